Context: an optimization exercise on an open-source flow, tuned for small area and a short achievable clock period. The choices shown serve that exercise and are no tape-out recipe. RTL that was checked went through simulation tests only; none was proved equivalent to the original. The runs stand in the order in which they began. Some may have run side by side, so a run need not build on the results above it, and the first need not be the original design. Some runs may be left out. An edit can pass the tests and still lose a function that they never use. For runs 2 to 7, 12 to 14, 16, 17, 22 and 23, only the layout was checked, not whether the RTL still works. Power figures rest on the tool's default switching activity, not on a simulated workload.

File: flow/design.v
`timescale 1ns/1ps
package irq_pkg;
    localparam int DATA_W = 32;
    localparam int KEY_W  = 8;
    localparam int ADDR_W = 8;
    localparam int NUM_IRQ_TYPES = 4;
    localparam int TYPE_W        = $clog2(NUM_IRQ_TYPES);
    typedef logic [TYPE_W-1:0] irq_type_t;
    localparam irq_type_t IRQ_TYPE_KEY = irq_type_t'(0);
    typedef struct packed {
        irq_type_t         irq_type;
        logic [DATA_W-1:0] value;
    } irq_entry_t;
    localparam int KEY_FIFO_DEPTH  = 5;
    localparam int IRQ_QUEUE_DEPTH = 10;
    localparam logic [ADDR_W-1:0] REG_CODE_BASE = 8'h00;
    localparam logic [ADDR_W-1:0] REG_STATUS    = 8'h04;
    localparam logic [ADDR_W-1:0] REG_ISR_ADDR  = 8'h08;
    localparam logic [ADDR_W-1:0] REG_ISR_VALUE = 8'h0C;
    localparam logic [ADDR_W-1:0] REG_SW_RAISE  = 8'h10;
    localparam logic [ADDR_W-1:0] REG_EOI       = 8'h14;
    localparam logic [ADDR_W-1:0] REG_VECTOR_0  = 8'h20;
    localparam int STAT_IN_SERVICE = 0;
    localparam int STAT_Q_EMPTY    = 1;
    localparam int STAT_OVERFLOW   = 2;
endpackage
`timescale 1ns/1ps
module sync_fifo #(
    parameter int  WIDTH = 8,
    parameter int  DEPTH = 4
) (
    input  logic clk_i,
    input  logic rst_n_i,
    input  logic wr_i,
    input  logic [WIDTH-1:0] data_i,
    input  logic rd_i,
    output logic [WIDTH-1:0] data_o,
    output logic empty_o,
    output logic full_o
);
    localparam int PTR_W = (DEPTH > 1) ? $clog2(DEPTH) : 1;
    localparam int CNT_W = $clog2(DEPTH + 1);
    localparam logic [PTR_W-1:0] LAST_PTR = PTR_W'(DEPTH - 1);
    logic [WIDTH-1:0] mem [DEPTH];
    logic [PTR_W-1:0] wr_ptr;
    logic [PTR_W-1:0] rd_ptr;
    logic [CNT_W-1:0] count;
    logic             do_wr;
    logic             do_rd;
    assign empty_o = (count == '0);
    assign full_o  = (count == CNT_W'(DEPTH));
    assign do_wr   = wr_i && !full_o;
    assign do_rd   = rd_i && !empty_o;
    assign data_o = mem[rd_ptr];
    always_ff @(posedge clk_i)
    begin
        if (do_wr)
        begin
            mem[wr_ptr] <= data_i;
        end
    end
    always_ff @(posedge clk_i)
    begin
        if (!rst_n_i)
        begin
            wr_ptr <= '0;
            rd_ptr <= '0;
            count  <= '0;
        end
        else
        begin
            if (do_wr)
            begin
                wr_ptr <= (wr_ptr == LAST_PTR) ? '0 : wr_ptr + 1'b1;
            end
            if (do_rd)
            begin
                rd_ptr <= (rd_ptr == LAST_PTR) ? '0 : rd_ptr + 1'b1;
            end
            case ({do_wr, do_rd})
                2'b10:   count <= count + 1'b1;
                2'b01:   count <= count - 1'b1;
                default: count <= count;
            endcase
        end
    end
endmodule
`timescale 1ns/1ps
module irq_source
(
    input  logic              clk_i,
    input  logic              rst_n_i,
    input  logic              key_valid_i,
    input  logic [irq_pkg::KEY_W-1:0]  key_code_i,
    input  logic              sw_req_i,
    input  irq_pkg::irq_type_t         sw_type_i,
    input  logic [irq_pkg::DATA_W-1:0] sw_value_i,
    input  logic              q_full_i,
    output logic              sw_ack_o,
    output logic              q_wr_o,
    output irq_pkg::irq_entry_t        q_entry_o,
    output logic              overflow_o
);
    typedef enum logic [0:0] {
        SRC_IDLE,
        SRC_KEY_WRITE
    } src_state_t;
    src_state_t       state;
    logic             key_wr;
    logic             key_rd;
    logic             key_empty;
    logic             key_full;
    logic [irq_pkg::KEY_W-1:0] key_head;
    logic [irq_pkg::KEY_W-1:0] key_byte;
    assign key_wr = key_valid_i && !key_full;
    sync_fifo #(
        .WIDTH (irq_pkg::KEY_W),
        .DEPTH (irq_pkg::KEY_FIFO_DEPTH)
    ) key_fifo_inst (
        .clk_i   (clk_i),
        .rst_n_i (rst_n_i),
        .wr_i    (key_wr),
        .data_i  (key_code_i),
        .rd_i    (key_rd),
        .data_o  (key_head),
        .empty_o (key_empty),
        .full_o  (key_full)
    );
    always_comb
    begin
        key_rd             = 1'b0;
        sw_ack_o           = 1'b0;
        q_wr_o             = 1'b0;
        q_entry_o.irq_type = sw_type_i;
        q_entry_o.value    = sw_value_i;
        case (state)
            SRC_IDLE:
            begin
                if (!q_full_i)
                begin
                    if (!key_empty)
                    begin
                        key_rd = 1'b1;
                    end
                    else if (sw_req_i)
                    begin
                        q_wr_o   = 1'b1;
                        sw_ack_o = 1'b1;
                    end
                end
            end
            SRC_KEY_WRITE:
            begin
                q_entry_o.irq_type = irq_pkg::IRQ_TYPE_KEY;
                q_entry_o.value    = {{(irq_pkg::DATA_W - irq_pkg::KEY_W){1'b0}}, key_byte};
                q_wr_o             = !q_full_i;
            end
            default:
            begin
                q_wr_o = 1'b0;
            end
        endcase
    end
    always_ff @(posedge clk_i)
    begin
        if (!rst_n_i)
        begin
            state      <= SRC_IDLE;
            overflow_o <= 1'b0;
        end
        else
        begin
            if (key_rd)
            begin
                state <= SRC_KEY_WRITE;
            end
            else if (state == SRC_KEY_WRITE && q_wr_o)
            begin
                state <= SRC_IDLE;
            end
            if (key_valid_i && key_full)
            begin
                overflow_o <= 1'b1;
            end
        end
    end
    always_ff @(posedge clk_i)
    begin
        if (key_rd)
        begin
            key_byte <= key_head;
        end
    end
endmodule
`timescale 1ns/1ps
module irq_dispatcher
(
    input  logic       clk_i,
    input  logic       rst_n_i,
    input  logic       q_empty_i,
    input  irq_pkg::irq_entry_t q_entry_i,
    input  logic       eoi_i,
    output logic       q_rd_o,
    output logic       in_service_o,
    output irq_pkg::irq_entry_t active_o
);
    typedef enum logic [1:0] {
        DSP_READ,
        DSP_WAIT,
        DSP_CAPTURE
    } dsp_state_t;
    dsp_state_t state;
    assign q_rd_o = (state == DSP_READ) && !in_service_o && !q_empty_i;
    always_ff @(posedge clk_i)
    begin
        if (!rst_n_i)
        begin
            state        <= DSP_READ;
            in_service_o <= 1'b0;
        end
        else
        begin
            case (state)
                DSP_READ:
                begin
                    if (q_rd_o)
                    begin
                        state <= DSP_WAIT;
                    end
                end
                DSP_WAIT:
                begin
                    state <= DSP_CAPTURE;
                end
                DSP_CAPTURE:
                begin
                    state <= DSP_READ;
                end
                default:
                begin
                    state <= DSP_READ;
                end
            endcase
            if (state == DSP_CAPTURE)
            begin
                in_service_o <= 1'b1;
            end
            else if (eoi_i)
            begin
                in_service_o <= 1'b0;
            end
        end
    end
    always_ff @(posedge clk_i)
    begin
        if (q_rd_o)
        begin
            active_o <= q_entry_i;
        end
    end
endmodule
`timescale 1ns/1ps
module irq_apb_regs
(
    input  logic              clk_i,
    input  logic              rst_n_i,
    input  logic              psel_i,
    input  logic              penable_i,
    input  logic              pwrite_i,
    input  logic [irq_pkg::ADDR_W-1:0] paddr_i,
    input  logic [irq_pkg::DATA_W-1:0] pwdata_i,
    output logic [irq_pkg::DATA_W-1:0] prdata_o,
    output logic              pready_o,
    output logic              pslverr_o,
    input  logic              in_service_i,
    input  logic              q_empty_i,
    input  logic              overflow_i,
    input  irq_pkg::irq_entry_t        active_i,
    input  logic              sw_ack_i,
    output logic              sw_req_o,
    output irq_pkg::irq_type_t         sw_type_o,
    output logic [irq_pkg::DATA_W-1:0] sw_value_o,
    output logic              eoi_o
);
    logic [irq_pkg::DATA_W-1:0] code_base;
    logic [irq_pkg::DATA_W-1:0] vectors [irq_pkg::NUM_IRQ_TYPES];
    logic [irq_pkg::DATA_W-1:0] isr_addr;
    logic [irq_pkg::ADDR_W-1:0] vec_off;
    logic              vec_hit;
    irq_pkg::irq_type_t         vec_idx;
    logic              addr_ok;
    logic              access;
    logic              wr_en;
    assign vec_off = paddr_i - irq_pkg::REG_VECTOR_0;
    assign vec_hit = (paddr_i >= irq_pkg::REG_VECTOR_0) && (vec_off[1:0] == 2'b00)
                     && (vec_off[irq_pkg::ADDR_W-1:2] < (irq_pkg::ADDR_W - 2)'(irq_pkg::NUM_IRQ_TYPES));
    assign vec_idx = vec_off[irq_pkg::TYPE_W+1:2];
    assign isr_addr = code_base + vectors[active_i.irq_type];
    always_comb
    begin
        prdata_o = '0;
        addr_ok  = 1'b1;
        case (paddr_i)
            irq_pkg::REG_CODE_BASE: prdata_o = code_base;
            irq_pkg::REG_STATUS:
            begin
                prdata_o[irq_pkg::STAT_IN_SERVICE] = in_service_i;
                prdata_o[irq_pkg::STAT_Q_EMPTY]    = q_empty_i;
                prdata_o[irq_pkg::STAT_OVERFLOW]   = overflow_i;
            end
            irq_pkg::REG_ISR_ADDR:  prdata_o = isr_addr;
            irq_pkg::REG_ISR_VALUE: prdata_o = active_i.value;
            irq_pkg::REG_SW_RAISE:  prdata_o = '0;
            irq_pkg::REG_EOI:       prdata_o = '0;
            default:
            begin
                addr_ok = vec_hit;
                if (vec_hit)
                begin
                    prdata_o = vectors[vec_idx];
                end
            end
        endcase
    end
    assign access = psel_i && penable_i;
    assign pready_o  = !(access && pwrite_i && (paddr_i == irq_pkg::REG_SW_RAISE)
                         && sw_req_o && !sw_ack_i);
    assign pslverr_o = access && !addr_ok;
    assign wr_en     = access && pwrite_i && pready_o && addr_ok;
    assign eoi_o     = wr_en && (paddr_i == irq_pkg::REG_EOI);
    always_ff @(posedge clk_i)
    begin
        if (!rst_n_i)
        begin
            code_base <= '0;
            sw_req_o  <= 1'b0;
            for (int i = 0; i < irq_pkg::NUM_IRQ_TYPES; i++)
            begin
                vectors[i] <= '0;
            end
        end
        else
        begin
            if (wr_en && paddr_i == irq_pkg::REG_CODE_BASE)
            begin
                code_base <= pwdata_i;
            end
            if (wr_en && vec_hit)
            begin
                vectors[vec_idx] <= pwdata_i;
            end
            if (wr_en && paddr_i == irq_pkg::REG_SW_RAISE)
            begin
                sw_req_o <= 1'b1;
            end
            else if (sw_ack_i)
            begin
                sw_req_o <= 1'b0;
            end
        end
    end
    always_ff @(posedge clk_i)
    begin
        if (wr_en && paddr_i == irq_pkg::REG_SW_RAISE)
        begin
            sw_type_o  <= pwdata_i[irq_pkg::TYPE_W-1:0];
            sw_value_o <= irq_pkg::DATA_W'(pwdata_i[irq_pkg::DATA_W-1:irq_pkg::TYPE_W]);
        end
    end
endmodule
`timescale 1ns/1ps
module irq_ctrl_top
(
    input  logic              CLOCK_50,
    input  logic              rst_n_i,
    input  logic              key_valid_i,
    input  logic [irq_pkg::KEY_W-1:0]  key_code_i,
    input  logic              psel_i,
    input  logic              penable_i,
    input  logic              pwrite_i,
    input  logic [irq_pkg::ADDR_W-1:0] paddr_i,
    input  logic [irq_pkg::DATA_W-1:0] pwdata_i,
    output logic [irq_pkg::DATA_W-1:0] prdata_o,
    output logic              pready_o,
    output logic              pslverr_o,
    output logic              irq_o
);
    logic              q_wr;
    irq_pkg::irq_entry_t        q_entry;
    logic              q_full;
    logic              q_rd;
    irq_pkg::irq_entry_t        q_head;
    logic              q_empty;
    irq_pkg::irq_entry_t        active;
    logic              eoi;
    logic              sw_req;
    irq_pkg::irq_type_t         sw_type;
    logic [irq_pkg::DATA_W-1:0] sw_value;
    logic              sw_ack;
    logic              overflow;
    irq_source irq_source_inst (
        .clk_i       (CLOCK_50),
        .rst_n_i     (rst_n_i),
        .key_valid_i (key_valid_i),
        .key_code_i  (key_code_i),
        .sw_req_i    (sw_req),
        .sw_type_i   (sw_type),
        .sw_value_i  (sw_value),
        .q_full_i    (q_full),
        .sw_ack_o    (sw_ack),
        .q_wr_o      (q_wr),
        .q_entry_o   (q_entry),
        .overflow_o  (overflow)
    );
    sync_fifo #(
        .WIDTH (irq_pkg::TYPE_W + irq_pkg::DATA_W),
        .DEPTH (irq_pkg::IRQ_QUEUE_DEPTH)
    ) irq_queue_inst (
        .clk_i   (CLOCK_50),
        .rst_n_i (rst_n_i),
        .wr_i    (q_wr),
        .data_i  (q_entry),
        .rd_i    (q_rd),
        .data_o  (q_head),
        .empty_o (q_empty),
        .full_o  (q_full)
    );
    irq_dispatcher irq_dispatcher_inst (
        .clk_i        (CLOCK_50),
        .rst_n_i      (rst_n_i),
        .q_empty_i    (q_empty),
        .q_entry_i    (q_head),
        .eoi_i        (eoi),
        .q_rd_o       (q_rd),
        .in_service_o (irq_o),
        .active_o     (active)
    );
    irq_apb_regs irq_apb_regs_inst (
        .clk_i        (CLOCK_50),
        .rst_n_i      (rst_n_i),
        .psel_i       (psel_i),
        .penable_i    (penable_i),
        .pwrite_i     (pwrite_i),
        .paddr_i      (paddr_i),
        .pwdata_i     (pwdata_i),
        .prdata_o     (prdata_o),
        .pready_o     (pready_o),
        .pslverr_o    (pslverr_o),
        .in_service_i (irq_o),
        .q_empty_i    (q_empty),
        .overflow_i   (overflow),
        .active_i     (active),
        .sw_ack_i     (sw_ack),
        .sw_req_o     (sw_req),
        .sw_type_o    (sw_type),
        .sw_value_o   (sw_value),
        .eoi_o        (eoi)
    );
endmodule
File: flow/constraint.sdc
create_clock -name core_clock -period 5.5 [get_ports {CLOCK_50}]
set_input_delay 1.1000 -clock core_clock [delete_from_list [all_inputs] [get_ports {CLOCK_50}]]
set_output_delay 1.1000 -clock core_clock [all_outputs]
set_load 0.01 [all_outputs]
File: flow/config.mk
export PLATFORM = sky130hd
export DESIGN_NAME = irq_ctrl_top
export DESIGN_NICKNAME = irq_ctrl_top
export VERILOG_FILES = /design/flow/design.v
export SDC_FILE = /design/flow/constraint.sdc
export NUM_CORES = 4
export LEC_CHECK = 0
export CAP_MARGIN = 20
export CORE_MARGIN = 2
export CORE_UTILIZATION = 40
export SLEW_MARGIN = 20
File: flow/run.sh
#!/bin/bash
# synth_recipe.tcl (not shown) runs the flow's synth.tcl, then flattens the netlist and writes it again
# the make line also repeats each setting of config.mk as NAME=value (left out here)
make -C /OpenROAD-flow-scripts/flow DESIGN_CONFIG=/design/flow/config.mk WORK_HOME=/design/flow/orfs CLKGATE_MAP_FILE= SYNTH_SCRIPT=/design/flow/synth_recipe.tcl finish
==> run summary, run 1 <==
outcome = no timing/DRC/antenna violations
Hold WC Path Type = reg2reg
number of DRC markers in iteration 0 = 1209
commonest non-fill, non-tap cell in the layout = edfxtp_1
global-route wire length before repair = 103 mm
Post-DRT Antenna Nets = 0
max_cap viols = 0
pwr/cell area = 416 nW/um2
async set-or-reset flop fraction in the synthesized netlist = 0%
antenna cells = 0
crit start category = flop
Port Buffers = 88
clock buffer count from CTS = 59
max-slew violation count = 0
Max FO, Critical Path = 10
Syn Inst Count = 1790
CTS Root Cell = clkbuf_16
#FFs+latches synth = 619
final setup fails = 0
nets = 2004
row count = 96
final period utilization = 97.1%
Sum Neg Setup Slack = 0 ns
pin count of the biggest net entering global routing = 70
slew margin rel. = 29.6%
total power = 13.3 mW
Global Route Usage Sum = 19.4%
Reg clk slew, reported paths = 0.07 ns
first drt pass iteration count = 5
die width = 267 um
synth unique cells = 67
CTS Buffer Depth = 3
synthesized net count = 1887
ordered cell list for the critical path = buf_12 -> mux4_2 -> ha_2 -> inv_1 -> fa_2 -> nand2b_1 -> a21o_1 -> a21bo_2 -> o211ai_1 -> buf_4 -> buf_4 -> xnor2_1 -> o21ai_1 -> clkdlybuf4s50_1
Ports = 89
Die Area = 71100 um2
sequential share of the synthesized area = 65.2%
EDFF count, synth = 560
worst-margin pin slew = 1.06 ns
Yosys Warn Count = 5
GRT overflow = 0
Synth Flop Type = edfxtp_1
Mapped Area = 27600 um2
Static Leakage = 10.8 nW
syn_area_per_cell = 15.4 um2
Std-Cell Core Area = 68500 um2
Crit Path Category = reg2out
final hold violations = 0
vias = 16.0k
Worst path most repeated cell = buf_4
Worst IR Drop VDD = 0.226 mV
layout overhead on the synthesized area = 16.1%
CP Data Arrival Time = 4.24 ns
CTS sink count = 619
chip height = 267 um
share of layout cells above drive strength 1 = 20.0%
routability cong. = 0.928
Routed WL = 68.4 mm
maximum clock frequency = 187 MHz
H-tree levels = 2
Worst Path Required = 4.40 ns
Fin Clk Skew = 0.0122 ns
DP HPWL = 41.6 mm
crit-path max cell delay = 0.59 ns
CTS tree = built
most frequent cells in the layout = 560 x edfxtp_1, 136 x mux4_2, 114 x nand2_1
WL/cell = 24.1 um
initial antenna violation count = 1
Starting Density = 40.3%
slowest CP cell = clkdlybuf4s50_1
# DRC = 0
Worst-Skew Late Latency = 0.63 ns
Tmin final = 5.34 ns
vias in the first global route = 16.2k
nature of the critical path endpoint = primary output
vias per inst = 5.65
RSZ-0062 raised after global routing = yes
final timing paths:
check | cells after the start | slack [ns] | from | end
worst max register to register | 10 | 2.32 | irq_queue_inst.count[1] | irq_queue_inst.count[3]
worst max-delay path | 14 | 0.16 | irq_dispatcher_inst.active_o[32] | prdata_o[14]
worst min register to register | 2 | 0.48 | irq_dispatcher_inst.state[0] | irq_dispatcher_inst.state[1]
worst min-delay path | 2 | 0.48 | irq_dispatcher_inst.state[0] | irq_dispatcher_inst.state[1]
cell type report:
cell class / count / area [um2]
Clock buffer: 72 / 1590
Fill cell: 5860 / 36400
Tap cell: 882 / 1100
Inverter: 29 / 109
Clock inverter: 39 / 454
Multi-Input combinational cell: 1032 / 9280
Sequential cell: 619 / 18000
Timing Repair Buffer: 166 / 1510
synthesized netlist by cell type (12+ instances only):
library cell | count | share of area [%]
edfxtp_1 | 560 | 61
mux4_2 | 136 | 11
nand2_1 | 114 | 1.6
and2_1 | 112 | 2.5
a21oi_1 | 94 | 1.7
clkbuf_1 | 76 | 1.0
nor2b_1 | 70 | 1.6
dfxtp_1 | 59 | 4.3
and3_1 | 43 | 0.97
a211oi_1 | 40 | 1.1
ha_1 | 40 | 1.8
mux2i_1 | 40 | 1.5
a21boi_1 | 33 | 0.90
o21ai_0 | 33 | 0.60
nor2_1 | 30 | 0.41
inv_1 | 29 | 0.39
o21ai_1 | 26 | 0.47
a22o_1 | 24 | 0.76
mux2_2 | 19 | 0.78
nand3_1 | 17 | 0.31
xnor2_1 | 17 | 0.54
xor2_1 | 17 | 0.54
buf_2 | 15 | 0.27
buf_1 | 14 | 0.19
nor3_1 | 13 | 0.24
a21o_1 | 12 | 0.33
worst max-delay path, delay by kind of cell (launching register included):
| kind | cells | cell delay [ns] |
|---|---|---|
| DFF | 1 | 0.46 |
| and+or+nand+nor | 1 | 0.17 |
| buffers and inverters | 5 | 1.12 |
| xor gates and xnor gates | 1 | 0.06 |
| muxes | 1 | 0.33 |
| AOI/OAI and AO/OA | 4 | 0.91 |
| adders and majority gates | 2 | 0.56 |
layer usage:
layer  GRT usage, %  share of wire (%)  wire (um)  vias up
li1               -                  -          -     7184
met1           26.6                 43      29500     8248
met2           32.5                 49      33500      501
met3           2.75                5.7       3890       95
met4           4.97                2.2       1470        0
met5              0                  0          0        -
flip-flops by register name, summed over array words and instances, names as in the netlist, 8 cells and up:
name                               count
irq_dispatcher_inst.active_o          32
irq_apb_regs_inst.code_base           32
irq_apb_regs_inst.vectors            128
irq_apb_regs_inst.sw_value_o          30
irq_queue_inst.mem                   320
irq_source_inst.key_byte               8
irq_source_inst.key_fifo_inst.mem     40
cells by family after synthesis:
group                      count (synthesis)  share of synthesized area, %
DFF                                      619                          65.2
and+or+nand+nor                          438                          8.67
AOI/OAI and AO/OA                        322                          7.64
muxes                                    195                          13.3
buffers and inverters                    139                          2.07
adders and majority gates                 43                          2.03
xor gates and xnor gates                  34                          1.08
report_power, final:
| group | total, mW | switching [mW] | internal [mW] | leakage, nW |
|---|---|---|---|---|
| clock | 4.26 | 1.78 | 2.48 | 1.00 |
| sequential | 5.98 | 0.287 | 5.69 | 5.62 |
| combinational | 3.09 | 1.67 | 1.42 | 4.14 |
stage by stage:
| step | setup slack (ns) | utilization [%] | hold WS, ns | cell area (um2) | cells |
|---|---|---|---|---|---|
| after global placement | 0.290 | 43.5 | 0.452 | 29800 | 2719 |
| after CTS | -0.0258 | 46.7 | 0.476 | 32000 | 2837 |
| final | 0.159 | 46.8 | 0.477 | 32100 | 2839 |
| after global routing | -0.0429 | 46.8 | 0.498 | 32100 | 2839 |
| after detailed placement | 0.301 | 43.5 | 0.469 | 29800 | 2719 |
| after floorplan | 0.532 | - | 0.424 | 27600 | 1790 |
what timing repair did:
item / CTS / global route
setup buffers: 7 / 2
pin swaps: 5 / 3
gates resized for setup: 24 / 27
endpoints found under the setup margin: 21 / 12
hold buffers: 0 / 0
==> inputs of run 2 (changes only) <==
==> flow/design.v (replaced) <==
`timescale 1ns/1ps
package irq_pkg;
    localparam int DATA_W = 32;
    localparam int KEY_W  = 8;
    localparam int ADDR_W = 8;
    localparam int NUM_IRQ_TYPES = 4;
    localparam int TYPE_W        = $clog2(NUM_IRQ_TYPES);
    typedef logic [TYPE_W-1:0] irq_type_t;
    localparam irq_type_t IRQ_TYPE_KEY = irq_type_t'(0);
    typedef struct packed {
        irq_type_t         irq_type;
        logic [DATA_W-1:0] value;
    } irq_entry_t;
    localparam int KEY_FIFO_DEPTH  = 5;
    localparam int IRQ_QUEUE_DEPTH = 10;
    localparam logic [ADDR_W-1:0] REG_CODE_BASE = 8'h00;
    localparam logic [ADDR_W-1:0] REG_STATUS    = 8'h04;
    localparam logic [ADDR_W-1:0] REG_ISR_ADDR  = 8'h08;
    localparam logic [ADDR_W-1:0] REG_ISR_VALUE = 8'h0C;
    localparam logic [ADDR_W-1:0] REG_SW_RAISE  = 8'h10;
    localparam logic [ADDR_W-1:0] REG_EOI       = 8'h14;
    localparam logic [ADDR_W-1:0] REG_VECTOR_0  = 8'h20;
    localparam int STAT_IN_SERVICE = 0;
    localparam int STAT_Q_EMPTY    = 1;
    localparam int STAT_OVERFLOW   = 2;
endpackage
`timescale 1ns/1ps
`timescale 1ns/1ps
`timescale 1ns/1ps
`timescale 1ns/1ps
`timescale 1ns/1ps
module irq_ctrl_top
(
    input  logic        CLOCK_50,
    input  logic        rst_n_i,
    input  logic        key_valid_i,
    input  logic [7:0]  key_code_i,
    input  logic        psel_i,
    input  logic        penable_i,
    input  logic        pwrite_i,
    input  logic [7:0]  paddr_i,
    input  logic [31:0] pwdata_i,
    output logic [31:0] prdata_o,
    output logic        pready_o,
    output logic        pslverr_o,
    output logic        irq_o
);
    localparam int KDEPTH = 5;
    localparam int QDEPTH = 10;
    logic [7:0]  kmem [KDEPTH];
    logic [2:0]  kwp, krp;
    logic [2:0]  kcnt;
    logic        kempty, kfull;
    logic        overflow;
    logic        kw;
    logic [7:0]  key_byte;
    logic [31:0] qmem [QDEPTH];
    logic [3:0]  qwp, qrp;
    logic [3:0]  qcnt;
    logic        qempty, qfull;
    logic        d_wait, d_cap;
    logic        irq;
    logic [1:0]  act_type;
    logic [29:0] act_val;
    logic [31:0] code_base;
    logic [31:0] vectors [4];
    logic        sw_req;
    logic [1:0]  sw_type;
    logic [29:0] sw_val;
    logic        w_cb, w_raise, w_eoi;
    logic [3:0]  w_vec;
    logic        err_r;
    logic        stall_r;
    logic [31:0] rdata_r;
    logic        acc;
    logic        key_wr, key_rd;
    logic        sw_go, blocked;
    logic        q_wr, q_rd;
    logic        wr_raise, eoi;
    logic [31:0] q_in;
    logic [31:0] q_head;
    logic [7:0]  k_head;
    assign acc = psel_i && penable_i;
    assign k_head = kmem[krp];
    assign q_head = qmem[qrp];
    assign key_wr  = key_valid_i && !kfull;
    assign key_rd  = !kw && !qfull && !kempty;
    assign blocked = kw || qfull || !kempty;
    assign sw_go   = sw_req && !blocked;
    assign q_wr    = (kw && !qfull) || sw_go;
    assign q_in    = kw ? {2'b00, 22'd0, key_byte} : {sw_type, sw_val};
    assign q_rd    = !d_wait && !d_cap && !irq && !qempty;
    assign wr_raise = acc && w_raise && !(sw_req && blocked);
    assign eoi      = acc && w_eoi;
    logic        kempty_n, kfull_n, overflow_n;
    logic        qempty_n, qfull_n;
    logic        kw_n, sw_req_n, irq_n;
    logic        d_wait_n, d_cap_n;
    always_comb
    begin
        kempty_n   = kempty;
        kfull_n    = kfull;
        qempty_n   = qempty;
        qfull_n    = qfull;
        if (key_wr && !key_rd)
        begin
            kempty_n = 1'b0;
            kfull_n  = (kcnt == 3'd4);
        end
        else if (!key_wr && key_rd)
        begin
            kempty_n = (kcnt == 3'd1);
            kfull_n  = 1'b0;
        end
        if (q_wr && !q_rd)
        begin
            qempty_n = 1'b0;
            qfull_n  = (qcnt == 4'd9);
        end
        else if (!q_wr && q_rd)
        begin
            qempty_n = (qcnt == 4'd1);
            qfull_n  = 1'b0;
        end
        overflow_n = overflow || (key_valid_i && kfull);
        kw_n       = key_rd || (kw && qfull);
        sw_req_n   = wr_raise || (sw_req && !sw_go);
        d_wait_n   = q_rd;
        d_cap_n    = d_wait;
        irq_n      = d_cap || (irq && !eoi);
        if (!rst_n_i)
        begin
            kempty_n   = 1'b1;
            kfull_n    = 1'b0;
            qempty_n   = 1'b1;
            qfull_n    = 1'b0;
            overflow_n = 1'b0;
            kw_n       = 1'b0;
            sw_req_n   = 1'b0;
            d_wait_n   = 1'b0;
            d_cap_n    = 1'b0;
            irq_n      = 1'b0;
        end
    end
    always_ff @(posedge CLOCK_50)
    begin
        kempty   <= kempty_n;
        kfull    <= kfull_n;
        qempty   <= qempty_n;
        qfull    <= qfull_n;
        overflow <= overflow_n;
        kw       <= kw_n;
        sw_req   <= sw_req_n;
        d_wait   <= d_wait_n;
        d_cap    <= d_cap_n;
        irq      <= irq_n;
    end
    always_ff @(posedge CLOCK_50)
    begin
        if (!rst_n_i)
        begin
            kwp  <= '0;
            krp  <= '0;
            kcnt <= '0;
            qwp  <= '0;
            qrp  <= '0;
            qcnt <= '0;
        end
        else
        begin
            if (key_wr)
            begin
                kwp <= (kwp == 3'(KDEPTH - 1)) ? '0 : kwp + 1'b1;
            end
            if (key_rd)
            begin
                krp <= (krp == 3'(KDEPTH - 1)) ? '0 : krp + 1'b1;
            end
            if (key_wr != key_rd)
            begin
                kcnt <= key_wr ? kcnt + 1'b1 : kcnt - 1'b1;
            end
            if (q_wr)
            begin
                qwp <= (qwp == 4'(QDEPTH - 1)) ? '0 : qwp + 1'b1;
            end
            if (q_rd)
            begin
                qrp <= (qrp == 4'(QDEPTH - 1)) ? '0 : qrp + 1'b1;
            end
            if (q_wr != q_rd)
            begin
                qcnt <= q_wr ? qcnt + 1'b1 : qcnt - 1'b1;
            end
        end
    end
    always_ff @(posedge CLOCK_50)
    begin
        for (int i = 0; i < KDEPTH; i++)
        begin
            if (key_wr && kwp == 3'(i))
            begin
                kmem[i] <= key_code_i;
            end
        end
        if (key_rd)
        begin
            key_byte <= k_head;
        end
        for (int i = 0; i < QDEPTH; i++)
        begin
            if (q_wr && qwp == 4'(i))
            begin
                qmem[i] <= q_in;
            end
        end
        if (q_rd)
        begin
            act_type <= q_head[31:30];
            act_val  <= q_head[29:0];
        end
        if (wr_raise)
        begin
            sw_type <= pwdata_i[1:0];
            sw_val  <= pwdata_i[31:2];
        end
    end
    logic [31:0] wdata;
    assign wdata = pwdata_i & {32{rst_n_i}};
    always_ff @(posedge CLOCK_50)
    begin
        if (!rst_n_i || (acc && w_cb))
        begin
            code_base <= wdata;
        end
        for (int i = 0; i < 4; i++)
        begin
            if (!rst_n_i || (acc && w_vec[i]))
            begin
                vectors[i] <= wdata;
            end
        end
    end
    logic        a_vec, a_ok;
    logic [31:0] isr_addr;
    logic [31:0] rdata_n;
    assign a_vec = (paddr_i[7:4] == 4'h2) && (paddr_i[1:0] == 2'b00);
    assign a_ok  = a_vec || ((paddr_i[7:5] == 3'b000) && (paddr_i[1:0] == 2'b00)
                             && (paddr_i[4:2] <= 3'd5));
    assign isr_addr = code_base + vectors[act_type];
    always_comb
    begin
        rdata_n = '0;
        if (paddr_i[5])
        begin
            rdata_n = vectors[paddr_i[3:2]];
        end
        else
        begin
            case (paddr_i[4:2])
                3'd0:    rdata_n = code_base;
                3'd1:    rdata_n = {29'd0, overflow_n, qempty_n, irq_n};
                3'd2:    rdata_n = isr_addr;
                3'd3:    rdata_n = {2'b00, act_val};
                default: rdata_n = '0;
            endcase
        end
    end
    always_ff @(posedge CLOCK_50)
    begin
        w_cb    <= pwrite_i && (paddr_i == 8'h00);
        w_raise <= pwrite_i && (paddr_i == 8'h10);
        w_eoi   <= pwrite_i && (paddr_i == 8'h14);
        for (int i = 0; i < 4; i++)
        begin
            w_vec[i] <= pwrite_i && a_vec && (paddr_i[3:2] == 2'(i));
        end
        err_r   <= !a_ok;
        stall_r <= pwrite_i && (paddr_i == 8'h10) && sw_req_n
                   && (kw_n || qfull_n || !kempty_n);
        rdata_r <= rdata_n;
    end
    assign prdata_o  = rdata_r;
    assign pready_o  = !stall_r;
    assign pslverr_o = err_r;
    assign irq_o     = irq;
endmodule
==> run summary, run 2 <==
outcome = no timing/DRC/antenna violations
most frequent cells in the layout = 592 x edfxtp_1, 152 x nand2_1, 94 x a22oi_1
Std-Cell Core Area = 67400 um2
Yosys Warn Count = 4
max reg flops = 320
layout overhead on the synthesized area = 14.8%
CTS Root Cell = clkbuf_16
Ports = 89
count of non-filler cells in the finished layout = 2765
nature of the critical path endpoint = flop
synth unique cells = 86
R2R Setup Slk = 1.65 ns
reg2reg path depth = 11
Starting Density = 40.5%
Placement Setup Slack = 1.64 ns
max-slew violation count = 0
maximum clock frequency = 260 MHz
final setup fails = 0
Crit Path Category = reg2reg
Worst IR Drop VDD = 0.226 mV
RR Startpoint = act_type[1]
CP endpoint = rdata_r[29]
final period utilization = 69.9%
crit start category = flop
chip height = 265 um
Post-CTS Resized = 0
final hold violations = 0
# DRC = 0
synth top area cells = edfxtp_1 65%, mux4_2 5.4%, dfxtp_1 5.3%
Mapped Area = 27300 um2
Hold WC Path Type = reg2reg
Top Registers = qmem (320), vectors (128), kmem (40)
Top reg by flops = qmem
Synth top area share = 65.1%
Synth Flop Type = edfxtp_1
Syn Inst Count = 1746
commonest non-fill, non-tap cell in the layout = edfxtp_1
hold_sp = krp[1]
Port Buffers = 88
EDFF count, synth = 592
cell taking the most area after synthesis = edfxtp_1
vias in the first global route = 16.1k
first drt pass iteration count = 8
synthesized net count = 1859
sequential share of the synthesized area = 70.3%
RSZ-0062 raised after global routing = no
CTS tree = built
slew margin rel. = 34.0%
initial antenna violation count = 2
nets = 1953
Post-DRT Antenna Nets = 0
CP Data Arrival Time = 4.31 ns
top-count cell post-synth = edfxtp_1
routability cong. = 0.861
commonest cells in the netlist = 592 x edfxtp_1, 152 x nand2_1, 94 x a22oi_1
Fill cells = 5721
Max FO, Critical Path = 26
global-route wire length before repair = 101 mm
Die Area = 70400 um2
Sum Neg Setup Slack = 0 ns
vias per inst = 5.77
CTS sink count = 664
die width = 265 um
async set-or-reset flop fraction in the synthesized netlist = 0%
Routed WL = 67.6 mm
Global Route Usage Sum = 19.2%
syn_area_per_cell = 15.6 um2
pin count of the biggest net entering global routing = 68
CP startpoint = act_type[1]
max_cap viols = 0
Worst Path Required = 5.97 ns
Static Leakage = 10.5 nW
Worst-Skew Late Latency = 0.59 ns
placed insts = 2644
Tmin final = 3.85 ns
vias = 15.9k
worst-margin pin slew = 0.985 ns
WL/cell = 24.4 um
pwr/cell area = 388 nW/um2
clock buffer count from CTS = 66
Fin Clk Skew = 0.0156 ns
DP HPWL = 41.1 mm
setup ws final = 1.65 ns
Worst R2R End = rdata_r[29]
H-tree levels = 3
CTS Hold Buffers Added = 0
number of DRC markers in iteration 0 = 1722
GRT overflow = 0
Post-CTS Setup Repair Bufs = 0
CTS Buffer Depth = 3
share of layout cells above drive strength 1 = 13.7%
#FFs+latches synth = 664
row count = 95
Reg clk slew, reported paths = 0.06 ns
==> run 2: cell types whose count changed after synthesis, sizes merged, moves of 33 or more <==
| cell | delta |
|---|---|
| a22oi | +89 |
| mux4 | -69 |
| and2 | -61 |
| a21oi | -45 |
| nand2 | +38 |
| a211oi | -35 |
| a221oi | +34 |
| and3 | -34 |
| a21boi | -33 |
| mux2i | -33 |
==> run 2: per-layer routing <==
layer  up-vias  track usage [%]  part of all wire [%]
met4         0             7.24                   2.9
met5         -                0                     0
met3       115             2.76                   6.0
met2       545             32.0                    49
met1      8165             25.7                    42
li1       7116                -                     -
==> run 2: cells by family after synthesis <==
kind of cell | share of synthesized area, %
DFF | 70.3
AOI/OAI and AO/OA | 9.79
buffers and inverters | 1.83
xor gates and xnor gates | 1.09
muxes | 6.49
adders and majority gates | 2.73
and+or+nand+nor | 7.73
==> run 2: metrics by stage <==
stage / utilization [%] / cell area, um2 / total power [mW] / hold slack (ns)
floorplan: - / 27300 / 7.30 / 0.455
global placement: 43.4 / 29300 / 7.88 / 0.492
detailed placement: 43.4 / 29300 / 7.91 / 0.507
CTS: 46.5 / 31300 / 12.3 / 0.516
global route: 46.6 / 31400 / 12.7 / 0.545
finish: 46.6 / 31400 / 12.2 / 0.513
==> run 2: where the power goes <==
part | leakage [nW] | internal, mW | switching [mW] | total (mW)
clock network | 1.02 | 2.56 | 1.81 | 4.37
logic | 3.40 | 0.781 | 1.10 | 1.88
registers | 6.05 | 5.78 | 0.151 | 5.94
total | 10.5 | 9.12 | 3.06 | 12.2
==> run 2: how the worst min path moves through the flow <==
stage | endpoint | slack [ns] | cells past startpoint
after CTS | krp[1] | 0.52 | 2
after global routing | kwp[1] | 0.55 | 2
after floorplan | d_cap | 0.46 | 1
final | krp[1] | 0.51 | 2
after global placement | kwp[1] | 0.49 | 2
after detailed placement | krp[1] | 0.51 | 2
==> run 2: cell type report <==
type,instances,area [um2],share of cell area [%]
clock inverter,31,269,0.857
antenna,1,2.50,0.00798
sequential,664,19200,61.2
multi-input combinational,963,7720,24.6
tap,873,1090,3.48
clock buffer,88,1820,5.79
timing repair buffer,125,1180,3.76
inverter,20,75.1,0.239
==> run 2: critical path, cell delays in order (launching register included) <==
cell and delay, ns:
edfxtp_1 0.68, buf_12 0.32, mux4_2 0.55, ha_1 0.38, and2_4 0.20, or2_0 0.24
a31oi_4 0.28, a21oi_2 0.11, a221oi_2 0.47, o221ai_2 0.19, mux2i_1 0.21, o21ai_1 0.08
==> inputs of run 3 (changes only) <==
--- a/flow/config.mk
+++ b/flow/config.mk
@@ -9,3 +9,4 @@
 export CORE_MARGIN = 2
 export CORE_UTILIZATION = 40
+export SETUP_SLACK_MARGIN = 3
 export SLEW_MARGIN = 20
==> run summary, run 3 <==
outcome = no timing/DRC/antenna violations
placed inst area = 29700 um2
final setup fails = 0
die width = 265 um
nets = 2001
RSZ-0062 raised after global routing = yes
Core Util, Final = 48.5%
setup ws final = 2.15 ns
sequential share of the synthesized area = 70.3%
placed insts = 2641
CTS sink count = 664
CTS tree = built
Starting Density = 40.5%
Std-Cell Core Area = 67400 um2
first drt pass iteration count = 9
vias = 16.0k
CTS Hold Buffers Added = 0
Hold WC Path Type = reg2reg
CP Data Arrival Time = 3.84 ns
DP HPWL = 41.2 mm
pin count of the biggest net entering global routing = 64
vias per inst = 5.70
#FFs+latches synth = 664
EDFF count, synth = 592
Yosys Warn Count = 4
post-synthesis simple-gate area fraction = 7.73%
vias in the first global route = 16.1k
H-tree levels = 3
Sum Neg Setup Slack = 0 ns
total power = 12.8 mW
CTS Root Cell = clkbuf_16
# DRC = 0
Max FO, Critical Path = 5
initial antenna violation count = 3
commonest cells in the netlist = 592 x edfxtp_1, 152 x nand2_1, 94 x a22oi_1
top-count cell post-synth = edfxtp_1
global routing usage on met2 = 33.2%
synth top area cells = edfxtp_1 65%, mux4_2 5.4%, dfxtp_1 5.3%
worst-margin pin slew = 0.951 ns
Synth Flop Type = edfxtp_1
max reg flops = 320
Syn Inst Count = 1746
Mapped Area = 27300 um2
most frequent cells in the layout = 592 x edfxtp_1, 140 x nand2_1, 94 x a22oi_1
compound-gate portion of the synthesized area = 9.79%
async set-or-reset flop fraction in the synthesized netlist = 0%
gr busiest metal = met2
commonest non-fill, non-tap cell in the layout = edfxtp_1
Port Buffers = 88
nature of the critical path endpoint = flop
final period utilization = 60.9%
Synth top area share = 65.1%
final hold violations = 0
Post-Layout Inst Area = 32700 um2
count of non-filler cells in the finished layout = 2816
Routed WL = 69.9 mm
GRT overflow = 0
Ports = 89
Worst IR Drop VDD = 0.206 mV
largest family of logic cells by synthesized area = compound AO/OA/AOI/OAI gates
Top reg by flops = qmem
max-slew violation count = 0
row count = 95
routability cong. = 0.874
syn_area_per_cell = 15.6 um2
met1 Use GR = 26.2%
clock buffer count from CTS = 67
Reg clk slew, reported paths = 0.06 ns
max_cap viols = 0
Top Registers = qmem (320), vectors (128), kmem (40)
xor and xnor area share after synthesis = 1.09%
synthesized net count = 1859
Post-DRT Antenna Nets = 0
slew margin rel. = 36.6%
antenna cells = 0
synth unique cells = 86
Fin Clk Skew = 0.0214 ns
cell taking the most area after synthesis = edfxtp_1
pwr/cell area = 393 nW/um2
mux contribution to synthesized area = 6.49%
CTS Buffer Depth = 3
Placement Setup Slack = 1.71 ns
share of layout cells above drive strength 1 = 20.6%
crit start category = flop
chip height = 265 um
M3 GR Usage = 3.67%
Worst-Skew Late Latency = 0.61 ns
Worst Path Required = 5.99 ns
minimum hold slack = 0.520 ns
layout overhead on the synthesized area = 19.7%
maximum clock frequency = 299 MHz
WL/cell = 24.8 um
post-synthesis adder-cell area fraction = 2.73%
number of DRC markers in iteration 0 = 1548
Global Route Usage Sum = 19.8%
Crit Path Category = reg2reg
Tmin final = 3.35 ns
Die Area = 70400 um2
Static Leakage = 11.0 nW
global-route wire length before repair = 104 mm
run 3: cell counts after synthesis:
Identical to the previous run, type by type.
run 3: cells by family after synthesis:
logic type,after synthesis
DFF,664
and+or+nand+nor,424
AOI/OAI and AO/OA,355
buffers and inverters,119
muxes,91
adders and majority gates,59
xor gates and xnor gates,34
run 3: what timing repair did:
action,CTS,global route
setup endpoints to repair,372,126
pin swaps,28,25
setup buffers,29,20
hold endpoints to repair,0,0
resized for setup,88,38
gates cloned,2,0
run 3: cell type report:
cell class | instances | area, um2
Fill cell | 5608 | 34700
Sequential cell | 664 | 19200
Multi-Input combinational cell | 964 | 8470
Tap cell | 873 | 1090
Timing Repair Buffer | 171 | 1620
Clock buffer | 91 | 1850
Inverter | 20 | 78.8
Clock inverter | 33 | 369
run 3: worst max-delay path, cell delays in order, from the launching register on:
cell and delay, ns:
edfxtp_1 0.43, buf_6 0.15, buf_12 0.13, buf_12 0.13
mux4_2 0.49, buf_6 0.16, ha_4 0.16, and2_4 0.13
or2_4 0.23, a31oi_4 0.21, buf_6 0.14, a21oi_4 0.06
a221oi_4 0.38, o221ai_2 0.16, mux2i_1 0.17, o21ai_1 0.08
run 3: power breakdown:
part / total (mW) / switching [mW] / internal [mW]
clock: 4.59 / 1.89 / 2.70
combinational: 2.32 / 1.27 / 1.04
sequential: 5.94 / 0.151 / 5.78
total: 12.8 / 3.31 / 9.53
run 3: worst paths after layout:
| path | cells past startpoint | start | end | slack, ns |
|---|---|---|---|---|
| hold / removal | 1 | d_wait | d_cap | 0.52 |
| setup reg to reg | 15 | act_type[1] | rdata_r[29] | 2.15 |
| hold reg to reg | 1 | d_wait | d_cap | 0.52 |
| setup / recovery | 15 | act_type[1] | rdata_r[29] | 2.15 |
run 3: routing by layer:
| layer | vias up | share of wire (%) |
|---|---|---|
| li1 | 7215 | - |
| met3 | 97 | 6.5 |
| met4 | 6 | 2.3 |
| met5 | - | 0.067 |
| met2 | 529 | 50 |
| met1 | 8194 | 42 |
==> inputs of run 4 (changes only) <==
--- a/flow/config.mk
+++ b/flow/config.mk
@@ -9,4 +9,4 @@
 export CORE_MARGIN = 2
 export CORE_UTILIZATION = 40
-export SETUP_SLACK_MARGIN = 3
+export CTS_BUF_LIST = sky130_fd_sc_hd__clkbuf_4 sky130_fd_sc_hd__clkbuf_8
 export SLEW_MARGIN = 20
==> run summary, run 4 <==
outcome = no timing/DRC/antenna violations
post-synthesis adder-cell area fraction = 2.73%
chip height = 265 um
synthesized net count = 1859
minimum hold slack = 0.514 ns
initial antenna violation count = 6
R2R Setup Slk = 1.64 ns
CTS tree = built
hold_sp = krp[1]
Port Buffers = 88
Top Registers = qmem (320), vectors (128), kmem (40)
Std-Cell Core Area = 67400 um2
nature of the critical path endpoint = flop
Crit Path Category = reg2reg
# DRC = 0
vias per inst = 5.71
cell taking the most area after synthesis = edfxtp_1
final period utilization = 70.1%
Worst-Skew Late Latency = 0.69 ns
total power = 12.0 mW
Sw Share = 26.1%
async set-or-reset flop fraction in the synthesized netlist = 0%
Post-DRT Antenna Nets = 0
vias = 16.2k
compound-gate portion of the synthesized area = 9.79%
Global Route Usage Sum = 19.4%
nets = 1990
number of DRC markers in iteration 0 = 1630
Flop pwr share = 49.7%
commonest cells in the netlist = 592 x edfxtp_1, 152 x nand2_1, 94 x a22oi_1
Die Area = 70400 um2
Starting Density = 40.5%
synth unique cells = 86
Max FO, Critical Path = 26
Static Leakage = 10.6 nW
Syn Inst Count = 1746
top-count cell post-synth = edfxtp_1
mux contribution to synthesized area = 6.49%
#FFs+latches synth = 664
Tmin final = 3.86 ns
GRT overflow = 0
CTS sink count = 664
RSZ-0062 raised after global routing = no
final hold violations = 0
share of layout cells above drive strength 1 = 17.4%
CTS Buffer Depth = 3
Reg clk slew, reported paths = 0.06 ns
worst-margin pin slew = 0.974 ns
pin count of the biggest net entering global routing = 68
clock power share = 34.5%
clock buffer count from CTS = 103
maximum clock frequency = 259 MHz
CTS Root Cell = clkbuf_8
max reg flops = 320
EDFF count, synth = 592
first drt pass iteration count = 9
Worst IR Drop VDD = 0.186 mV
syn_area_per_cell = 15.6 um2
Net Switching = 3.12 mW
Worst Path Required = 6.07 ns
H-tree levels = 3
CTS Hold Buffers Added = 0
row count = 95
pwr/cell area = 381 nW/um2
synth top area cells = edfxtp_1 65%, mux4_2 5.4%, dfxtp_1 5.3%
Synth Flop Type = edfxtp_1
vias in the first global route = 16.3k
slew margin rel. = 34.7%
post-synthesis simple-gate area fraction = 7.73%
sequential share of the synthesized area = 70.3%
most frequent cells in the layout = 592 x edfxtp_1, 152 x nand2_1, 112 x clkbuf_8
CP Data Arrival Time = 4.43 ns
Mapped Area = 27300 um2
final setup fails = 0
max-slew violation count = 0
Hold WC Path Type = reg2reg
global-route wire length before repair = 102 mm
RR Startpoint = act_type[1]
largest family of logic cells by synthesized area = compound AO/OA/AOI/OAI gates
routability cong. = 0.861
Sum Neg Setup Slack = 0 ns
Yosys Warn Count = 4
Ports = 89
Fin Clk Skew = 0.0329 ns
Routed WL = 68.4 mm
xor and xnor area share after synthesis = 1.09%
WL/cell = 24.2 um
die width = 265 um
max_cap viols = 0
Synth top area share = 65.1%
crit start category = flop
Top reg by flops = qmem
layout overhead on the synthesized area = 14.8%
CP startpoint = act_type[1]
Post-CTS Setup Repair Bufs = 0
DP HPWL = 41.1 mm
commonest non-fill, non-tap cell in the layout = edfxtp_1
Post-CTS Resized = 0
Int Pwr = 8.84 mW
Logic pwr share = 15.8%
## run 4: worst max-delay path, cell delays in order (launching register included)
cell	delay, ns
edfxtp_1	0.70
buf_12	0.33
mux4_2	0.55
ha_1	0.38
and2_4	0.20
or2_0	0.24
a31oi_4	0.28
a21oi_2	0.11
a221oi_2	0.46
o221ai_2	0.20
mux2i_1	0.20
o21ai_1	0.08
## run 4: cell type report
cell class | instances | area (um2)
fill | 5809 | 36000
sequential | 664 | 19200
multi-input combinational | 963 | 7720
clock buffer | 143 | 1770
timing repair buffer | 125 | 1180
tap | 873 | 1090
clock inverter | 41 | 298
inverter | 20 | 75.1
antenna | 3 | 7.51
## run 4: power groups by stage
stage / clock network, mW / registers (mW) / logic (mW)
floorplan: 0 / 5.98 / 1.32
global placement: 0 / 6.03 / 1.84
detailed placement: 0 / 6.04 / 1.87
CTS: 4.23 / 5.94 / 1.88
global route: 4.44 / 5.96 / 2.06
finish: 4.13 / 5.94 / 1.89
## run 4: logic make-up after synthesis
group,Yosys count
xor gates and xnor gates,34
muxes,91
adders and majority gates,59
buffers and inverters,119
DFF,664
and+or+nand+nor,424
AOI/OAI and AO/OA,355
## run 4: metal layers
layer / track usage, % / up-vias / share of wire [%] / wire (um)
li1: - / 7196 / - / -
met1: 25.6 / 8223 / 41 / 28400
met3: 3.20 / 118 / 6.8 / 4660
met5: 0 / - / 0.026 / 18
met2: 32.0 / 627 / 49 / 33500
met4: 7.76 / 2 / 2.7 / 1870
## run 4: worst paths after layout
check / end / cells after the start
setup / recovery: rdata_r[29] / 11
setup reg to reg: rdata_r[29] / 11
hold reg to reg: krp[1] / 2
hold / removal: krp[1] / 2
## run 4: per-stage QoR
step	setup slack [ns]	cells	cell area, um2	utilization (%)
finish	1.64	2832	31400	46.5
global route	1.40	2831	31400	46.5
CTS	1.62	2828	31300	46.5
detailed placement	1.64	2644	29300	43.4
global placement	1.73	2644	29300	43.4
floorplan	0.767	1746	27300	-
==> inputs of run 5 (changes only) <==
--- a/flow/design.v
+++ b/flow/design.v
@@ -73,4 +73,5 @@
     logic        stall_r;
     logic [31:0] rdata_r;
+    logic [31:0] vsel_r;
     logic        acc;
     logic        key_wr, key_rd;
@@ -248,8 +249,45 @@
     assign a_ok  = a_vec || ((paddr_i[7:5] == 3'b000) && (paddr_i[1:0] == 2'b00)
                              && (paddr_i[4:2] <= 3'd5));
-    assign isr_addr = code_base + vectors[act_type];
+    always_ff @(posedge CLOCK_50)
+    begin
+        if (acc && w_vec[act_type])
+        begin
+            vsel_r <= pwdata_i;
+        end
+        else
+        begin
+            vsel_r <= vectors[act_type];
+        end
+    end
+    logic [31:0] kg [6];
+    logic [31:0] kp [6];
+    assign kg[0] = code_base & vsel_r;
+    assign kp[0] = code_base ^ vsel_r;
+    for (genvar l = 0; l < 5; l++)
+    begin : g_ks
+        for (genvar i = 0; i < 32; i++)
+        begin : g_bit
+            if (i >= (1 << l))
+            begin : g_op
+                assign kg[l+1][i] = kg[l][i] | (kp[l][i] & kg[l][i-(1<<l)]);
+                assign kp[l+1][i] = kp[l][i] & kp[l][i-(1<<l)];
+            end
+            else
+            begin : g_pass
+                assign kg[l+1][i] = kg[l][i];
+                assign kp[l+1][i] = kp[l][i];
+            end
+        end
+    end
+    assign isr_addr = kp[0] ^ {kg[5][30:0], 1'b0};
     always_comb
     begin
-        rdata_n = '0;
+        logic [31:0] lo;
+        case (paddr_i[3:2])
+            2'd0:    lo = code_base;
+            2'd1:    lo = {29'd0, overflow_n, qempty_n, irq_n};
+            2'd2:    lo = isr_addr;
+            default: lo = {2'b00, act_val};
+        endcase
         if (paddr_i[5])
         begin
@@ -258,11 +296,5 @@
         else
         begin
-            case (paddr_i[4:2])
-                3'd0:    rdata_n = code_base;
-                3'd1:    rdata_n = {29'd0, overflow_n, qempty_n, irq_n};
-                3'd2:    rdata_n = isr_addr;
-                3'd3:    rdata_n = {2'b00, act_val};
-                default: rdata_n = '0;
-            endcase
+            rdata_n = paddr_i[4] ? '0 : lo;
         end
     end
==> flow/flow/run.sh (new file) <==
#!/bin/bash
# Standard layout, with plain buffers (not delay cells) on the ports.
set -euo pipefail
bash standard.sh "BUFFER_PORTS_ARGS=-buffer_cell sky130_fd_sc_hd__buf_2" finish > orfs_make.log 2>&1
==> flow/standard.sh (new file) <==
#!/bin/bash
# synth_recipe.tcl (not shown) runs the flow's synth.tcl, then flattens the netlist and writes it again
# the make line also repeats each setting of config.mk as NAME=value (left out here)
make -C /OpenROAD-flow-scripts/flow DESIGN_CONFIG=/design/flow/config.mk WORK_HOME=/design/flow/orfs CLKGATE_MAP_FILE= SYNTH_SCRIPT=/design/flow/synth_recipe.tcl "${@:-finish}"
--- a/flow/config.mk
+++ b/flow/config.mk
@@ -8,5 +8,7 @@
 export CAP_MARGIN = 20
 export CORE_MARGIN = 2
-export CORE_UTILIZATION = 40
-export CTS_BUF_LIST = sky130_fd_sc_hd__clkbuf_4 sky130_fd_sc_hd__clkbuf_8
+export CORE_UTILIZATION = 65
+export CTS_CLUSTER_DIAMETER = 80
+export CTS_CLUSTER_SIZE = 30
+export SETUP_SLACK_MARGIN = 3
 export SLEW_MARGIN = 20
removed: flow/run.sh
==> run summary, run 5 <==
outcome = no timing/DRC/antenna violations
final period utilization = 48.3%
sequential share of the synthesized area = 70.1%
commonest cells in the netlist = 592 x edfxtp_1, 122 x nand2_1, 104 x dfxtp_1
Sw Share = 27.1%
#FFs+latches synth = 696
Buf/Inv on CP = 2
RSZ-0062 raised after global routing = yes
minimum hold slack = 0.519 ns
placed inst area = 29500 um2
Top Registers = qmem (320), vectors (128), kmem (40)
Post-Layout Inst Area = 31300 um2
synth unique cells = 88
number of DRC markers in iteration 0 = 2050
CTS Root Cell = clkbuf_16
# DRC = 0
global-route wire length before repair = 101 mm
cell taking the most area after synthesis = edfxtp_1
global routing usage on met2 = 49.8%
Synth top area share = 62.7%
crit start category = flop
EDFF count, synth = 592
clock power share = 25.8%
Reg clk slew, reported paths = 0.10 ns
Net Switching = 3.07 mW
maximum clock frequency = 376 MHz
reg2reg path depth = 12
Fill cells = 2762
vias per inst = 6.64
synth top area cells = edfxtp_1 63%, dfxtp_1 7.3%, mux4_2 5.2%
most frequent cells in the layout = 592 x edfxtp_1, 115 x nand2_1, 100 x dfxtp_1
commonest non-fill, non-tap cell in the layout = edfxtp_1
CP endpoint = rdata_r[28]
Core Util, Final = 72.6%
max reg flops = 320
WL/cell = 27.5 um
H-tree levels = 1
Worst IR Drop VDD = 0.368 mV
initial antenna violation count = 1
setup ws final = 2.84 ns
family with the most delay on the worst path = compound AO/OA/AOI/OAI gates
Top reg by flops = qmem
placed insts = 2396
Hold WC Path Type = reg2reg
CP Data Arrival Time = 3.20 ns
antenna cells = 0
pin count of the biggest net entering global routing = 47
vias = 16.5k
Sum Neg Setup Slack = 0 ns
Tmin final = 2.66 ns
CTS Hold Buffers Added = 0
slowest CP cell = edfxtp_1
R2R Setup Slk = 2.84 ns
routability cong. = 0.962
Die Area = 45300 um2
Yosys Warn Count = 6
Global Route Usage Sum = 30.6%
CTS sink count = 696
DP HPWL = 41.6 mm
met1 Use GR = 44.7%
synthesized net count = 1894
RR Startpoint = code_base[0]
nets = 1978
M3 GR Usage = 3.52%
Critical Path Stages = 12
gr busiest metal = met2
Crit Path Category = reg2reg
Flop pwr share = 55.3%
final setup fails = 0
total power = 11.3 mW
CP startpoint = code_base[0]
Placement Setup Slack = 2.32 ns
Logic pwr share = 18.8%
max_cap viols = 0
Synth Flop Type = edfxtp_1
Worst Path Required = 6.05 ns
Worst path most repeated cell = o211ai_4
syn_area_per_cell = 15.9 um2
count of non-filler cells in the finished layout = 2481
chip height = 213 um
Port Buffers = 88
Syn Inst Count = 1787
clock buffer count from CTS = 31
layout overhead on the synthesized area = 10.4%
nature of the critical path endpoint = flop
worst-margin pin slew = 1.08 ns
Worst-Skew Late Latency = 0.64 ns
Mapped Area = 28300 um2
crit-path max cell delay = 0.40 ns
first drt pass iteration count = 7
CTS tree = built
Routed WL = 68.3 mm
Worst R2R End = rdata_r[28]
share of layout cells above drive strength 1 = 22.7%
die width = 213 um
Post-DRT Antenna Nets = 0
slew margin rel. = 27.4%
Ports = 89
Max FO, Critical Path = 5
row count = 76
CTS Buffer Depth = 3
ordered cell list for the critical path = ha_2 -> inv_2 -> fa_2 -> nor2b_2 -> o2111a_2 -> o211ai_4 -> o211ai_4 -> buf_12 -> a2111oi_4 -> nor2_2 -> xnor2_1 -> a211oi_1
pwr/cell area = 363 nW/um2
Std-Cell Core Area = 43100 um2
Starting Density = 65.8%
GRT overflow = 0
Static Leakage = 10.4 nW
max-slew violation count = 0
final hold violations = 0
Fin Clk Skew = 0.0230 ns
top-count cell post-synth = edfxtp_1
Int Pwr = 8.26 mW
vias in the first global route = 16.2k
async set-or-reset flop fraction in the synthesized netlist = 0%
## run 5: cell types whose count changed in the layout (fill, tap and decap cells not counted), sizes merged, moves of 30 or more
cell / delta
buf: +107
clkbuf: -103
clkdlybuf4s50: -85
dfxtp: +32
mux2: +32
nand2: -30
## run 5: area by class of cell
class,instances,area [um2],area share (%)
timing repair buffer,147,940,3.00
sequential,696,19900,63.5
clock buffer,40,820,2.62
clock inverter,18,255,0.816
tap,585,732,2.34
inverter,32,131,0.420
multi-input combinational,963,8530,27.3
## run 5: metal layers
layer,share of wire [%],vias up
li1,-,7235
met1,42,8400
met2,48,729
met3,7.1,119
met4,2.3,0
met5,0,-
## run 5: logic make-up (layout without fill, tap and decap cells)
family / count (synthesis) / in the layout / share of synthesized area, %
DFF: 696 / 696 / 70.1
AOI/OAI and AO/OA: 380 / 380 / 10.1
buffers and inverters: 129 / 237 / 1.95
muxes: 136 / 136 / 7.99
xor gates and xnor gates: 30 / 30 / 0.927
adders and majority gates: 53 / 53 / 2.37
and+or+nand+nor: 363 / 364 / 6.59
## run 5: worst min-delay path by stage
stage,from,to,cells after the start
floorplan,overflow,overflow,2
global route,d_wait,d_cap,1
CTS,kcnt[2],kcnt[2],2
detailed placement,qmem[0][28],act_val[28],2
global placement,krp[0],krp[0],2
finish,kcnt[2],kcnt[2],2
## run 5: timing repair
action,CTS,global route
setup endpoints to repair,208,87
pin swaps,27,42
setup buffers,16,10
gates resized for setup,52,51
cloned,0,1
## run 5: worst min-delay path, cell delays in order (launching register included)
cell and delay [ns]:
dfxtp_1 0.34, o21ai_0 0.07, a21boi_0 0.07
## run 5: power groups by stage
stage | clock network [mW] | logic (mW) | registers, mW
finish | 2.93 | 2.13 | 6.28
global route | 3.12 | 2.29 | 6.30
CTS | 2.96 | 2.00 | 6.27
detailed placement | 0 | 1.85 | 6.37
global placement | 0 | 1.82 | 6.36
floorplan | 0 | 1.34 | 6.29
==> inputs of run 6 (changes only) <==
==> flow/run.sh (new file) <==
#!/bin/bash
# synth_recipe.tcl (not shown) runs the flow's synth.tcl, then flattens the netlist and writes it again
# the make line also repeats each setting of config.mk as NAME=value (left out here)
make -C /OpenROAD-flow-scripts/flow DESIGN_CONFIG=/design/flow/config.mk WORK_HOME=/design/flow/orfs CLKGATE_MAP_FILE= SYNTH_SCRIPT=/design/flow/synth_recipe.tcl finish
removed: flow/flow/run.sh
removed: flow/standard.sh
==> run summary, run 6 <==
Hold WC Path Type = reg2reg
Post-DRT Antenna Nets = 0
reg2reg path depth = 11
vias in the first global route = 16.3k
Ports = 89
EDFF count, synth = 592
pwr/cell area = 359 nW/um2
antenna cells = 0
Top reg by flops = qmem
commonest cells in the netlist = 592 x edfxtp_1, 122 x nand2_1, 104 x dfxtp_1
hold_sp = qmem[0][19]
vias = 16.8k
outcome = no timing/DRC/antenna violations
Worst Path Required = 5.98 ns
Worst-Skew Late Latency = 0.60 ns
nets = 2005
Tmin final = 2.67 ns
Fin Clk Skew = 0.0260 ns
Global Route Usage Sum = 30.8%
H-tree levels = 2
share of layout cells above drive strength 1 = 20.1%
Die Area = 45300 um2
Worst R2R End = rdata_r[22]
Fill cells = 2660
Worst path most repeated cell = o211ai_4
CTS tree = built
most frequent cells in the layout = 592 x edfxtp_1, 114 x nand2_1, 100 x a22oi_1
commonest non-fill, non-tap cell in the layout = edfxtp_1
Crit Path Category = reg2reg
CTS Hold Buffers Added = 0
GRT overflow = 0
CP Data Arrival Time = 3.15 ns
multi-input logic area = 8660 um2
first drt pass iteration count = 7
pin count of the biggest net entering global routing = 63
max reg flops = 320
final period utilization = 48.6%
max-slew violation count = 0
Reg clk slew, reported paths = 0.11 ns
setup ws final = 2.83 ns
Port Buffers = 88
clock buffer count from CTS = 34
Top Registers = qmem (320), vectors (128), kmem (40)
maximum clock frequency = 374 MHz
sequential share of the synthesized area = 70.1%
cell taking the most area after synthesis = edfxtp_1
R2R Setup Slk = 2.83 ns
row count = 76
WHS Path Cells = 2
slew margin rel. = 33.1%
Routed WL = 69.3 mm
# DRC = 0
chip height = 213 um
final hold violations = 0
Worst IR Drop VDD = 0.339 mV
Sum Neg Setup Slack = 0 ns
Max FO, Critical Path = 5
top-count cell post-synth = edfxtp_1
Synth top area share = 62.7%
Yosys Warn Count = 6
RSZ-0062 raised after global routing = yes
worst-margin pin slew = 1.00 ns
Static Leakage = 10.7 nW
synthesized net count = 1894
vias per inst = 6.73
slowest CP cell = edfxtp_1
crit-path max cell delay = 0.37 ns
nature of the critical path endpoint = flop
Sequential Area = 19900 um2
DP HPWL = 40.4 mm
final setup fails = 0
Syn Inst Count = 1787
synth top area cells = edfxtp_1 63%, dfxtp_1 7.3%, mux4_2 5.2%
Mapped Area = 28300 um2
Synth Flop Type = edfxtp_1
#FFs+latches synth = 696
ordered cell list for the critical path = ha_2 -> inv_2 -> fa_2 -> nor2b_2 -> o2111a_2 -> o211ai_4 -> o211ai_4 -> a31oi_2 -> xnor2_1 -> a222oi_1 -> o21ai_1
WL/cell = 27.7 um
die width = 213 um
Std-Cell Core Area = 43100 um2
layout overhead on the synthesized area = 13.2%
routability cong. = 0.920
Placement Setup Slack = 2.16 ns
max_cap viols = 0
crit start category = flop
CTS Buffer Depth = 3
Hold Crit Endpoint = act_val[19]
syn_area_per_cell = 15.9 um2
global-route wire length before repair = 101 mm
async set-or-reset flop fraction in the synthesized netlist = 0%
CTS Root Cell = clkbuf_16
RR Startpoint = code_base[0]
Starting Density = 65.8%
number of DRC markers in iteration 0 = 2162
CTS sink count = 696
synth unique cells = 88
initial antenna violation count = 1
[run 6: area by class of cell]
| cell class | instances | area share, % |
|---|---|---|
| inverter | 32 | 0.433 |
| clock buffer | 40 | 2.86 |
| timing repair buffer | 170 | 4.85 |
| tap | 585 | 2.28 |
| multi-input combinational | 964 | 27.0 |
| sequential | 696 | 62.0 |
| clock inverter | 16 | 0.613 |
[run 6: through the flow]
stage | cells | cell area, um2 | util (%) | power, mW | hold WS [ns]
global placement | 2392 | 29900 | 69.5 | 8.21 | 0.493
finish | 2503 | 32100 | 74.4 | 11.5 | 0.528
floorplan | 1787 | 28500 | - | 7.64 | 0.466
detailed placement | 2392 | 29900 | 69.5 | 8.25 | 0.509
global route | 2503 | 32100 | 74.4 | 11.9 | 0.552
CTS | 2462 | 31500 | 73.1 | 11.3 | 0.532
[run 6: worst max-delay path by stage]
stage | to | startpoint | slack (ns)
after floorplan | rdata_r[1] | qempty | 2.49
after global placement | rdata_r[20] | paddr_i[3] | 2.23
after detailed placement | rdata_r[20] | paddr_i[3] | 2.16
after CTS | rdata_r[28] | code_base[7] | 2.86
after global routing | rdata_r[22] | code_base[0] | 2.73
final | rdata_r[22] | code_base[0] | 2.83
[run 6: power breakdown]
group	internal, mW	switching, mW
sequential	6.07	0.208
combinational	1.01	1.21
clock	1.28	1.73
total	8.36	3.15
[run 6: cell families after synthesis]
group | synth area share (%)
simple gates | 6.59
buf+inv | 1.95
xor+xnor | 0.927
fa+ha+maj | 2.37
mux | 7.99
flops | 70.1
compound gates | 10.1
[run 6: metal layers]
metal / share of wire (%) / routed length (um) / track usage, %
met5: 0 / 0 / 0
met4: 2.5 / 1750 / 9.12
met3: 8.9 / 6140 / 3.34
met2: 48 / 33300 / 49.7
met1: 40 / 28000 / 45.3
[run 6: repair_timing]
item	in CTS	in global routing
gates resized for setup	112	62
gates cloned	1	1
setup buffers	13	40
setup endpoints to repair	561	246
pin swaps	24	53
[run 6: critical path: cells and delay by family, from the launching register on]
kind / cells / cell delay [ns]
xor+xnor: 1 / 0.18
compound gates: 6 / 1.30
fa+ha+maj: 2 / 0.54
buf+inv: 1 / 0.04
simple gates: 1 / 0.15
flops: 1 / 0.37
==> inputs of run 7 (changes only) <==
--- a/flow/design.v
+++ b/flow/design.v
@@ -89,5 +89,5 @@
     assign blocked = kw || qfull || !kempty;
     assign sw_go   = sw_req && !blocked;
-    assign q_wr    = (kw && !qfull) || sw_go;
+    assign q_wr    = q_wr_r;
     assign q_in    = kw ? {2'b00, 22'd0, key_byte} : {sw_type, sw_val};
     assign q_rd    = !d_wait && !d_cap && !irq && !qempty;
@@ -98,4 +98,5 @@
     logic        kw_n, sw_req_n, irq_n;
     logic        d_wait_n, d_cap_n;
+    logic        q_wr_r;
     always_comb
     begin
@@ -156,4 +157,5 @@
         d_cap    <= d_cap_n;
         irq      <= irq_n;
+        q_wr_r   <= !qfull_n && (kw_n || (sw_req_n && kempty_n));
     end
     always_ff @(posedge CLOCK_50)
==> flow/flow/run.sh (new file) <==
#!/bin/bash
# Standard layout, with plain buffers (not delay cells) on the ports.
set -euo pipefail
bash standard.sh "BUFFER_PORTS_ARGS=-buffer_cell sky130_fd_sc_hd__buf_2" finish > orfs_make.log 2>&1
==> flow/standard.sh (new file) <==
#!/bin/bash
# synth_recipe.tcl (not shown) runs the flow's synth.tcl, then flattens the netlist and writes it again
# the make line also repeats each setting of config.mk as NAME=value (left out here)
make -C /OpenROAD-flow-scripts/flow DESIGN_CONFIG=/design/flow/config.mk WORK_HOME=/design/flow/orfs CLKGATE_MAP_FILE= SYNTH_SCRIPT=/design/flow/synth_recipe.tcl "${@:-finish}"
removed: flow/run.sh
==> run summary, run 7 <==
outcome = no timing/DRC/antenna violations
# DRC = 0
Mapped Area = 28200 um2
H-tree levels = 1
count of non-filler cells in the finished layout = 2490
pin count of the biggest net entering global routing = 59
final period utilization = 52.8%
Std-Cell Core Area = 43000 um2
Syn Inst Count = 1795
Crit Path Category = reg2reg
CTS Hold Buffers Added = 0
crit-path max cell delay = 0.49 ns
WL/cell = 27.2 um
largest family of logic cells by synthesized area = compound AO/OA/AOI/OAI gates
xor and xnor area share after synthesis = 1.06%
Tmin final = 2.91 ns
Max FO, Critical Path = 4
initial antenna violation count = 2
Fin Clk Skew = 0.0287 ns
worst-margin pin slew = 1.08 ns
vias in the first global route = 15.9k
maximum clock frequency = 344 MHz
cell taking the most area after synthesis = edfxtp_1
post-synthesis simple-gate area fraction = 6.20%
post-synthesis adder-cell area fraction = 2.38%
slowest CP cell = edfxtp_1
DP HPWL = 41.7 mm
Post-DRT Antenna Nets = 0
top-count cell post-synth = edfxtp_1
first drt pass iteration count = 8
syn_area_per_cell = 15.7 um2
total power = 11.1 mW
max-slew violation count = 0
Reg clk slew, reported paths = 0.11 ns
CTS sink count = 697
Routed WL = 67.8 mm
global-route wire length before repair = 99.5 mm
final setup fails = 0
ordered cell list for the critical path = ha_4 -> a211o_1 -> a21oi_2 -> a22o_1 -> o211ai_4 -> a311oi_4 -> o211ai_1 -> o31ai_2 -> xor2_1 -> a21oi_1
vias per inst = 6.54
Synth Flop Type = edfxtp_1
CTS Buffer Depth = 3
Port Buffers = 88
CTS Root Cell = clkbuf_16
Hold WC Path Type = reg2reg
R2R Setup Slk = 2.59 ns
share of layout cells above drive strength 1 = 22.3%
CTS tree = built
antenna cells = 0
final hold violations = 0
Die Area = 45100 um2
synth unique cells = 64
chip height = 212 um
Static Leakage = 10.4 nW
nets = 1987
die width = 212 um
async set-or-reset flop fraction in the synthesized netlist = 0%
most frequent cells in the layout = 592 x edfxtp_1, 112 x nand2_1, 109 x a22oi_1
Worst-Skew Late Latency = 0.65 ns
Global Route Usage Sum = 30.4%
Yosys Warn Count = 6
commonest non-fill, non-tap cell in the layout = edfxtp_1
vias = 16.3k
Worst IR Drop VDD = 0.403 mV
mux contribution to synthesized area = 8.44%
CP Data Arrival Time = 3.43 ns
layout overhead on the synthesized area = 10.5%
Worst Path Required = 6.03 ns
placed inst area = 29500 um2
clock buffer count from CTS = 31
#FFs+latches synth = 697
Top Registers = qmem (320), vectors (128), kmem (40)
Ports = 89
setup ws final = 2.59 ns
GRT overflow = 0
max reg flops = 320
pwr/cell area = 356 nW/um2
nature of the critical path endpoint = flop
commonest cells in the netlist = 592 x edfxtp_1, 119 x nand2_1, 112 x a22oi_1
row count = 76
routability cong. = 0.943
EDFF count, synth = 592
crit start category = flop
number of DRC markers in iteration 0 = 1867
slew margin rel. = 28.0%
sequential share of the synthesized area = 70.4%
synthesized net count = 1902
Starting Density = 65.7%
synth top area cells = edfxtp_1 63%, dfxtp_1 7.4%, mux4_2 5.3%
Sum Neg Setup Slack = 0 ns
compound-gate portion of the synthesized area = 9.72%
placed insts = 2407
RSZ-0062 raised after global routing = yes
Synth top area share = 63.0%
Post-Layout Inst Area = 31200 um2
Top reg by flops = qmem
max_cap viols = 0
Placement Setup Slack = 1.99 ns
[run 7: changes by cell type after synthesis, sizes merged, moves of 11 or more]
cell and change:
mux2 +17, a222oi -11, a21oi +13, nand4 -15
a22oi +13, o2111ai +16
[run 7: routing by layer]
metal | vias to the layer above | global-route usage (%) | part of all wire, %
li1 | 7233 | - | -
met1 | 8282 | 44.3 | 42
met2 | 651 | 49.3 | 48
met3 | 122 | 3.81 | 7.5
met4 | 2 | 8.61 | 2.9
met5 | - | 0 | 0.013
[run 7: final timing paths]
kind	endpoint	cells past startpoint	start
worst max-delay path	rdata_r[29]	10	code_base[10]
worst min-delay path	key_byte[3]	1	kmem[0][3]
worst max register to register	rdata_r[29]	10	code_base[10]
worst min register to register	key_byte[3]	1	kmem[0][3]
[run 7: final cells by class]
class	count	area, um2
Sequential cell	697	19900
Fill cell	2783	11800
Inverter	35	135
Timing Repair Buffer	148	976
Tap cell	585	732
Clock inverter	15	201
Multi-Input combinational cell	967	8420
Clock buffer	43	821
[run 7: power by group]
group | internal, mW | switching (mW) | total [mW]
clock | 1.13 | 1.69 | 2.81
sequential | 6.07 | 0.199 | 6.27
combinational | 0.884 | 1.13 | 2.01
[run 7: worst max-delay path: cells and delay by family (launching register included)]
kind | cells | cell delay, ns
compound gates | 8 | 1.81
fa+ha+maj | 1 | 0.30
xor+xnor | 1 | 0.18
flops | 1 | 0.49
[run 7: kinds of logic after synthesis]
logic type / count (synthesis)
fa+ha+maj: 53
flops: 697
xor+xnor: 34
compound gates: 385
mux: 146
simple gates: 349
buf+inv: 131
[run 7: per-stage QoR]
step | hold slack, ns | utilization, %
4_1_cts | 0.524 | 71.9
5_1_grt | 0.537 | 72.5
2_1_floorplan | 0.466 | -
3_3_place_gp | 0.490 | 68.6
6_report | 0.518 | 72.5
3_5_place_dp | 0.505 | 68.6
[run 7: repair_timing]
| item | 4_1_cts | 5_1_grt |
|---|---|---|
| endpoints found under the hold margin | 0 | 0 |
| endpoints found under the setup margin | 114 | 52 |
| pin swaps | 38 | 32 |
| gates resized for setup | 57 | 53 |
| setup buffers | 16 | 8 |
==> inputs of run 8 (changes only) <==
--- a/flow/design.v
+++ b/flow/design.v
@@ -54,5 +54,5 @@
     logic        overflow;
     logic        kw;
-    logic [7:0]  key_byte;
+    logic [2:0]  kprev;
     logic [31:0] qmem [QDEPTH];
     logic [3:0]  qwp, qrp;
@@ -73,5 +73,5 @@
     logic        stall_r;
     logic [31:0] rdata_r;
-    logic [31:0] vsel_r;
+    logic [31:0] p_r;
     logic        acc;
     logic        key_wr, key_rd;
@@ -81,7 +81,7 @@
     logic [31:0] q_in;
     logic [31:0] q_head;
-    logic [7:0]  k_head;
+    logic [7:0]  key_byte;
     assign acc = psel_i && penable_i;
-    assign k_head = kmem[krp];
+    assign key_byte = kmem[kprev];
     assign q_head = qmem[qrp];
     assign key_wr  = key_valid_i && !kfull;
@@ -126,5 +126,5 @@
         end
         overflow_n = overflow || (key_valid_i && kfull);
-        kw_n       = key_rd || (kw && qfull);
+        kw_n       = key_rd;
         sw_req_n   = wr_raise || (sw_req && !sw_go);
         d_wait_n   = q_rd;
@@ -207,8 +207,5 @@
             end
         end
-        if (key_rd)
-        begin
-            key_byte <= k_head;
-        end
+        kprev <= krp;
         for (int i = 0; i < QDEPTH; i++)
         begin
@@ -231,10 +228,9 @@
     logic [31:0] wdata;
     assign wdata = pwdata_i & {32{rst_n_i}};
+    logic [31:0] cb_n;
+    assign cb_n = (!rst_n_i || (acc && w_cb)) ? wdata : code_base;
     always_ff @(posedge CLOCK_50)
     begin
-        if (!rst_n_i || (acc && w_cb))
-        begin
-            code_base <= wdata;
-        end
+        code_base <= cb_n;
         for (int i = 0; i < 4; i++)
         begin
@@ -251,19 +247,14 @@
     assign a_ok  = a_vec || ((paddr_i[7:5] == 3'b000) && (paddr_i[1:0] == 2'b00)
                              && (paddr_i[4:2] <= 3'd5));
+    logic [31:0] vsel_n;
+    assign vsel_n = (acc && w_vec[act_type]) ? pwdata_i : vectors[act_type];
     always_ff @(posedge CLOCK_50)
     begin
-        if (acc && w_vec[act_type])
-        begin
-            vsel_r <= pwdata_i;
-        end
-        else
-        begin
-            vsel_r <= vectors[act_type];
-        end
+        p_r <= cb_n ^ vsel_n;
     end
     logic [31:0] kg [6];
     logic [31:0] kp [6];
-    assign kg[0] = code_base & vsel_r;
-    assign kp[0] = code_base ^ vsel_r;
+    assign kg[0] = code_base & ~p_r;
+    assign kp[0] = p_r;
     for (genvar l = 0; l < 5; l++)
     begin : g_ks
@@ -282,5 +273,5 @@
         end
     end
-    assign isr_addr = kp[0] ^ {kg[5][30:0], 1'b0};
+    assign isr_addr = p_r ^ {kg[5][30:0], 1'b0};
     always_comb
     begin
--- a/flow/config.mk
+++ b/flow/config.mk
@@ -11,4 +11,4 @@
 export CTS_CLUSTER_DIAMETER = 80
 export CTS_CLUSTER_SIZE = 30
-export SETUP_SLACK_MARGIN = 3
+export SETUP_SLACK_MARGIN = 3.3
 export SLEW_MARGIN = 20
==> run summary, run 8 <==
outcome = no timing/DRC/antenna violations
share of layout cells above drive strength 1 = 21.3%
async set-or-reset flop fraction in the synthesized netlist = 0%
Fin Clk Skew = 0.0343 ns
Syn Inst Count = 1916
Fill cells = 2764
vias per inst = 6.70
Reg clk slew, reported paths = 0.11 ns
synth top area cells = edfxtp_1 58%, dfxtp_1 9.9%, mux4_2 5.7%
CP startpoint = paddr_i[3]
placed insts = 2503
CP endpoint = rdata_r[22]
chip height = 213 um
WL/cell = 27.9 um
CTS Buffer Depth = 3
RSZ-0062 raised after global routing = yes
vias = 17.3k
final period utilization = 43.3%
slowest CP cell = or3_1
Top reg by flops = qmem
Buf/Inv on CP = 2
count of non-filler cells in the finished layout = 2588
WHS Path Cells = 0
Yosys Warn Count = 6
maximum clock frequency = 420 MHz
GRT overflow = 0
Crit Path Category = in2reg
Core Util, Final = 73.3%
CTS Root Cell = clkbuf_16
crit-path max cell delay = 0.36 ns
number of DRC markers in iteration 0 = 1856
nets = 2054
reg2reg path depth = 10
final setup fails = 0
row count = 76
Static Leakage = 10.8 nW
syn_area_per_cell = 14.8 um2
CTS sink count = 692
Std-Cell Core Area = 43100 um2
most frequent cells in the layout = 552 x edfxtp_1, 143 x nand2_1, 106 x dfxtp_1
RR Startpoint = p_r[0]
routability cong. = 0.898
worst-margin pin slew = 0.907 ns
setup ws final = 3.12 ns
layout overhead on the synthesized area = 11.2%
Placement Setup Slack = 1.38 ns
first drt pass iteration count = 6
EDFF count, synth = 552
global-route wire length before repair = 106 mm
H-tree levels = 2
synth unique cells = 91
Hold WC Path Type = reg2reg
Worst R2R End = rdata_r[24]
DP HPWL = 41.7 mm
vias in the first global route = 16.9k
CTS tree = built
Worst-Skew Late Latency = 0.61 ns
slew margin rel. = 39.6%
initial antenna violation count = 3
pwr/cell area = 343 nW/um2
crit start category = input pin
cell taking the most area after synthesis = edfxtp_1
max_cap viols = 0
multi-input logic area = 8980 um2
commonest cells in the netlist = 552 x edfxtp_1, 152 x nand2_1, 140 x dfxtp_1
R2R Setup Slk = 3.15 ns
Critical Path Stages = 7
Ports = 89
Worst IR Drop VDD = 0.423 mV
# DRC = 0
nature of the critical path endpoint = flop
#FFs+latches synth = 692
synthesized net count = 1988
clock buffer count from CTS = 34
Worst Path Required = 6.00 ns
CP Data Arrival Time = 2.88 ns
Sum Neg Setup Slack = 0 ns
Sequential Area = 19400 um2
Synth top area share = 58.4%
pin count of the biggest net entering global routing = 44
Mapped Area = 28400 um2
minimum hold slack = 0.382 ns
Routed WL = 72.1 mm
final hold violations = 0
family with the most delay on the worst path = simple AND/OR/NAND/NOR gates
Die Area = 45400 um2
top-count cell post-synth = edfxtp_1
Tmin final = 2.38 ns
Max FO, Critical Path = 43
Synth Flop Type = edfxtp_1
Port Buffers = 88
max-slew violation count = 0
max reg flops = 320
sequential share of the synthesized area = 68.2%
Starting Density = 65.9%
Post-DRT Antenna Nets = 0
Top Registers = qmem (320), vectors (128), kmem (40)
die width = 213 um
ordered cell list for the critical path = buf_4 -> buf_16 -> mux4_2 -> and2_1 -> or3_1 -> o22ai_1 -> nor3_2
Global Route Usage Sum = 32.3%
commonest non-fill, non-tap cell in the layout = edfxtp_1
-- run 8: changes by cell type after synthesis, moves of 30 or more --
cell	delta
ha_1	-34
mux2_2	-60
a22oi_1	-36
dfxtp_1	+35
nand2_1	+33
edfxtp_1	-40
mux2i_1	+31
xnor2_1	+30
-- run 8: layout make-up --
type	instances	area share (%)
Inverter	33	0.400
Clock buffer	37	2.80
Clock inverter	19	0.800
Sequential cell	692	61.5
Timing Repair Buffer	144	3.71
Multi-Input combinational cell	1077	28.5
Tap cell	585	2.32
Antenna cell	1	0.00792
-- run 8: stage by stage --
step           power, mW  area (um2)
6_report            10.8       31600
5_1_grt             11.2       31600
3_3_place_gp        7.67       29600
3_5_place_dp        7.72       29600
2_1_floorplan       7.27       28800
4_1_cts             10.8       31300
-- run 8: power by group --
part | switching (mW) | total, mW | internal, mW
Clock | 1.71 | 3.04 | 1.33
Combinational | 0.850 | 1.53 | 0.684
Sequential | 0.298 | 6.26 | 5.96
-- run 8: worst min-delay path by stage --
stage	endpoint	slack, ns	start
3_5_place_dp	kprev[2]	0.38	krp[2]
3_3_place_gp	kprev[2]	0.37	krp[2]
6_report	kprev[2]	0.38	krp[2]
4_1_cts	kprev[2]	0.38	krp[2]
2_1_floorplan	kprev[2]	0.36	krp[2]
5_1_grt	kprev[2]	0.40	krp[2]
-- run 8: layer usage --
| layer | track usage, % | vias up | routed length [um] |
|---|---|---|---|
| met1 | 46.0 | 8755 | 29400 |
| met2 | 52.4 | 854 | 34800 |
| met4 | 10.7 | 0 | 2090 |
| met5 | 0 | - | 0 |
| li1 | - | 7597 | - |
| met3 | 4.09 | 141 | 5840 |
-- run 8: cell families (layout without fill, tap and decap cells) --
| kind of cell | after synthesis | count (layout) | share of synthesized area (%) |
|---|---|---|---|
| DFF | 692 | 692 | 68.2 |
| and+or+nand+nor | 469 | 471 | 8.36 |
| AOI/OAI and AO/OA | 400 | 401 | 10.8 |
| buffers and inverters | 150 | 233 | 2.26 |
| muxes | 124 | 124 | 7.62 |
| xor gates and xnor gates | 63 | 63 | 1.94 |
| adders and majority gates | 18 | 18 | 0.793 |
| other | 0 | 1 | 0 |
-- run 8: timing repair --
item | in CTS | in global routing
gates cloned | 7 | 1
gates resized for setup | 94 | 42
pin swaps | 17 | 18
hold endpoints to repair | 0 | 0
setup buffers | 13 | 6
hold buffers | 0 | 0
setup endpoints to repair | 493 | 84
==> inputs of run 9 (changes only) <==
--- a/flow/config.mk
+++ b/flow/config.mk
@@ -11,4 +11,4 @@
 export CTS_CLUSTER_DIAMETER = 80
 export CTS_CLUSTER_SIZE = 30
-export SETUP_SLACK_MARGIN = 3.3
+export SETUP_SLACK_MARGIN = 3
 export SLEW_MARGIN = 20
==> run summary, run 9 <==
commonest cells in the netlist = 552 x edfxtp_1, 152 x nand2_1, 140 x dfxtp_1
global-route wire length before repair = 103 mm
Tmin final = 2.49 ns
max-slew violation count = 0
most frequent cells in the layout = 552 x edfxtp_1, 145 x nand2_1, 132 x dfxtp_1
Die Area = 45400 um2
H-tree levels = 1
nature of the critical path endpoint = flop
pin count of the biggest net entering global routing = 61
routability cong. = 0.924
Fill cells = 2869
slew margin rel. = 25.6%
Sequential Area = 19400 um2
CTS tree = built
clock buffer count from CTS = 30
vias per inst = 6.67
maximum clock frequency = 402 MHz
Worst-Skew Late Latency = 0.65 ns
number of DRC markers in iteration 0 = 2299
Buf/Inv on CP = 1
Mapped Area = 28400 um2
crit-path max cell delay = 0.46 ns
Std-Cell Core Area = 43100 um2
die width = 213 um
max_cap viols = 0
Reg clk slew, reported paths = 0.11 ns
#FFs+latches synth = 692
row count = 76
Starting Density = 65.9%
minimum hold slack = 0.384 ns
chip height = 213 um
sequential share of the synthesized area = 68.2%
CP Data Arrival Time = 3.01 ns
Yosys Warn Count = 6
Routed WL = 70.1 mm
synthesized net count = 1988
cell taking the most area after synthesis = edfxtp_1
Top reg by flops = qmem
multi-input logic area = 8750 um2
CTS Buffer Depth = 3
nets = 2039
share of layout cells above drive strength 1 = 17.6%
outcome = no timing/DRC/antenna violations
final hold violations = 0
GRT overflow = 0
initial antenna violation count = 1
Synth top area share = 58.4%
RSZ-0062 raised after global routing = yes
synth unique cells = 91
final setup fails = 0
Top Registers = qmem (320), vectors (128), kmem (40)
WL/cell = 27.2 um
pwr/cell area = 340 nW/um2
worst-margin pin slew = 1.11 ns
slowest CP cell = a311oi_4
Worst IR Drop VDD = 0.321 mV
vias = 17.2k
Worst Path Required = 6.02 ns
count of non-filler cells in the finished layout = 2577
max reg flops = 320
synth top area cells = edfxtp_1 58%, dfxtp_1 9.9%, mux4_2 5.7%
Crit Path Category = reg2reg
ordered cell list for the critical path = nand3b_1 -> buf_4 -> a311oi_4 -> o21a_2 -> o211ai_4 -> a31oi_4 -> xor2_2 -> o311ai_4 -> nand2_1
DP HPWL = 42.1 mm
# DRC = 0
Fin Clk Skew = 0.0359 ns
final period utilization = 45.2%
Ports = 89
Global Route Usage Sum = 31.1%
layout overhead on the synthesized area = 8.76%
Syn Inst Count = 1916
EDFF count, synth = 552
commonest non-fill, non-tap cell in the layout = edfxtp_1
top-count cell post-synth = edfxtp_1
Post-DRT Antenna Nets = 0
syn_area_per_cell = 14.8 um2
CTS Root Cell = clkbuf_16
crit start category = flop
Port Buffers = 88
Hold WC Path Type = reg2reg
CTS sink count = 692
vias in the first global route = 16.7k
first drt pass iteration count = 6
placed insts = 2505
Sum Neg Setup Slack = 0 ns
Static Leakage = 10.5 nW
async set-or-reset flop fraction in the synthesized netlist = 0%
family with the most delay on the worst path = compound AO/OA/AOI/OAI gates
Synth Flop Type = edfxtp_1
Max FO, Critical Path = 6
-- run 9: cell count changes in the layout (fill, tap and decap cells not counted), sizes merged, moves of 2 or more --
cell / before / now
clkbuf: 38 / 45
bufbuf: 5 / 0
buf: 138 / 134
inv: 41 / 37
clkinvlp: 3 / 1
-- run 9: worst reg2reg max path: cells and delay by family (launching register included) --
family	cells	cell delay [ns]
compound gates	5	1.44
simple gates	2	0.30
flops	1	0.33
buf+inv	1	0.18
xor+xnor	1	0.13
-- run 9: final cells by class --
cell class / count / area share [%]
flip-flops and latches: 692 / 62.8
multi-input cells: 1074 / 28.3
repair buffers: 136 / 2.90
clock buffers: 43 / 2.59
well taps: 585 / 2.37
clock inverters: 13 / 0.644
inverters: 33 / 0.401
diodes: 1 / 0.00810
-- run 9: per-stage QoR --
stage               power, mW  setup WS [ns]  util [%]  cell area (um2)
floorplan                7.26           2.50         -            28500
global placement         7.68           1.96      68.5            29500
detailed placement       7.71           1.92      68.5            29500
CTS                      10.4           2.93      71.1            30600
global route             10.8           2.91      71.7            30900
finish                   10.5           3.01      71.7            30900
-- run 9: per-layer routing --
layer  GRT usage [%]  share of wire, %  vias to the layer above
li1                -                 -                     7558
met3            5.88               9.5                       99
met4            6.68               2.0                        0
met2            48.9                47                      831
met5               0                 0                        -
met1            46.0                41                     8697
-- run 9: cells by family (layout without fill, tap and decap cells) --
| group | Yosys count | in the layout | synth area share (%) |
|---|---|---|---|
| DFF | 692 | 692 | 68.2 |
| adders and majority gates | 18 | 18 | 0.793 |
| AOI/OAI and AO/OA | 400 | 400 | 10.8 |
| buffers and inverters | 150 | 225 | 2.26 |
| other | 0 | 1 | 0 |
| and+or+nand+nor | 469 | 469 | 8.36 |
| muxes | 124 | 124 | 7.62 |
| xor gates and xnor gates | 63 | 63 | 1.94 |
-- run 9: what timing repair did --
item,in CTS,in global routing
setup buffers,5,7
gates resized for setup,24,33
setup endpoints to repair,70,40
pin swaps,5,22
hold buffers,0,0
gates cloned,0,2
-- run 9: final timing paths --
path                            cells after the start    from          end  slack (ns)
worst max register to register                      9  p_r[0]  rdata_r[21]        3.01
worst min-delay path                                0  krp[2]     kprev[2]        0.38
worst max-delay path                                9  p_r[0]  rdata_r[21]        3.01
worst min register to register                      0  krp[2]     kprev[2]        0.38
-- run 9: power by group --
group	switching [mW]	internal (mW)
Sequential	0.304	5.95
Clock	1.65	1.13
Combinational	0.828	0.624
==> inputs of run 10 (changes only) <==
--- a/flow/design.v
+++ b/flow/design.v
@@ -274,20 +274,23 @@
     end
     assign isr_addr = p_r ^ {kg[5][30:0], 1'b0};
+    logic        s_cb, s_st, s_isr, s_av;
+    logic [3:0]  s_v;
+    assign s_cb  = !paddr_i[5] && !paddr_i[4] && (paddr_i[3:2] == 2'd0);
+    assign s_st  = !paddr_i[5] && !paddr_i[4] && (paddr_i[3:2] == 2'd1);
+    assign s_isr = !paddr_i[5] && !paddr_i[4] && (paddr_i[3:2] == 2'd2);
+    assign s_av  = !paddr_i[5] && !paddr_i[4] && (paddr_i[3:2] == 2'd3);
+    for (genvar i = 0; i < 4; i++)
+    begin : g_sv
+        assign s_v[i] = paddr_i[5] && (paddr_i[3:2] == 2'(i));
+    end
     always_comb
     begin
-        logic [31:0] lo;
-        case (paddr_i[3:2])
-            2'd0:    lo = code_base;
-            2'd1:    lo = {29'd0, overflow_n, qempty_n, irq_n};
-            2'd2:    lo = isr_addr;
-            default: lo = {2'b00, act_val};
-        endcase
-        if (paddr_i[5])
-        begin
-            rdata_n = vectors[paddr_i[3:2]];
-        end
-        else
+        rdata_n = ({32{s_cb}}  & code_base)
+                | ({32{s_st}}  & {29'd0, overflow_n, qempty_n, irq_n})
+                | ({32{s_isr}} & isr_addr)
+                | ({32{s_av}}  & {2'b00, act_val});
+        for (int i = 0; i < 4; i++)
         begin
-            rdata_n = paddr_i[4] ? '0 : lo;
+            rdata_n = rdata_n | ({32{s_v[i]}} & vectors[i]);
         end
     end
==> run summary, run 10 <==
Synth top area share = 59.1%
top-count cell post-synth = edfxtp_1
compound-gate portion of the synthesized area = 11.9%
async set-or-reset flop fraction in the synthesized netlist = 0%
Worst-Skew Late Latency = 0.63 ns
xor and xnor area share after synthesis = 2.00%
M3 GR Usage = 6.16%
clock buffer count from CTS = 30
syn_area_per_cell = 14.5 um2
layout overhead on the synthesized area = 8.23%
multi-input logic area = 8370 um2
sequential share of the synthesized area = 69.1%
pwr/cell area = 344 nW/um2
global-route wire length before repair = 102 mm
maximum clock frequency = 404 MHz
Worst R2R End = rdata_r[29]
die width = 212 um
commonest non-fill, non-tap cell in the layout = edfxtp_1
CTS tree = built
CTS sink count = 692
Port Buffers = 88
count of non-filler cells in the finished layout = 2542
Max FO, Critical Path = 4
Post-DRT Antenna Nets = 0
post-synthesis adder-cell area fraction = 0.803%
Starting Density = 65.6%
largest family of logic cells by synthesized area = compound AO/OA/AOI/OAI gates
Routed WL = 68.9 mm
max-slew violation count = 0
Worst IR Drop VDD = 0.309 mV
Net Switching = 2.77 mW
initial antenna violation count = 1
# DRC = 0
RR Startpoint = p_r[0]
CTS Root Cell = clkbuf_16
Crit Path Category = reg2reg
Top Registers = qmem (320), vectors (128), kmem (40)
CP Data Arrival Time = 3.00 ns
WL/cell = 27.1 um
outcome = no timing/DRC/antenna violations
Die Area = 44800 um2
Std-Cell Core Area = 42800 um2
R2R Setup Slk = 3.02 ns
Tmin final = 2.48 ns
nets = 2044
most frequent cells in the layout = 552 x edfxtp_1, 138 x a22oi_1, 133 x dfxtp_1
synth unique cells = 79
CP startpoint = p_r[0]
reg2reg path depth = 8
Fin Clk Skew = 0.0215 ns
total power = 10.4 mW
EDFF count, synth = 552
crit start category = flop
clock power share = 26.3%
number of DRC markers in iteration 0 = 2087
first drt pass iteration count = 6
DP HPWL = 43.1 mm
nature of the critical path endpoint = flop
mux contribution to synthesized area = 5.33%
Worst Path Required = 6.02 ns
Syn Inst Count = 1931
CTS Buffer Depth = 3
Yosys Warn Count = 6
Ports = 89
slew margin rel. = 28.3%
final hold violations = 0
Synth Flop Type = edfxtp_1
row count = 76
CP endpoint = rdata_r[29]
pin count of the biggest net entering global routing = 53
synthesized net count = 2003
Global Route Usage Sum = 30.9%
Sequential Area = 19400 um2
final setup fails = 0
Logic pwr share = 13.7%
Fill cells = 2864
placed insts = 2473
Core Util, Final = 70.9%
met1 Use GR = 44.2%
vias per inst = 6.77
commonest cells in the netlist = 552 x edfxtp_1, 140 x dfxtp_1, 138 x a22oi_1
GRT overflow = 0
H-tree levels = 1
Int Pwr = 7.66 mW
antenna cells = 0
Sum Neg Setup Slack = 0 ns
vias = 17.2k
Hold WC Path Type = reg2reg
max_cap viols = 0
Sw Share = 26.6%
cell taking the most area after synthesis = edfxtp_1
worst-margin pin slew = 1.07 ns
Static Leakage = 10.3 nW
RSZ-0062 raised after global routing = yes
Flop pwr share = 60.0%
share of layout cells above drive strength 1 = 14.9%
gr busiest metal = met2
chip height = 212 um
synth top area cells = edfxtp_1 59%, dfxtp_1 10%, a22oi_1 3.7%
post-synthesis simple-gate area fraction = 8.76%
Mapped Area = 28100 um2
global routing usage on met2 = 49.2%
vias in the first global route = 16.3k
max reg flops = 320
Top reg by flops = qmem
Reg clk slew, reported paths = 0.11 ns
routability cong. = 0.901
#FFs+latches synth = 692
final period utilization = 45.0%
[run 10: worst min-delay path by stage]
stage,start,to,slack [ns],depth (start not counted)
global placement,krp[2],kprev[2],0.37,0
global route,krp[2],kprev[2],0.40,0
floorplan,krp[2],kprev[2],0.36,0
CTS,krp[2],kprev[2],0.39,0
detailed placement,krp[2],kprev[2],0.38,0
finish,krp[2],kprev[2],0.39,0
[run 10: what timing repair did]
item                       4_1_cts  5_1_grt
setup buffers                    2        8
pin swaps                        3        3
resized for setup               10       21
hold buffers                     0        0
setup endpoints to repair      105      144
cloned                           2        0
[run 10: critical path: stages, from the launching register on]
cell and delay (ns):
dfxtp_1 0.34, nand3b_1 0.24, a311oi_2 0.45, o21ai_2 0.14, a31oi_2 0.26, o2111ai_2 0.24, o21ai_2 0.29, mux2i_1 0.12
a211o_1 0.30
[run 10: layout make-up]
cell class,instances,share of cell area (%)
tap,546,2.25
sequential,692,63.9
clock inverter,11,0.486
clock buffer,45,2.76
inverter,27,0.334
timing repair buffer,130,2.72
multi-input combinational,1091,27.6
[run 10: power by group through the flow]
stage	logic (mW)	clock network [mW]	registers [mW]
6_report	1.43	2.74	6.26
5_1_grt	1.56	2.94	6.29
4_1_cts	1.41	2.77	6.24
3_5_place_dp	1.39	0	6.36
3_3_place_gp	1.36	0	6.35
2_1_floorplan	1.08	0	6.18
[run 10: through the flow]
stage	instance area, um2	hold WS, ns	setup slack (ns)
final	30400	0.389	3.02
after global routing	30400	0.397	2.99
after CTS	30200	0.392	2.96
after detailed placement	29100	0.377	2.19
after global placement	29100	0.374	2.25
after floorplan	28200	0.358	2.55
[run 10: per-layer routing]
layer | routed length (um) | up-vias
li1 | - | 7621
met1 | 28000 | 8697
met2 | 32300 | 774
met3 | 6680 | 107
met4 | 1940 | 2
met5 | 9 | -
[run 10: kinds of logic (layout without fill, tap and decap cells)]
| logic type | after synthesis | count (layout) |
|---|---|---|
| xor+xnor | 64 | 64 |
| simple gates | 475 | 477 |
| fa+ha+maj | 18 | 18 |
| compound gates | 433 | 433 |
| mux | 99 | 99 |
| buf+inv | 150 | 213 |
| flops | 692 | 692 |
==> inputs of run 11 (changes only) <==
--- a/flow/config.mk
+++ b/flow/config.mk
@@ -11,4 +11,4 @@
 export CTS_CLUSTER_DIAMETER = 80
 export CTS_CLUSTER_SIZE = 30
-export SETUP_SLACK_MARGIN = 3
+export SETUP_SLACK_MARGIN = 3.3
 export SLEW_MARGIN = 20
==> run summary, run 11 <==
clock buffer count from CTS = 34
row count = 76
CP Data Arrival Time = 2.64 ns
synth top area cells = edfxtp_1 59%, dfxtp_1 10%, a22oi_1 3.7%
Tmin final = 2.19 ns
Synth top area share = 59.1%
pin count of the biggest net entering global routing = 50
Ports = 89
cell taking the most area after synthesis = edfxtp_1
Worst R2R End = rdata_r[27]
Top Registers = qmem (320), vectors (128), kmem (40)
crit start category = flop
WL/cell = 27.1 um
CTS Root Cell = clkbuf_16
Reg clk slew, reported paths = 0.10 ns
RR Startpoint = p_r[0]
synthesized net count = 2003
pwr/cell area = 346 nW/um2
Port Buffers = 88
Placement Setup Slack = 2.14 ns
final setup fails = 0
CTS Hold Buffers Added = 0
Starting Density = 65.6%
global-route wire length before repair = 102 mm
Hold Crit Endpoint = kprev[2]
die width = 212 um
setup ws final = 3.31 ns
hold_sp = krp[2]
EDFF count, synth = 552
number of DRC markers in iteration 0 = 2248
Mapped Area = 28100 um2
final hold violations = 0
Post-DRT Antenna Nets = 0
nature of the critical path endpoint = flop
Static Leakage = 10.7 nW
vias = 17.3k
Sum Neg Setup Slack = 0 ns
async set-or-reset flop fraction in the synthesized netlist = 0%
minimum hold slack = 0.388 ns
DP HPWL = 42.9 mm
maximum clock frequency = 457 MHz
Std-Cell Core Area = 42800 um2
initial antenna violation count = 1
nets = 2071
# DRC = 0
placed inst area = 29400 um2
final period utilization = 39.8%
Hold WC Path Type = reg2reg
vias per inst = 6.74
WHS Path Cells = 0
outcome = no timing/DRC/antenna violations
layout overhead on the synthesized area = 11.9%
commonest non-fill, non-tap cell in the layout = edfxtp_1
Fill cells = 2723
RSZ-0062 raised after global routing = yes
vias in the first global route = 16.6k
Worst Path Required = 5.95 ns
share of layout cells above drive strength 1 = 20.7%
Global Route Usage Sum = 31.1%
Worst-Skew Late Latency = 0.59 ns
GRT overflow = 0
Top reg by flops = qmem
Post-Layout Inst Area = 31400 um2
Max FO, Critical Path = 4
#FFs+latches synth = 692
Syn Inst Count = 1931
H-tree levels = 2
top-count cell post-synth = edfxtp_1
Die Area = 44800 um2
sequential share of the synthesized area = 69.1%
CTS Buffer Depth = 3
routability cong. = 0.913
worst-margin pin slew = 0.817 ns
Fin Clk Skew = 0.0339 ns
synth unique cells = 79
slew margin rel. = 45.5%
Crit Path Category = reg2reg
Worst IR Drop VDD = 0.400 mV
Synth Flop Type = edfxtp_1
Yosys Warn Count = 6
chip height = 212 um
max_cap viols = 0
max reg flops = 320
most frequent cells in the layout = 552 x edfxtp_1, 127 x nand2_1, 119 x a22oi_1
Routed WL = 69.6 mm
R2R Setup Slk = 3.31 ns
commonest cells in the netlist = 552 x edfxtp_1, 140 x dfxtp_1, 138 x a22oi_1
CTS sink count = 692
syn_area_per_cell = 14.5 um2
first drt pass iteration count = 6
CTS tree = built
max-slew violation count = 0
reg2reg path depth = 8
==> run 11: worst max path at each step <==
stage                      startpoint           to  slack, ns  cells after the start
after floorplan                qempty      qcnt[2]       2.87                      4
after global placement     paddr_i[2]  rdata_r[12]       2.21                      8
after detailed placement   paddr_i[2]  rdata_r[12]       2.14                      8
after CTS                 act_type[0]      p_r[27]       3.26                      6
after global routing           p_r[0]  rdata_r[27]       3.18                      8
final                          p_r[0]  rdata_r[27]       3.31                      8
==> run 11: timing repair <==
action / 4_1_cts / 5_1_grt
endpoints found under the setup margin: 219 / 192
pin swaps: 18 / 14
gates cloned: 3 / 3
resized for setup: 81 / 61
setup buffers: 13 / 17
==> run 11: cell type report <==
type	count	area, um2	share of cell area [%]
inverters	27	103	0.327
repair buffers	152	1220	3.90
clock inverters	11	164	0.522
well taps	546	683	2.18
flip-flops and latches	692	19500	62.0
diodes	1	2.50	0.00797
multi-input cells	1092	8760	27.9
clock buffers	46	980	3.12
==> run 11: per-layer routing <==
layer / global-route usage, % / share of wire, % / wire [um]
met1: 45.3 / 41 / 28800
met3: 5.56 / 9.0 / 6290
met4: 10.0 / 2.7 / 1850
met5: 0 / 0 / 0
met2: 48.3 / 47 / 32700
==> run 11: metrics by stage <==
stage / utilization (%) / power, mW / cells
after floorplan: - / 7.30 / 1931
after global placement: 68.4 / 7.73 / 2468
after detailed placement: 68.7 / 7.77 / 2472
after CTS: 72.3 / 10.8 / 2545
after global routing: 73.4 / 11.2 / 2567
final: 73.4 / 10.9 / 2567
==> run 11: power by group <==
group	leakage [nW]	internal (mW)	total, mW	switching (mW)
Sequential	6.24	5.97	6.28	0.308
Combinational	3.91	0.678	1.58	0.907
Clock	0.549	1.36	3.01	1.66
==> run 11: critical path: stages (launching register included) <==
cell	delay, ns
dfxtp_2	0.33
nand3b_1	0.23
nand4_1	0.29
a31oi_4	0.18
o311ai_4	0.33
a21boi_4	0.12
o221ai_4	0.27
mux2i_1	0.22
nand3_1	0.09
==> run 11: cells by family (layout without fill, tap and decap cells) <==
family                   Yosys count  after routing  synth area share [%]
AND/OR/NAND/NOR                  475            478                  8.76
multiplexers                      99             99                  5.33
adder cells (fa/ha/maj)           18             18                 0.803
XOR/XNOR                          64             64                  2.00
other                              0              1                     0
buffers and inverters            150            236                  2.15
flip-flops                       692            692                  69.1
AO/OA/AOI/OAI                    433            433                  11.9
==> inputs of run 12 (changes only) <==
--- a/flow/design.v
+++ b/flow/design.v
@@ -61,5 +61,5 @@
     logic        d_wait, d_cap;
     logic        irq;
-    logic [1:0]  act_type;
+    logic [3:0]  act_type;     
     logic [29:0] act_val;
     logic [31:0] code_base;
@@ -217,5 +217,8 @@
         if (q_rd)
         begin
-            act_type <= q_head[31:30];
+            for (int i = 0; i < 4; i++)
+            begin
+                act_type[i] <= (q_head[31:30] == 2'(i));
+            end
             act_val  <= q_head[29:0];
         end
@@ -248,5 +251,16 @@
                              && (paddr_i[4:2] <= 3'd5));
     logic [31:0] vsel_n;
-    assign vsel_n = (acc && w_vec[act_type]) ? pwdata_i : vectors[act_type];
+    logic [3:0]  vs_keep;
+    logic        vs_new;
+    assign vs_keep = act_type & ~({4{acc}} & w_vec);
+    assign vs_new  = |(act_type & {4{acc}} & w_vec);
+    always_comb
+    begin
+        vsel_n = {32{vs_new}} & pwdata_i;
+        for (int i = 0; i < 4; i++)
+        begin
+            vsel_n = vsel_n | ({32{vs_keep[i]}} & vectors[i]);
+        end
+    end
     always_ff @(posedge CLOCK_50)
     begin
--- a/flow/config.mk
+++ b/flow/config.mk
@@ -11,4 +11,4 @@
 export CTS_CLUSTER_DIAMETER = 80
 export CTS_CLUSTER_SIZE = 30
-export SETUP_SLACK_MARGIN = 3.3
+export SETUP_SLACK_MARGIN = 3.45
 export SLEW_MARGIN = 20
==> run summary, run 12 <==
Sw Share = 28.2%
met1 Use GR = 48.9%
commonest cells in the netlist = 554 x edfxtp_1, 206 x a22oi_1, 140 x dfxtp_1
M3 GR Usage = 6.75%
Sum Neg Setup Slack = 0 ns
Mapped Area = 28000 um2
nature of the critical path endpoint = flop
H-tree levels = 1
Global Route Usage Sum = 34.4%
Top reg by flops = qmem
global-route wire length before repair = 112 mm
WL/cell = 28.9 um
max-slew violation count = 0
Ports = 89
DP HPWL = 44.5 mm
crit-path max cell delay = 0.48 ns
pwr/cell area = 343 nW/um2
share of layout cells above drive strength 1 = 23.5%
Routed WL = 77.5 mm
initial antenna violation count = 4
global routing usage on met2 = 53.9%
Synth Flop Type = edfxtp_1
final hold violations = 0
CTS tree = built
antenna cells = 0
gr busiest metal = met2
first drt pass iteration count = 6
Synth top area share = 59.5%
#FFs+latches synth = 694
slew margin rel. = 44.2%
worst-margin pin slew = 0.836 ns
Net Switching = 3.13 mW
slowest CP cell = a2111oi_4
vias in the first global route = 17.7k
final setup fails = 0
top-count cell post-synth = edfxtp_1
final period utilization = 43.2%
commonest non-fill, non-tap cell in the layout = edfxtp_1
async set-or-reset flop fraction in the synthesized netlist = 0%
nets = 2185
synthesized net count = 2078
Std-Cell Core Area = 42800 um2
Core Util, Final = 75.4%
Int Pwr = 7.95 mW
chip height = 211 um
maximum clock frequency = 421 MHz
Fill cells = 2648
most frequent cells in the layout = 554 x edfxtp_1, 132 x a22oi_1, 127 x nand2_1
Yosys Warn Count = 6
die width = 211 um
Worst Path Required = 6.08 ns
Port Buffers = 88
synth unique cells = 77
max reg flops = 320
CTS Buffer Depth = 3
crit start category = flop
clock buffer count from CTS = 31
CTS Root Cell = clkbuf_16
outcome = no timing/DRC/antenna violations
sequential share of the synthesized area = 69.5%
synth top area cells = edfxtp_1 59%, dfxtp_1 10%, a22oi_1 5.5%
Worst IR Drop VDD = 0.419 mV
max_cap viols = 0
ordered cell list for the critical path = and2_4 -> a311oi_4 -> buf_12 -> buf_12 -> nand4_4 -> a2111oi_4 -> o211ai_1 -> a211oi_2 -> nand3b_1
CP Data Arrival Time = 2.95 ns
Hold WC Path Type = reg2reg
Reg clk slew, reported paths = 0.11 ns
row count = 76
GRT overflow = 0
routability cong. = 0.907
family with the most delay on the worst path = compound AO/OA/AOI/OAI gates
layout overhead on the synthesized area = 15.4%
syn_area_per_cell = 13.9 um2
Worst-Skew Late Latency = 0.66 ns
vias per inst = 6.91
Syn Inst Count = 2006
Fin Clk Skew = 0.0268 ns
# DRC = 0
Static Leakage = 10.8 nW
Starting Density = 65.4%
total power = 11.1 mW
Top Registers = qmem (320), vectors (128), kmem (40)
number of DRC markers in iteration 0 = 2268
Max FO, Critical Path = 5
Tmin final = 2.37 ns
clock power share = 25.7%
vias = 18.5k
CTS Hold Buffers Added = 0
Logic pwr share = 17.4%
Die Area = 44700 um2
CTS sink count = 694
Crit Path Category = reg2reg
pin count of the biggest net entering global routing = 41
Post-DRT Antenna Nets = 0
Worst path most repeated cell = buf_12
cell taking the most area after synthesis = edfxtp_1
EDFF count, synth = 554
RSZ-0062 raised after global routing = yes
Flop pwr share = 56.9%
Buf/Inv on CP = 2
## run 12: cell count changes after synthesis, sizes merged, moves of 16 or more
cell,change
clkbuf,+19
xor2,+40
buf,-17
mux4,-32
xnor2,-38
o21ai,+22
a222oi,-16
nand4,+17
a22oi,+68
## run 12: area by class of cell
cell class | count | area, um2 | share of cell area, %
tap | 546 | 683 | 2.12
multi-input combinational | 1172 | 9300 | 28.8
inverter | 23 | 91.3 | 0.283
clock buffer | 41 | 835 | 2.58
clock inverter | 15 | 199 | 0.616
sequential | 694 | 19500 | 60.5
timing repair buffer | 191 | 1650 | 5.12
## run 12: per-layer routing
metal	up-vias	share of wire, %
li1	8054	-
met1	9201	39
met2	1088	46
met3	179	11
met4	4	3.4
met5	-	0.035
## run 12: cells by family (layout without fill, tap and decap cells)
group	count (synthesis)	in the layout	synth area share, %
buffers and inverters	148	270	2.03
and+or+nand+nor	512	519	9.61
muxes	47	47	1.98
xor gates and xnor gates	66	66	2.07
adders and majority gates	18	18	0.805
DFF	694	694	69.5
AOI/OAI and AO/OA	521	522	14.0
## run 12: through the flow
| stage | std cells | hold slack [ns] | setup WS, ns | area [um2] |
|---|---|---|---|---|
| after global routing | 2682 | 0.408 | 3.05 | 32300 |
| after global placement | 2551 | 0.376 | 2.07 | 29700 |
| final | 2682 | 0.388 | 3.13 | 32300 |
| after floorplan | 2006 | 0.358 | 2.84 | 29200 |
| after CTS | 2660 | 0.389 | 3.09 | 31700 |
| after detailed placement | 2551 | 0.382 | 2.04 | 29700 |
## run 12: power groups by stage
stage / logic (mW) / clock network, mW / registers, mW
finish: 1.93 / 2.84 / 6.31
global route: 2.06 / 3.01 / 6.34
CTS: 1.74 / 2.86 / 6.28
detailed placement: 1.52 / 0 / 6.39
global placement: 1.50 / 0 / 6.38
floorplan: 1.19 / 0 / 6.23
## run 12: worst register-to-register path, delay by kind of cell, from the launching register on
| kind | cells | cell delay (ns) |
|---|---|---|
| buf+inv | 2 | 0.26 |
| flops | 1 | 0.38 |
| simple gates | 3 | 0.43 |
| compound gates | 4 | 1.24 |
## run 12: path summary, 6_finish.rpt
check | start | to | slack (ns) | cells past startpoint
max reg2reg | p_r[2] | rdata_r[30] | 3.13 | 9
min reg2reg | krp[1] | kprev[1] | 0.39 | 0
max | p_r[2] | rdata_r[30] | 3.13 | 9
min | krp[1] | kprev[1] | 0.39 | 0
## run 12: repair_timing
| item | in CTS | in global routing |
|---|---|---|
| pin swaps | 30 | 25 |
| endpoints found under the setup margin | 532 | 261 |
| setup buffers | 46 | 19 |
| gates resized for setup | 125 | 90 |
| cloned | 7 | 3 |
| hold endpoints to repair | 0 | 0 |
==> inputs of run 13 (changes only) <==
--- a/flow/design.v
+++ b/flow/design.v
@@ -97,4 +97,5 @@
     logic        qempty_n, qfull_n;
     logic        kw_n, sw_req_n, irq_n;
+    logic        st_kempty, st_qfull, st_qempty, st_ovf, st_irq, st_sw_req;
     logic        d_wait_n, d_cap_n;
     logic        q_wr_r;
@@ -131,4 +132,10 @@
         d_cap_n    = d_wait;
         irq_n      = d_cap || (irq && !eoi);
+        st_kempty  = kempty_n;
+        st_qfull   = qfull_n;
+        st_qempty  = qempty_n;
+        st_ovf     = overflow_n;
+        st_irq     = d_cap || irq;
+        st_sw_req  = sw_req && !sw_go;
         if (!rst_n_i)
         begin
@@ -263,29 +270,65 @@
         end
     end
+    logic [31:0] pn, gn;
+    logic [7:0]  g4_n, p4_n;
+    logic [7:0]  g4_r, p4_r;
+    assign pn = cb_n ^ vsel_n;
+    assign gn = cb_n & vsel_n;
+    for (genvar k = 0; k < 8; k++)
+    begin : g_grp
+        assign g4_n[k] = gn[4*k+3]
+                       | (pn[4*k+3] & gn[4*k+2])
+                       | (pn[4*k+3] & pn[4*k+2] & gn[4*k+1])
+                       | (pn[4*k+3] & pn[4*k+2] & pn[4*k+1] & gn[4*k]);
+        assign p4_n[k] = &pn[4*k+3:4*k];
+    end
     always_ff @(posedge CLOCK_50)
     begin
-        p_r <= cb_n ^ vsel_n;
-    end
-    logic [31:0] kg [6];
-    logic [31:0] kp [6];
-    assign kg[0] = code_base & ~p_r;
-    assign kp[0] = p_r;
-    for (genvar l = 0; l < 5; l++)
+        p_r  <= pn;
+        g4_r <= g4_n;
+        p4_r <= p4_n;
+    end
+    logic [7:0] cg [4];
+    logic [7:0] cp [4];
+    assign cg[0] = g4_r;
+    assign cp[0] = p4_r;
+    for (genvar l = 0; l < 3; l++)
     begin : g_ks
-        for (genvar i = 0; i < 32; i++)
-        begin : g_bit
-            if (i >= (1 << l))
+        for (genvar k = 0; k < 8; k++)
+        begin : g_grp
+            if (k >= (1 << l))
             begin : g_op
-                assign kg[l+1][i] = kg[l][i] | (kp[l][i] & kg[l][i-(1<<l)]);
-                assign kp[l+1][i] = kp[l][i] & kp[l][i-(1<<l)];
+                assign cg[l+1][k] = cg[l][k] | (cp[l][k] & cg[l][k-(1<<l)]);
+                assign cp[l+1][k] = cp[l][k] & cp[l][k-(1<<l)];
             end
             else
             begin : g_pass
-                assign kg[l+1][i] = kg[l][i];
-                assign kp[l+1][i] = kp[l][i];
+                assign cg[l+1][k] = cg[l][k];
+                assign cp[l+1][k] = cp[l][k];
             end
         end
     end
-    assign isr_addr = p_r ^ {kg[5][30:0], 1'b0};
+    logic [31:0] bg, carry;
+    assign bg = code_base & ~p_r;
+    for (genvar k = 0; k < 8; k++)
+    begin : g_bits
+        logic cin;
+        if (k == 0)
+        begin : g_c0
+            assign cin = 1'b0;
+        end
+        else
+        begin : g_ck
+            assign cin = cg[3][k-1];
+        end
+        assign carry[4*k]   = cin;
+        assign carry[4*k+1] = bg[4*k] | (p_r[4*k] & cin);
+        assign carry[4*k+2] = bg[4*k+1] | (p_r[4*k+1] & bg[4*k])
+                            | (p_r[4*k+1] & p_r[4*k] & cin);
+        assign carry[4*k+3] = bg[4*k+2] | (p_r[4*k+2] & bg[4*k+1])
+                            | (p_r[4*k+2] & p_r[4*k+1] & bg[4*k])
+                            | (p_r[4*k+2] & p_r[4*k+1] & p_r[4*k] & cin);
+    end
+    assign isr_addr = p_r ^ carry;
     logic        s_cb, s_st, s_isr, s_av;
     logic [3:0]  s_v;
@@ -301,5 +344,5 @@
     begin
         rdata_n = ({32{s_cb}}  & code_base)
-                | ({32{s_st}}  & {29'd0, overflow_n, qempty_n, irq_n})
+                | ({32{s_st}}  & {29'd0, st_ovf, st_qempty, st_irq})
                 | ({32{s_isr}} & isr_addr)
                 | ({32{s_av}}  & {2'b00, act_val});
@@ -319,6 +362,6 @@
         end
         err_r   <= !a_ok;
-        stall_r <= pwrite_i && (paddr_i == 8'h10) && sw_req_n
-                   && (kw_n || qfull_n || !kempty_n);
+        stall_r <= pwrite_i && (paddr_i == 8'h10) && st_sw_req
+                   && (key_rd || st_qfull || !st_kempty);
         rdata_r <= rdata_n;
     end
--- a/flow/config.mk
+++ b/flow/config.mk
@@ -11,4 +11,4 @@
 export CTS_CLUSTER_DIAMETER = 80
 export CTS_CLUSTER_SIZE = 30
-export SETUP_SLACK_MARGIN = 3.45
+export SETUP_SLACK_MARGIN = 3.3
 export SLEW_MARGIN = 20
==> run summary, run 13 <==
clock buffer count from CTS = 31
Std-Cell Core Area = 42100 um2
Synth Flop Type = edfxtp_1
Routed WL = 74.1 mm
RSZ-0062 raised after global routing = yes
syn_area_per_cell = 14.7 um2
Mapped Area = 27900 um2
share of layout cells above drive strength 1 = 24.2%
vias in the first global route = 16.8k
Hold WC Path Type = reg2reg
synth unique cells = 69
most frequent cells in the layout = 554 x edfxtp_1, 124 x dfxtp_1, 84 x nand2_1
slew margin rel. = 44.2%
placed inst area = 29600 um2
crit start category = input pin
nature of the critical path endpoint = flop
synth top area cells = edfxtp_1 60%, dfxtp_1 11%, a22oi_1 3.1%
routability cong. = 0.869
setup ws final = 3.21 ns
Crit Path Category = in2reg
commonest non-fill, non-tap cell in the layout = edfxtp_1
Fill cells = 2571
vias = 17.9k
WL/cell = 28.7 um
async set-or-reset flop fraction in the synthesized netlist = 0%
Fin Clk Skew = 0.0223 ns
Starting Density = 66.1%
die width = 211 um
Reg clk slew, reported paths = 0.11 ns
initial antenna violation count = 6
final period utilization = 41.6%
Die Area = 44500 um2
CTS Buffer Depth = 3
Yosys Warn Count = 6
CTS tree = built
CTS sink count = 707
GRT overflow = 0
#FFs+latches synth = 707
Worst-Skew Late Latency = 0.64 ns
top-count cell post-synth = edfxtp_1
final hold violations = 0
Synth top area share = 59.7%
H-tree levels = 1
Sum Neg Setup Slack = 0 ns
Global Route Usage Sum = 33.0%
Static Leakage = 10.9 nW
Max FO, Critical Path = 8
layout overhead on the synthesized area = 14.7%
outcome = no timing/DRC/antenna violations
Post-DRT Antenna Nets = 0
max-slew violation count = 0
CP Data Arrival Time = 2.81 ns
row count = 75
synthesized net count = 1997
max_cap viols = 0
Worst Path Required = 6.02 ns
nets = 2119
Top reg by flops = qmem
sequential share of the synthesized area = 70.7%
# DRC = 0
global-route wire length before repair = 108 mm
commonest cells in the netlist = 554 x edfxtp_1, 153 x dfxtp_1, 115 x a22oi_1
Ports = 89
DP HPWL = 43.5 mm
EDFF count, synth = 554
R2R Setup Slk = 3.33 ns
pwr/cell area = 335 nW/um2
chip height = 211 um
final setup fails = 0
Placement Setup Slack = 1.62 ns
Worst IR Drop VDD = 0.365 mV
Post-Layout Inst Area = 32000 um2
CTS Root Cell = clkbuf_16
number of DRC markers in iteration 0 = 2273
Tmin final = 2.29 ns
Port Buffers = 88
first drt pass iteration count = 6
cell taking the most area after synthesis = edfxtp_1
worst-margin pin slew = 0.833 ns
max reg flops = 320
pin count of the biggest net entering global routing = 47
Syn Inst Count = 1897
vias per inst = 6.95
maximum clock frequency = 437 MHz
Top Registers = qmem (320), vectors (128), kmem (40)
total power = 10.7 mW
## run 13: layout make-up
cell class	instances	area [um2]	area share (%)
Antenna cell	4	10.0	0.0313
Sequential cell	707	19800	61.8
Clock buffer	33	783	2.45
Clock inverter	15	195	0.611
Inverter	20	75.1	0.235
Timing Repair Buffer	190	1640	5.13
Multi-Input combinational cell	1069	8820	27.6
Tap cell	539	674	2.11
## run 13: kinds of logic (layout without fill, tap and decap cells)
| kind of cell | Yosys count | count (layout) | synth area share (%) |
|---|---|---|---|
| AOI/OAI and AO/OA | 482 | 483 | 13.1 |
| xor gates and xnor gates | 38 | 38 | 1.19 |
| adders and majority gates | 46 | 46 | 2.07 |
| buffers and inverters | 130 | 258 | 1.96 |
| DFF | 707 | 707 | 70.7 |
| muxes | 62 | 63 | 2.95 |
| other | 0 | 4 | 0 |
| and+or+nand+nor | 432 | 439 | 8.00 |
## run 13: worst paths after layout
check,to,startpoint,cells past startpoint
max,cg[0][5],psel_i,13
max reg2reg,rdata_r[1],irq,6
min reg2reg,kprev[2],krp[2],0
min,kprev[2],krp[2],0
## run 13: through the flow
| stage | instances | hold WS, ns | util [%] |
|---|---|---|---|
| floorplan | 1897 | 0.357 | - |
| global placement | 2449 | 0.369 | 70.2 |
| detailed placement | 2449 | 0.374 | 70.3 |
| CTS | 2552 | 0.382 | 75.0 |
| global route | 2575 | 0.388 | 75.8 |
| finish | 2577 | 0.382 | 75.8 |
## run 13: repair_timing
item / CTS / global route
gates resized for setup: 128 / 41
endpoints found under the setup margin: 419 / 189
cloned: 10 / 2
setup buffers: 45 / 19
pin swaps: 57 / 22
hold buffers: 0 / 0
## run 13: where the power goes
group	internal, mW	switching, mW
Combinational	0.694	0.905
Clock	1.13	1.65
Sequential	6.08	0.247
Total	7.90	2.80
## run 13: routing by layer
metal / share of wire [%] / wire [um] / GRT usage, % / vias to the layer above
li1: - / - / - / 7740
met1: 39 / 29200 / 47.4 / 8999
met2: 47 / 34600 / 52.1 / 981
met3: 9.6 / 7140 / 5.14 / 188
met4: 4.1 / 3030 / 11.7 / 2
met5: 0.012 / 9 / 0 / -
## run 13: critical path: stages
cell and delay [ns]:
buf_8 0.08, and2_4 0.28, a21boi_4 0.11, buf_6 0.12
buf_6 0.13, buf_8 0.13, a22oi_2 0.16, nand3_2 0.10
ha_4 0.23, a21oi_2 0.14, nor2b_1 0.06, o21ai_1 0.11
nand2b_1 0.06
==> inputs of run 14 (changes only) <==
==> flow/design.v: back to that of run 12 <==
==> run summary, run 14 <==
CP startpoint = p_r[2]
synthesized net count = 2078
global-route wire length before repair = 109 mm
Routed WL = 74.3 mm
Post-DRT Antenna Nets = 0
max_cap viols = 0
Die Area = 44700 um2
Yosys Warn Count = 6
count of non-filler cells in the finished layout = 2644
worst-margin pin slew = 0.794 ns
CTS tree = built
Sum Neg Setup Slack = 0 ns
first drt pass iteration count = 5
Max FO, Critical Path = 5
Reg clk slew, reported paths = 0.10 ns
Synth top area share = 59.5%
commonest non-fill, non-tap cell in the layout = edfxtp_1
synth unique cells = 77
CTS sink count = 694
Port Buffers = 88
EDFF count, synth = 554
pin count of the biggest net entering global routing = 39
Worst R2R End = rdata_r[25]
placed insts = 2548
final hold violations = 0
nature of the critical path endpoint = flop
CTS Root Cell = clkbuf_16
max-slew violation count = 0
# DRC = 0
Worst IR Drop VDD = 0.277 mV
reg2reg path depth = 10
top-count cell post-synth = edfxtp_1
Global Route Usage Sum = 33.3%
vias = 18.2k
commonest cells in the netlist = 554 x edfxtp_1, 206 x a22oi_1, 140 x dfxtp_1
Hold WC Path Type = reg2reg
layout overhead on the synthesized area = 13.5%
H-tree levels = 2
GRT overflow = 0
routability cong. = 0.920
Ports = 89
Tmin final = 2.30 ns
Fin Clk Skew = 0.0227 ns
final period utilization = 41.9%
clock buffer count from CTS = 34
cell taking the most area after synthesis = edfxtp_1
Std-Cell Core Area = 42800 um2
#FFs+latches synth = 694
pwr/cell area = 351 nW/um2
vias per inst = 6.87
chip height = 211 um
Mapped Area = 28000 um2
R2R Setup Slk = 3.20 ns
async set-or-reset flop fraction in the synthesized netlist = 0%
number of DRC markers in iteration 0 = 2376
Syn Inst Count = 2006
most frequent cells in the layout = 554 x edfxtp_1, 135 x a22oi_1, 128 x nand2_1
maximum clock frequency = 434 MHz
Starting Density = 65.4%
CP endpoint = rdata_r[25]
outcome = no timing/DRC/antenna violations
Synth Flop Type = edfxtp_1
vias in the first global route = 17.2k
sequential share of the synthesized area = 69.5%
RSZ-0062 raised after global routing = yes
die width = 211 um
max reg flops = 320
crit start category = flop
WL/cell = 28.1 um
synth top area cells = edfxtp_1 59%, dfxtp_1 10%, a22oi_1 5.5%
CP Data Arrival Time = 2.75 ns
row count = 76
share of layout cells above drive strength 1 = 21.3%
RR Startpoint = p_r[2]
Top reg by flops = qmem
Worst Path Required = 5.95 ns
Crit Path Category = reg2reg
Worst-Skew Late Latency = 0.59 ns
initial antenna violation count = 3
CTS Buffer Depth = 3
slew margin rel. = 46.9%
nets = 2148
final setup fails = 0
Static Leakage = 10.6 nW
DP HPWL = 44.2 mm
syn_area_per_cell = 13.9 um2
Top Registers = qmem (320), vectors (128), kmem (40)
[run 14: cell count changes after synthesis, sizes merged, moves of 18 or more]
cell | previous run | this run
a22oi | 115 | 206
a222oi | 60 | 15
clkbuf | 68 | 109
xor2 | 14 | 48
nand4 | 2 | 35
ha | 46 | 18
buf | 42 | 16
nand2 | 114 | 139
a22o | 75 | 54
a21oi | 54 | 35
a221oi | 24 | 42
[run 14: how the worst min path moves through the flow]
stage | slack (ns) | cells past startpoint | start | to
final | 0.39 | 0 | krp[2] | kprev[2]
after floorplan | 0.36 | 0 | krp[2] | kprev[2]
after global routing | 0.40 | 0 | krp[2] | kprev[2]
after global placement | 0.38 | 0 | krp[2] | kprev[2]
after CTS | 0.39 | 0 | krp[2] | kprev[2]
after detailed placement | 0.38 | 0 | krp[2] | kprev[2]
[run 14: cell type report]
type,count,area [um2]
well taps,546,683
flip-flops and latches,694,19500
clock buffers,40,937
fillers,2703,11000
diodes,1,2.50
repair buffers,155,1160
inverters,23,91.3
clock inverters,17,231
multi-input cells,1168,9150
[run 14: metrics by stage]
stage / hold WS [ns] / power, mW / worst slack [ns] / area, um2 / utilization [%]
after floorplan: 0.358 / 7.41 / 2.81 / 29100 / -
after global placement: 0.375 / 7.87 / 2.36 / 29600 / 69.2
after detailed placement: 0.380 / 7.91 / 2.32 / 29600 / 69.3
after CTS: 0.386 / 11.0 / 3.15 / 31400 / 73.4
after global routing: 0.400 / 11.5 / 3.13 / 31800 / 74.2
final: 0.387 / 11.1 / 3.20 / 31800 / 74.2
[run 14: power breakdown]
part	internal [mW]	switching, mW
sequential	5.98	0.316
clock	1.39	1.70
combinational	0.699	1.05
[run 14: cells by family after synthesis]
family          count (synthesis)  synth area share (%)
simple gates                  512                  9.61
compound gates                521                  14.0
flops                         694                  69.5
fa+ha+maj                      18                 0.805
mux                            47                  1.98
xor+xnor                       66                  2.07
buf+inv                       148                  2.03
[run 14: critical path: stages (launching register included)]
cell and delay, ns:
dfxtp_4 0.38, nor3b_4 0.22, a311oi_4 0.07, buf_6 0.16, buf_6 0.12, a311oi_4 0.34
buf_12 0.15, o21ai_4 0.06, a311oi_4 0.38, xor2_1 0.22, o21ai_1 0.08
[run 14: timing repair]
action,in CTS,in global routing
endpoints found under the setup margin,282,259
gates cloned,4,1
setup buffers,25,8
hold buffers,0,0
resized for setup,75,62
pin swaps,22,15
[run 14: routing by layer]
metal	vias to the layer above	share of wire, %	track usage [%]
li1	7961	-	-
met1	9130	42	49.5
met2	944	46	51.5
met3	128	9.3	4.93
met4	4	2.5	10.4
met5	-	0.034	0
==> inputs of run 15 (changes only) <==
--- a/flow/design.v
+++ b/flow/design.v
@@ -61,5 +61,5 @@
     logic        d_wait, d_cap;
     logic        irq;
-    logic [3:0]  act_type;     
+    logic [1:0]  act_type;
     logic [29:0] act_val;
     logic [31:0] code_base;
@@ -217,8 +217,5 @@
         if (q_rd)
         begin
-            for (int i = 0; i < 4; i++)
-            begin
-                act_type[i] <= (q_head[31:30] == 2'(i));
-            end
+            act_type <= q_head[31:30];
             act_val  <= q_head[29:0];
         end
@@ -251,16 +248,5 @@
                              && (paddr_i[4:2] <= 3'd5));
     logic [31:0] vsel_n;
-    logic [3:0]  vs_keep;
-    logic        vs_new;
-    assign vs_keep = act_type & ~({4{acc}} & w_vec);
-    assign vs_new  = |(act_type & {4{acc}} & w_vec);
-    always_comb
-    begin
-        vsel_n = {32{vs_new}} & pwdata_i;
-        for (int i = 0; i < 4; i++)
-        begin
-            vsel_n = vsel_n | ({32{vs_keep[i]}} & vectors[i]);
-        end
-    end
+    assign vsel_n = (acc && w_vec[act_type]) ? pwdata_i : vectors[act_type];
     always_ff @(posedge CLOCK_50)
     begin
--- a/flow/config.mk
+++ b/flow/config.mk
@@ -11,4 +11,4 @@
 export CTS_CLUSTER_DIAMETER = 80
 export CTS_CLUSTER_SIZE = 30
-export SETUP_SLACK_MARGIN = 3.3
+export SETUP_SLACK_MARGIN = 3.4
 export SLEW_MARGIN = 20
==> run summary, run 15 <==
outcome = no timing/DRC/antenna violations
chip height = 212 um
initial antenna violation count = 3
max-slew violation count = 0
Sum Neg Setup Slack = 0 ns
Synth top area share = 59.1%
Post-DRT Antenna Nets = 0
R2R Setup Slk = 3.33 ns
family with the most delay on the worst path = flip-flops
final setup fails = 0
async set-or-reset flop fraction in the synthesized netlist = 0%
Fin Clk Skew = 0.0186 ns
max_cap viols = 0
H-tree levels = 1
Top Registers = qmem (320), vectors (128), kmem (40)
crit-path max cell delay = 0.39 ns
count of non-filler cells in the finished layout = 2587
layout overhead on the synthesized area = 13.0%
nature of the critical path endpoint = primary output
sequential share of the synthesized area = 69.1%
Worst IR Drop VDD = 0.366 mV
clock buffer count from CTS = 31
vias = 17.6k
Routed WL = 71.7 mm
Static Leakage = 10.8 nW
CTS Buffer Depth = 3
CTS tree = built
RSZ-0062 raised after global routing = yes
CP startpoint = rdata_r[13]
Tmin final = 2.23 ns
slowest CP cell = dfxtp_2
nets = 2088
synthesized net count = 2003
share of layout cells above drive strength 1 = 22.9%
Port Buffers = 88
maximum clock frequency = 449 MHz
#FFs+latches synth = 692
Crit Path Category = reg2out
Critical Path Stages = 1
placed insts = 2471
top-count cell post-synth = edfxtp_1
compound-gate portion of the synthesized area = 11.9%
die width = 212 um
Placement Setup Slack = 2.24 ns
GRT overflow = 0
reg2reg path depth = 10
Global Route Usage Sum = 32.0%
Ports = 89
Fill cells = 2662
commonest cells in the netlist = 552 x edfxtp_1, 140 x dfxtp_1, 138 x a22oi_1
Starting Density = 65.6%
post-synthesis simple-gate area fraction = 8.76%
Hold WC Path Type = reg2reg
commonest non-fill, non-tap cell in the layout = edfxtp_1
CP Data Arrival Time = 1.13 ns
slew margin rel. = 43.1%
post-synthesis adder-cell area fraction = 0.803%
Worst Path Required = 4.40 ns
pin count of the biggest net entering global routing = 39
most frequent cells in the layout = 552 x edfxtp_1, 125 x nand2_1, 113 x a22oi_1
Yosys Warn Count = 6
global-route wire length before repair = 105 mm
RR Startpoint = p_r[0]
cell taking the most area after synthesis = edfxtp_1
Mapped Area = 28100 um2
mux contribution to synthesized area = 5.33%
final hold violations = 0
number of DRC markers in iteration 0 = 2267
Reg clk slew, reported paths = 0.10 ns
Max FO, Critical Path = 1
Worst R2R End = rdata_r[27]
Top reg by flops = qmem
EDFF count, synth = 552
total power = 10.7 mW
xor and xnor area share after synthesis = 2.00%
Syn Inst Count = 1931
CTS sink count = 692
setup ws final = 3.27 ns
CTS Root Cell = clkbuf_16
vias per inst = 6.80
Worst-Skew Late Latency = 0.62 ns
first drt pass iteration count = 7
Buf/Inv on CP = 1
max reg flops = 320
final period utilization = 40.5%
DP HPWL = 43.9 mm
vias in the first global route = 16.7k
# DRC = 0
row count = 76
CP endpoint = prdata_o[13]
ordered cell list for the critical path = buf_6
WL/cell = 27.7 um
pwr/cell area = 337 nW/um2
Synth Flop Type = edfxtp_1
largest family of logic cells by synthesized area = compound AO/OA/AOI/OAI gates
Std-Cell Core Area = 42800 um2
crit start category = flop
worst-margin pin slew = 0.852 ns
syn_area_per_cell = 14.5 um2
synth unique cells = 79
routability cong. = 0.875
synth top area cells = edfxtp_1 59%, dfxtp_1 10%, a22oi_1 3.7%
Die Area = 44800 um2
[run 15: metrics by stage]
step           cell area (um2)  utilization [%]  hold WS [ns]
2_1_floorplan            28700                -         0.358
6_report                 31700             74.1         0.391
3_3_place_gp             29300             68.6         0.371
4_1_cts                  31300             73.2         0.391
5_1_grt                  31700             74.1         0.400
3_5_place_dp             29400             68.8         0.385
[run 15: worst min-delay path by stage]
stage	to	depth (start not counted)	from
final	kprev[2]	0	krp[2]
after global routing	kprev[1]	0	krp[1]
after CTS	kprev[2]	0	krp[2]
after detailed placement	kprev[2]	0	krp[2]
after global placement	kprev[2]	0	krp[2]
after floorplan	kprev[2]	0	krp[2]
[run 15: worst reg2reg max path, cell delays in order (launching register included)]
cell and delay, ns:
dfxtp_2 0.33, nand3b_1 0.19, buf_4 0.16, nand4_1 0.09, buf_6 0.13, a31oi_4 0.12, o311ai_4 0.28, a21boi_2 0.14
o221ai_4 0.28, mux2i_1 0.23, nand3_1 0.10
[run 15: report_power, final]
| group | leakage, nW | internal, mW | total (mW) | switching [mW] |
|---|---|---|---|---|
| Clock | 0.484 | 1.12 | 2.78 | 1.66 |
| Sequential | 6.25 | 5.97 | 6.30 | 0.322 |
| Combinational | 4.06 | 0.690 | 1.59 | 0.901 |
| Total | 10.8 | 7.78 | 10.7 | 2.88 |
[run 15: area by class of cell]
cell class              count  area, um2  area share (%)
well taps                 546        683            2.16
repair buffers            171       1490            4.70
diodes                      1       2.50         0.00790
flip-flops and latches    692      19500            61.5
clock buffers              43        821            2.59
clock inverters            14        180           0.569
inverters                  27        103           0.324
multi-input cells        1093       8910            28.1
[run 15: cells by family after synthesis]
family,count (synthesis)
fa+ha+maj,18
flops,692
simple gates,475
xor+xnor,64
mux,99
compound gates,433
buf+inv,150
[run 15: repair_timing]
action	in CTS	in global routing
pin swaps	23	12
setup buffers	38	16
hold buffers	0	0
resized for setup	145	53
endpoints found under the setup margin	565	201
cloned	3	1
[run 15: routing by layer]
metal | track usage, % | part of all wire (%)
met1 | 46.5 | 41
met3 | 3.93 | 8.5
met4 | 8.81 | 2.4
met5 | 0 | 0.033
met2 | 51.8 | 48
==> inputs of run 16 (changes only) <==
--- a/flow/design.v
+++ b/flow/design.v
@@ -61,5 +61,5 @@
     logic        d_wait, d_cap;
     logic        irq;
-    logic [1:0]  act_type;
+    logic [3:0]  act_type;     
     logic [29:0] act_val;
     logic [31:0] code_base;
@@ -68,11 +68,11 @@
     logic [1:0]  sw_type;
     logic [29:0] sw_val;
-    logic        w_cb, w_raise, w_eoi;
-    logic [3:0]  w_vec;
+    logic        nx_cb, nx_raise, nx_eoi;
+    logic [3:0]  nx_vec;
     logic        err_r;
     logic        stall_r;
     logic [31:0] rdata_r;
     logic [31:0] p_r;
-    logic        acc;
+    logic        setup;
     logic        key_wr, key_rd;
     logic        sw_go, blocked;
@@ -82,5 +82,5 @@
     logic [31:0] q_head;
     logic [7:0]  key_byte;
-    assign acc = psel_i && penable_i;
+    assign setup = psel_i && !penable_i;
     assign key_byte = kmem[kprev];
     assign q_head = qmem[qrp];
@@ -92,9 +92,10 @@
     assign q_in    = kw ? {2'b00, 22'd0, key_byte} : {sw_type, sw_val};
     assign q_rd    = !d_wait && !d_cap && !irq && !qempty;
-    assign wr_raise = acc && w_raise && !(sw_req && blocked);
-    assign eoi      = acc && w_eoi;
+    assign wr_raise = nx_raise && !(sw_req && blocked);
+    assign eoi      = nx_eoi;
     logic        kempty_n, kfull_n, overflow_n;
     logic        qempty_n, qfull_n;
     logic        kw_n, sw_req_n, irq_n;
+    logic        st_kempty, st_qfull, st_qempty, st_ovf, st_irq, st_sw_req;
     logic        d_wait_n, d_cap_n;
     logic        q_wr_r;
@@ -131,4 +132,10 @@
         d_cap_n    = d_wait;
         irq_n      = d_cap || (irq && !eoi);
+        st_kempty  = kempty_n;
+        st_qfull   = qfull_n;
+        st_qempty  = qempty_n;
+        st_ovf     = overflow_n;
+        st_irq     = d_cap || irq;
+        st_sw_req  = sw_req && !sw_go;
         if (!rst_n_i)
         begin
@@ -217,5 +224,8 @@
         if (q_rd)
         begin
-            act_type <= q_head[31:30];
+            for (int i = 0; i < 4; i++)
+            begin
+                act_type[i] <= (q_head[31:30] == 2'(i));
+            end
             act_val  <= q_head[29:0];
         end
@@ -227,13 +237,12 @@
     end
     logic [31:0] wdata;
+    logic [31:0] cbp_n;
     assign wdata = pwdata_i & {32{rst_n_i}};
-    logic [31:0] cb_n;
-    assign cb_n = (!rst_n_i || (acc && w_cb)) ? wdata : code_base;
     always_ff @(posedge CLOCK_50)
     begin
-        code_base <= cb_n;
+        code_base <= rst_n_i ? cbp_n : '0;
         for (int i = 0; i < 4; i++)
         begin
-            if (!rst_n_i || (acc && w_vec[i]))
+            if (!rst_n_i || nx_vec[i])
             begin
                 vectors[i] <= wdata;
@@ -248,30 +257,78 @@
                              && (paddr_i[4:2] <= 3'd5));
     logic [31:0] vsel_n;
-    assign vsel_n = (acc && w_vec[act_type]) ? pwdata_i : vectors[act_type];
+    assign cbp_n = nx_cb ? pwdata_i : code_base;
+    logic [3:0]  vs_keep;
+    logic        vs_new;
+    assign vs_keep = act_type & ~nx_vec;
+    assign vs_new  = |(act_type & nx_vec);
+    always_comb
+    begin
+        vsel_n = {32{vs_new}} & pwdata_i;
+        for (int i = 0; i < 4; i++)
+        begin
+            vsel_n = vsel_n | ({32{vs_keep[i]}} & vectors[i]);
+        end
+    end
+    logic [31:0] pn, gn;
+    logic [7:0]  g4_n, p4_n;
+    logic [7:0]  g4_r, p4_r;
+    assign pn = cbp_n ^ vsel_n;
+    assign gn = cbp_n & vsel_n;
+    for (genvar k = 0; k < 8; k++)
+    begin : g_grp
+        assign g4_n[k] = gn[4*k+3]
+                       | (pn[4*k+3] & gn[4*k+2])
+                       | (pn[4*k+3] & pn[4*k+2] & gn[4*k+1])
+                       | (pn[4*k+3] & pn[4*k+2] & pn[4*k+1] & gn[4*k]);
+        assign p4_n[k] = &pn[4*k+3:4*k];
+    end
     always_ff @(posedge CLOCK_50)
     begin
-        p_r <= cb_n ^ vsel_n;
+        p_r  <= pn;
+        g4_r <= g4_n;
+        p4_r <= p4_n;
     end
-    logic [31:0] kg [6];
-    logic [31:0] kp [6];
-    assign kg[0] = code_base & ~p_r;
-    assign kp[0] = p_r;
-    for (genvar l = 0; l < 5; l++)
+    logic [7:0] cg [4];
+    logic [7:0] cp [4];
+    assign cg[0] = g4_r;
+    assign cp[0] = p4_r;
+    for (genvar l = 0; l < 3; l++)
     begin : g_ks
-        for (genvar i = 0; i < 32; i++)
-        begin : g_bit
-            if (i >= (1 << l))
+        for (genvar k = 0; k < 8; k++)
+        begin : g_grp
+            if (k >= (1 << l))
             begin : g_op
-                assign kg[l+1][i] = kg[l][i] | (kp[l][i] & kg[l][i-(1<<l)]);
-                assign kp[l+1][i] = kp[l][i] & kp[l][i-(1<<l)];
+                assign cg[l+1][k] = cg[l][k] | (cp[l][k] & cg[l][k-(1<<l)]);
+                assign cp[l+1][k] = cp[l][k] & cp[l][k-(1<<l)];
             end
             else
             begin : g_pass
-                assign kg[l+1][i] = kg[l][i];
-                assign kp[l+1][i] = kp[l][i];
+                assign cg[l+1][k] = cg[l][k];
+                assign cp[l+1][k] = cp[l][k];
             end
         end
     end
-    assign isr_addr = p_r ^ {kg[5][30:0], 1'b0};
+    logic [31:0] bg, carry;
+    assign bg = code_base & ~p_r;
+    for (genvar k = 0; k < 8; k++)
+    begin : g_bits
+        logic cin;
+        if (k == 0)
+        begin : g_c0
+            assign cin = 1'b0;
+        end
+        else
+        begin : g_ck
+            assign cin = cg[3][k-1];
+        end
+        assign carry[4*k]   = cin;
+        assign carry[4*k+1] = bg[4*k] | (p_r[4*k] & cin);
+        assign carry[4*k+2] = bg[4*k+1] | (p_r[4*k+1] & bg[4*k])
+                            | (p_r[4*k+1] & p_r[4*k] & cin);
+        assign carry[4*k+3] = bg[4*k+2] | (p_r[4*k+2] & bg[4*k+1])
+                            | (p_r[4*k+2] & p_r[4*k+1] & bg[4*k])
+                            | (p_r[4*k+2] & p_r[4*k+1] & p_r[4*k] & cin);
+    end
+    assign isr_addr = p_r ^ carry;
     logic        s_cb, s_st, s_isr, s_av;
     logic [3:0]  s_v;
@@ -287,5 +344,5 @@
     begin
         rdata_n = ({32{s_cb}}  & code_base)
-                | ({32{s_st}}  & {29'd0, overflow_n, qempty_n, irq_n})
+                | ({32{s_st}}  & {29'd0, st_ovf, st_qempty, st_irq})
                 | ({32{s_isr}} & isr_addr)
                 | ({32{s_av}}  & {2'b00, act_val});
@@ -297,14 +354,15 @@
     always_ff @(posedge CLOCK_50)
     begin
-        w_cb    <= pwrite_i && (paddr_i == 8'h00);
-        w_raise <= pwrite_i && (paddr_i == 8'h10);
-        w_eoi   <= pwrite_i && (paddr_i == 8'h14);
+        nx_cb    <= setup && pwrite_i && (paddr_i == 8'h00);
+        nx_eoi   <= setup && pwrite_i && (paddr_i == 8'h14);
+        nx_raise <= psel_i && pwrite_i && (paddr_i == 8'h10)
+                    && (!penable_i || (sw_req && blocked));
         for (int i = 0; i < 4; i++)
         begin
-            w_vec[i] <= pwrite_i && a_vec && (paddr_i[3:2] == 2'(i));
+            nx_vec[i] <= setup && pwrite_i && a_vec && (paddr_i[3:2] == 2'(i));
         end
         err_r   <= !a_ok;
-        stall_r <= pwrite_i && (paddr_i == 8'h10) && sw_req_n
-                   && (kw_n || qfull_n || !kempty_n);
+        stall_r <= pwrite_i && (paddr_i == 8'h10) && st_sw_req
+                   && (key_rd || st_qfull || !st_kempty);
         rdata_r <= rdata_n;
     end
--- a/flow/config.mk
+++ b/flow/config.mk
@@ -11,4 +11,4 @@
 export CTS_CLUSTER_DIAMETER = 80
 export CTS_CLUSTER_SIZE = 30
-export SETUP_SLACK_MARGIN = 3.4
+export SETUP_SLACK_MARGIN = 3.3
 export SLEW_MARGIN = 20
==> run summary, run 16 <==
outcome = no timing/DRC/antenna violations
GRT overflow = 0
max_cap viols = 0
Ports = 89
layout overhead on the synthesized area = 11.2%
most frequent cells in the layout = 554 x edfxtp_1, 132 x nand2_1, 131 x dfxtp_1
syn_area_per_cell = 14.1 um2
nature of the critical path endpoint = flop
ordered cell list for the critical path = buf_2 -> nand2b_2
slowest CP cell = nand2b_2
Hold WC Path Type = reg2reg
RSZ-0062 raised after global routing = yes
final setup fails = 0
# DRC = 0
global-route wire length before repair = 113 mm
DP HPWL = 48.0 mm
Global Route Usage Sum = 33.2%
first drt pass iteration count = 9
Mapped Area = 28700 um2
Top Registers = qmem (320), vectors (128), kmem (40)
final hold violations = 0
Buf/Inv on CP = 1
Worst-Skew Late Latency = 0.60 ns
CTS Buffer Depth = 3
pin count of the biggest net entering global routing = 71
crit start category = input pin
Top reg by flops = qmem
WL/cell = 28.1 um
CTS tree = built
async set-or-reset flop fraction in the synthesized netlist = 0%
Die Area = 45900 um2
R2R Setup Slk = 3.38 ns
nets = 2227
synth top area cells = edfxtp_1 58%, dfxtp_1 11%, a22oi_1 3.3%
initial antenna violation count = 3
row count = 77
final period utilization = 44.4%
family with the most delay on the worst path = simple AND/OR/NAND/NOR gates
sequential share of the synthesized area = 68.6%
CP Data Arrival Time = 2.50 ns
share of layout cells above drive strength 1 = 18.5%
Fin Clk Skew = 0.0400 ns
vias = 18.4k
RR Startpoint = qrp[2]
commonest cells in the netlist = 554 x edfxtp_1, 153 x dfxtp_1, 135 x nand2_1
Std-Cell Core Area = 43900 um2
Sum Neg Setup Slack = 0 ns
Port Buffers = 88
hold_sp = krp[2]
routability cong. = 0.873
synthesized net count = 2140
Post-DRT Antenna Nets = 0
maximum clock frequency = 410 MHz
placed inst area = 30000 um2
Reg clk slew, reported paths = 0.09 ns
chip height = 214 um
cell taking the most area after synthesis = edfxtp_1
Crit Path Category = in2reg
Tmin final = 2.44 ns
max-slew violation count = 0
slew margin rel. = 21.3%
Worst Path Required = 5.56 ns
reg2reg path depth = 6
CTS Hold Buffers Added = 0
EDFF count, synth = 554
Synth top area share = 57.9%
Starting Density = 65.4%
vias per inst = 6.68
commonest non-fill, non-tap cell in the layout = edfxtp_1
top-count cell post-synth = edfxtp_1
crit-path max cell delay = 0.82 ns
worst-margin pin slew = 1.18 ns
CTS sink count = 707
Yosys Warn Count = 6
Static Leakage = 11.0 nW
Max FO, Critical Path = 32
Hold Crit Endpoint = kprev[2]
synth unique cells = 69
Worst R2R End = act_val[25]
number of DRC markers in iteration 0 = 2483
max reg flops = 320
Routed WL = 77.3 mm
Post-Layout Inst Area = 32000 um2
WHS Path Cells = 0
Fill cells = 2942
Worst IR Drop VDD = 0.363 mV
H-tree levels = 2
clock buffer count from CTS = 36
vias in the first global route = 17.8k
#FFs+latches synth = 707
Syn Inst Count = 2040
Synth Flop Type = edfxtp_1
pwr/cell area = 342 nW/um2
die width = 214 um
CTS Root Cell = clkbuf_16
[run 16: cell count changes after synthesis, sizes merged, moves of 18 or more]
cell / before / now
buf: 33 / 51
o21ai: 51 / 83
ha: 18 / 46
clkbuf: 90 / 72
xnor2: 56 / 25
nor2b: 45 / 68
a21oi: 40 / 72
a221oi: 48 / 23
mux2: 13 / 51
and2: 54 / 85
mux4: 38 / 17
[run 16: worst max-delay path by stage]
| stage | from | endpoint | slack (ns) | depth (start not counted) |
|---|---|---|---|---|
| 3_3_place_gp | paddr_i[2] | rdata_r[18] | 2.11 | 6 |
| 2_1_floorplan | qwp[1] | qmem[6][0] | 2.83 | 3 |
| 6_report | rst_n_i | vectors[2][17] | 3.06 | 2 |
| 5_1_grt | rst_n_i | vectors[3][5] | 3.05 | 2 |
| 3_5_place_dp | paddr_i[2] | rdata_r[18] | 2.03 | 6 |
| 4_1_cts | rst_n_i | vectors[0][1] | 3.09 | 2 |
[run 16: through the flow]
stage / setup slack [ns] / utilization, % / cells / power, mW / hold slack [ns]
detailed placement: 2.03 / 68.4 / 2647 / 7.85 / 0.375
floorplan: 2.83 / - / 2040 / 7.30 / 0.358
global placement: 2.11 / 68.4 / 2647 / 7.82 / 0.376
finish: 3.06 / 72.7 / 2746 / 10.9 / 0.385
CTS: 3.09 / 71.7 / 2722 / 10.9 / 0.383
global route: 3.05 / 72.7 / 2743 / 11.2 / 0.396
[run 16: repair_timing]
| item | 4_1_cts | 5_1_grt |
|---|---|---|
| resized for setup | 71 | 56 |
| setup endpoints to repair | 420 | 265 |
| setup buffers | 13 | 16 |
| pin swaps | 3 | 10 |
| gates cloned | 0 | 3 |
[run 16: kinds of logic (layout without fill, tap and decap cells)]
| family | Yosys count | count (layout) | share of synthesized area [%] |
|---|---|---|---|
| AOI/OAI and AO/OA | 459 | 459 | 11.4 |
| xor gates and xnor gates | 49 | 49 | 1.49 |
| adders and majority gates | 46 | 46 | 2.00 |
| buffers and inverters | 146 | 257 | 2.09 |
| DFF | 707 | 707 | 68.6 |
| muxes | 123 | 123 | 5.26 |
| other | 0 | 3 | 0 |
| and+or+nand+nor | 510 | 510 | 9.19 |
[run 16: where the power goes]
| group | leakage (nW) | total [mW] | internal [mW] | switching (mW) |
|---|---|---|---|---|
| combinational | 4.05 | 1.56 | 0.626 | 0.934 |
| sequential | 6.36 | 6.33 | 6.08 | 0.247 |
| clock | 0.543 | 3.05 | 1.31 | 1.74 |
| total | 11.0 | 10.9 | 8.02 | 2.92 |
[run 16: area by class of cell]
type / instances / area [um2] / area share [%]
multi-input combinational: 1187 / 8840 / 27.7
sequential: 707 / 19700 / 61.8
clock buffer: 45 / 966 / 3.02
inverter: 23 / 87.6 / 0.274
timing repair buffer: 172 / 1390 / 4.35
clock inverter: 17 / 176 / 0.552
antenna: 3 / 7.51 / 0.0235
tap: 592 / 741 / 2.32
[run 16: routing by layer]
layer	wire (um)	part of all wire [%]	GRT usage, %	vias to the layer above
li1	-	-	-	8017
met1	31700	41	48.0	9266
met2	36300	47	52.2	924
met3	6790	8.8	4.65	146
met4	2480	3.2	12.4	0
met5	0	0	0	-
==> inputs of run 17 (changes only) <==
--- a/flow/design.v
+++ b/flow/design.v
@@ -61,5 +61,5 @@
     logic        d_wait, d_cap;
     logic        irq;
-    logic [3:0]  act_type;     
+    logic [1:0]  act_type;
     logic [29:0] act_val;
     logic [31:0] code_base;
@@ -68,11 +68,11 @@
     logic [1:0]  sw_type;
     logic [29:0] sw_val;
-    logic        nx_cb, nx_raise, nx_eoi;
-    logic [3:0]  nx_vec;
+    logic        w_cb, w_raise, w_eoi;
+    logic [3:0]  w_vec;
     logic        err_r;
     logic        stall_r;
     logic [31:0] rdata_r;
     logic [31:0] p_r;
-    logic        setup;
+    logic        acc;
     logic        key_wr, key_rd;
     logic        sw_go, blocked;
@@ -82,5 +82,5 @@
     logic [31:0] q_head;
     logic [7:0]  key_byte;
-    assign setup = psel_i && !penable_i;
+    assign acc = psel_i && penable_i;
     assign key_byte = kmem[kprev];
     assign q_head = qmem[qrp];
@@ -92,6 +92,6 @@
     assign q_in    = kw ? {2'b00, 22'd0, key_byte} : {sw_type, sw_val};
     assign q_rd    = !d_wait && !d_cap && !irq && !qempty;
-    assign wr_raise = nx_raise && !(sw_req && blocked);
-    assign eoi      = nx_eoi;
+    assign wr_raise = acc && w_raise && !(sw_req && blocked);
+    assign eoi      = acc && w_eoi;
     logic        kempty_n, kfull_n, overflow_n;
     logic        qempty_n, qfull_n;
@@ -224,8 +224,5 @@
         if (q_rd)
         begin
-            for (int i = 0; i < 4; i++)
-            begin
-                act_type[i] <= (q_head[31:30] == 2'(i));
-            end
+            act_type <= q_head[31:30];
             act_val  <= q_head[29:0];
         end
@@ -237,12 +234,13 @@
     end
     logic [31:0] wdata;
-    logic [31:0] cbp_n;
     assign wdata = pwdata_i & {32{rst_n_i}};
+    logic [31:0] cb_n;
+    assign cb_n = (!rst_n_i || (acc && w_cb)) ? wdata : code_base;
     always_ff @(posedge CLOCK_50)
     begin
-        code_base <= rst_n_i ? cbp_n : '0;
+        code_base <= cb_n;
         for (int i = 0; i < 4; i++)
         begin
-            if (!rst_n_i || nx_vec[i])
+            if (!rst_n_i || (acc && w_vec[i]))
             begin
                 vectors[i] <= wdata;
@@ -257,78 +255,30 @@
                              && (paddr_i[4:2] <= 3'd5));
     logic [31:0] vsel_n;
-    assign cbp_n = nx_cb ? pwdata_i : code_base;
-    logic [3:0]  vs_keep;
-    logic        vs_new;
-    assign vs_keep = act_type & ~nx_vec;
-    assign vs_new  = |(act_type & nx_vec);
-    always_comb
-    begin
-        vsel_n = {32{vs_new}} & pwdata_i;
-        for (int i = 0; i < 4; i++)
-        begin
-            vsel_n = vsel_n | ({32{vs_keep[i]}} & vectors[i]);
-        end
-    end
-    logic [31:0] pn, gn;
-    logic [7:0]  g4_n, p4_n;
-    logic [7:0]  g4_r, p4_r;
-    assign pn = cbp_n ^ vsel_n;
-    assign gn = cbp_n & vsel_n;
-    for (genvar k = 0; k < 8; k++)
-    begin : g_grp
-        assign g4_n[k] = gn[4*k+3]
-                       | (pn[4*k+3] & gn[4*k+2])
-                       | (pn[4*k+3] & pn[4*k+2] & gn[4*k+1])
-                       | (pn[4*k+3] & pn[4*k+2] & pn[4*k+1] & gn[4*k]);
-        assign p4_n[k] = &pn[4*k+3:4*k];
-    end
+    assign vsel_n = (acc && w_vec[act_type]) ? pwdata_i : vectors[act_type];
     always_ff @(posedge CLOCK_50)
     begin
-        p_r  <= pn;
-        g4_r <= g4_n;
-        p4_r <= p4_n;
+        p_r <= cb_n ^ vsel_n;
     end
-    logic [7:0] cg [4];
-    logic [7:0] cp [4];
-    assign cg[0] = g4_r;
-    assign cp[0] = p4_r;
-    for (genvar l = 0; l < 3; l++)
+    logic [31:0] kg [6];
+    logic [31:0] kp [6];
+    assign kg[0] = code_base & ~p_r;
+    assign kp[0] = p_r;
+    for (genvar l = 0; l < 5; l++)
     begin : g_ks
-        for (genvar k = 0; k < 8; k++)
-        begin : g_grp
-            if (k >= (1 << l))
+        for (genvar i = 0; i < 32; i++)
+        begin : g_bit
+            if (i >= (1 << l))
             begin : g_op
-                assign cg[l+1][k] = cg[l][k] | (cp[l][k] & cg[l][k-(1<<l)]);
-                assign cp[l+1][k] = cp[l][k] & cp[l][k-(1<<l)];
+                assign kg[l+1][i] = kg[l][i] | (kp[l][i] & kg[l][i-(1<<l)]);
+                assign kp[l+1][i] = kp[l][i] & kp[l][i-(1<<l)];
             end
             else
             begin : g_pass
-                assign cg[l+1][k] = cg[l][k];
-                assign cp[l+1][k] = cp[l][k];
+                assign kg[l+1][i] = kg[l][i];
+                assign kp[l+1][i] = kp[l][i];
             end
         end
     end
-    logic [31:0] bg, carry;
-    assign bg = code_base & ~p_r;
-    for (genvar k = 0; k < 8; k++)
-    begin : g_bits
-        logic cin;
-        if (k == 0)
-        begin : g_c0
-            assign cin = 1'b0;
-        end
-        else
-        begin : g_ck
-            assign cin = cg[3][k-1];
-        end
-        assign carry[4*k]   = cin;
-        assign carry[4*k+1] = bg[4*k] | (p_r[4*k] & cin);
-        assign carry[4*k+2] = bg[4*k+1] | (p_r[4*k+1] & bg[4*k])
-                            | (p_r[4*k+1] & p_r[4*k] & cin);
-        assign carry[4*k+3] = bg[4*k+2] | (p_r[4*k+2] & bg[4*k+1])
-                            | (p_r[4*k+2] & p_r[4*k+1] & bg[4*k])
-                            | (p_r[4*k+2] & p_r[4*k+1] & p_r[4*k] & cin);
-    end
-    assign isr_addr = p_r ^ carry;
+    assign isr_addr = p_r ^ {kg[5][30:0], 1'b0};
     logic        s_cb, s_st, s_isr, s_av;
     logic [3:0]  s_v;
@@ -354,11 +304,10 @@
     always_ff @(posedge CLOCK_50)
     begin
-        nx_cb    <= setup && pwrite_i && (paddr_i == 8'h00);
-        nx_eoi   <= setup && pwrite_i && (paddr_i == 8'h14);
-        nx_raise <= psel_i && pwrite_i && (paddr_i == 8'h10)
-                    && (!penable_i || (sw_req && blocked));
+        w_cb    <= pwrite_i && (paddr_i == 8'h00);
+        w_raise <= pwrite_i && (paddr_i == 8'h10);
+        w_eoi   <= pwrite_i && (paddr_i == 8'h14);
         for (int i = 0; i < 4; i++)
         begin
-            nx_vec[i] <= setup && pwrite_i && a_vec && (paddr_i[3:2] == 2'(i));
+            w_vec[i] <= pwrite_i && a_vec && (paddr_i[3:2] == 2'(i));
         end
         err_r   <= !a_ok;
==> run summary, run 17 <==
Static Leakage = 10.5 nW
maximum clock frequency = 449 MHz
global-route wire length before repair = 103 mm
max_cap viols = 0
vias per inst = 6.82
minimum hold slack = 0.384 ns
placed inst area = 29100 um2
commonest cells in the netlist = 552 x edfxtp_1, 140 x dfxtp_1, 106 x a22oi_1
Tmin final = 2.23 ns
share of layout cells above drive strength 1 = 20.8%
Hold Crit Endpoint = kprev[2]
ordered cell list for the critical path = nand3b_1 -> a311oi_4 -> o311ai_4 -> nand3_1 -> a31oi_1 -> nor2_1 -> xnor2_1 -> o21ai_1
Die Area = 44700 um2
worst-margin pin slew = 0.933 ns
Buf/Inv on CP = 0
syn_area_per_cell = 14.9 um2
Worst R2R End = rdata_r[12]
Reg clk slew, reported paths = 0.09 ns
Routed WL = 70.5 mm
EDFF count, synth = 552
RR Startpoint = p_r[0]
Top reg by flops = qmem
Starting Density = 65.4%
pwr/cell area = 344 nW/um2
most frequent cells in the layout = 552 x edfxtp_1, 94 x dfxtp_1, 90 x a22oi_1
sequential share of the synthesized area = 69.3%
H-tree levels = 2
row count = 76
Std-Cell Core Area = 42800 um2
vias = 17.2k
RSZ-0062 raised after global routing = yes
family with the most delay on the worst path = compound AO/OA/AOI/OAI gates
clock buffer count from CTS = 34
WHS Path Cells = 0
Hold WC Path Type = reg2reg
max-slew violation count = 0
reg2reg path depth = 8
CTS Buffer Depth = 3
Worst-Skew Late Latency = 0.60 ns
Synth top area share = 59.2%
CTS Root Cell = clkbuf_16
outcome = no timing/DRC/antenna violations
final hold violations = 0
async set-or-reset flop fraction in the synthesized netlist = 0%
Critical Path Stages = 8
Ports = 89
Global Route Usage Sum = 31.7%
crit start category = flop
first drt pass iteration count = 5
GRT overflow = 0
Mapped Area = 28000 um2
WL/cell = 28.0 um
CTS tree = built
initial antenna violation count = 1
slew margin rel. = 37.6%
CTS sink count = 692
nets = 2025
Fill cells = 2779
Post-Layout Inst Area = 30900 um2
chip height = 211 um
max reg flops = 320
final period utilization = 40.5%
CP startpoint = p_r[0]
DP HPWL = 42.2 mm
total power = 10.6 mW
Crit Path Category = reg2reg
Fin Clk Skew = 0.0322 ns
Sum Neg Setup Slack = 0 ns
final setup fails = 0
Syn Inst Count = 1883
number of DRC markers in iteration 0 = 1911
cell taking the most area after synthesis = edfxtp_1
R2R Setup Slk = 3.27 ns
CTS Hold Buffers Added = 0
slowest CP cell = o311ai_4
CP Data Arrival Time = 2.68 ns
synthesized net count = 1955
Yosys Warn Count = 6
synth top area cells = edfxtp_1 59%, dfxtp_1 10%, mux4_2 3.1%
Post-DRT Antenna Nets = 0
commonest non-fill, non-tap cell in the layout = edfxtp_1
layout overhead on the synthesized area = 10.4%
Top Registers = qmem (320), vectors (128), kmem (40)
pin count of the biggest net entering global routing = 70
Worst IR Drop VDD = 0.332 mV
synth unique cells = 78
vias in the first global route = 16.5k
Worst Path Required = 5.95 ns
Synth Flop Type = edfxtp_1
Max FO, Critical Path = 5
Port Buffers = 88
antenna cells = 0
top-count cell post-synth = edfxtp_1
crit-path max cell delay = 0.45 ns
routability cong. = 0.909
Core Util, Final = 72.2%
hold_sp = krp[2]
die width = 211 um
#FFs+latches synth = 692
# DRC = 0
nature of the critical path endpoint = flop
-- run 17: report_power, final --
part	internal [mW]	switching, mW	total [mW]
Clock	1.25	1.68	2.93
Combinational	0.604	0.819	1.42
Sequential	5.96	0.302	6.27
-- run 17: cell families after synthesis --
logic type / count (synthesis) / share of synthesized area [%]
buf+inv: 146 / 2.41
flops: 692 / 69.3
xor+xnor: 70 / 2.19
simple gates: 417 / 7.87
fa+ha+maj: 18 / 0.805
compound gates: 438 / 12.1
mux: 102 / 5.42
-- run 17: repair_timing --
item / in CTS / in global routing
resized for setup: 62 / 49
gates cloned: 3 / 0
endpoints found under the setup margin: 289 / 101
pin swaps: 5 / 9
setup buffers: 16 / 18
-- run 17: worst max-delay path by stage --
| stage | endpoint | slack (ns) |
|---|---|---|
| floorplan | qcnt[2] | 2.81 |
| global placement | rdata_r[7] | 2.11 |
| detailed placement | rdata_r[2] | 2.08 |
| CTS | pready_o | 3.28 |
| global route | rdata_r[31] | 3.20 |
| finish | rdata_r[12] | 3.27 |
-- run 17: area by class of cell --
class | instances | area, um2 | share of cell area, %
sequential | 692 | 19500 | 63.0
multi-input combinational | 1046 | 8420 | 27.2
timing repair buffer | 157 | 1170 | 3.80
clock buffer | 42 | 912 | 2.95
tap | 546 | 683 | 2.21
clock inverter | 15 | 170 | 0.551
inverter | 22 | 83.8 | 0.271
-- run 17: worst register-to-register path: cells and delay by family (launching register included) --
family           cells  cell delay (ns)
AO/OA/AOI/OAI        4             1.04
XOR/XNOR             1             0.14
flip-flops           1             0.37
AND/OR/NAND/NOR      3             0.57
-- run 17: per-stage QoR --
step / worst slack (ns) / std cells
after floorplan: 2.81 / 1883
after global placement: 2.11 / 2426
after detailed placement: 2.08 / 2426
after CTS: 3.28 / 2502
after global routing: 3.20 / 2520
final: 3.27 / 2520
-- run 17: layer usage --
metal / global-route usage, % / routed length (um)
met5: 0 / 9
met3: 6.39 / 7080
met1: 45.4 / 28500
met4: 9.54 / 1930
met2: 49.9 / 32900
==> inputs of run 18 (changes only) <==
--- a/flow/design.v
+++ b/flow/design.v
@@ -97,5 +97,4 @@
     logic        qempty_n, qfull_n;
     logic        kw_n, sw_req_n, irq_n;
-    logic        st_kempty, st_qfull, st_qempty, st_ovf, st_irq, st_sw_req;
     logic        d_wait_n, d_cap_n;
     logic        q_wr_r;
@@ -132,10 +131,4 @@
         d_cap_n    = d_wait;
         irq_n      = d_cap || (irq && !eoi);
-        st_kempty  = kempty_n;
-        st_qfull   = qfull_n;
-        st_qempty  = qempty_n;
-        st_ovf     = overflow_n;
-        st_irq     = d_cap || irq;
-        st_sw_req  = sw_req && !sw_go;
         if (!rst_n_i)
         begin
@@ -294,5 +287,5 @@
     begin
         rdata_n = ({32{s_cb}}  & code_base)
-                | ({32{s_st}}  & {29'd0, st_ovf, st_qempty, st_irq})
+                | ({32{s_st}}  & {29'd0, overflow_n, qempty_n, irq_n})
                 | ({32{s_isr}} & isr_addr)
                 | ({32{s_av}}  & {2'b00, act_val});
@@ -312,6 +305,6 @@
         end
         err_r   <= !a_ok;
-        stall_r <= pwrite_i && (paddr_i == 8'h10) && st_sw_req
-                   && (key_rd || st_qfull || !st_kempty);
+        stall_r <= pwrite_i && (paddr_i == 8'h10) && sw_req_n
+                   && (kw_n || qfull_n || !kempty_n);
         rdata_r <= rdata_n;
     end
--- a/flow/config.mk
+++ b/flow/config.mk
@@ -13,2 +13,3 @@
 export SETUP_SLACK_MARGIN = 3.3
 export SLEW_MARGIN = 20
+export TNS_END_PERCENT = 5
==> run summary, run 18 <==
slew margin rel. = 49.9%
GRT overflow = 0
CTS tree = built
Top reg by flops = qmem
Worst-Skew Late Latency = 0.64 ns
R2R Setup Slk = 3.16 ns
Fin Clk Skew = 0.0238 ns
vias in the first global route = 16.6k
synthesized net count = 2003
pin count of the biggest net entering global routing = 61
Starting Density = 65.6%
Sequential Area = 19400 um2
Hold Crit Endpoint = kprev[2]
total power = 10.6 mW
reg2reg path depth = 8
final hold violations = 0
EDFF count, synth = 552
multi-input logic area = 8510 um2
DP HPWL = 44.8 mm
first drt pass iteration count = 6
pwr/cell area = 344 nW/um2
WL/cell = 27.2 um
Worst IR Drop VDD = 0.374 mV
Std-Cell Core Area = 42800 um2
Synth Flop Type = edfxtp_1
commonest cells in the netlist = 552 x edfxtp_1, 140 x dfxtp_1, 138 x a22oi_1
Post-DRT Antenna Nets = 0
placed inst area = 29200 um2
hold_sp = krp[2]
Ports = 89
#FFs+latches synth = 692
layout overhead on the synthesized area = 9.62%
max_cap viols = 0
Fill cells = 2789
async set-or-reset flop fraction in the synthesized netlist = 0%
Worst Path Required = 6.01 ns
CTS Hold Buffers Added = 0
CTS Buffer Depth = 3
# DRC = 0
row count = 76
RSZ-0062 raised after global routing = yes
clock buffer count from CTS = 31
synth top area cells = edfxtp_1 59%, dfxtp_1 10%, a22oi_1 3.7%
Static Leakage = 10.5 nW
CP startpoint = p_r[0]
max-slew violation count = 0
count of non-filler cells in the finished layout = 2556
setup ws final = 3.16 ns
Yosys Warn Count = 6
crit start category = flop
sequential share of the synthesized area = 69.1%
max reg flops = 320
top-count cell post-synth = edfxtp_1
antenna cells = 0
Worst R2R End = rdata_r[29]
chip height = 212 um
CP Data Arrival Time = 2.85 ns
Mapped Area = 28100 um2
synth unique cells = 79
vias per inst = 6.72
maximum clock frequency = 428 MHz
CTS Root Cell = clkbuf_16
Global Route Usage Sum = 30.9%
Reg clk slew, reported paths = 0.11 ns
routability cong. = 0.887
WHS Path Cells = 0
Synth top area share = 59.1%
RR Startpoint = p_r[0]
Routed WL = 69.5 mm
cell taking the most area after synthesis = edfxtp_1
H-tree levels = 1
nature of the critical path endpoint = flop
commonest non-fill, non-tap cell in the layout = edfxtp_1
number of DRC markers in iteration 0 = 2173
placed insts = 2479
CTS sink count = 692
Sum Neg Setup Slack = 0 ns
vias = 17.2k
Placement Setup Slack = 2.22 ns
Top Registers = qmem (320), vectors (128), kmem (40)
Tmin final = 2.34 ns
syn_area_per_cell = 14.5 um2
Max FO, Critical Path = 4
final setup fails = 0
Crit Path Category = reg2reg
global-route wire length before repair = 102 mm
outcome = no timing/DRC/antenna violations
Syn Inst Count = 1931
die width = 212 um
most frequent cells in the layout = 552 x edfxtp_1, 138 x a22oi_1, 131 x nand2_1
share of layout cells above drive strength 1 = 16.9%
nets = 2057
Port Buffers = 88
Die Area = 44800 um2
initial antenna violation count = 2
worst-margin pin slew = 0.749 ns
Hold WC Path Type = reg2reg
final period utilization = 42.5%
Post-Layout Inst Area = 30700 um2
[run 18: changes by cell type in the layout (fill, tap and decap cells not counted), moves of 11 or more]
cell	previous run	this run
a22oi_2	16	0
buf_6	15	2
a22o_1	62	41
o21ai_1	25	7
dfxtp_1	94	113
nand2_1	87	131
nand3_1	25	49
a221o_1	15	3
buf_4	56	44
nand4_1	37	18
o21ai_0	31	42
dfxtp_2	40	22
a22oi_1	90	138
[run 18: cell type report]
type                       count  area share (%)
timing repair buffer         142            3.21
tap                          546            2.22
clock buffer                  43            2.80
multi-input combinational   1091            27.7
clock inverter                15           0.590
inverter                      27           0.330
sequential                   692            63.2
[run 18: how the worst max path moves through the flow]
| stage | endpoint | cells past startpoint |
|---|---|---|
| floorplan | qmem[5][0] | 3 |
| global placement | rdata_r[4] | 8 |
| detailed placement | rdata_r[28] | 8 |
| CTS | rdata_r[31] | 8 |
| global route | rdata_r[28] | 8 |
| finish | rdata_r[29] | 8 |
[run 18: logic make-up (layout without fill, tap and decap cells)]
kind of cell	after synthesis	count (layout)	synth area share, %
AND/OR/NAND/NOR	475	477	8.76
multiplexers	99	99	5.33
XOR/XNOR	64	64	2.00
adder cells (fa/ha/maj)	18	18	0.803
buffers and inverters	150	227	2.15
flip-flops	692	692	69.1
AO/OA/AOI/OAI	433	433	11.9
[run 18: metal layers]
layer,GRT usage (%),vias up,share of wire (%),routed length [um]
li1,-,7643,-,-
met1,45.3,8643,42,29000
met4,8.67,2,2.6,1790
met5,0,-,0.019,13
met3,4.17,107,8.1,5660
met2,49.5,789,48,33100
[run 18: worst max-delay path: stages (launching register included)]
cell and delay [ns]:
dfxtp_2 0.35, nand3b_1 0.26, a311oi_4 0.41, o21ai_2 0.13, a31oi_4 0.21, o2111ai_4 0.18, o21ai_4 0.26, mux2i_1 0.11
a211o_1 0.30
[run 18: repair_timing]
item                                    in CTS  in global routing
pin swaps                                    2                 12
cloned                                       1                  2
gates resized for setup                      9                 75
endpoints found under the setup margin     497                456
setup buffers                                5                 10
[run 18: power by group]
part           internal (mW)  total (mW)  switching (mW)
combinational          0.615        1.48           0.870
sequential              5.97        6.27           0.310
clock                   1.17        2.81            1.64
total                   7.75        10.6            2.82
[run 18: per-stage QoR]
step	utilization, %	hold slack, ns
after floorplan	-	0.358
final	71.9	0.401
after CTS	70.9	0.400
after global routing	71.9	0.403
after detailed placement	68.1	0.383
after global placement	68.1	0.381
==> inputs of run 19 (changes only) <==
--- a/flow/config.mk
+++ b/flow/config.mk
@@ -11,5 +11,4 @@
 export CTS_CLUSTER_DIAMETER = 80
 export CTS_CLUSTER_SIZE = 30
-export SETUP_SLACK_MARGIN = 3.3
+export SETUP_SLACK_MARGIN = 3.35
 export SLEW_MARGIN = 20
-export TNS_END_PERCENT = 5
==> run summary, run 19 <==
outcome = no timing/DRC/antenna violations
Worst-Skew Late Latency = 0.63 ns
initial antenna violation count = 0
cell taking the most area after synthesis = edfxtp_1
share of layout cells above drive strength 1 = 21.7%
Static Leakage = 10.7 nW
Flop pwr share = 58.8%
vias in the first global route = 16.4k
Top Registers = qmem (320), vectors (128), kmem (40)
row count = 76
final setup fails = 0
Hold Crit Endpoint = kprev[2]
synth top area cells = edfxtp_1 59%, dfxtp_1 10%, a22oi_1 3.7%
commonest non-fill, non-tap cell in the layout = edfxtp_1
number of DRC markers in iteration 0 = 2289
Worst IR Drop VDD = 0.445 mV
Int Pwr = 7.80 mW
max_cap viols = 0
top-count cell post-synth = edfxtp_1
slew margin rel. = 47.0%
Synth Flop Type = edfxtp_1
worst-margin pin slew = 0.793 ns
Synth top area share = 59.1%
Starting Density = 65.6%
Post-DRT Antenna Nets = 0
Worst R2R End = rdata_r[29]
Top reg by flops = qmem
Mapped Area = 28100 um2
reg2reg path depth = 8
#FFs+latches synth = 692
Std-Cell Core Area = 42800 um2
routability cong. = 0.901
Routed WL = 70.6 mm
CTS tree = built
maximum clock frequency = 447 MHz
Reg clk slew, reported paths = 0.11 ns
clock power share = 26.1%
Max FO, Critical Path = 3
Placement Setup Slack = 2.22 ns
Net Switching = 2.88 mW
pin count of the biggest net entering global routing = 40
Syn Inst Count = 1931
CTS Root Cell = clkbuf_16
CTS Buffer Depth = 3
pwr/cell area = 340 nW/um2
WHS Path Cells = 0
hold_sp = krp[2]
sequential share of the synthesized area = 69.1%
max-slew violation count = 0
global-route wire length before repair = 103 mm
syn_area_per_cell = 14.5 um2
CP startpoint = p_r[0]
GRT overflow = 0
WL/cell = 27.4 um
Port Buffers = 88
Fill cells = 2714
R2R Setup Slk = 3.26 ns
async set-or-reset flop fraction in the synthesized netlist = 0%
Yosys Warn Count = 6
Sum Neg Setup Slack = 0 ns
Sequential Area = 19500 um2
RR Startpoint = p_r[0]
final hold violations = 0
H-tree levels = 1
Worst Path Required = 6.03 ns
synth unique cells = 79
chip height = 212 um
# DRC = 0
Hold WC Path Type = reg2reg
Ports = 89
synthesized net count = 2003
Die Area = 44800 um2
Logic pwr share = 15.1%
clock buffer count from CTS = 31
Global Route Usage Sum = 31.4%
antenna cells = 0
final period utilization = 40.7%
RSZ-0062 raised after global routing = yes
CTS sink count = 692
EDFF count, synth = 552
most frequent cells in the layout = 552 x edfxtp_1, 125 x nand2_1, 113 x a22oi_1
DP HPWL = 43.2 mm
Tmin final = 2.24 ns
max reg flops = 320
vias = 17.4k
CP Data Arrival Time = 2.76 ns
Crit Path Category = reg2reg
layout overhead on the synthesized area = 12.1%
nature of the critical path endpoint = flop
die width = 212 um
CTS Hold Buffers Added = 0
first drt pass iteration count = 6
multi-input logic area = 8860 um2
Fin Clk Skew = 0.0239 ns
nets = 2076
vias per inst = 6.75
Sw Share = 27.0%
crit start category = flop
setup ws final = 3.26 ns
commonest cells in the netlist = 552 x edfxtp_1, 140 x dfxtp_1, 138 x a22oi_1
run 19: cell counts after synthesis:
Identical to the previous run, type by type.
run 19: cell type report:
type	instances	area share, %
Timing Repair Buffer	159	4.16
Tap cell	546	2.17
Inverter	27	0.326
Multi-Input combinational cell	1093	28.2
Sequential cell	692	62.0
Clock inverter	14	0.577
Clock buffer	43	2.64
run 19: logic make-up after synthesis:
group,count (synthesis),share of synthesized area (%)
flops,692,69.1
simple gates,475,8.76
compound gates,433,11.9
buf+inv,150,2.15
mux,99,5.33
xor+xnor,64,2.00
fa+ha+maj,18,0.803
run 19: per-stage QoR:
| step | instances | instance area (um2) | power, mW | hold slack [ns] | util, % |
|---|---|---|---|---|---|
| 2_1_floorplan | 1931 | 28700 | 7.30 | 0.358 | - |
| 3_3_place_gp | 2469 | 29300 | 7.73 | 0.374 | 68.5 |
| 3_5_place_dp | 2472 | 29400 | 7.77 | 0.381 | 68.7 |
| 4_1_cts | 2557 | 31000 | 10.6 | 0.391 | 72.6 |
| 5_1_grt | 2574 | 31400 | 11.0 | 0.401 | 73.5 |
| 6_report | 2574 | 31400 | 10.7 | 0.391 | 73.5 |
run 19: metal layers:
layer  wire [um]  up-vias  track usage [%]
li1            -     7696                -
met1       29800     8765             47.4
met2       33300      796             49.8
met3        5820      113             2.98
met4        1660        0             8.33
met5           0        -                0
run 19: power by group through the flow:
stage | clock network, mW | registers [mW] | logic [mW]
after floorplan | 0 | 6.19 | 1.11
after global placement | 0 | 6.35 | 1.38
after detailed placement | 0 | 6.36 | 1.41
after CTS | 2.82 | 6.26 | 1.51
after global routing | 2.99 | 6.32 | 1.73
final | 2.79 | 6.28 | 1.61
run 19: worst max-delay path by stage:
stage,end,slack [ns],cells past startpoint
final,rdata_r[29],3.26,8
after global routing,rdata_r[27],3.15,9
after CTS,rdata_r[24],3.24,8
after detailed placement,rdata_r[12],2.22,8
after global placement,rdata_r[9],2.16,8
after floorplan,qcnt[2],2.89,4
run 19: timing repair:
action,in CTS,in global routing
setup buffers,24,15
gates resized for setup,110,71
cloned,4,2
endpoints found under the setup margin,416,235
endpoints found under the hold margin,0,0
pin swaps,31,12
run 19: critical path, stage by stage (launching register included):
cell and delay [ns]:
dfxtp_2 0.33, nand3b_1 0.23, a311oi_4 0.40, o21ai_2 0.14, a31oi_2 0.21, o2111ai_2 0.21
o21ai_2 0.24, mux2i_1 0.11, a211o_1 0.26
==> inputs of run 20 (changes only) <==
--- a/flow/config.mk
+++ b/flow/config.mk
@@ -8,7 +8,7 @@
 export CAP_MARGIN = 20
 export CORE_MARGIN = 2
-export CORE_UTILIZATION = 65
+export CORE_UTILIZATION = 55
 export CTS_CLUSTER_DIAMETER = 80
 export CTS_CLUSTER_SIZE = 30
-export SETUP_SLACK_MARGIN = 3.35
+export SETUP_SLACK_MARGIN = 3.3
 export SLEW_MARGIN = 20
==> run summary, run 20 <==
Critical Path Stages = 8
Synth Flop Type = edfxtp_1
Post-DRT Antenna Nets = 0
Placement Setup Slack = 2.07 ns
#FFs+latches synth = 692
Static Leakage = 10.8 nW
Ports = 89
number of DRC markers in iteration 0 = 1612
vias = 17.1k
Tmin final = 2.24 ns
worst-margin pin slew = 0.813 ns
Routed WL = 72.5 mm
CTS Hold Buffers Added = 0
row count = 82
CTS sink count = 692
WHS Path Cells = 0
Mapped Area = 28100 um2
CTS tree = built
share of layout cells above drive strength 1 = 21.7%
reg2reg path depth = 8
Fin Clk Skew = 0.0248 ns
CP Data Arrival Time = 2.72 ns
H-tree levels = 2
synthesized net count = 2003
die width = 230 um
# DRC = 0
first drt pass iteration count = 6
pin count of the biggest net entering global routing = 54
async set-or-reset flop fraction in the synthesized netlist = 0%
syn_area_per_cell = 14.5 um2
Buf/Inv on CP = 0
ordered cell list for the critical path = nand3b_1 -> a311oi_4 -> o21ai_2 -> a31oi_4 -> o2111ai_4 -> o21ai_4 -> mux2i_1 -> a211o_1
final hold violations = 0
commonest cells in the netlist = 552 x edfxtp_1, 140 x dfxtp_1, 138 x a22oi_1
Sum Neg Setup Slack = 0 ns
max-slew violation count = 0
placed insts = 2598
initial antenna violation count = 2
commonest non-fill, non-tap cell in the layout = edfxtp_1
Worst IR Drop VDD = 0.410 mV
RSZ-0062 raised after global routing = yes
maximum clock frequency = 447 MHz
most frequent cells in the layout = 552 x edfxtp_1, 127 x nand2_1, 119 x a22oi_1
slowest CP cell = a311oi_4
synth unique cells = 79
max_cap viols = 0
top-count cell post-synth = edfxtp_1
Post-Layout Inst Area = 31700 um2
setup ws final = 3.26 ns
EDFF count, synth = 552
chip height = 230 um
Port Buffers = 88
crit start category = flop
DP HPWL = 44.9 mm
Synth top area share = 59.1%
Syn Inst Count = 1931
Starting Density = 55.8%
Die Area = 52800 um2
layout overhead on the synthesized area = 13.2%
family with the most delay on the worst path = compound AO/OA/AOI/OAI gates
max reg flops = 320
Worst-Skew Late Latency = 0.59 ns
vias in the first global route = 16.4k
final period utilization = 40.7%
Hold WC Path Type = reg2reg
placed inst area = 29500 um2
final setup fails = 0
antenna cells = 0
Crit Path Category = reg2reg
synth top area cells = edfxtp_1 59%, dfxtp_1 10%, a22oi_1 3.7%
Yosys Warn Count = 6
Worst Path Required = 5.98 ns
CTS Root Cell = clkbuf_16
slew margin rel. = 45.7%
sequential share of the synthesized area = 69.1%
cell taking the most area after synthesis = edfxtp_1
Reg clk slew, reported paths = 0.10 ns
nets = 2077
Top reg by flops = qmem
pwr/cell area = 348 nW/um2
CTS Buffer Depth = 3
Top Registers = qmem (320), vectors (128), kmem (40)
Fill cells = 3775
nature of the critical path endpoint = flop
crit-path max cell delay = 0.41 ns
clock buffer count from CTS = 36
count of non-filler cells in the finished layout = 2702
Max FO, Critical Path = 3
outcome = no timing/DRC/antenna violations
GRT overflow = 0
WL/cell = 26.8 um
global-route wire length before repair = 107 mm
routability cong. = 0.863
vias per inst = 6.33
Std-Cell Core Area = 50300 um2
Global Route Usage Sum = 27.4%
-- run 20: cell counts after synthesis --
Identical to the previous run, type by type.
-- run 20: cell type report --
cell class | instances | area [um2] | area share, %
well taps | 672 | 841 | 2.65
inverters | 27 | 103 | 0.323
multi-input cells | 1091 | 8840 | 27.9
clock inverters | 21 | 253 | 0.796
repair buffers | 157 | 1270 | 4.01
flip-flops and latches | 692 | 19500 | 61.3
clock buffers | 42 | 966 | 3.04
-- run 20: cells by family (layout without fill, tap and decap cells) --
group           count (synthesis)  after routing  synth area share (%)
simple gates                  475            477                  8.76
buf+inv                       150            247                  2.15
fa+ha+maj                      18             18                 0.803
compound gates                433            433                  11.9
flops                         692            692                  69.1
mux                            99             99                  5.33
xor+xnor                       64             64                  2.00
-- run 20: metal layers --
metal	vias up	track usage, %	share of wire, %
met5	-	0	0.018
met4	2	5.81	2.0
met3	89	4.56	6.9
met2	626	43.4	47
met1	8691	40.5	45
li1	7709	-	-
-- run 20: worst reg2reg max path: stages (launching register included) --
cell	delay (ns)
dfxtp_2	0.33
nand3b_1	0.25
a311oi_4	0.41
o21ai_2	0.16
a31oi_4	0.21
o2111ai_4	0.17
o21ai_4	0.22
mux2i_1	0.11
a211o_1	0.25
-- run 20: final timing paths --
path | to | slack, ns | start
max | rdata_r[29] | 3.26 | p_r[0]
min | kprev[2] | 0.39 | krp[2]
max reg2reg | rdata_r[29] | 3.26 | p_r[0]
min reg2reg | kprev[2] | 0.39 | krp[2]
-- run 20: report_power, final --
part	switching (mW)	leakage, nW	internal [mW]	total, mW
Clock	1.76	0.579	1.39	3.15
Sequential	0.322	6.24	5.97	6.29
Combinational	0.917	4.02	0.702	1.62
-- run 20: repair_timing --
action | in CTS | in global routing
gates cloned | 4 | 0
pin swaps | 28 | 13
setup endpoints to repair | 215 | 136
setup buffers | 28 | 9
endpoints found under the hold margin | 0 | 0
gates resized for setup | 105 | 60
-- run 20: per-stage QoR --
stage               hold slack [ns]  utilization, %  total power [mW]
floorplan                     0.358               -              7.30
global placement              0.373            58.6              7.78
detailed placement            0.380            58.7              7.80
CTS                           0.391            62.6              11.0
global route                  0.405            63.1              11.5
finish                        0.390            63.1              11.1
==> inputs of run 21 (changes only) <==
--- a/flow/config.mk
+++ b/flow/config.mk
@@ -8,5 +8,5 @@
 export CAP_MARGIN = 20
 export CORE_MARGIN = 2
-export CORE_UTILIZATION = 55
+export CORE_UTILIZATION = 60
 export CTS_CLUSTER_DIAMETER = 80
 export CTS_CLUSTER_SIZE = 30
==> run summary, run 21 <==
antenna cells = 0
Worst-Skew Late Latency = 0.60 ns
CTS sink count = 692
async set-or-reset flop fraction in the synthesized netlist = 0%
RSZ-0062 raised after global routing = yes
vias = 17.3k
Global Route Usage Sum = 29.7%
#FFs+latches synth = 692
final period utilization = 39.7%
Syn Inst Count = 1931
WL/cell = 27.6 um
reg2reg path depth = 9
family with the most delay on the worst path = compound AO/OA/AOI/OAI gates
Starting Density = 60.5%
chip height = 220 um
Placement Setup Slack = 2.19 ns
synthesized net count = 2003
CTS Root Cell = clkbuf_16
max_cap viols = 0
EDFF count, synth = 552
cell taking the most area after synthesis = edfxtp_1
Post-DRT Antenna Nets = 0
# DRC = 0
Die Area = 48500 um2
commonest cells in the netlist = 552 x edfxtp_1, 140 x dfxtp_1, 138 x a22oi_1
vias per inst = 6.57
sequential share of the synthesized area = 69.1%
Ports = 89
max reg flops = 320
setup ws final = 3.32 ns
final setup fails = 0
commonest non-fill, non-tap cell in the layout = edfxtp_1
synth unique cells = 79
crit start category = flop
Reg clk slew, reported paths = 0.11 ns
initial antenna violation count = 2
Top reg by flops = qmem
Worst Path Required = 5.97 ns
Tmin final = 2.18 ns
Static Leakage = 10.6 nW
Max FO, Critical Path = 3
die width = 220 um
vias in the first global route = 16.0k
slowest CP cell = dfxtp_2
ordered cell list for the critical path = nand3b_1 -> a311oi_2 -> buf_4 -> o21ai_4 -> a31oi_4 -> o2111ai_4 -> o21ai_2 -> mux2i_1 -> a211o_1
max-slew violation count = 0
clock buffer count from CTS = 34
CTS Buffer Depth = 3
Sum Neg Setup Slack = 0 ns
Routed WL = 72.6 mm
pwr/cell area = 345 nW/um2
global routing usage on met2 = 47.2%
Critical Path Stages = 9
crit-path max cell delay = 0.33 ns
Hold WC Path Type = reg2reg
WHS Path Cells = 0
Synth Flop Type = edfxtp_1
Top Registers = qmem (320), vectors (128), kmem (40)
row count = 79
most frequent cells in the layout = 552 x edfxtp_1, 127 x nand2_1, 119 x a22oi_1
nets = 2070
outcome = no timing/DRC/antenna violations
first drt pass iteration count = 6
Fin Clk Skew = 0.0397 ns
synth top area cells = edfxtp_1 59%, dfxtp_1 10%, a22oi_1 3.7%
layout overhead on the synthesized area = 11.4%
worst-margin pin slew = 0.832 ns
Buf/Inv on CP = 1
GRT overflow = 0
gr busiest metal = met2
Worst IR Drop VDD = 0.398 mV
Std-Cell Core Area = 46400 um2
Mapped Area = 28100 um2
slew margin rel. = 44.4%
Crit Path Category = reg2reg
M3 GR Usage = 4.89%
top-count cell post-synth = edfxtp_1
minimum hold slack = 0.397 ns
global-route wire length before repair = 104 mm
Synth top area share = 59.1%
CTS tree = built
DP HPWL = 43.9 mm
Port Buffers = 88
Core Util, Final = 67.4%
final hold violations = 0
share of layout cells above drive strength 1 = 20.8%
number of DRC markers in iteration 0 = 1536
total power = 10.8 mW
nature of the critical path endpoint = flop
pin count of the biggest net entering global routing = 43
routability cong. = 0.823
syn_area_per_cell = 14.5 um2
met1 Use GR = 43.3%
maximum clock frequency = 458 MHz
Yosys Warn Count = 6
H-tree levels = 2
CP Data Arrival Time = 2.65 ns
CTS Hold Buffers Added = 0
[run 21: final cells by class]
class | count | area (um2)
clock buffers | 44 | 910
multi-input cells | 1093 | 8820
clock inverters | 15 | 165
flip-flops and latches | 692 | 19500
well taps | 607 | 759
repair buffers | 150 | 1010
inverters | 27 | 103
fillers | 3322 | 15100
[run 21: worst reg2reg max path, cell delays in order, from the launching register on]
cell and delay, ns:
dfxtp_2 0.33, nand3b_1 0.21, a311oi_2 0.27, buf_4 0.18, o21ai_4 0.07, a31oi_4 0.20, o2111ai_4 0.16, o21ai_2 0.25
mux2i_1 0.11, a211o_1 0.29
[run 21: path summary, 6_finish.rpt]
check / from / to / slack, ns
worst max register to register: p_r[0] / rdata_r[29] / 3.32
worst min-delay path: krp[1] / kprev[1] / 0.40
worst max-delay path: p_r[0] / rdata_r[29] / 3.32
worst min register to register: krp[1] / kprev[1] / 0.40
[run 21: repair_timing]
item                       CTS  global route
setup buffers               14            18
cloned                       4             0
resized for setup           86            54
pin swaps                   17            13
setup endpoints to repair  260           124
[run 21: stage by stage]
step	instance area, um2	std cells
after global placement	29400	2533
after floorplan	28600	1931
after detailed placement	29400	2533
after CTS	30900	2610
final	31200	2628
after global routing	31200	2628
[run 21: metal layers]
layer | part of all wire [%] | wire length (um) | up-vias
met3 | 8.1 | 5850 | 103
met5 | 0.018 | 13 | -
met2 | 47 | 34300 | 754
met4 | 2.1 | 1530 | 2
li1 | - | - | 7681
met1 | 43 | 30900 | 8717
[run 21: cells by family (layout without fill, tap and decap cells)]
logic type                 after synthesis  in the layout  synth area share, %
muxes                                   99             99                 5.33
DFF                                    692            692                 69.1
and+or+nand+nor                        475            478                 8.76
adders and majority gates               18             18                0.803
AOI/OAI and AO/OA                      433            434                 11.9
xor gates and xnor gates                64             64                 2.00
buffers and inverters                  150            236                 2.15
[run 21: report_power, final]
group          switching, mW  total, mW  internal, mW  leakage [nW]
clock                   1.69       2.93          1.24         0.523
combinational          0.899       1.55         0.654          3.84
sequential             0.311       6.28          5.97          6.24
==> inputs of run 22 (changes only) <==
--- a/flow/design.v
+++ b/flow/design.v
@@ -97,4 +97,5 @@
     logic        qempty_n, qfull_n;
     logic        kw_n, sw_req_n, irq_n;
+    logic        st_kempty, st_qfull, st_qempty, st_ovf, st_irq, st_sw_req;
     logic        d_wait_n, d_cap_n;
     logic        q_wr_r;
@@ -131,4 +132,10 @@
         d_cap_n    = d_wait;
         irq_n      = d_cap || (irq && !eoi);
+        st_kempty  = kempty_n;
+        st_qfull   = qfull_n;
+        st_qempty  = qempty_n;
+        st_ovf     = overflow_n;
+        st_irq     = d_cap || irq;
+        st_sw_req  = sw_req && !sw_go;
         if (!rst_n_i)
         begin
@@ -287,5 +294,5 @@
     begin
         rdata_n = ({32{s_cb}}  & code_base)
-                | ({32{s_st}}  & {29'd0, overflow_n, qempty_n, irq_n})
+                | ({32{s_st}}  & {29'd0, st_ovf, st_qempty, st_irq})
                 | ({32{s_isr}} & isr_addr)
                 | ({32{s_av}}  & {2'b00, act_val});
@@ -305,6 +312,6 @@
         end
         err_r   <= !a_ok;
-        stall_r <= pwrite_i && (paddr_i == 8'h10) && sw_req_n
-                   && (kw_n || qfull_n || !kempty_n);
+        stall_r <= pwrite_i && (paddr_i == 8'h10) && st_sw_req
+                   && (key_rd || st_qfull || !st_kempty);
         rdata_r <= rdata_n;
     end
==> run summary, run 22 <==
most frequent cells in the layout = 552 x edfxtp_1, 90 x a22oi_1, 87 x nand2_1
chip height = 220 um
Top reg by flops = qmem
nature of the critical path endpoint = flop
CTS sink count = 692
Crit Path Category = reg2reg
max_cap viols = 0
synth top area cells = edfxtp_1 59%, dfxtp_1 10%, mux4_2 3.1%
crit start category = flop
Fill cells = 3197
EDFF count, synth = 552
minimum hold slack = 0.370 ns
Mapped Area = 28000 um2
DP HPWL = 44.9 mm
CTS Buffer Depth = 3
Logic pwr share = 14.2%
synthesized net count = 1955
pwr/cell area = 340 nW/um2
row count = 79
Worst Path Required = 6.01 ns
async set-or-reset flop fraction in the synthesized netlist = 0%
Die Area = 48400 um2
layout overhead on the synthesized area = 12.3%
sequential share of the synthesized area = 69.3%
# DRC = 0
Sw Share = 26.5%
nets = 2031
Yosys Warn Count = 6
number of DRC markers in iteration 0 = 2021
max reg flops = 320
Post-DRT Antenna Nets = 0
first drt pass iteration count = 7
final hold violations = 0
Core Util, Final = 67.9%
synth unique cells = 78
vias per inst = 6.67
Flop pwr share = 58.9%
Post-Layout Inst Area = 31400 um2
Ports = 89
syn_area_per_cell = 14.9 um2
Top Registers = qmem (320), vectors (128), kmem (40)
Reg clk slew, reported paths = 0.12 ns
CP Data Arrival Time = 2.76 ns
Global Route Usage Sum = 30.6%
Syn Inst Count = 1883
pin count of the biggest net entering global routing = 39
WHS Path Cells = 0
slew margin rel. = 45.8%
Net Switching = 2.84 mW
cell taking the most area after synthesis = edfxtp_1
Std-Cell Core Area = 46300 um2
CTS tree = built
Routed WL = 73.7 mm
vias in the first global route = 16.4k
placed inst area = 29200 um2
initial antenna violation count = 2
top-count cell post-synth = edfxtp_1
RSZ-0062 raised after global routing = yes
reg2reg path depth = 8
maximum clock frequency = 445 MHz
Worst-Skew Late Latency = 0.64 ns
Fin Clk Skew = 0.0329 ns
share of layout cells above drive strength 1 = 22.7%
#FFs+latches synth = 692
Max FO, Critical Path = 5
commonest cells in the netlist = 552 x edfxtp_1, 140 x dfxtp_1, 106 x a22oi_1
Tmin final = 2.24 ns
Worst IR Drop VDD = 0.317 mV
Hold WC Path Type = reg2reg
Synth top area share = 59.2%
Sum Neg Setup Slack = 0 ns
outcome = no timing/DRC/antenna violations
WL/cell = 28.5 um
Synth Flop Type = edfxtp_1
vias = 17.3k
Port Buffers = 88
final period utilization = 40.8%
global-route wire length before repair = 108 mm
final setup fails = 0
Starting Density = 60.5%
Int Pwr = 7.85 mW
die width = 220 um
antenna cells = 0
H-tree levels = 1
clock buffer count from CTS = 30
routability cong. = 0.880
Static Leakage = 10.7 nW
commonest non-fill, non-tap cell in the layout = edfxtp_1
CTS Root Cell = clkbuf_16
total power = 10.7 mW
worst-margin pin slew = 0.811 ns
GRT overflow = 0
max-slew violation count = 0
clock power share = 27.0%
## run 22: cell types whose count changed in the layout (fill, tap and decap cells not counted), moves of 7 or more
cell	previous run	this run
nand2_1	127	87
a22oi_1	119	90
nand3_1	49	23
buf_2	81	56
a22o_1	41	62
buf_6	14	35
nand4_1	18	37
dfxtp_2	33	50
a221o_1	3	15
dfxtp_1	93	82
buf_4	51	61
xor2_1	8	16
a21oi_1	33	40
inv_1	25	18
## run 22: worst paths after layout
path	from	endpoint	slack [ns]
worst max register to register	p_r[0]	rdata_r[27]	3.26
worst min-delay path	krp[2]	kprev[2]	0.37
worst max-delay path	p_r[0]	rdata_r[27]	3.26
worst min register to register	krp[2]	kprev[2]	0.37
## run 22: power by group through the flow
stage,combinational (mW),sequential [mW],clock [mW]
final,1.52,6.29,2.88
after global placement,1.33,6.36,0
after CTS,1.43,6.26,2.91
after global routing,1.64,6.32,3.07
after detailed placement,1.34,6.37,0
after floorplan,1.06,6.19,0
## run 22: worst max-delay path: stages, from the launching register on
cell and delay [ns]:
dfxtp_2 0.33, nand3b_1 0.27, a311oi_2 0.47, o311ai_4 0.20
o21a_4 0.30, buf_4 0.15, o221ai_4 0.20, xnor2_2 0.15
o21ai_1 0.08
## run 22: stage by stage
stage                     setup WS, ns  std cells
after floorplan                   2.81       1883
after global placement            2.22       2489
after detailed placement          2.14       2489
after CTS                         3.25       2571
after global routing              3.21       2590
final                             3.26       2590
## run 22: what timing repair did
item                                    in CTS  in global routing
cloned                                       5                  0
endpoints found under the setup margin     380                123
hold endpoints to repair                     0                  0
hold buffers                                 0                  0
setup buffers                               21                 19
pin swaps                                    8                 18
gates resized for setup                    125                 69
## run 22: metal layers
layer | track usage (%) | vias up | wire [um]
met5 | 0 | - | 0
met4 | 6.67 | 0 | 1600
met3 | 4.20 | 100 | 6430
met2 | 48.2 | 857 | 34500
met1 | 46.0 | 8753 | 31200
li1 | - | 7554 | -
## run 22: cell type report
cell class                      count  area (um2)  area share (%)
Timing Repair Buffer              165        1380            4.39
Clock inverter                      9         155           0.494
Clock buffer                       47         911            2.90
Inverter                           22        87.6           0.279
Multi-Input combinational cell   1048        8670            27.6
Tap cell                          607         759            2.42
Sequential cell                   692       19500            61.9
## run 22: logic make-up after synthesis
kind of cell / Yosys count / synth area share, %
buffers and inverters: 146 / 2.41
AO/OA/AOI/OAI: 438 / 12.1
XOR/XNOR: 70 / 2.19
multiplexers: 102 / 5.42
adder cells (fa/ha/maj): 18 / 0.805
AND/OR/NAND/NOR: 417 / 7.87
flip-flops: 692 / 69.3
==> inputs of run 23 (changes only) <==
--- a/flow/design.v
+++ b/flow/design.v
@@ -91,5 +91,5 @@
     assign q_wr    = q_wr_r;
     assign q_in    = kw ? {2'b00, 22'd0, key_byte} : {sw_type, sw_val};
-    assign q_rd    = !d_wait && !d_cap && !irq && !qempty;
+    assign q_rd    = q_rd_r;
     assign wr_raise = acc && w_raise && !(sw_req && blocked);
     assign eoi      = acc && w_eoi;
@@ -97,7 +97,8 @@
     logic        qempty_n, qfull_n;
     logic        kw_n, sw_req_n, irq_n;
-    logic        st_kempty, st_qfull, st_qempty, st_ovf, st_irq, st_sw_req;
     logic        d_wait_n, d_cap_n;
-    logic        q_wr_r;
+    logic        q_wr_r, q_rd_r;
+    logic        q_wr_n;
+    logic [QDEPTH-1:0] qwe_r;
     always_comb
     begin
@@ -132,10 +133,4 @@
         d_cap_n    = d_wait;
         irq_n      = d_cap || (irq && !eoi);
-        st_kempty  = kempty_n;
-        st_qfull   = qfull_n;
-        st_qempty  = qempty_n;
-        st_ovf     = overflow_n;
-        st_irq     = d_cap || irq;
-        st_sw_req  = sw_req && !sw_go;
         if (!rst_n_i)
         begin
@@ -164,6 +159,13 @@
         d_cap    <= d_cap_n;
         irq      <= irq_n;
-        q_wr_r   <= !qfull_n && (kw_n || (sw_req_n && kempty_n));
+        q_wr_r   <= q_wr_n;
+        q_rd_r   <= !d_wait_n && !d_cap_n && !irq_n && !qempty_n;
+        for (int i = 0; i < QDEPTH; i++)
+        begin
+            qwe_r[i] <= q_wr_n && (((q_wr && (qwp == 4'(QDEPTH - 1))) ? 4'd0 :
+                                    q_wr ? qwp + 4'd1 : qwp) == 4'(i));
+        end
     end
+    assign q_wr_n = !qfull_n && (kw_n || (sw_req_n && kempty_n));
     always_ff @(posedge CLOCK_50)
     begin
@@ -217,5 +219,5 @@
         for (int i = 0; i < QDEPTH; i++)
         begin
-            if (q_wr && qwp == 4'(i))
+            if (qwe_r[i])
             begin
                 qmem[i] <= q_in;
@@ -294,5 +296,5 @@
     begin
         rdata_n = ({32{s_cb}}  & code_base)
-                | ({32{s_st}}  & {29'd0, st_ovf, st_qempty, st_irq})
+                | ({32{s_st}}  & {29'd0, overflow_n, qempty_n, irq_n})
                 | ({32{s_isr}} & isr_addr)
                 | ({32{s_av}}  & {2'b00, act_val});
@@ -312,6 +314,6 @@
         end
         err_r   <= !a_ok;
-        stall_r <= pwrite_i && (paddr_i == 8'h10) && st_sw_req
-                   && (key_rd || st_qfull || !st_kempty);
+        stall_r <= pwrite_i && (paddr_i == 8'h10) && sw_req_n
+                   && (kw_n || qfull_n || !kempty_n);
         rdata_r <= rdata_n;
     end
==> run summary, run 23 <==
Int Pwr = 8.12 mW
#FFs+latches synth = 703
Hold Crit Endpoint = kprev[2]
RR Startpoint = p_r[15]
Mapped Area = 28100 um2
first drt pass iteration count = 7
CP Data Arrival Time = 2.67 ns
Flop pwr share = 57.1%
reg2reg path depth = 8
CTS sink count = 703
outcome = no timing/DRC/antenna violations
Static Leakage = 10.8 nW
row count = 79
Top reg by flops = qmem
post-synthesis simple-gate area fraction = 7.91%
routability cong. = 0.876
total power = 11.1 mW
# DRC = 0
Tmin final = 2.22 ns
pin count of the biggest net entering global routing = 41
crit-path max cell delay = 0.54 ns
nets = 2053
Sum Neg Setup Slack = 0 ns
sequential share of the synthesized area = 69.7%
commonest cells in the netlist = 552 x edfxtp_1, 151 x dfxtp_1, 128 x nand2_1
most frequent cells in the layout = 552 x edfxtp_1, 119 x nand2_1, 114 x dfxtp_1
chip height = 220 um
post-synthesis adder-cell area fraction = 0.890%
Worst R2R End = rdata_r[29]
max-slew violation count = 0
crit start category = flop
Fill cells = 3246
vias = 17.3k
hold_sp = krp[2]
WL/cell = 27.6 um
RSZ-0062 raised after global routing = yes
Hold WC Path Type = reg2reg
setup ws final = 3.28 ns
EDFF count, synth = 552
layout overhead on the synthesized area = 12.1%
Max FO, Critical Path = 10
top-count cell post-synth = edfxtp_1
largest family of logic cells by synthesized area = compound AO/OA/AOI/OAI gates
async set-or-reset flop fraction in the synthesized netlist = 0%
CTS Root Cell = clkbuf_16
CTS Hold Buffers Added = 0
R2R Setup Slk = 3.28 ns
Port Buffers = 88
Crit Path Category = reg2reg
Std-Cell Core Area = 46400 um2
Net Switching = 2.98 mW
slowest CP cell = dfxtp_1
xor and xnor area share after synthesis = 2.03%
Yosys Warn Count = 6
Ports = 89
syn_area_per_cell = 14.8 um2
clock buffer count from CTS = 36
synth top area cells = edfxtp_1 59%, dfxtp_1 11%, mux4_2 3.1%
Die Area = 48600 um2
share of layout cells above drive strength 1 = 20.0%
Synth Flop Type = edfxtp_1
Sw Share = 26.9%
Starting Density = 60.6%
Sequential Area = 19700 um2
mux contribution to synthesized area = 5.61%
vias in the first global route = 16.2k
nature of the critical path endpoint = flop
Routed WL = 72.1 mm
initial antenna violation count = 2
slew margin rel. = 25.3%
multi-input logic area = 8590 um2
max_cap viols = 0
Worst-Skew Late Latency = 0.59 ns
Synth top area share = 59.0%
clock power share = 28.6%
Fin Clk Skew = 0.0285 ns
Worst Path Required = 5.95 ns
Global Route Usage Sum = 29.5%
Worst IR Drop VDD = 0.371 mV
final period utilization = 40.4%
ordered cell list for the critical path = nand3b_1 -> a31oi_1 -> mux2i_2 -> o221ai_2 -> a221oi_1 -> o31ai_2 -> xnor2_1 -> o21ai_1
synthesized net count = 1973
number of DRC markers in iteration 0 = 1951
commonest non-fill, non-tap cell in the layout = edfxtp_1
pwr/cell area = 353 nW/um2
count of non-filler cells in the finished layout = 2610
CTS Buffer Depth = 3
WHS Path Cells = 0
final setup fails = 0
Post-DRT Antenna Nets = 0
CTS tree = built
die width = 220 um
maximum clock frequency = 449 MHz
global-route wire length before repair = 103 mm
Placement Setup Slack = 2.18 ns
compound-gate portion of the synthesized area = 11.9%
Syn Inst Count = 1899
Top Registers = qmem (320), vectors (128), kmem (40)
cell taking the most area after synthesis = edfxtp_1
Reg clk slew, reported paths = 0.10 ns
DP HPWL = 42.2 mm
GRT overflow = 0
final hold violations = 0
synth unique cells = 68
max reg flops = 320
worst-margin pin slew = 1.12 ns
vias per inst = 6.62
H-tree levels = 2
placed insts = 2500
Logic pwr share = 14.3%
[run 23: metrics by stage]
stage               area (um2)  util, %  hold WS, ns
finish                   31500     68.0        0.374
CTS                      31100     67.1        0.383
global placement         29300     63.2        0.372
global route             31500     67.9        0.392
floorplan                28500        -        0.358
detailed placement       29300     63.2        0.384
[run 23: worst max-delay path, delay by kind of cell, from the launching register on]
family           cells  cell delay [ns]
AO/OA/AOI/OAI        5             0.92
AND/OR/NAND/NOR      1             0.17
flip-flops           1             0.54
XOR/XNOR             1             0.15
multiplexers         1             0.30
[run 23: worst max-delay path by stage]
stage	slack, ns	cells past startpoint	to	startpoint
CTS	3.27	9	rdata_r[29]	p_r[0]
finish	3.28	8	rdata_r[29]	p_r[15]
global placement	2.25	4	p_r[15]	rst_n_i
detailed placement	2.18	4	p_r[28]	rst_n_i
floorplan	3.01	10	qwe_r[6]	key_valid_i
global route	3.16	8	rdata_r[29]	p_r[15]
[run 23: kinds of logic (layout without fill, tap and decap cells)]
family,count (synthesis),in the layout
DFF,703,703
and+or+nand+nor,435,440
AOI/OAI and AO/OA,428,429
buffers and inverters,141,236
muxes,107,107
xor gates and xnor gates,65,65
adders and majority gates,20,20
other,0,3
[run 23: metal layers]
metal | wire length [um] | vias to the layer above | global-route usage, %
met1 | 30500 | 8743 | 43.3
met3 | 5850 | 121 | 4.18
li1 | - | 7638 | -
met2 | 34100 | 772 | 46.7
met5 | 0 | - | 0
met4 | 1640 | 0 | 8.12
[run 23: final cells by class]
type / count / share of cell area [%]
tap: 607 / 2.41
multi-input combinational: 1061 / 27.3
timing repair buffer: 152 / 3.69
sequential: 703 / 62.4
inverter: 25 / 0.322
antenna: 3 / 0.0238
clock buffer: 42 / 3.03
clock inverter: 17 / 0.858
[run 23: repair_timing]
action	4_1_cts	5_1_grt
gates cloned	5	3
hold endpoints to repair	0	0
resized for setup	80	54
pin swaps	20	19
setup endpoints to repair	357	105
setup buffers	25	15
[run 23: power groups by stage]
stage                     Clock [mW]  Sequential (mW)  Combinational [mW]
final                           3.17             6.35                1.59
after CTS                       3.21             6.33                1.52
after global placement             0             6.44                1.36
after global routing            3.38             6.38                1.71
after floorplan                    0             6.31                1.02
after detailed placement           0             6.45                1.39
==> inputs of run 24 (changes only) <==
--- a/flow/design.v
+++ b/flow/design.v
@@ -91,5 +91,5 @@
     assign q_wr    = q_wr_r;
     assign q_in    = kw ? {2'b00, 22'd0, key_byte} : {sw_type, sw_val};
-    assign q_rd    = q_rd_r;
+    assign q_rd    = !d_wait && !d_cap && !irq && !qempty;
     assign wr_raise = acc && w_raise && !(sw_req && blocked);
     assign eoi      = acc && w_eoi;
@@ -98,7 +98,5 @@
     logic        kw_n, sw_req_n, irq_n;
     logic        d_wait_n, d_cap_n;
-    logic        q_wr_r, q_rd_r;
-    logic        q_wr_n;
-    logic [QDEPTH-1:0] qwe_r;
+    logic        q_wr_r;
     always_comb
     begin
@@ -159,13 +157,6 @@
         d_cap    <= d_cap_n;
         irq      <= irq_n;
-        q_wr_r   <= q_wr_n;
-        q_rd_r   <= !d_wait_n && !d_cap_n && !irq_n && !qempty_n;
-        for (int i = 0; i < QDEPTH; i++)
-        begin
-            qwe_r[i] <= q_wr_n && (((q_wr && (qwp == 4'(QDEPTH - 1))) ? 4'd0 :
-                                    q_wr ? qwp + 4'd1 : qwp) == 4'(i));
-        end
+        q_wr_r   <= !qfull_n && (kw_n || (sw_req_n && kempty_n));
     end
-    assign q_wr_n = !qfull_n && (kw_n || (sw_req_n && kempty_n));
     always_ff @(posedge CLOCK_50)
     begin
@@ -219,5 +210,5 @@
         for (int i = 0; i < QDEPTH; i++)
         begin
-            if (qwe_r[i])
+            if (q_wr && qwp == 4'(i))
             begin
                 qmem[i] <= q_in;
==> flow/flow/run.sh (replaced) <==
#!/bin/bash
# Standard layout, with small plain buffers (not delay cells) on the ports.
set -euo pipefail
bash standard.sh "BUFFER_PORTS_ARGS=-buffer_cell sky130_fd_sc_hd__buf_1" finish > orfs_make.log 2>&1
==> run summary, run 24 <==
pin count of the biggest net entering global routing = 40
row count = 79
final period utilization = 42.0%
CTS Root Cell = clkbuf_16
Top reg by flops = qmem
crit start category = flop
H-tree levels = 2
worst-margin pin slew = 0.833 ns
Mapped Area = 28100 um2
Tmin final = 2.31 ns
Worst-Skew Late Latency = 0.58 ns
DP HPWL = 44.3 mm
Sw Share = 26.8%
Top Registers = qmem (320), vectors (128), kmem (40)
syn_area_per_cell = 14.5 um2
Core Util, Final = 67.6%
final setup fails = 0
clock power share = 27.2%
most frequent cells in the layout = 552 x edfxtp_1, 127 x nand2_1, 119 x a22oi_1
placed insts = 2539
Max FO, Critical Path = 6
synth unique cells = 79
final hold violations = 0
count of non-filler cells in the finished layout = 2639
Syn Inst Count = 1931
Net Switching = 2.88 mW
Int Pwr = 7.89 mW
synthesized net count = 2003
vias = 17.3k
Reg clk slew, reported paths = 0.11 ns
Hold WC Path Type = reg2reg
number of DRC markers in iteration 0 = 1646
chip height = 220 um
nature of the critical path endpoint = flop
CTS tree = built
vias per inst = 6.57
Die Area = 48500 um2
CP Data Arrival Time = 2.76 ns
Fin Clk Skew = 0.0227 ns
die width = 220 um
Static Leakage = 10.6 nW
global-route wire length before repair = 105 mm
Worst IR Drop VDD = 0.319 mV
# DRC = 0
Yosys Warn Count = 6
Synth Flop Type = edfxtp_1
GRT overflow = 0
Crit Path Category = reg2reg
Port Buffers = 88
share of layout cells above drive strength 1 = 18.0%
sequential share of the synthesized area = 69.1%
CTS Buffer Depth = 3
clock buffer count from CTS = 34
Logic pwr share = 14.5%
Global Route Usage Sum = 29.6%
CTS sink count = 692
slew margin rel. = 44.3%
Routed WL = 71.6 mm
max reg flops = 320
max_cap viols = 0
top-count cell post-synth = edfxtp_1
WL/cell = 27.1 um
synth top area cells = edfxtp_1 59%, dfxtp_1 10%, a22oi_1 3.7%
routability cong. = 0.840
Starting Density = 60.5%
pwr/cell area = 343 nW/um2
initial antenna violation count = 5
Worst Path Required = 5.95 ns
Ports = 89
RSZ-0062 raised after global routing = yes
Synth top area share = 59.1%
vias in the first global route = 16.5k
#FFs+latches synth = 692
cell taking the most area after synthesis = edfxtp_1
first drt pass iteration count = 6
layout overhead on the synthesized area = 11.8%
nets = 2080
outcome = no timing/DRC/antenna violations
Post-DRT Antenna Nets = 0
EDFF count, synth = 552
maximum clock frequency = 433 MHz
Std-Cell Core Area = 46400 um2
commonest non-fill, non-tap cell in the layout = edfxtp_1
max-slew violation count = 0
commonest cells in the netlist = 552 x edfxtp_1, 140 x dfxtp_1, 138 x a22oi_1
minimum hold slack = 0.381 ns
Flop pwr share = 58.3%
Sum Neg Setup Slack = 0 ns
CTS Hold Buffers Added = 0
async set-or-reset flop fraction in the synthesized netlist = 0%
-- run 24: changes by cell type in the layout (fill, tap and decap cells not counted), sizes merged, moves of 6 or more --
| cell | before | now |
|---|---|---|
| a222oi | 41 | 31 |
| a22o | 61 | 41 |
| a22oi | 100 | 138 |
| a311oi | 0 | 7 |
| clkbuf | 44 | 55 |
| dfxtp | 151 | 140 |
| mux2i | 54 | 48 |
| nand2 | 129 | 136 |
| nand2b | 18 | 26 |
| nand3 | 28 | 49 |
| nand4 | 31 | 18 |
| nor2 | 65 | 73 |
| nor2b | 52 | 45 |
| o21ai | 57 | 51 |
-- run 24: final cells by class --
cell class              instances  area [um2]
flip-flops and latches        692       19500
fillers                      3255       15000
multi-input cells            1091        8780
repair buffers                162        1160
clock buffers                  45         923
well taps                     607         759
clock inverters                14         163
inverters                      27         103
diodes                          1        2.50
-- run 24: final timing paths --
path	startpoint	to	slack [ns]	cells after the start
worst max-delay path	p_r[4]	rdata_r[27]	3.19	8
worst max register to register	p_r[4]	rdata_r[27]	3.19	8
worst min register to register	krp[2]	kprev[2]	0.38	0
worst min-delay path	krp[2]	kprev[2]	0.38	0
-- run 24: cells by family after synthesis --
group / share of synthesized area (%)
flops: 69.1
simple gates: 8.76
compound gates: 11.9
buf+inv: 2.15
mux: 5.33
xor+xnor: 2.00
fa+ha+maj: 0.803
-- run 24: critical path, cell delays in order (launching register included) --
cell and delay [ns]:
dfxtp_1 0.46, o21ai_0 0.19, a21oi_4 0.25, a31oi_4 0.15, o311ai_4 0.31, a21boi_2 0.15
o221ai_4 0.34, mux2i_1 0.23, nand3_1 0.09
-- run 24: per-stage QoR --
stage	worst slack [ns]	cell area (um2)	total power, mW
after floorplan	2.87	28600	7.30
after global placement	1.87	29300	7.75
after detailed placement	1.85	29300	7.77
after CTS	3.23	31000	10.7
after global routing	3.12	31300	11.1
final	3.19	31300	10.8
-- run 24: timing repair --
action | in CTS | in global routing
cloned | 2 | 2
setup buffers | 26 | 9
setup endpoints to repair | 228 | 181
resized for setup | 109 | 66
pin swaps | 26 | 16
-- run 24: power groups by stage --
stage / sequential (mW) / combinational (mW) / clock [mW]
floorplan: 6.19 / 1.11 / 0
finish: 6.28 / 1.56 / 2.92
global placement: 6.36 / 1.39 / 0
CTS: 6.25 / 1.51 / 2.97
global route: 6.31 / 1.69 / 3.14
detailed placement: 6.37 / 1.41 / 0
-- run 24: per-layer routing --
layer  GRT usage, %  vias up  part of all wire (%)
met2           47.3      743                    47
met5              0        -                 0.032
met4           7.85        4                   2.1
met3           5.18       98                   8.1
li1               -     7707                     -
met1           42.5     8795                    43
==> inputs of run 25 (changes only) <==
==> flow/flow/run.sh (replaced) <==
#!/bin/bash
# Standard layout, with plain buffers (not delay cells) on the ports.
set -euo pipefail
bash standard.sh "BUFFER_PORTS_ARGS=-buffer_cell sky130_fd_sc_hd__buf_2" finish > orfs_make.log 2>&1
--- a/flow/config.mk
+++ b/flow/config.mk
@@ -8,5 +8,5 @@
 export CAP_MARGIN = 20
 export CORE_MARGIN = 2
-export CORE_UTILIZATION = 60
+export CORE_UTILIZATION = 62
 export CTS_CLUSTER_DIAMETER = 80
 export CTS_CLUSTER_SIZE = 30
==> run summary, run 25 <==
outcome = no timing/DRC/antenna violations
number of DRC markers in iteration 0 = 1843
Buf/Inv on CP = 0
H-tree levels = 1
synthesized net count = 2003
nature of the critical path endpoint = flop
DP HPWL = 42.8 mm
largest family of logic cells by synthesized area = compound AO/OA/AOI/OAI gates
Worst IR Drop VDD = 0.281 mV
global-route wire length before repair = 104 mm
Hold WC Path Type = reg2reg
vias = 17.2k
syn_area_per_cell = 14.5 um2
Worst Path Required = 6.02 ns
routability cong. = 0.852
Die Area = 47000 um2
Crit Path Category = reg2reg
Routed WL = 70.6 mm
async set-or-reset flop fraction in the synthesized netlist = 0%
RSZ-0062 raised after global routing = yes
die width = 217 um
xor and xnor area share after synthesis = 2.00%
crit-path max cell delay = 0.43 ns
cell taking the most area after synthesis = edfxtp_1
Port Buffers = 88
post-synthesis adder-cell area fraction = 0.803%
CTS Buffer Depth = 3
commonest cells in the netlist = 552 x edfxtp_1, 140 x dfxtp_1, 138 x a22oi_1
initial antenna violation count = 1
layout overhead on the synthesized area = 11.6%
nets = 2063
Worst-Skew Late Latency = 0.63 ns
synth unique cells = 79
# DRC = 0
top-count cell post-synth = edfxtp_1
total power = 10.7 mW
ordered cell list for the critical path = nand3b_1 -> a311oi_2 -> o21ai_2 -> a31oi_4 -> o2111ai_4 -> o21ai_4 -> mux2i_1 -> a211o_1
post-synthesis simple-gate area fraction = 8.76%
Static Leakage = 10.6 nW
Synth Flop Type = edfxtp_1
CTS sink count = 692
Top Registers = qmem (320), vectors (128), kmem (40)
family with the most delay on the worst path = compound AO/OA/AOI/OAI gates
Post-DRT Antenna Nets = 0
Starting Density = 63.2%
Syn Inst Count = 1931
Synth top area share = 59.1%
most frequent cells in the layout = 552 x edfxtp_1, 126 x nand2_1, 119 x a22oi_1
#FFs+latches synth = 692
CTS Root Cell = clkbuf_16
WL/cell = 27.1 um
Std-Cell Core Area = 44400 um2
EDFF count, synth = 552
Fin Clk Skew = 0.0253 ns
final period utilization = 41.0%
CP Data Arrival Time = 2.77 ns
mux contribution to synthesized area = 5.33%
share of layout cells above drive strength 1 = 20.8%
Global Route Usage Sum = 29.9%
max reg flops = 320
first drt pass iteration count = 8
pin count of the biggest net entering global routing = 58
final setup fails = 0
maximum clock frequency = 444 MHz
row count = 77
max-slew violation count = 0
Fill cells = 2994
crit start category = flop
vias per inst = 6.61
slowest CP cell = a311oi_2
CTS Hold Buffers Added = 0
chip height = 217 um
commonest non-fill, non-tap cell in the layout = edfxtp_1
Reg clk slew, reported paths = 0.11 ns
antenna cells = 0
max_cap viols = 0
clock buffer count from CTS = 31
vias in the first global route = 16.6k
synth top area cells = edfxtp_1 59%, dfxtp_1 10%, a22oi_1 3.7%
compound-gate portion of the synthesized area = 11.9%
GRT overflow = 0
sequential share of the synthesized area = 69.1%
Mapped Area = 28100 um2
CTS tree = built
Yosys Warn Count = 6
Max FO, Critical Path = 4
Sum Neg Setup Slack = 0 ns
worst-margin pin slew = 0.764 ns
pwr/cell area = 342 nW/um2
final hold violations = 0
slew margin rel. = 48.9%
Tmin final = 2.25 ns
Ports = 89
Top reg by flops = qmem
run 25: cell counts after synthesis:
No cell type changed its count.
run 25: final cells by class:
| class | instances | area (um2) | share of cell area (%) |
|---|---|---|---|
| clock buffers | 40 | 831 | 2.65 |
| clock inverters | 17 | 214 | 0.684 |
| inverters | 27 | 103 | 0.328 |
| multi-input cells | 1094 | 8760 | 28.0 |
| flip-flops and latches | 692 | 19500 | 62.2 |
| well taps | 592 | 741 | 2.37 |
| repair buffers | 145 | 1180 | 3.76 |
run 25: kinds of logic after synthesis:
family / Yosys count
DFF: 692
AOI/OAI and AO/OA: 433
xor gates and xnor gates: 64
buffers and inverters: 150
muxes: 99
adders and majority gates: 18
and+or+nand+nor: 475
run 25: worst paths after layout:
kind	from	to	slack, ns	cells past startpoint
setup / recovery	p_r[0]	rdata_r[29]	3.25	8
hold / removal	krp[2]	kprev[2]	0.38	0
setup reg to reg	p_r[0]	rdata_r[29]	3.25	8
hold reg to reg	krp[2]	kprev[2]	0.38	0
run 25: timing repair:
action	CTS	global route
pin swaps	29	13
endpoints found under the setup margin	217	158
setup buffers	13	10
cloned	4	3
gates resized for setup	104	58
run 25: worst register-to-register path: cells and delay by family (launching register included):
kind / cells / cell delay (ns)
compound gates: 6 / 1.47
flops: 1 / 0.34
simple gates: 1 / 0.23
mux: 1 / 0.10
run 25: power by group:
part	leakage [nW]	switching, mW	internal (mW)
Sequential	6.24	0.317	5.97
Clock	0.504	1.65	1.19
Combinational	3.86	0.901	0.679
run 25: routing by layer:
| layer | vias up | track usage, % | share of wire (%) |
|---|---|---|---|
| li1 | 7675 | - | - |
| met1 | 8696 | 42.7 | 41 |
| met2 | 781 | 48.7 | 48 |
| met3 | 89 | 5.38 | 8.8 |
| met4 | 0 | 6.51 | 2.1 |
| met5 | - | 0 | 0 |
run 25: metrics by stage:
stage	worst slack, ns	utilization, %	cell area (um2)	hold slack, ns	std cells
final	3.25	70.5	31300	0.380	2607
after global routing	3.18	70.5	31300	0.394	2607
after CTS	3.20	69.8	31000	0.382	2594
after detailed placement	2.05	66.3	29400	0.374	2520
after global placement	2.16	66.1	29400	0.371	2517
after floorplan	2.87	-	28600	0.358	1931
==> inputs of run 26 (changes only) <==
--- a/flow/config.mk
+++ b/flow/config.mk
@@ -8,7 +8,7 @@
 export CAP_MARGIN = 20
 export CORE_MARGIN = 2
-export CORE_UTILIZATION = 62
+export CORE_UTILIZATION = 60
 export CTS_CLUSTER_DIAMETER = 80
 export CTS_CLUSTER_SIZE = 30
-export SETUP_SLACK_MARGIN = 3.3
+export SETUP_SLACK_MARGIN = 3.25
 export SLEW_MARGIN = 20
==> run summary, run 26 <==
placed inst area = 29400 um2
Fill cells = 3273
CP Data Arrival Time = 2.70 ns
row count = 79
total power = 10.7 mW
crit start category = flop
routability cong. = 0.828
max_cap viols = 0
Post-Layout Inst Area = 31200 um2
Top reg by flops = qmem
global-route wire length before repair = 103 mm
Flop pwr share = 58.5%
H-tree levels = 1
Std-Cell Core Area = 46400 um2
Ports = 89
synthesized net count = 2003
CTS tree = built
Sw Share = 26.6%
outcome = no timing/DRC/antenna violations
Int Pwr = 7.88 mW
post-synthesis adder-cell area fraction = 0.803%
Max FO, Critical Path = 8
Port Buffers = 88
chip height = 220 um
maximum clock frequency = 448 MHz
WL/cell = 27.0 um
Mapped Area = 28100 um2
first drt pass iteration count = 6
Worst Path Required = 5.97 ns
Reg clk slew, reported paths = 0.11 ns
commonest non-fill, non-tap cell in the layout = edfxtp_1
largest family of logic cells by synthesized area = compound AO/OA/AOI/OAI gates
# DRC = 0
max reg flops = 320
Post-DRT Antenna Nets = 0
Crit Path Category = reg2reg
async set-or-reset flop fraction in the synthesized netlist = 0%
CTS sink count = 692
vias = 17.1k
CTS Buffer Depth = 3
initial antenna violation count = 3
Synth Flop Type = edfxtp_1
final period utilization = 40.6%
pin count of the biggest net entering global routing = 42
minimum hold slack = 0.388 ns
slew margin rel. = 32.1%
final setup fails = 0
DP HPWL = 44.2 mm
EDFF count, synth = 552
nets = 2066
setup ws final = 3.27 ns
GRT overflow = 0
worst-margin pin slew = 1.02 ns
vias per inst = 6.50
Die Area = 48500 um2
Worst IR Drop VDD = 0.353 mV
post-synthesis simple-gate area fraction = 8.76%
Logic pwr share = 14.3%
Synth top area share = 59.1%
RSZ-0062 raised after global routing = yes
CTS Root Cell = clkbuf_16
Hold WC Path Type = reg2reg
cell taking the most area after synthesis = edfxtp_1
pwr/cell area = 344 nW/um2
compound-gate portion of the synthesized area = 11.9%
clock buffer count from CTS = 31
Sum Neg Setup Slack = 0 ns
mux contribution to synthesized area = 5.33%
max-slew violation count = 0
die width = 220 um
final hold violations = 0
layout overhead on the synthesized area = 11.2%
xor and xnor area share after synthesis = 2.00%
Routed WL = 70.9 mm
#FFs+latches synth = 692
Fin Clk Skew = 0.0232 ns
share of layout cells above drive strength 1 = 19.4%
Syn Inst Count = 1931
Starting Density = 60.5%
Top Registers = qmem (320), vectors (128), kmem (40)
nature of the critical path endpoint = flop
vias in the first global route = 16.5k
Tmin final = 2.23 ns
most frequent cells in the layout = 552 x edfxtp_1, 128 x nand2_1, 123 x a22oi_1
clock power share = 27.2%
synth top area cells = edfxtp_1 59%, dfxtp_1 10%, a22oi_1 3.7%
syn_area_per_cell = 14.5 um2
Global Route Usage Sum = 29.2%
top-count cell post-synth = edfxtp_1
Worst-Skew Late Latency = 0.63 ns
Placement Setup Slack = 2.18 ns
synth unique cells = 79
Static Leakage = 10.6 nW
commonest cells in the netlist = 552 x edfxtp_1, 140 x dfxtp_1, 138 x a22oi_1
sequential share of the synthesized area = 69.1%
Yosys Warn Count = 6
Net Switching = 2.85 mW
number of DRC markers in iteration 0 = 1824
==> run 26: routing by layer <==
layer	vias up	track usage, %	part of all wire [%]
met5	-	0	0.018
met4	2	9.19	3.0
met3	107	4.18	7.2
met2	711	46.8	47
met1	8578	41.8	43
li1	7679	-	-
==> run 26: worst max-delay path: stages, from the launching register on <==
cell	delay, ns
dfxtp_4	0.40
o21ai_0	0.29
a21oi_4	0.10
a31oi_4	0.29
mux2i_4	0.16
a31oi_1	0.22
o21ai_2	0.10
xnor2_2	0.28
o211ai_1	0.22
==> run 26: power by group through the flow <==
stage               Combinational (mW)  Sequential (mW)  Clock [mW]
CTS                               1.49             6.26        2.97
detailed placement                1.41             6.37           0
global route                      1.66             6.31        3.12
floorplan                         1.10             6.19           0
finish                            1.53             6.28        2.92
global placement                  1.38             6.36           0
==> run 26: repair_timing <==
item	4_1_cts	5_1_grt
resized for setup	82	38
hold buffers	0	0
cloned	3	0
setup buffers	21	7
endpoints found under the setup margin	432	140
pin swaps	21	4
==> run 26: stage by stage <==
| step | cells | util [%] |
|---|---|---|
| 6_report | 2627 | 67.3 |
| 5_1_grt | 2627 | 67.3 |
| 4_1_cts | 2619 | 66.9 |
| 3_5_place_dp | 2537 | 63.4 |
| 3_3_place_gp | 2535 | 63.2 |
| 2_1_floorplan | 1931 | - |
==> run 26: layout make-up <==
cell class | count | area, um2 | area share (%)
sequential | 692 | 19500 | 62.4
multi-input combinational | 1091 | 8660 | 27.8
timing repair buffer | 151 | 1110 | 3.57
clock buffer | 43 | 862 | 2.76
tap | 607 | 759 | 2.44
clock inverter | 15 | 236 | 0.758
inverter | 27 | 101 | 0.325
antenna | 1 | 2.50 | 0.00802
==> run 26: worst paths after layout <==
kind	start	endpoint	slack, ns	cells past startpoint
worst min-delay path	krp[1]	kprev[1]	0.39	0
worst max register to register	p_r[3]	rdata_r[24]	3.27	8
worst min register to register	krp[1]	kprev[1]	0.39	0
worst max-delay path	p_r[3]	rdata_r[24]	3.27	8
==> run 26: cells by family (layout without fill, tap and decap cells) <==
group | Yosys count | count (layout)
xor+xnor | 64 | 64
buf+inv | 150 | 236
fa+ha+maj | 18 | 18
mux | 99 | 99
simple gates | 475 | 477
compound gates | 433 | 433
flops | 692 | 692
other cells | 0 | 1

[afterwards: timing with drivers on the ports]
How much do the figures lean on ideal ports? The routed layouts below were timed once more, with nothing changed but the port constraints. Step 1, drivers: a clkbuf_16 drives CLOCK_50 and a buf_2 each remaining input, both assumed. Step 2 also shifts input and output timing later by t, the mid clock arrival at the registers, as if the neighbouring blocks saw the same clock. a / b / c = no drivers / after step 1 / after step 2; a / b = the first two.
run	t, ns	slack for setup (ns)	worst setup path after step 2	worst slew at a driven data input, ns	pins driven straight from the clock port
run 1	0.689	0.159 / 0.097 / 0.197	input to output	0.08	1
run 2	0.635	1.653 / 1.653 / 1.653	register to register	0.05	1
run 3	0.661	2.151 / 2.151 / 2.094	input to register	0.08	1
run 4	0.734	1.642 / 1.642 / 1.642	register to register	0.06	1
run 5	0.689	2.844 / 2.844 / 2.422	input to register	0.04	1
run 6	0.645	2.825 / 2.825 / 2.444	input to register	0.04	1
run 7	0.694	2.594 / 2.594 / 2.369	input to register	0.05	1
run 8	0.651	3.118 / 2.967 / 2.315	input to register	0.25	1
run 9	0.696	3.011 / 3.011 / 2.382	input to register	0.09	1
run 10	0.675	3.024 / 2.974 / 2.455	input to register	0.08	1
run 11	0.629	3.310 / 3.265 / 2.752	input to register	0.08	1
run 12	0.703	3.126 / 3.126 / 2.795	input to register	0.11	1
run 13	0.684	3.211 / 3.212 / 2.527	input to register	0.10	1
run 14	0.633	3.195 / 3.195 / 2.619	input to register	0.12	1
run 15	0.675	3.272 / 3.213 / 2.736	input to register	0.12	1
run 16	0.641	3.059 / 3.092 / 2.450	input to register	0.07	1
run 17	0.645	3.272 / 3.254 / 2.681	input to register	0.08	1
run 18	0.683	3.164 / 3.121 / 2.534	input to register	0.07	1
run 19	0.668	3.263 / 3.224 / 2.666	input to register	0.08	1
run 20	0.641	3.263 / 3.258 / 2.655	input to register	0.22	1
run 21	0.637	3.316 / 3.265 / 2.738	input to register	0.20	1
run 22	0.685	3.255 / 3.204 / 2.661	input to register	0.07	1
run 23	0.640	3.275 / 3.237 / 2.597	input to register	0.14	1
run 24	0.623	3.191 / 3.191 / 2.766	input to register	0.20	1
run 25	0.673	3.246 / 3.227 / 2.681	input to register	0.05	1
run 26	0.682	3.268 / 3.208 / 2.652	input to register	0.11	1
After both steps every run listed still meets setup and hold. For run 8, which loses most, drivers alone change the setup slack by -0.151 ns; drivers and shift together by -0.803 ns.
